This design comes from an exercise in tuning for small area, a short achievable clock period and few clock cycles per item on the open sky130 flow, not from production work. Only simulation tests tie the RTL to the original design; equivalence was not proved. The runs stand in the order in which they began. Some may have run side by side, so a run need not build on the results above it, and the first need not be the original design. The series may have gaps, and a smaller design here may also do less where the tests do not look.

<file path="flow/design.v">
package md_unit_pkg;
  localparam int CNT_W = 5;
  localparam bit MADD_EN = 1'b1;
  localparam logic [3:0] MD_NONE  = 4'd0;
  localparam logic [3:0] MD_MULT  = 4'd1;
  localparam logic [3:0] MD_MULTU = 4'd2;
  localparam logic [3:0] MD_DIV   = 4'd3;
  localparam logic [3:0] MD_DIVU  = 4'd4;
  localparam logic [3:0] MD_MTHI  = 4'd5;
  localparam logic [3:0] MD_MTLO  = 4'd6;
  localparam logic [3:0] MD_MFHI  = 4'd7;
  localparam logic [3:0] MD_MFLO  = 4'd8;
  localparam logic [3:0] MD_MADD  = 4'd9;
  localparam logic [3:0] MD_MADDU = 4'd10;
  localparam logic [3:0] MD_MSUB  = 4'd11;
  localparam logic [3:0] MD_MSUBU = 4'd12;
  function automatic logic md_is_acc(
    input logic [3:0] op
  );
    md_is_acc = MADD_EN &&
      (op == MD_MADD || op == MD_MADDU ||
       op == MD_MSUB || op == MD_MSUBU);
  endfunction
  function automatic logic md_is_mul(
    input logic [3:0] op
  );
    md_is_mul = (op == MD_MULT || op == MD_MULTU);
  endfunction
  function automatic logic md_is_div(
    input logic [3:0] op
  );
    md_is_div = (op == MD_DIV || op == MD_DIVU);
  endfunction
  function automatic logic md_is_run(
    input logic [3:0] op
  );
    md_is_run = (op == MD_MULT || op == MD_MULTU ||
                 op == MD_DIV  || op == MD_DIVU) ||
      (MADD_EN &&
       (op == MD_MADD || op == MD_MADDU ||
        op == MD_MSUB || op == MD_MSUBU));
  endfunction
  function automatic logic md_is_signed(
    input logic [3:0] op
  );
    md_is_signed = (op == MD_MULT || op == MD_DIV ||
                    op == MD_MADD || op == MD_MSUB);
  endfunction
  function automatic logic md_is_sub(
    input logic [3:0] op
  );
    md_is_sub = (op == MD_MSUB || op == MD_MSUBU);
  endfunction
  function automatic logic md_is_class(
    input logic [3:0] op
  );
    md_is_class = (op == MD_MULT || op == MD_MULTU ||
                   op == MD_DIV  || op == MD_DIVU ||
                   op == MD_MTHI || op == MD_MTLO ||
                   op == MD_MFHI || op == MD_MFLO) ||
      (MADD_EN &&
       (op == MD_MADD || op == MD_MADDU ||
        op == MD_MSUB || op == MD_MSUBU));
  endfunction
endpackage
module md_calc
#(
  parameter int WIDTH = 32
) (
  input  logic [3:0]       op,
  input  logic [WIDTH-1:0] a,
  input  logic [WIDTH-1:0] b,
  input  logic [WIDTH-1:0] hi,
  input  logic [WIDTH-1:0] lo,
  output logic [WIDTH-1:0] hi_n,
  output logic [WIDTH-1:0] lo_n
);
  localparam int W2 = 2 * WIDTH;
  logic             sgn;
  logic             a_neg;
  logic             b_neg;
  logic             b_zero;
  logic             div_ok;
  logic             div_z;
  logic             mul_op;
  logic [WIDTH-1:0] a_mag;
  logic [WIDTH-1:0] b_mag;
  logic [WIDTH-1:0] q_mag;
  logic [WIDTH-1:0] r_mag;
  logic [WIDTH-1:0] quo;
  logic [WIDTH-1:0] rem;
  logic [W2-1:0]    p_mag;
  logic [W2-1:0]    prod;
  assign sgn    = md_unit_pkg::md_is_signed(op);
  assign a_neg  = sgn & a[WIDTH-1];
  assign b_neg  = sgn & b[WIDTH-1];
  assign a_mag  = a_neg ? -a : a;
  assign b_mag  = b_neg ? -b : b;
  assign b_zero = (b == '0);
  assign p_mag = {{WIDTH{1'b0}}, a_mag} *
                 {{WIDTH{1'b0}}, b_mag};
  assign prod  = (a_neg ^ b_neg) ? -p_mag : p_mag;
  assign q_mag = b_zero ? '0 : a_mag / b_mag;
  assign r_mag = b_zero ? '0 : a_mag % b_mag;
  assign quo   = (a_neg ^ b_neg) ? -q_mag : q_mag;
  assign rem   = a_neg ? -r_mag : r_mag;
  assign div_ok = md_unit_pkg::md_is_div(op) & ~b_zero;
  assign div_z  = md_unit_pkg::md_is_div(op) & b_zero;
  assign mul_op = md_unit_pkg::md_is_mul(op);
  logic          acc_op;
  logic [W2-1:0] acc;
  assign acc_op = md_unit_pkg::md_is_acc(op);
  assign acc    = md_unit_pkg::md_is_sub(op) ?
                  {hi, lo} - prod :
                  {hi, lo} + prod;
  always_comb begin
    {hi_n, lo_n} = {hi, lo};
    unique case (1'b1)
      div_ok:  {hi_n, lo_n} = {rem, quo};
      div_z:   {hi_n, lo_n} = {hi, lo};
      mul_op:  {hi_n, lo_n} = prod;
      acc_op:  {hi_n, lo_n} = acc;
      default: {hi_n, lo_n} = {hi, lo};
    endcase
  end
endmodule
module md_unit
#(
  parameter int WIDTH       = 32,
  parameter int MULT_CYCLES = 5,
  parameter int DIV_CYCLES  = 10
) (
  input  logic             clk,
  input  logic             reset,
  input  logic             start,
  input  logic             flush,
  input  logic [3:0]       MD_op,
  input  logic [WIDTH-1:0] A,
  input  logic [WIDTH-1:0] B,
  output logic             busy,
  output logic             stall,
  output logic [WIDTH-1:0] HI,
  output logic [WIDTH-1:0] LO
);
  typedef enum logic {
    IDLE = 1'b0,
    RUN  = 1'b1
  } state_e;
  localparam logic [md_unit_pkg::CNT_W-1:0] MC =
    md_unit_pkg::CNT_W'(MULT_CYCLES);
  localparam logic [md_unit_pkg::CNT_W-1:0] DC =
    md_unit_pkg::CNT_W'(DIV_CYCLES);
  localparam logic [md_unit_pkg::CNT_W-1:0] ONE =
    md_unit_pkg::CNT_W'(1);
  state_e           state;
  state_e           state_n;
  logic [md_unit_pkg::CNT_W-1:0] cnt;
  logic [md_unit_pkg::CNT_W-1:0] cnt_n;
  logic             load;
  logic [3:0]       op_q;
  logic [WIDTH-1:0] a_q;
  logic [WIDTH-1:0] b_q;
  logic [WIDTH-1:0] hi_q;
  logic [WIDTH-1:0] lo_q;
  logic [WIDTH-1:0] hi_n;
  logic [WIDTH-1:0] lo_n;
  logic [WIDTH-1:0] c_hi;
  logic [WIDTH-1:0] c_lo;
  md_calc #(
    .WIDTH(WIDTH)
  ) u_calc (
    .op   (op_q),
    .a    (a_q),
    .b    (b_q),
    .hi   (hi_q),
    .lo   (lo_q),
    .hi_n (c_hi),
    .lo_n (c_lo)
  );
  assign busy  = (state == RUN);
  assign stall = busy |
                 (start & md_unit_pkg::md_is_class(MD_op));
  assign HI    = hi_q;
  assign LO    = lo_q;
  always_ff @(posedge clk or posedge reset) begin
    if (reset) begin
      state <= IDLE;
      cnt   <= '0;
    end else begin
      state <= state_n;
      cnt   <= cnt_n;
    end
  end
  always_comb begin
    state_n = state;
    cnt_n   = cnt;
    load    = 1'b0;
    hi_n    = hi_q;
    lo_n    = lo_q;
    unique case (state)
      IDLE: begin
        if (start && !flush) begin
          if (md_unit_pkg::md_is_run(MD_op)) begin
            state_n = RUN;
            load    = 1'b1;
            cnt_n   = md_unit_pkg::md_is_div(MD_op) ? DC : MC;
          end else if (MD_op == md_unit_pkg::MD_MTHI) begin
            hi_n = A;
          end else if (MD_op == md_unit_pkg::MD_MTLO) begin
            lo_n = A;
          end
        end
      end
      RUN: begin
        if (flush) begin
          state_n = IDLE;
          cnt_n   = '0;
        end else if (cnt == ONE) begin
          state_n = IDLE;
          cnt_n   = '0;
          hi_n    = c_hi;
          lo_n    = c_lo;
        end else begin
          cnt_n = cnt - ONE;
        end
      end
      default: begin
        state_n = IDLE;
        cnt_n   = '0;
      end
    endcase
  end
  always_ff @(posedge clk or posedge reset) begin
    if (reset) begin
      op_q <= '0;
      a_q  <= '0;
      b_q  <= '0;
    end else if (load) begin
      op_q <= MD_op;
      a_q  <= A;
      b_q  <= B;
    end
  end
  always_ff @(posedge clk or posedge reset) begin
    if (reset) begin
      hi_q <= '0;
      lo_q <= '0;
    end else begin
      hi_q <= hi_n;
      lo_q <= lo_n;
    end
  end
endmodule
</file>
<file path="flow/run.sh">
#!/bin/bash
# synth_recipe.tcl (not shown) runs the flow's synth.tcl, then flattens the netlist and writes it again
# the make line also repeats each setting of config.mk as NAME=value (left out here)
make -C /OpenROAD-flow-scripts/flow DESIGN_CONFIG=/design/flow/config.mk WORK_HOME=/design/flow/orfs CLKGATE_MAP_FILE= SYNTH_SCRIPT=/design/flow/synth_recipe.tcl finish
</file>
<file path="flow/config.mk">
export PLATFORM = sky130hd
export DESIGN_NAME = md_unit
export DESIGN_NICKNAME = md_unit
export VERILOG_FILES = /design/flow/design.v
export SDC_FILE = /design/flow/constraint.sdc
export NUM_CORES = 4
export LEC_CHECK = 0
export CAP_MARGIN = 20
export CORE_MARGIN = 2
export CORE_UTILIZATION = 30
export SETUP_SLACK_MARGIN = 4
export SLEW_MARGIN = 20
</file>
<file path="flow/constraint.sdc">
create_clock -name core_clock -period 80.0 [get_ports {clk}]
set_input_delay 16.0000 -clock core_clock [delete_from_list [all_inputs] [get_ports {clk}]]
set_output_delay 16.0000 -clock core_clock [all_outputs]
set_load 0.01 [all_outputs]
</file>
==> results of run 1 <==
## sequential cells by signal, summed over array words and instances, names as in the netlist
signal / cells
a_q: 32
b_q: 32
cnt: 5
hi_q: 32
lo_q: 32
op_q: 4
state: 1
## synthesized netlist by cell type (25+ instances only)
master        n  area share
nand2_1    1552       0.071
inv_1      1184       0.054
nor2_1     1063       0.049
fa_1        898        0.22
ha_1        869        0.13
a21oi_1     719       0.044
o21ai_0     465       0.028
xnor2_1     425       0.046
clkbuf_1    401       0.018
xor2_1      258       0.028
a21o_1      243       0.022
nor3_1      240       0.015
nand3_1     195       0.012
a31oi_1     145       0.011
dfrtp_1     138       0.042
o21a_1      134       0.012
o31ai_1     109       0.010
nand4_1     107      0.0082
a211oi_1    102      0.0094
mux2_2      100       0.014
or3_1       100      0.0077
and3_1       92      0.0070
nand2b_1     91      0.0070
o211ai_1     89      0.0082
nor2b_1      86      0.0066
nor4_1       74      0.0057
and2_1       69      0.0053
o21bai_1     69      0.0063
or2_2        64      0.0049
buf_1        54      0.0025
a221oi_1     49      0.0053
o22ai_1      39      0.0030
and4_1       36      0.0039
o221ai_1     36      0.0039
a211o_1      33      0.0035
mux2i_1      33      0.0040
or4_1        33      0.0030
a31o_2       32      0.0034
a22oi_1      31      0.0028
a21boi_0     29      0.0027
a2111oi_0    27      0.0029
o31a_1       25      0.0027
## through the flow
step	instances	setup TNS [ns]	cell area (µm²)
finish	14990	0	95000
floorplan	10990	0	81810
global placement	14800	-122.22	90730
detailed placement	14810	-94.20	90750
CTS	14860	0	92350
global route	14980	0	94980
## how the worst min path moves through the flow
stage | startpoint | to | slack, ns | cells past startpoint
final | hi_q[8] | hi_q[8] | 0.55 | 2
after global routing | hi_q[8] | hi_q[8] | 0.57 | 2
after CTS | hi_q[8] | hi_q[8] | 0.55 | 2
after detailed placement | a_q[19] | a_q[19] | 0.54 | 1
after global placement | hi_q[8] | hi_q[8] | 0.51 | 2
after floorplan | b_q[16] | b_q[16] | 0.51 | 1
## cells by family (layout without fill, tap and decap cells)
group	count (synthesis)	count (layout)	share of synthesized area
other	0	14	0
and+or+nand+nor	3920	3921	0.2201
muxes	133	133	0.01782
xor gates and xnor gates	687	687	0.07408
buffers and inverters	1683	2096	0.07791
AOI/OAI and AO/OA	2660	2660	0.2147
DFF	138	138	0.04226
adders and majority gates	1767	1767	0.3531
## per-layer routing
metal  vias up  wire length (µm)
met2      4878            174000
li1      38710                 -
met3      1190             41770
met1     43210            164200
met5         -               186
met4        22             34360
## repair_timing
item / in CTS / in global routing
endpoints found under the setup margin: 64 / 64
resized for setup: 166 / 375
cloned: 1 / 3
setup buffers: 26 / 105
pin swaps: 27 / 125
## critical path: cells and delay by family (launching register included)
kind / cells / cell delay (ns)
and+or+nand+nor: 98 / 23.02
AOI/OAI and AO/OA: 152 / 32.66
DFF: 1 / 0.49
muxes: 5 / 1.19
xor gates and xnor gates: 1 / 0.11
buffers and inverters: 38 / 6.27
adders and majority gates: 32 / 10.02
## layout make-up
class	count	area, µm²	area share
tap	3570	4467	0.04702
sequential	138	3471	0.03653
clock inverter	3	40.04	0.0004215
timing repair buffer	861	7097	0.07470
inverter	1204	4528	0.04766
antenna	14	35.03	0.0003688
clock buffer	28	646.9	0.006809
multi-input combinational	9168	74720	0.7865
==> key figures, run 1 <==
STA
  – Final hold slack: 0.5463 ns
  – Max-slew violations: 0
  – Fmax: 13.50 MHz
  – Slew headroom: 0.1661
  – Worst Tran Pin Value: 1.250 ns
  – Period minus WS final: 74.08 ns
  – Final setup vio count: 0
  – Final period util: 0.9260
  – RSZ-0062 raised after global routing: true
  – Final worst slack: 5.918 ns
  – Clk_skew: 0.03442 ns
  – Final Hold Viols: 0

Worst hold path
  – HP Class: reg2reg

Floorplan
  – Core area: 270800 µm²
  – Die H: 525.9 µm
  – Row cnt: 191
  – Initial core utilization: 0.3018
  – Num ports: 138
  – Die width: 525.9 µm
  – Die ar.: 276600 µm²

GRT
  – Initial antenna violation count: 24
  – GR met3 Demand/Resource: 0.05747
  – Total Routing Usage GR: 0.2885
  – Met2 GRT Util: 0.4355
  – Global-route wire length before repair: 592.7 mm
  – GR Overflow Total: 0
  – Pin count of the biggest net entering global routing: 65
  – GR Util met1: 0.3721
  – GRT Max-Usage Layer: met2
  – Vias in the first global route: 84530

CTS
  – Clock-pin slew on the worst setup and hold paths: 0.08 ns
  – CTS tree: done
  – Hold-fix buffers, CTS: 0
  – CTS Buf Count: 25
  – Max Root-Sink Buffers: 3
  – Clock latency (worst-skew pair): 0.57 ns
  – H-tree depth: 4
  – CTS root buf: clkbuf_16
  – Clock sink count: 138

Final layout
  – Commonest cells after routing, fill and taps aside: nand2_1, inv_1, nor2_1, fa_1, ha_1
  – Nets@finish: 13240
  – FILL cells: 28860
  – Area Growth Syn to Fin: 16.27%
  – Share of cells above drive strength 1: 0.1297
  – Post-layout util: 0.3509
  – Commonest non-fill, non-tap cell in the layout: nand2_1

Place
  – Dpl ws: -2.667 ns
  – I/O Buffers: 137
  – Post-DP HPWL: 328.4 mm
  – Final GP Congestion: 1.086

Flow run
  – Max Cap Viol: 0

Setup path
  – Reg2reg path depth: 326
  – Critical path startpoint category: register
  – Required time of the critical path: 80.42 ns
  – Endpoint class of the critical path: register
  – Worst R2R Start: b_q[0]
  – Worst Path Arrival: 74.50 ns
  – Crit-path max FO: 23
  – Max incr delay on CP: 0.67 ns
  – Crit path to: hi_q[31]
  – Worst flop-to-flop path endpoint: hi_q[31]
  – Worst Setup SP: b_q[0]
  – Flop-to-flop setup slack: 5.92 ns
  – Crit Path Category: reg2reg
  – CP most frequent cell: ha_1
  – Slowest cell on crit path: nor4_1

Synthesis
  – Sequential fraction of the synthesis area: 0.04226
  – Synthesized net count: 12830
  – Mapped Cells: 10990
  – Post-synthesis cell area: 81710 µm²
  – Async SR Flop Fraction: 1.000
  – Number of synthesized flops with an enable pin: 0
  – Flops & latches, synth: 138
  – Top_reg_cell synth: dfrtp_1
  – Synthesized area per cell: 7.436 µm²
  – Yosys warns: 2
  – Synth cell types: 116

Route
  – Total number of vias: 88010
  – Routed wire length: 414.5 mm
  – DRC errors left: 0
  – 1st-pass router iterations: 8
  – Routed WL per cell: 27.66 µm
  – Detailed-route vias per instance: 5.873
  – Starting DRT DRC Count: 9865
  – Final ANT Viol Nets: 0

Status
  – Outcome: finished clean
Testbench counts, summed over its fixed seeds: cycles 15,718, ops 2,400.
Power of run 1 is left out: the tool's default activity adds up to more than one toggle a clock period on the data nets, which glitch-free logic cannot reach.
==> run 2, diff against run 1 <==
==> flow/design.v (replaced) <==
package md_unit_pkg;
  localparam logic [3:0] MD_NONE  = 4'd0;
  localparam logic [3:0] MD_MULT  = 4'd1;
  localparam logic [3:0] MD_MULTU = 4'd2;
  localparam logic [3:0] MD_DIV   = 4'd3;
  localparam logic [3:0] MD_DIVU  = 4'd4;
  localparam logic [3:0] MD_MTHI  = 4'd5;
  localparam logic [3:0] MD_MTLO  = 4'd6;
  localparam logic [3:0] MD_MFHI  = 4'd7;
  localparam logic [3:0] MD_MFLO  = 4'd8;
  localparam logic [3:0] MD_MADD  = 4'd9;
  localparam logic [3:0] MD_MADDU = 4'd10;
  localparam logic [3:0] MD_MSUB  = 4'd11;
  localparam logic [3:0] MD_MSUBU = 4'd12;
  localparam int DIV_STEPS = 4;
  localparam int DIV_LOG   = 2;   
endpackage
module md_mul (
  input  logic [32:0] x,
  input  logic [16:0] c,
  input  logic [63:0] acc,
  output logic [63:0] p
);
  logic [18:0] cx;
  assign cx = {c[16], c, 1'b0};
  logic [34:0] xe;
  assign xe = {x[32], x, 1'b0};   
  logic b0_one, b0_two, b0_neg;
  logic [33:0] pp0;
  assign b0_one = cx[1] ^ cx[0];
  assign b0_two = (cx[2] & ~cx[1] & ~cx[0]) | (~cx[2] & cx[1] & cx[0]);
  assign b0_neg = cx[2];
  for (genvar j = 0; j < 34; j++) begin : g_pp0
    assign pp0[j] = ((b0_one & xe[j + 1]) | (b0_two & xe[j])) ^ b0_neg;
  end
  logic b1_one, b1_two, b1_neg;
  logic [33:0] pp1;
  assign b1_one = cx[3] ^ cx[2];
  assign b1_two = (cx[4] & ~cx[3] & ~cx[2]) | (~cx[4] & cx[3] & cx[2]);
  assign b1_neg = cx[4];
  for (genvar j = 0; j < 34; j++) begin : g_pp1
    assign pp1[j] = ((b1_one & xe[j + 1]) | (b1_two & xe[j])) ^ b1_neg;
  end
  logic b2_one, b2_two, b2_neg;
  logic [33:0] pp2;
  assign b2_one = cx[5] ^ cx[4];
  assign b2_two = (cx[6] & ~cx[5] & ~cx[4]) | (~cx[6] & cx[5] & cx[4]);
  assign b2_neg = cx[6];
  for (genvar j = 0; j < 34; j++) begin : g_pp2
    assign pp2[j] = ((b2_one & xe[j + 1]) | (b2_two & xe[j])) ^ b2_neg;
  end
  logic b3_one, b3_two, b3_neg;
  logic [33:0] pp3;
  assign b3_one = cx[7] ^ cx[6];
  assign b3_two = (cx[8] & ~cx[7] & ~cx[6]) | (~cx[8] & cx[7] & cx[6]);
  assign b3_neg = cx[8];
  for (genvar j = 0; j < 34; j++) begin : g_pp3
    assign pp3[j] = ((b3_one & xe[j + 1]) | (b3_two & xe[j])) ^ b3_neg;
  end
  logic b4_one, b4_two, b4_neg;
  logic [33:0] pp4;
  assign b4_one = cx[9] ^ cx[8];
  assign b4_two = (cx[10] & ~cx[9] & ~cx[8]) | (~cx[10] & cx[9] & cx[8]);
  assign b4_neg = cx[10];
  for (genvar j = 0; j < 34; j++) begin : g_pp4
    assign pp4[j] = ((b4_one & xe[j + 1]) | (b4_two & xe[j])) ^ b4_neg;
  end
  logic b5_one, b5_two, b5_neg;
  logic [33:0] pp5;
  assign b5_one = cx[11] ^ cx[10];
  assign b5_two = (cx[12] & ~cx[11] & ~cx[10]) | (~cx[12] & cx[11] & cx[10]);
  assign b5_neg = cx[12];
  for (genvar j = 0; j < 34; j++) begin : g_pp5
    assign pp5[j] = ((b5_one & xe[j + 1]) | (b5_two & xe[j])) ^ b5_neg;
  end
  logic b6_one, b6_two, b6_neg;
  logic [33:0] pp6;
  assign b6_one = cx[13] ^ cx[12];
  assign b6_two = (cx[14] & ~cx[13] & ~cx[12]) | (~cx[14] & cx[13] & cx[12]);
  assign b6_neg = cx[14];
  for (genvar j = 0; j < 34; j++) begin : g_pp6
    assign pp6[j] = ((b6_one & xe[j + 1]) | (b6_two & xe[j])) ^ b6_neg;
  end
  logic b7_one, b7_two, b7_neg;
  logic [33:0] pp7;
  assign b7_one = cx[15] ^ cx[14];
  assign b7_two = (cx[16] & ~cx[15] & ~cx[14]) | (~cx[16] & cx[15] & cx[14]);
  assign b7_neg = cx[16];
  for (genvar j = 0; j < 34; j++) begin : g_pp7
    assign pp7[j] = ((b7_one & xe[j + 1]) | (b7_two & xe[j])) ^ b7_neg;
  end
  logic b8_one, b8_two, b8_neg;
  logic [33:0] pp8;
  assign b8_one = cx[17] ^ cx[16];
  assign b8_two = (cx[18] & ~cx[17] & ~cx[16]) | (~cx[18] & cx[17] & cx[16]);
  assign b8_neg = cx[18];
  for (genvar j = 0; j < 34; j++) begin : g_pp8
    assign pp8[j] = ((b8_one & xe[j + 1]) | (b8_two & xe[j])) ^ b8_neg;
  end
  logic w0, w1;
  assign w0 = pp0[14] ^ pp1[12];
  assign w1 = pp0[14] & pp1[12];
  logic w2, w3;
  assign w2 = pp0[15] ^ pp1[13];
  assign w3 = pp0[15] & pp1[13];
  logic w4, w5;
  assign w4 = pp0[16] ^ pp1[14] ^ pp2[12];
  assign w5 = (pp0[16] & pp1[14]) | (pp0[16] & pp2[12]) | (pp1[14] & pp2[12]);
  logic w6, w7;
  assign w6 = pp3[10] ^ pp4[8];
  assign w7 = pp3[10] & pp4[8];
  logic w8, w9;
  assign w8 = pp0[17] ^ pp1[15] ^ pp2[13];
  assign w9 = (pp0[17] & pp1[15]) | (pp0[17] & pp2[13]) | (pp1[15] & pp2[13]);
  logic w10, w11;
  assign w10 = pp3[11] ^ pp4[9];
  assign w11 = pp3[11] & pp4[9];
  logic w12, w13;
  assign w12 = pp0[18] ^ pp1[16] ^ pp2[14];
  assign w13 = (pp0[18] & pp1[16]) | (pp0[18] & pp2[14]) | (pp1[16] & pp2[14]);
  logic w14, w15;
  assign w14 = pp3[12] ^ pp4[10];
  assign w15 = pp3[12] & pp4[10];
  logic w16, w17;
  assign w16 = pp0[19] ^ pp1[17] ^ pp2[15];
  assign w17 = (pp0[19] & pp1[17]) | (pp0[19] & pp2[15]) | (pp1[17] & pp2[15]);
  logic w18, w19;
  assign w18 = pp3[13] ^ pp4[11];
  assign w19 = pp3[13] & pp4[11];
  logic w20, w21;
  assign w20 = pp0[20] ^ pp1[18] ^ pp2[16];
  assign w21 = (pp0[20] & pp1[18]) | (pp0[20] & pp2[16]) | (pp1[18] & pp2[16]);
  logic w22, w23;
  assign w22 = pp3[14] ^ pp4[12];
  assign w23 = pp3[14] & pp4[12];
  logic w24, w25;
  assign w24 = pp0[21] ^ pp1[19] ^ pp2[17];
  assign w25 = (pp0[21] & pp1[19]) | (pp0[21] & pp2[17]) | (pp1[19] & pp2[17]);
  logic w26, w27;
  assign w26 = pp3[15] ^ pp4[13];
  assign w27 = pp3[15] & pp4[13];
  logic w28, w29;
  assign w28 = pp0[22] ^ pp1[20] ^ pp2[18];
  assign w29 = (pp0[22] & pp1[20]) | (pp0[22] & pp2[18]) | (pp1[20] & pp2[18]);
  logic w30, w31;
  assign w30 = pp3[16] ^ pp4[14];
  assign w31 = pp3[16] & pp4[14];
  logic w32, w33;
  assign w32 = pp0[23] ^ pp1[21] ^ pp2[19];
  assign w33 = (pp0[23] & pp1[21]) | (pp0[23] & pp2[19]) | (pp1[21] & pp2[19]);
  logic w34, w35;
  assign w34 = pp3[17] ^ pp4[15];
  assign w35 = pp3[17] & pp4[15];
  logic w36, w37;
  assign w36 = pp0[24] ^ pp1[22] ^ pp2[20];
  assign w37 = (pp0[24] & pp1[22]) | (pp0[24] & pp2[20]) | (pp1[22] & pp2[20]);
  logic w38, w39;
  assign w38 = pp3[18] ^ pp4[16];
  assign w39 = pp3[18] & pp4[16];
  logic w40, w41;
  assign w40 = pp0[25] ^ pp1[23] ^ pp2[21];
  assign w41 = (pp0[25] & pp1[23]) | (pp0[25] & pp2[21]) | (pp1[23] & pp2[21]);
  logic w42, w43;
  assign w42 = pp3[19] ^ pp4[17];
  assign w43 = pp3[19] & pp4[17];
  logic w44, w45;
  assign w44 = pp0[26] ^ pp1[24] ^ pp2[22];
  assign w45 = (pp0[26] & pp1[24]) | (pp0[26] & pp2[22]) | (pp1[24] & pp2[22]);
  logic w46, w47;
  assign w46 = pp3[20] ^ pp4[18];
  assign w47 = pp3[20] & pp4[18];
  logic w48, w49;
  assign w48 = pp0[27] ^ pp1[25] ^ pp2[23];
  assign w49 = (pp0[27] & pp1[25]) | (pp0[27] & pp2[23]) | (pp1[25] & pp2[23]);
  logic w50, w51;
  assign w50 = pp3[21] ^ pp4[19];
  assign w51 = pp3[21] & pp4[19];
  logic w52, w53;
  assign w52 = pp0[28] ^ pp1[26] ^ pp2[24];
  assign w53 = (pp0[28] & pp1[26]) | (pp0[28] & pp2[24]) | (pp1[26] & pp2[24]);
  logic w54, w55;
  assign w54 = pp3[22] ^ pp4[20];
  assign w55 = pp3[22] & pp4[20];
  logic w56, w57;
  assign w56 = pp0[29] ^ pp1[27] ^ pp2[25];
  assign w57 = (pp0[29] & pp1[27]) | (pp0[29] & pp2[25]) | (pp1[27] & pp2[25]);
  logic w58, w59;
  assign w58 = pp3[23] ^ pp4[21];
  assign w59 = pp3[23] & pp4[21];
  logic w60, w61;
  assign w60 = pp0[30] ^ pp1[28] ^ pp2[26];
  assign w61 = (pp0[30] & pp1[28]) | (pp0[30] & pp2[26]) | (pp1[28] & pp2[26]);
  logic w62, w63;
  assign w62 = pp3[24] ^ pp4[22];
  assign w63 = pp3[24] & pp4[22];
  logic w64, w65;
  assign w64 = pp0[31] ^ pp1[29] ^ pp2[27];
  assign w65 = (pp0[31] & pp1[29]) | (pp0[31] & pp2[27]) | (pp1[29] & pp2[27]);
  logic w66, w67;
  assign w66 = pp3[25] ^ pp4[23];
  assign w67 = pp3[25] & pp4[23];
  logic w68, w69;
  assign w68 = pp0[32] ^ pp1[30] ^ pp2[28];
  assign w69 = (pp0[32] & pp1[30]) | (pp0[32] & pp2[28]) | (pp1[30] & pp2[28]);
  logic w70, w71;
  assign w70 = pp3[26] ^ pp4[24];
  assign w71 = pp3[26] & pp4[24];
  logic w72, w73;
  assign w72 = ~pp0[33] ^ pp1[31] ^ pp2[29];
  assign w73 = (~pp0[33] & pp1[31]) | (~pp0[33] & pp2[29]) | (pp1[31] & pp2[29]);
  logic w74, w75;
  assign w74 = pp3[27] ^ pp4[25] ^ pp5[23];
  assign w75 = (pp3[27] & pp4[25]) | (pp3[27] & pp5[23]) | (pp4[25] & pp5[23]);
  logic w76, w77;
  assign w76 = pp1[32] ^ pp2[30] ^ pp3[28];
  assign w77 = (pp1[32] & pp2[30]) | (pp1[32] & pp3[28]) | (pp2[30] & pp3[28]);
  logic w78, w79;
  assign w78 = pp4[26] ^ pp5[24];
  assign w79 = pp4[26] & pp5[24];
  logic w80, w81;
  assign w80 = ~pp1[33] ^ pp2[31] ^ pp3[29];
  assign w81 = (~pp1[33] & pp2[31]) | (~pp1[33] & pp3[29]) | (pp2[31] & pp3[29]);
  logic w82, w83;
  assign w82 = pp2[32] ^ pp3[30];
  assign w83 = pp2[32] & pp3[30];
  logic w84, w85;
  assign w84 = pp0[8] ^ pp1[6];
  assign w85 = pp0[8] & pp1[6];
  logic w86, w87;
  assign w86 = pp0[9] ^ pp1[7];
  assign w87 = pp0[9] & pp1[7];
  logic w88, w89;
  assign w88 = pp0[10] ^ pp1[8] ^ pp2[6];
  assign w89 = (pp0[10] & pp1[8]) | (pp0[10] & pp2[6]) | (pp1[8] & pp2[6]);
  logic w90, w91;
  assign w90 = pp3[4] ^ pp4[2];
  assign w91 = pp3[4] & pp4[2];
  logic w92, w93;
  assign w92 = pp0[11] ^ pp1[9] ^ pp2[7];
  assign w93 = (pp0[11] & pp1[9]) | (pp0[11] & pp2[7]) | (pp1[9] & pp2[7]);
  logic w94, w95;
  assign w94 = pp3[5] ^ pp4[3];
  assign w95 = pp3[5] & pp4[3];
  logic w96, w97;
  assign w96 = pp0[12] ^ pp1[10] ^ pp2[8];
  assign w97 = (pp0[12] & pp1[10]) | (pp0[12] & pp2[8]) | (pp1[10] & pp2[8]);
  logic w98, w99;
  assign w98 = pp3[6] ^ pp4[4] ^ pp5[2];
  assign w99 = (pp3[6] & pp4[4]) | (pp3[6] & pp5[2]) | (pp4[4] & pp5[2]);
  logic w100, w101;
  assign w100 = pp6[0] ^ b6_neg;
  assign w101 = pp6[0] & b6_neg;
  logic w102, w103;
  assign w102 = pp0[13] ^ pp1[11] ^ pp2[9];
  assign w103 = (pp0[13] & pp1[11]) | (pp0[13] & pp2[9]) | (pp1[11] & pp2[9]);
  logic w104, w105;
  assign w104 = pp3[7] ^ pp4[5] ^ pp5[3];
  assign w105 = (pp3[7] & pp4[5]) | (pp3[7] & pp5[3]) | (pp4[5] & pp5[3]);
  logic w106, w107;
  assign w106 = pp6[1] ^ acc[13];
  assign w107 = pp6[1] & acc[13];
  logic w108, w109;
  assign w108 = pp2[10] ^ pp3[8] ^ pp4[6];
  assign w109 = (pp2[10] & pp3[8]) | (pp2[10] & pp4[6]) | (pp3[8] & pp4[6]);
  logic w110, w111;
  assign w110 = pp5[4] ^ pp6[2] ^ pp7[0];
  assign w111 = (pp5[4] & pp6[2]) | (pp5[4] & pp7[0]) | (pp6[2] & pp7[0]);
  logic w112, w113;
  assign w112 = b7_neg ^ acc[14] ^ w0;
  assign w113 = (b7_neg & acc[14]) | (b7_neg & w0) | (acc[14] & w0);
  logic w114, w115;
  assign w114 = pp2[11] ^ pp3[9] ^ pp4[7];
  assign w115 = (pp2[11] & pp3[9]) | (pp2[11] & pp4[7]) | (pp3[9] & pp4[7]);
  logic w116, w117;
  assign w116 = pp5[5] ^ pp6[3] ^ pp7[1];
  assign w117 = (pp5[5] & pp6[3]) | (pp5[5] & pp7[1]) | (pp6[3] & pp7[1]);
  logic w118, w119;
  assign w118 = acc[15] ^ w1 ^ w2;
  assign w119 = (acc[15] & w1) | (acc[15] & w2) | (w1 & w2);
  logic w120, w121;
  assign w120 = pp5[6] ^ pp6[4] ^ pp7[2];
  assign w121 = (pp5[6] & pp6[4]) | (pp5[6] & pp7[2]) | (pp6[4] & pp7[2]);
  logic w122, w123;
  assign w122 = pp8[0] ^ b8_neg ^ acc[16];
  assign w123 = (pp8[0] & b8_neg) | (pp8[0] & acc[16]) | (b8_neg & acc[16]);
  logic w124, w125;
  assign w124 = w3 ^ w4 ^ w6;
  assign w125 = (w3 & w4) | (w3 & w6) | (w4 & w6);
  logic w126, w127;
  assign w126 = pp5[7] ^ pp6[5] ^ pp7[3];
  assign w127 = (pp5[7] & pp6[5]) | (pp5[7] & pp7[3]) | (pp6[5] & pp7[3]);
  logic w128, w129;
  assign w128 = pp8[1] ^ acc[17] ^ w5;
  assign w129 = (pp8[1] & acc[17]) | (pp8[1] & w5) | (acc[17] & w5);
  logic w130, w131;
  assign w130 = w7 ^ w8 ^ w10;
  assign w131 = (w7 & w8) | (w7 & w10) | (w8 & w10);
  logic w132, w133;
  assign w132 = pp5[8] ^ pp6[6] ^ pp7[4];
  assign w133 = (pp5[8] & pp6[6]) | (pp5[8] & pp7[4]) | (pp6[6] & pp7[4]);
  logic w134, w135;
  assign w134 = pp8[2] ^ acc[18] ^ w9;
  assign w135 = (pp8[2] & acc[18]) | (pp8[2] & w9) | (acc[18] & w9);
  logic w136, w137;
  assign w136 = w11 ^ w12 ^ w14;
  assign w137 = (w11 & w12) | (w11 & w14) | (w12 & w14);
  logic w138, w139;
  assign w138 = pp5[9] ^ pp6[7] ^ pp7[5];
  assign w139 = (pp5[9] & pp6[7]) | (pp5[9] & pp7[5]) | (pp6[7] & pp7[5]);
  logic w140, w141;
  assign w140 = pp8[3] ^ acc[19] ^ w13;
  assign w141 = (pp8[3] & acc[19]) | (pp8[3] & w13) | (acc[19] & w13);
  logic w142, w143;
  assign w142 = w15 ^ w16 ^ w18;
  assign w143 = (w15 & w16) | (w15 & w18) | (w16 & w18);
  logic w144, w145;
  assign w144 = pp5[10] ^ pp6[8] ^ pp7[6];
  assign w145 = (pp5[10] & pp6[8]) | (pp5[10] & pp7[6]) | (pp6[8] & pp7[6]);
  logic w146, w147;
  assign w146 = pp8[4] ^ acc[20] ^ w17;
  assign w147 = (pp8[4] & acc[20]) | (pp8[4] & w17) | (acc[20] & w17);
  logic w148, w149;
  assign w148 = w19 ^ w20 ^ w22;
  assign w149 = (w19 & w20) | (w19 & w22) | (w20 & w22);
  logic w150, w151;
  assign w150 = pp5[11] ^ pp6[9] ^ pp7[7];
  assign w151 = (pp5[11] & pp6[9]) | (pp5[11] & pp7[7]) | (pp6[9] & pp7[7]);
  logic w152, w153;
  assign w152 = pp8[5] ^ acc[21] ^ w21;
  assign w153 = (pp8[5] & acc[21]) | (pp8[5] & w21) | (acc[21] & w21);
  logic w154, w155;
  assign w154 = w23 ^ w24 ^ w26;
  assign w155 = (w23 & w24) | (w23 & w26) | (w24 & w26);
  logic w156, w157;
  assign w156 = pp5[12] ^ pp6[10] ^ pp7[8];
  assign w157 = (pp5[12] & pp6[10]) | (pp5[12] & pp7[8]) | (pp6[10] & pp7[8]);
  logic w158, w159;
  assign w158 = pp8[6] ^ acc[22] ^ w25;
  assign w159 = (pp8[6] & acc[22]) | (pp8[6] & w25) | (acc[22] & w25);
  logic w160, w161;
  assign w160 = w27 ^ w28 ^ w30;
  assign w161 = (w27 & w28) | (w27 & w30) | (w28 & w30);
  logic w162, w163;
  assign w162 = pp5[13] ^ pp6[11] ^ pp7[9];
  assign w163 = (pp5[13] & pp6[11]) | (pp5[13] & pp7[9]) | (pp6[11] & pp7[9]);
  logic w164, w165;
  assign w164 = pp8[7] ^ acc[23] ^ w29;
  assign w165 = (pp8[7] & acc[23]) | (pp8[7] & w29) | (acc[23] & w29);
  logic w166, w167;
  assign w166 = w31 ^ w32 ^ w34;
  assign w167 = (w31 & w32) | (w31 & w34) | (w32 & w34);
  logic w168, w169;
  assign w168 = pp5[14] ^ pp6[12] ^ pp7[10];
  assign w169 = (pp5[14] & pp6[12]) | (pp5[14] & pp7[10]) | (pp6[12] & pp7[10]);
  logic w170, w171;
  assign w170 = pp8[8] ^ acc[24] ^ w33;
  assign w171 = (pp8[8] & acc[24]) | (pp8[8] & w33) | (acc[24] & w33);
  logic w172, w173;
  assign w172 = w35 ^ w36 ^ w38;
  assign w173 = (w35 & w36) | (w35 & w38) | (w36 & w38);
  logic w174, w175;
  assign w174 = pp5[15] ^ pp6[13] ^ pp7[11];
  assign w175 = (pp5[15] & pp6[13]) | (pp5[15] & pp7[11]) | (pp6[13] & pp7[11]);
  logic w176, w177;
  assign w176 = pp8[9] ^ acc[25] ^ w37;
  assign w177 = (pp8[9] & acc[25]) | (pp8[9] & w37) | (acc[25] & w37);
  logic w178, w179;
  assign w178 = w39 ^ w40 ^ w42;
  assign w179 = (w39 & w40) | (w39 & w42) | (w40 & w42);
  logic w180, w181;
  assign w180 = pp5[16] ^ pp6[14] ^ pp7[12];
  assign w181 = (pp5[16] & pp6[14]) | (pp5[16] & pp7[12]) | (pp6[14] & pp7[12]);
  logic w182, w183;
  assign w182 = pp8[10] ^ acc[26] ^ w41;
  assign w183 = (pp8[10] & acc[26]) | (pp8[10] & w41) | (acc[26] & w41);
  logic w184, w185;
  assign w184 = w43 ^ w44 ^ w46;
  assign w185 = (w43 & w44) | (w43 & w46) | (w44 & w46);
  logic w186, w187;
  assign w186 = pp5[17] ^ pp6[15] ^ pp7[13];
  assign w187 = (pp5[17] & pp6[15]) | (pp5[17] & pp7[13]) | (pp6[15] & pp7[13]);
  logic w188, w189;
  assign w188 = pp8[11] ^ acc[27] ^ w45;
  assign w189 = (pp8[11] & acc[27]) | (pp8[11] & w45) | (acc[27] & w45);
  logic w190, w191;
  assign w190 = w47 ^ w48 ^ w50;
  assign w191 = (w47 & w48) | (w47 & w50) | (w48 & w50);
  logic w192, w193;
  assign w192 = pp5[18] ^ pp6[16] ^ pp7[14];
  assign w193 = (pp5[18] & pp6[16]) | (pp5[18] & pp7[14]) | (pp6[16] & pp7[14]);
  logic w194, w195;
  assign w194 = pp8[12] ^ acc[28] ^ w49;
  assign w195 = (pp8[12] & acc[28]) | (pp8[12] & w49) | (acc[28] & w49);
  logic w196, w197;
  assign w196 = w51 ^ w52 ^ w54;
  assign w197 = (w51 & w52) | (w51 & w54) | (w52 & w54);
  logic w198, w199;
  assign w198 = pp5[19] ^ pp6[17] ^ pp7[15];
  assign w199 = (pp5[19] & pp6[17]) | (pp5[19] & pp7[15]) | (pp6[17] & pp7[15]);
  logic w200, w201;
  assign w200 = pp8[13] ^ acc[29] ^ w53;
  assign w201 = (pp8[13] & acc[29]) | (pp8[13] & w53) | (acc[29] & w53);
  logic w202, w203;
  assign w202 = w55 ^ w56 ^ w58;
  assign w203 = (w55 & w56) | (w55 & w58) | (w56 & w58);
  logic w204, w205;
  assign w204 = pp5[20] ^ pp6[18] ^ pp7[16];
  assign w205 = (pp5[20] & pp6[18]) | (pp5[20] & pp7[16]) | (pp6[18] & pp7[16]);
  logic w206, w207;
  assign w206 = pp8[14] ^ acc[30] ^ w57;
  assign w207 = (pp8[14] & acc[30]) | (pp8[14] & w57) | (acc[30] & w57);
  logic w208, w209;
  assign w208 = w59 ^ w60 ^ w62;
  assign w209 = (w59 & w60) | (w59 & w62) | (w60 & w62);
  logic w210, w211;
  assign w210 = pp5[21] ^ pp6[19] ^ pp7[17];
  assign w211 = (pp5[21] & pp6[19]) | (pp5[21] & pp7[17]) | (pp6[19] & pp7[17]);
  logic w212, w213;
  assign w212 = pp8[15] ^ acc[31] ^ w61;
  assign w213 = (pp8[15] & acc[31]) | (pp8[15] & w61) | (acc[31] & w61);
  logic w214, w215;
  assign w214 = w63 ^ w64 ^ w66;
  assign w215 = (w63 & w64) | (w63 & w66) | (w64 & w66);
  logic w216, w217;
  assign w216 = pp5[22] ^ pp6[20] ^ pp7[18];
  assign w217 = (pp5[22] & pp6[20]) | (pp5[22] & pp7[18]) | (pp6[20] & pp7[18]);
  logic w218, w219;
  assign w218 = pp8[16] ^ acc[32] ^ w65;
  assign w219 = (pp8[16] & acc[32]) | (pp8[16] & w65) | (acc[32] & w65);
  logic w220, w221;
  assign w220 = w67 ^ w68 ^ w70;
  assign w221 = (w67 & w68) | (w67 & w70) | (w68 & w70);
  logic w222, w223;
  assign w222 = pp6[21] ^ pp7[19] ^ pp8[17];
  assign w223 = (pp6[21] & pp7[19]) | (pp6[21] & pp8[17]) | (pp7[19] & pp8[17]);
  logic w224, w225;
  assign w224 = acc[33] ^ 1'b1 ^ w69;
  assign w225 = (acc[33] & 1'b1) | (acc[33] & w69) | (1'b1 & w69);
  logic w226, w227;
  assign w226 = w71 ^ w72 ^ w74;
  assign w227 = (w71 & w72) | (w71 & w74) | (w72 & w74);
  logic w228, w229;
  assign w228 = pp6[22] ^ pp7[20] ^ pp8[18];
  assign w229 = (pp6[22] & pp7[20]) | (pp6[22] & pp8[18]) | (pp7[20] & pp8[18]);
  logic w230, w231;
  assign w230 = acc[34] ^ 1'b1 ^ w73;
  assign w231 = (acc[34] & 1'b1) | (acc[34] & w73) | (1'b1 & w73);
  logic w232, w233;
  assign w232 = w75 ^ w76 ^ w78;
  assign w233 = (w75 & w76) | (w75 & w78) | (w76 & w78);
  logic w234, w235;
  assign w234 = pp4[27] ^ pp5[25] ^ pp6[23];
  assign w235 = (pp4[27] & pp5[25]) | (pp4[27] & pp6[23]) | (pp5[25] & pp6[23]);
  logic w236, w237;
  assign w236 = pp7[21] ^ pp8[19] ^ acc[35];
  assign w237 = (pp7[21] & pp8[19]) | (pp7[21] & acc[35]) | (pp8[19] & acc[35]);
  logic w238, w239;
  assign w238 = w77 ^ w79 ^ w80;
  assign w239 = (w77 & w79) | (w77 & w80) | (w79 & w80);
  logic w240, w241;
  assign w240 = pp4[28] ^ pp5[26] ^ pp6[24];
  assign w241 = (pp4[28] & pp5[26]) | (pp4[28] & pp6[24]) | (pp5[26] & pp6[24]);
  logic w242, w243;
  assign w242 = pp7[22] ^ pp8[20] ^ acc[36];
  assign w243 = (pp7[22] & pp8[20]) | (pp7[22] & acc[36]) | (pp8[20] & acc[36]);
  logic w244, w245;
  assign w244 = 1'b1 ^ w81 ^ w82;
  assign w245 = (1'b1 & w81) | (1'b1 & w82) | (w81 & w82);
  logic w246, w247;
  assign w246 = ~pp2[33] ^ pp3[31] ^ pp4[29];
  assign w247 = (~pp2[33] & pp3[31]) | (~pp2[33] & pp4[29]) | (pp3[31] & pp4[29]);
  logic w248, w249;
  assign w248 = pp5[27] ^ pp6[25] ^ pp7[23];
  assign w249 = (pp5[27] & pp6[25]) | (pp5[27] & pp7[23]) | (pp6[25] & pp7[23]);
  logic w250, w251;
  assign w250 = pp8[21] ^ acc[37] ^ w83;
  assign w251 = (pp8[21] & acc[37]) | (pp8[21] & w83) | (acc[37] & w83);
  logic w252, w253;
  assign w252 = pp3[32] ^ pp4[30] ^ pp5[28];
  assign w253 = (pp3[32] & pp4[30]) | (pp3[32] & pp5[28]) | (pp4[30] & pp5[28]);
  logic w254, w255;
  assign w254 = pp6[26] ^ pp7[24] ^ pp8[22];
  assign w255 = (pp6[26] & pp7[24]) | (pp6[26] & pp8[22]) | (pp7[24] & pp8[22]);
  logic w256, w257;
  assign w256 = acc[38] ^ 1'b1;
  assign w257 = acc[38] & 1'b1;
  logic w258, w259;
  assign w258 = ~pp3[33] ^ pp4[31] ^ pp5[29];
  assign w259 = (~pp3[33] & pp4[31]) | (~pp3[33] & pp5[29]) | (pp4[31] & pp5[29]);
  logic w260, w261;
  assign w260 = pp6[27] ^ pp7[25] ^ pp8[23];
  assign w261 = (pp6[27] & pp7[25]) | (pp6[27] & pp8[23]) | (pp7[25] & pp8[23]);
  logic w262, w263;
  assign w262 = pp4[32] ^ pp5[30] ^ pp6[28];
  assign w263 = (pp4[32] & pp5[30]) | (pp4[32] & pp6[28]) | (pp5[30] & pp6[28]);
  logic w264, w265;
  assign w264 = pp7[26] ^ pp8[24];
  assign w265 = pp7[26] & pp8[24];
  logic w266, w267;
  assign w266 = ~pp4[33] ^ pp5[31] ^ pp6[29];
  assign w267 = (~pp4[33] & pp5[31]) | (~pp4[33] & pp6[29]) | (pp5[31] & pp6[29]);
  logic w268, w269;
  assign w268 = pp5[32] ^ pp6[30];
  assign w269 = pp5[32] & pp6[30];
  logic w270, w271;
  assign w270 = pp0[4] ^ pp1[2];
  assign w271 = pp0[4] & pp1[2];
  logic w272, w273;
  assign w272 = pp0[5] ^ pp1[3];
  assign w273 = pp0[5] & pp1[3];
  logic w274, w275;
  assign w274 = pp0[6] ^ pp1[4] ^ pp2[2];
  assign w275 = (pp0[6] & pp1[4]) | (pp0[6] & pp2[2]) | (pp1[4] & pp2[2]);
  logic w276, w277;
  assign w276 = pp3[0] ^ b3_neg;
  assign w277 = pp3[0] & b3_neg;
  logic w278, w279;
  assign w278 = pp0[7] ^ pp1[5] ^ pp2[3];
  assign w279 = (pp0[7] & pp1[5]) | (pp0[7] & pp2[3]) | (pp1[5] & pp2[3]);
  logic w280, w281;
  assign w280 = pp3[1] ^ acc[7];
  assign w281 = pp3[1] & acc[7];
  logic w282, w283;
  assign w282 = pp2[4] ^ pp3[2] ^ pp4[0];
  assign w283 = (pp2[4] & pp3[2]) | (pp2[4] & pp4[0]) | (pp3[2] & pp4[0]);
  logic w284, w285;
  assign w284 = b4_neg ^ acc[8] ^ w84;
  assign w285 = (b4_neg & acc[8]) | (b4_neg & w84) | (acc[8] & w84);
  logic w286, w287;
  assign w286 = pp2[5] ^ pp3[3] ^ pp4[1];
  assign w287 = (pp2[5] & pp3[3]) | (pp2[5] & pp4[1]) | (pp3[3] & pp4[1]);
  logic w288, w289;
  assign w288 = acc[9] ^ w85 ^ w86;
  assign w289 = (acc[9] & w85) | (acc[9] & w86) | (w85 & w86);
  logic w290, w291;
  assign w290 = pp5[0] ^ b5_neg ^ acc[10];
  assign w291 = (pp5[0] & b5_neg) | (pp5[0] & acc[10]) | (b5_neg & acc[10]);
  logic w292, w293;
  assign w292 = w87 ^ w88 ^ w90;
  assign w293 = (w87 & w88) | (w87 & w90) | (w88 & w90);
  logic w294, w295;
  assign w294 = pp5[1] ^ acc[11] ^ w89;
  assign w295 = (pp5[1] & acc[11]) | (pp5[1] & w89) | (acc[11] & w89);
  logic w296, w297;
  assign w296 = w91 ^ w92 ^ w94;
  assign w297 = (w91 & w92) | (w91 & w94) | (w92 & w94);
  logic w298, w299;
  assign w298 = acc[12] ^ w93 ^ w95;
  assign w299 = (acc[12] & w93) | (acc[12] & w95) | (w93 & w95);
  logic w300, w301;
  assign w300 = w96 ^ w98 ^ w100;
  assign w301 = (w96 & w98) | (w96 & w100) | (w98 & w100);
  logic w302, w303;
  assign w302 = w97 ^ w99 ^ w101;
  assign w303 = (w97 & w99) | (w97 & w101) | (w99 & w101);
  logic w304, w305;
  assign w304 = w102 ^ w104 ^ w106;
  assign w305 = (w102 & w104) | (w102 & w106) | (w104 & w106);
  logic w306, w307;
  assign w306 = w103 ^ w105 ^ w107;
  assign w307 = (w103 & w105) | (w103 & w107) | (w105 & w107);
  logic w308, w309;
  assign w308 = w108 ^ w110 ^ w112;
  assign w309 = (w108 & w110) | (w108 & w112) | (w110 & w112);
  logic w310, w311;
  assign w310 = w109 ^ w111 ^ w113;
  assign w311 = (w109 & w111) | (w109 & w113) | (w111 & w113);
  logic w312, w313;
  assign w312 = w114 ^ w116 ^ w118;
  assign w313 = (w114 & w116) | (w114 & w118) | (w116 & w118);
  logic w314, w315;
  assign w314 = w115 ^ w117 ^ w119;
  assign w315 = (w115 & w117) | (w115 & w119) | (w117 & w119);
  logic w316, w317;
  assign w316 = w120 ^ w122 ^ w124;
  assign w317 = (w120 & w122) | (w120 & w124) | (w122 & w124);
  logic w318, w319;
  assign w318 = w121 ^ w123 ^ w125;
  assign w319 = (w121 & w123) | (w121 & w125) | (w123 & w125);
  logic w320, w321;
  assign w320 = w126 ^ w128 ^ w130;
  assign w321 = (w126 & w128) | (w126 & w130) | (w128 & w130);
  logic w322, w323;
  assign w322 = w127 ^ w129 ^ w131;
  assign w323 = (w127 & w129) | (w127 & w131) | (w129 & w131);
  logic w324, w325;
  assign w324 = w132 ^ w134 ^ w136;
  assign w325 = (w132 & w134) | (w132 & w136) | (w134 & w136);
  logic w326, w327;
  assign w326 = w133 ^ w135 ^ w137;
  assign w327 = (w133 & w135) | (w133 & w137) | (w135 & w137);
  logic w328, w329;
  assign w328 = w138 ^ w140 ^ w142;
  assign w329 = (w138 & w140) | (w138 & w142) | (w140 & w142);
  logic w330, w331;
  assign w330 = w139 ^ w141 ^ w143;
  assign w331 = (w139 & w141) | (w139 & w143) | (w141 & w143);
  logic w332, w333;
  assign w332 = w144 ^ w146 ^ w148;
  assign w333 = (w144 & w146) | (w144 & w148) | (w146 & w148);
  logic w334, w335;
  assign w334 = w145 ^ w147 ^ w149;
  assign w335 = (w145 & w147) | (w145 & w149) | (w147 & w149);
  logic w336, w337;
  assign w336 = w150 ^ w152 ^ w154;
  assign w337 = (w150 & w152) | (w150 & w154) | (w152 & w154);
  logic w338, w339;
  assign w338 = w151 ^ w153 ^ w155;
  assign w339 = (w151 & w153) | (w151 & w155) | (w153 & w155);
  logic w340, w341;
  assign w340 = w156 ^ w158 ^ w160;
  assign w341 = (w156 & w158) | (w156 & w160) | (w158 & w160);
  logic w342, w343;
  assign w342 = w157 ^ w159 ^ w161;
  assign w343 = (w157 & w159) | (w157 & w161) | (w159 & w161);
  logic w344, w345;
  assign w344 = w162 ^ w164 ^ w166;
  assign w345 = (w162 & w164) | (w162 & w166) | (w164 & w166);
  logic w346, w347;
  assign w346 = w163 ^ w165 ^ w167;
  assign w347 = (w163 & w165) | (w163 & w167) | (w165 & w167);
  logic w348, w349;
  assign w348 = w168 ^ w170 ^ w172;
  assign w349 = (w168 & w170) | (w168 & w172) | (w170 & w172);
  logic w350, w351;
  assign w350 = w169 ^ w171 ^ w173;
  assign w351 = (w169 & w171) | (w169 & w173) | (w171 & w173);
  logic w352, w353;
  assign w352 = w174 ^ w176 ^ w178;
  assign w353 = (w174 & w176) | (w174 & w178) | (w176 & w178);
  logic w354, w355;
  assign w354 = w175 ^ w177 ^ w179;
  assign w355 = (w175 & w177) | (w175 & w179) | (w177 & w179);
  logic w356, w357;
  assign w356 = w180 ^ w182 ^ w184;
  assign w357 = (w180 & w182) | (w180 & w184) | (w182 & w184);
  logic w358, w359;
  assign w358 = w181 ^ w183 ^ w185;
  assign w359 = (w181 & w183) | (w181 & w185) | (w183 & w185);
  logic w360, w361;
  assign w360 = w186 ^ w188 ^ w190;
  assign w361 = (w186 & w188) | (w186 & w190) | (w188 & w190);
  logic w362, w363;
  assign w362 = w187 ^ w189 ^ w191;
  assign w363 = (w187 & w189) | (w187 & w191) | (w189 & w191);
  logic w364, w365;
  assign w364 = w192 ^ w194 ^ w196;
  assign w365 = (w192 & w194) | (w192 & w196) | (w194 & w196);
  logic w366, w367;
  assign w366 = w193 ^ w195 ^ w197;
  assign w367 = (w193 & w195) | (w193 & w197) | (w195 & w197);
  logic w368, w369;
  assign w368 = w198 ^ w200 ^ w202;
  assign w369 = (w198 & w200) | (w198 & w202) | (w200 & w202);
  logic w370, w371;
  assign w370 = w199 ^ w201 ^ w203;
  assign w371 = (w199 & w201) | (w199 & w203) | (w201 & w203);
  logic w372, w373;
  assign w372 = w204 ^ w206 ^ w208;
  assign w373 = (w204 & w206) | (w204 & w208) | (w206 & w208);
  logic w374, w375;
  assign w374 = w205 ^ w207 ^ w209;
  assign w375 = (w205 & w207) | (w205 & w209) | (w207 & w209);
  logic w376, w377;
  assign w376 = w210 ^ w212 ^ w214;
  assign w377 = (w210 & w212) | (w210 & w214) | (w212 & w214);
  logic w378, w379;
  assign w378 = w211 ^ w213 ^ w215;
  assign w379 = (w211 & w213) | (w211 & w215) | (w213 & w215);
  logic w380, w381;
  assign w380 = w216 ^ w218 ^ w220;
  assign w381 = (w216 & w218) | (w216 & w220) | (w218 & w220);
  logic w382, w383;
  assign w382 = w217 ^ w219 ^ w221;
  assign w383 = (w217 & w219) | (w217 & w221) | (w219 & w221);
  logic w384, w385;
  assign w384 = w222 ^ w224 ^ w226;
  assign w385 = (w222 & w224) | (w222 & w226) | (w224 & w226);
  logic w386, w387;
  assign w386 = w223 ^ w225 ^ w227;
  assign w387 = (w223 & w225) | (w223 & w227) | (w225 & w227);
  logic w388, w389;
  assign w388 = w228 ^ w230 ^ w232;
  assign w389 = (w228 & w230) | (w228 & w232) | (w230 & w232);
  logic w390, w391;
  assign w390 = w229 ^ w231 ^ w233;
  assign w391 = (w229 & w231) | (w229 & w233) | (w231 & w233);
  logic w392, w393;
  assign w392 = w234 ^ w236 ^ w238;
  assign w393 = (w234 & w236) | (w234 & w238) | (w236 & w238);
  logic w394, w395;
  assign w394 = w235 ^ w237 ^ w239;
  assign w395 = (w235 & w237) | (w235 & w239) | (w237 & w239);
  logic w396, w397;
  assign w396 = w240 ^ w242 ^ w244;
  assign w397 = (w240 & w242) | (w240 & w244) | (w242 & w244);
  logic w398, w399;
  assign w398 = w241 ^ w243 ^ w245;
  assign w399 = (w241 & w243) | (w241 & w245) | (w243 & w245);
  logic w400, w401;
  assign w400 = w246 ^ w248 ^ w250;
  assign w401 = (w246 & w248) | (w246 & w250) | (w248 & w250);
  logic w402, w403;
  assign w402 = w247 ^ w249 ^ w251;
  assign w403 = (w247 & w249) | (w247 & w251) | (w249 & w251);
  logic w404, w405;
  assign w404 = w252 ^ w254 ^ w256;
  assign w405 = (w252 & w254) | (w252 & w256) | (w254 & w256);
  logic w406, w407;
  assign w406 = acc[39] ^ w253 ^ w255;
  assign w407 = (acc[39] & w253) | (acc[39] & w255) | (w253 & w255);
  logic w408, w409;
  assign w408 = w257 ^ w258 ^ w260;
  assign w409 = (w257 & w258) | (w257 & w260) | (w258 & w260);
  logic w410, w411;
  assign w410 = acc[40] ^ 1'b1 ^ w259;
  assign w411 = (acc[40] & 1'b1) | (acc[40] & w259) | (1'b1 & w259);
  logic w412, w413;
  assign w412 = w261 ^ w262 ^ w264;
  assign w413 = (w261 & w262) | (w261 & w264) | (w262 & w264);
  logic w414, w415;
  assign w414 = pp7[27] ^ pp8[25] ^ acc[41];
  assign w415 = (pp7[27] & pp8[25]) | (pp7[27] & acc[41]) | (pp8[25] & acc[41]);
  logic w416, w417;
  assign w416 = w263 ^ w265 ^ w266;
  assign w417 = (w263 & w265) | (w263 & w266) | (w265 & w266);
  logic w418, w419;
  assign w418 = pp7[28] ^ pp8[26] ^ acc[42];
  assign w419 = (pp7[28] & pp8[26]) | (pp7[28] & acc[42]) | (pp8[26] & acc[42]);
  logic w420, w421;
  assign w420 = 1'b1 ^ w267 ^ w268;
  assign w421 = (1'b1 & w267) | (1'b1 & w268) | (w267 & w268);
  logic w422, w423;
  assign w422 = ~pp5[33] ^ pp6[31] ^ pp7[29];
  assign w423 = (~pp5[33] & pp6[31]) | (~pp5[33] & pp7[29]) | (pp6[31] & pp7[29]);
  logic w424, w425;
  assign w424 = pp8[27] ^ acc[43] ^ w269;
  assign w425 = (pp8[27] & acc[43]) | (pp8[27] & w269) | (acc[43] & w269);
  logic w426, w427;
  assign w426 = pp6[32] ^ pp7[30] ^ pp8[28];
  assign w427 = (pp6[32] & pp7[30]) | (pp6[32] & pp8[28]) | (pp7[30] & pp8[28]);
  logic w428, w429;
  assign w428 = acc[44] ^ 1'b1;
  assign w429 = acc[44] & 1'b1;
  logic w430, w431;
  assign w430 = ~pp6[33] ^ pp7[31] ^ pp8[29];
  assign w431 = (~pp6[33] & pp7[31]) | (~pp6[33] & pp8[29]) | (pp7[31] & pp8[29]);
  logic w432, w433;
  assign w432 = pp7[32] ^ pp8[30];
  assign w433 = pp7[32] & pp8[30];
  logic w434, w435;
  assign w434 = pp0[2] ^ pp1[0];
  assign w435 = pp0[2] & pp1[0];
  logic w436, w437;
  assign w436 = pp0[3] ^ pp1[1];
  assign w437 = pp0[3] & pp1[1];
  logic w438, w439;
  assign w438 = pp2[0] ^ b2_neg ^ acc[4];
  assign w439 = (pp2[0] & b2_neg) | (pp2[0] & acc[4]) | (b2_neg & acc[4]);
  logic w440, w441;
  assign w440 = pp2[1] ^ acc[5] ^ w271;
  assign w441 = (pp2[1] & acc[5]) | (pp2[1] & w271) | (acc[5] & w271);
  logic w442, w443;
  assign w442 = acc[6] ^ w273 ^ w274;
  assign w443 = (acc[6] & w273) | (acc[6] & w274) | (w273 & w274);
  logic w444, w445;
  assign w444 = w275 ^ w277 ^ w278;
  assign w445 = (w275 & w277) | (w275 & w278) | (w277 & w278);
  logic w446, w447;
  assign w446 = w279 ^ w281 ^ w282;
  assign w447 = (w279 & w281) | (w279 & w282) | (w281 & w282);
  logic w448, w449;
  assign w448 = w283 ^ w285 ^ w286;
  assign w449 = (w283 & w285) | (w283 & w286) | (w285 & w286);
  logic w450, w451;
  assign w450 = w287 ^ w289 ^ w290;
  assign w451 = (w287 & w289) | (w287 & w290) | (w289 & w290);
  logic w452, w453;
  assign w452 = w291 ^ w293 ^ w294;
  assign w453 = (w291 & w293) | (w291 & w294) | (w293 & w294);
  logic w454, w455;
  assign w454 = w295 ^ w297 ^ w298;
  assign w455 = (w295 & w297) | (w295 & w298) | (w297 & w298);
  logic w456, w457;
  assign w456 = w299 ^ w301 ^ w302;
  assign w457 = (w299 & w301) | (w299 & w302) | (w301 & w302);
  logic w458, w459;
  assign w458 = w303 ^ w305 ^ w306;
  assign w459 = (w303 & w305) | (w303 & w306) | (w305 & w306);
  logic w460, w461;
  assign w460 = w307 ^ w309 ^ w310;
  assign w461 = (w307 & w309) | (w307 & w310) | (w309 & w310);
  logic w462, w463;
  assign w462 = w311 ^ w313 ^ w314;
  assign w463 = (w311 & w313) | (w311 & w314) | (w313 & w314);
  logic w464, w465;
  assign w464 = w315 ^ w317 ^ w318;
  assign w465 = (w315 & w317) | (w315 & w318) | (w317 & w318);
  logic w466, w467;
  assign w466 = w319 ^ w321 ^ w322;
  assign w467 = (w319 & w321) | (w319 & w322) | (w321 & w322);
  logic w468, w469;
  assign w468 = w323 ^ w325 ^ w326;
  assign w469 = (w323 & w325) | (w323 & w326) | (w325 & w326);
  logic w470, w471;
  assign w470 = w327 ^ w329 ^ w330;
  assign w471 = (w327 & w329) | (w327 & w330) | (w329 & w330);
  logic w472, w473;
  assign w472 = w331 ^ w333 ^ w334;
  assign w473 = (w331 & w333) | (w331 & w334) | (w333 & w334);
  logic w474, w475;
  assign w474 = w335 ^ w337 ^ w338;
  assign w475 = (w335 & w337) | (w335 & w338) | (w337 & w338);
  logic w476, w477;
  assign w476 = w339 ^ w341 ^ w342;
  assign w477 = (w339 & w341) | (w339 & w342) | (w341 & w342);
  logic w478, w479;
  assign w478 = w343 ^ w345 ^ w346;
  assign w479 = (w343 & w345) | (w343 & w346) | (w345 & w346);
  logic w480, w481;
  assign w480 = w347 ^ w349 ^ w350;
  assign w481 = (w347 & w349) | (w347 & w350) | (w349 & w350);
  logic w482, w483;
  assign w482 = w351 ^ w353 ^ w354;
  assign w483 = (w351 & w353) | (w351 & w354) | (w353 & w354);
  logic w484, w485;
  assign w484 = w355 ^ w357 ^ w358;
  assign w485 = (w355 & w357) | (w355 & w358) | (w357 & w358);
  logic w486, w487;
  assign w486 = w359 ^ w361 ^ w362;
  assign w487 = (w359 & w361) | (w359 & w362) | (w361 & w362);
  logic w488, w489;
  assign w488 = w363 ^ w365 ^ w366;
  assign w489 = (w363 & w365) | (w363 & w366) | (w365 & w366);
  logic w490, w491;
  assign w490 = w367 ^ w369 ^ w370;
  assign w491 = (w367 & w369) | (w367 & w370) | (w369 & w370);
  logic w492, w493;
  assign w492 = w371 ^ w373 ^ w374;
  assign w493 = (w371 & w373) | (w371 & w374) | (w373 & w374);
  logic w494, w495;
  assign w494 = w375 ^ w377 ^ w378;
  assign w495 = (w375 & w377) | (w375 & w378) | (w377 & w378);
  logic w496, w497;
  assign w496 = w379 ^ w381 ^ w382;
  assign w497 = (w379 & w381) | (w379 & w382) | (w381 & w382);
  logic w498, w499;
  assign w498 = w383 ^ w385 ^ w386;
  assign w499 = (w383 & w385) | (w383 & w386) | (w385 & w386);
  logic w500, w501;
  assign w500 = w387 ^ w389 ^ w390;
  assign w501 = (w387 & w389) | (w387 & w390) | (w389 & w390);
  logic w502, w503;
  assign w502 = w391 ^ w393 ^ w394;
  assign w503 = (w391 & w393) | (w391 & w394) | (w393 & w394);
  logic w504, w505;
  assign w504 = w395 ^ w397 ^ w398;
  assign w505 = (w395 & w397) | (w395 & w398) | (w397 & w398);
  logic w506, w507;
  assign w506 = w399 ^ w401 ^ w402;
  assign w507 = (w399 & w401) | (w399 & w402) | (w401 & w402);
  logic w508, w509;
  assign w508 = w403 ^ w405 ^ w406;
  assign w509 = (w403 & w405) | (w403 & w406) | (w405 & w406);
  logic w510, w511;
  assign w510 = w407 ^ w409 ^ w410;
  assign w511 = (w407 & w409) | (w407 & w410) | (w409 & w410);
  logic w512, w513;
  assign w512 = w411 ^ w413 ^ w414;
  assign w513 = (w411 & w413) | (w411 & w414) | (w413 & w414);
  logic w514, w515;
  assign w514 = w415 ^ w417 ^ w418;
  assign w515 = (w415 & w417) | (w415 & w418) | (w417 & w418);
  logic w516, w517;
  assign w516 = w419 ^ w421 ^ w422;
  assign w517 = (w419 & w421) | (w419 & w422) | (w421 & w422);
  logic w518, w519;
  assign w518 = w423 ^ w425 ^ w426;
  assign w519 = (w423 & w425) | (w423 & w426) | (w425 & w426);
  logic w520, w521;
  assign w520 = acc[45] ^ w427 ^ w429;
  assign w521 = (acc[45] & w427) | (acc[45] & w429) | (w427 & w429);
  logic w522, w523;
  assign w522 = acc[46] ^ 1'b1 ^ w431;
  assign w523 = (acc[46] & 1'b1) | (acc[46] & w431) | (1'b1 & w431);
  logic w524, w525;
  assign w524 = ~pp7[33] ^ pp8[31] ^ acc[47];
  assign w525 = (~pp7[33] & pp8[31]) | (~pp7[33] & acc[47]) | (pp8[31] & acc[47]);
  logic w526, w527;
  assign w526 = pp8[32] ^ acc[48];
  assign w527 = pp8[32] & acc[48];
  logic w528, w529;
  assign w528 = pp0[0] ^ b0_neg;
  assign w529 = pp0[0] & b0_neg;
  logic w530, w531;
  assign w530 = pp0[1] ^ acc[1];
  assign w531 = pp0[1] & acc[1];
  logic w532, w533;
  assign w532 = b1_neg ^ acc[2] ^ w434;
  assign w533 = (b1_neg & acc[2]) | (b1_neg & w434) | (acc[2] & w434);
  logic w534, w535;
  assign w534 = acc[3] ^ w435 ^ w436;
  assign w535 = (acc[3] & w435) | (acc[3] & w436) | (w435 & w436);
  logic w536, w537;
  assign w536 = w437 ^ w438 ^ w270;
  assign w537 = (w437 & w438) | (w437 & w270) | (w438 & w270);
  logic w538, w539;
  assign w538 = w439 ^ w440 ^ w272;
  assign w539 = (w439 & w440) | (w439 & w272) | (w440 & w272);
  logic w540, w541;
  assign w540 = w441 ^ w442 ^ w276;
  assign w541 = (w441 & w442) | (w441 & w276) | (w442 & w276);
  logic w542, w543;
  assign w542 = w443 ^ w444 ^ w280;
  assign w543 = (w443 & w444) | (w443 & w280) | (w444 & w280);
  logic w544, w545;
  assign w544 = w445 ^ w446 ^ w284;
  assign w545 = (w445 & w446) | (w445 & w284) | (w446 & w284);
  logic w546, w547;
  assign w546 = w447 ^ w448 ^ w288;
  assign w547 = (w447 & w448) | (w447 & w288) | (w448 & w288);
  logic w548, w549;
  assign w548 = w449 ^ w450 ^ w292;
  assign w549 = (w449 & w450) | (w449 & w292) | (w450 & w292);
  logic w550, w551;
  assign w550 = w451 ^ w452 ^ w296;
  assign w551 = (w451 & w452) | (w451 & w296) | (w452 & w296);
  logic w552, w553;
  assign w552 = w453 ^ w454 ^ w300;
  assign w553 = (w453 & w454) | (w453 & w300) | (w454 & w300);
  logic w554, w555;
  assign w554 = w455 ^ w456 ^ w304;
  assign w555 = (w455 & w456) | (w455 & w304) | (w456 & w304);
  logic w556, w557;
  assign w556 = w457 ^ w458 ^ w308;
  assign w557 = (w457 & w458) | (w457 & w308) | (w458 & w308);
  logic w558, w559;
  assign w558 = w459 ^ w460 ^ w312;
  assign w559 = (w459 & w460) | (w459 & w312) | (w460 & w312);
  logic w560, w561;
  assign w560 = w461 ^ w462 ^ w316;
  assign w561 = (w461 & w462) | (w461 & w316) | (w462 & w316);
  logic w562, w563;
  assign w562 = w463 ^ w464 ^ w320;
  assign w563 = (w463 & w464) | (w463 & w320) | (w464 & w320);
  logic w564, w565;
  assign w564 = w465 ^ w466 ^ w324;
  assign w565 = (w465 & w466) | (w465 & w324) | (w466 & w324);
  logic w566, w567;
  assign w566 = w467 ^ w468 ^ w328;
  assign w567 = (w467 & w468) | (w467 & w328) | (w468 & w328);
  logic w568, w569;
  assign w568 = w469 ^ w470 ^ w332;
  assign w569 = (w469 & w470) | (w469 & w332) | (w470 & w332);
  logic w570, w571;
  assign w570 = w471 ^ w472 ^ w336;
  assign w571 = (w471 & w472) | (w471 & w336) | (w472 & w336);
  logic w572, w573;
  assign w572 = w473 ^ w474 ^ w340;
  assign w573 = (w473 & w474) | (w473 & w340) | (w474 & w340);
  logic w574, w575;
  assign w574 = w475 ^ w476 ^ w344;
  assign w575 = (w475 & w476) | (w475 & w344) | (w476 & w344);
  logic w576, w577;
  assign w576 = w477 ^ w478 ^ w348;
  assign w577 = (w477 & w478) | (w477 & w348) | (w478 & w348);
  logic w578, w579;
  assign w578 = w479 ^ w480 ^ w352;
  assign w579 = (w479 & w480) | (w479 & w352) | (w480 & w352);
  logic w580, w581;
  assign w580 = w481 ^ w482 ^ w356;
  assign w581 = (w481 & w482) | (w481 & w356) | (w482 & w356);
  logic w582, w583;
  assign w582 = w483 ^ w484 ^ w360;
  assign w583 = (w483 & w484) | (w483 & w360) | (w484 & w360);
  logic w584, w585;
  assign w584 = w485 ^ w486 ^ w364;
  assign w585 = (w485 & w486) | (w485 & w364) | (w486 & w364);
  logic w586, w587;
  assign w586 = w487 ^ w488 ^ w368;
  assign w587 = (w487 & w488) | (w487 & w368) | (w488 & w368);
  logic w588, w589;
  assign w588 = w489 ^ w490 ^ w372;
  assign w589 = (w489 & w490) | (w489 & w372) | (w490 & w372);
  logic w590, w591;
  assign w590 = w491 ^ w492 ^ w376;
  assign w591 = (w491 & w492) | (w491 & w376) | (w492 & w376);
  logic w592, w593;
  assign w592 = w493 ^ w494 ^ w380;
  assign w593 = (w493 & w494) | (w493 & w380) | (w494 & w380);
  logic w594, w595;
  assign w594 = w495 ^ w496 ^ w384;
  assign w595 = (w495 & w496) | (w495 & w384) | (w496 & w384);
  logic w596, w597;
  assign w596 = w497 ^ w498 ^ w388;
  assign w597 = (w497 & w498) | (w497 & w388) | (w498 & w388);
  logic w598, w599;
  assign w598 = w499 ^ w500 ^ w392;
  assign w599 = (w499 & w500) | (w499 & w392) | (w500 & w392);
  logic w600, w601;
  assign w600 = w501 ^ w502 ^ w396;
  assign w601 = (w501 & w502) | (w501 & w396) | (w502 & w396);
  logic w602, w603;
  assign w602 = w503 ^ w504 ^ w400;
  assign w603 = (w503 & w504) | (w503 & w400) | (w504 & w400);
  logic w604, w605;
  assign w604 = w505 ^ w506 ^ w404;
  assign w605 = (w505 & w506) | (w505 & w404) | (w506 & w404);
  logic w606, w607;
  assign w606 = w507 ^ w508 ^ w408;
  assign w607 = (w507 & w508) | (w507 & w408) | (w508 & w408);
  logic w608, w609;
  assign w608 = w509 ^ w510 ^ w412;
  assign w609 = (w509 & w510) | (w509 & w412) | (w510 & w412);
  logic w610, w611;
  assign w610 = w511 ^ w512 ^ w416;
  assign w611 = (w511 & w512) | (w511 & w416) | (w512 & w416);
  logic w612, w613;
  assign w612 = w513 ^ w514 ^ w420;
  assign w613 = (w513 & w514) | (w513 & w420) | (w514 & w420);
  logic w614, w615;
  assign w614 = w515 ^ w516 ^ w424;
  assign w615 = (w515 & w516) | (w515 & w424) | (w516 & w424);
  logic w616, w617;
  assign w616 = w517 ^ w518 ^ w428;
  assign w617 = (w517 & w518) | (w517 & w428) | (w518 & w428);
  logic w618, w619;
  assign w618 = w519 ^ w520 ^ w430;
  assign w619 = (w519 & w520) | (w519 & w430) | (w520 & w430);
  logic w620, w621;
  assign w620 = w521 ^ w522 ^ w432;
  assign w621 = (w521 & w522) | (w521 & w432) | (w522 & w432);
  logic w622, w623;
  assign w622 = w523 ^ w524 ^ w433;
  assign w623 = (w523 & w524) | (w523 & w433) | (w524 & w433);
  logic w624, w625;
  assign w624 = 1'b1 ^ w525 ^ w526;
  assign w625 = (1'b1 & w525) | (1'b1 & w526) | (w525 & w526);
  logic w626, w627;
  assign w626 = ~pp8[33] ^ acc[49] ^ w527;
  assign w627 = (~pp8[33] & acc[49]) | (~pp8[33] & w527) | (acc[49] & w527);
  logic w628, w629;
  assign w628 = acc[50] ^ 1'b1;
  assign w629 = acc[50] & 1'b1;
  logic w630, w631;
  assign w630 = acc[51] ^ 1'b1;
  assign w631 = acc[51] & 1'b1;
  logic w632, w633;
  assign w632 = acc[52] ^ 1'b1;
  assign w633 = acc[52] & 1'b1;
  logic w634, w635;
  assign w634 = acc[53] ^ 1'b1;
  assign w635 = acc[53] & 1'b1;
  logic w636, w637;
  assign w636 = acc[54] ^ 1'b1;
  assign w637 = acc[54] & 1'b1;
  logic w638, w639;
  assign w638 = acc[55] ^ 1'b1;
  assign w639 = acc[55] & 1'b1;
  logic w640, w641;
  assign w640 = acc[56] ^ 1'b1;
  assign w641 = acc[56] & 1'b1;
  logic w642, w643;
  assign w642 = acc[57] ^ 1'b1;
  assign w643 = acc[57] & 1'b1;
  logic w644, w645;
  assign w644 = acc[58] ^ 1'b1;
  assign w645 = acc[58] & 1'b1;
  logic w646, w647;
  assign w646 = acc[59] ^ 1'b1;
  assign w647 = acc[59] & 1'b1;
  logic w648, w649;
  assign w648 = acc[60] ^ 1'b1;
  assign w649 = acc[60] & 1'b1;
  logic w650, w651;
  assign w650 = acc[61] ^ 1'b1;
  assign w651 = acc[61] & 1'b1;
  logic w652, w653;
  assign w652 = acc[62] ^ 1'b1;
  assign w653 = acc[62] & 1'b1;
  logic w654, w655;
  assign w654 = acc[63] ^ 1'b1;
  assign w655 = acc[63] & 1'b1;
  logic [63:0] ra, rb;
  assign ra[0] = acc[0];
  assign rb[0] = w528;
  assign ra[1] = w529;
  assign rb[1] = w530;
  assign ra[2] = w531;
  assign rb[2] = w532;
  assign ra[3] = w533;
  assign rb[3] = w534;
  assign ra[4] = w535;
  assign rb[4] = w536;
  assign ra[5] = w537;
  assign rb[5] = w538;
  assign ra[6] = w539;
  assign rb[6] = w540;
  assign ra[7] = w541;
  assign rb[7] = w542;
  assign ra[8] = w543;
  assign rb[8] = w544;
  assign ra[9] = w545;
  assign rb[9] = w546;
  assign ra[10] = w547;
  assign rb[10] = w548;
  assign ra[11] = w549;
  assign rb[11] = w550;
  assign ra[12] = w551;
  assign rb[12] = w552;
  assign ra[13] = w553;
  assign rb[13] = w554;
  assign ra[14] = w555;
  assign rb[14] = w556;
  assign ra[15] = w557;
  assign rb[15] = w558;
  assign ra[16] = w559;
  assign rb[16] = w560;
  assign ra[17] = w561;
  assign rb[17] = w562;
  assign ra[18] = w563;
  assign rb[18] = w564;
  assign ra[19] = w565;
  assign rb[19] = w566;
  assign ra[20] = w567;
  assign rb[20] = w568;
  assign ra[21] = w569;
  assign rb[21] = w570;
  assign ra[22] = w571;
  assign rb[22] = w572;
  assign ra[23] = w573;
  assign rb[23] = w574;
  assign ra[24] = w575;
  assign rb[24] = w576;
  assign ra[25] = w577;
  assign rb[25] = w578;
  assign ra[26] = w579;
  assign rb[26] = w580;
  assign ra[27] = w581;
  assign rb[27] = w582;
  assign ra[28] = w583;
  assign rb[28] = w584;
  assign ra[29] = w585;
  assign rb[29] = w586;
  assign ra[30] = w587;
  assign rb[30] = w588;
  assign ra[31] = w589;
  assign rb[31] = w590;
  assign ra[32] = w591;
  assign rb[32] = w592;
  assign ra[33] = w593;
  assign rb[33] = w594;
  assign ra[34] = w595;
  assign rb[34] = w596;
  assign ra[35] = w597;
  assign rb[35] = w598;
  assign ra[36] = w599;
  assign rb[36] = w600;
  assign ra[37] = w601;
  assign rb[37] = w602;
  assign ra[38] = w603;
  assign rb[38] = w604;
  assign ra[39] = w605;
  assign rb[39] = w606;
  assign ra[40] = w607;
  assign rb[40] = w608;
  assign ra[41] = w609;
  assign rb[41] = w610;
  assign ra[42] = w611;
  assign rb[42] = w612;
  assign ra[43] = w613;
  assign rb[43] = w614;
  assign ra[44] = w615;
  assign rb[44] = w616;
  assign ra[45] = w617;
  assign rb[45] = w618;
  assign ra[46] = w619;
  assign rb[46] = w620;
  assign ra[47] = w621;
  assign rb[47] = w622;
  assign ra[48] = w623;
  assign rb[48] = w624;
  assign ra[49] = w625;
  assign rb[49] = w626;
  assign ra[50] = w627;
  assign rb[50] = w628;
  assign ra[51] = w629;
  assign rb[51] = w630;
  assign ra[52] = w631;
  assign rb[52] = w632;
  assign ra[53] = w633;
  assign rb[53] = w634;
  assign ra[54] = w635;
  assign rb[54] = w636;
  assign ra[55] = w637;
  assign rb[55] = w638;
  assign ra[56] = w639;
  assign rb[56] = w640;
  assign ra[57] = w641;
  assign rb[57] = w642;
  assign ra[58] = w643;
  assign rb[58] = w644;
  assign ra[59] = w645;
  assign rb[59] = w646;
  assign ra[60] = w647;
  assign rb[60] = w648;
  assign ra[61] = w649;
  assign rb[61] = w650;
  assign ra[62] = w651;
  assign rb[62] = w652;
  assign ra[63] = w653;
  assign rb[63] = w654;
  assign p = ra + rb;
endmodule
module md_clz (
  input  logic [31:0] x,
  output logic [5:0]  n
);
  always_comb begin
    n = 6'd32;
    for (int i = 0; i < 32; i++)
      if (x[i]) n = 6'(31 - i);
  end
endmodule
module md_div_steps #(
  parameter int S = 4
) (
  input  logic [31:0] d,
  input  logic [31:0] r_i,
  input  logic [31:0] q_i,
  output logic [31:0] r_o,
  output logic [31:0] q_o
);
  logic [S:0][31:0]   r;
  logic [S:0][31:0]   q;
  logic [S-1:0][32:0] t;
  assign r[0] = r_i;
  assign q[0] = q_i;
  for (genvar i = 0; i < S; i++) begin : g_step
    assign t[i] = {r[i], q[i][31]} - {1'b0, d};
    assign r[i+1] = t[i][32] ? {r[i][30:0], q[i][31]} : t[i][31:0];
    assign q[i+1] = {q[i][30:0], ~t[i][32]};
  end
  assign r_o = r[S];
  assign q_o = q[S];
endmodule
module md_unit (
  input  logic        clk,
  input  logic        reset,
  input  logic        start,
  input  logic        flush,
  input  logic [3:0]  MD_op,
  input  logic [31:0] A,
  input  logic [31:0] B,
  output logic        busy,
  output logic        stall,
  output logic [31:0] HI,
  output logic [31:0] LO
);
  localparam int S  = md_unit_pkg::DIV_STEPS;
  localparam int LS = md_unit_pkg::DIV_LOG;
  localparam int CW = 6 - LS;   
  localparam logic [4:0] SHM = 32 - S;   
  logic          busy_q;
  logic          mul_q;     
  logic [31:0]   hi_q;
  logic [31:0]   lo_q;
  logic [CW-1:0] cnt_q;
  logic [63:0]   t_q;       
  logic [32:0]   x_q;       
  logic [16:0]   ch_q;      
  logic          sub_q;
  logic          qneg_q;
  logic          rneg_q;
  logic acc_go;
  logic op_mul, op_acc, op_div, op_sgn, op_sub;
  assign acc_go = start & ~flush & ~busy_q;
  assign op_mul = (MD_op == md_unit_pkg::MD_MULT)  | (MD_op == md_unit_pkg::MD_MULTU) |
                  (MD_op == md_unit_pkg::MD_MADD)  | (MD_op == md_unit_pkg::MD_MADDU) |
                  (MD_op == md_unit_pkg::MD_MSUB)  | (MD_op == md_unit_pkg::MD_MSUBU);
  assign op_acc = (MD_op == md_unit_pkg::MD_MADD)  | (MD_op == md_unit_pkg::MD_MADDU) |
                  (MD_op == md_unit_pkg::MD_MSUB)  | (MD_op == md_unit_pkg::MD_MSUBU);
  assign op_sub = (MD_op == md_unit_pkg::MD_MSUB)  | (MD_op == md_unit_pkg::MD_MSUBU);
  assign op_div = (MD_op == md_unit_pkg::MD_DIV)   | (MD_op == md_unit_pkg::MD_DIVU);
  assign op_sgn = (MD_op == md_unit_pkg::MD_MULT)  | (MD_op == md_unit_pkg::MD_DIV) |
                  (MD_op == md_unit_pkg::MD_MADD)  | (MD_op == md_unit_pkg::MD_MSUB);
  assign busy  = busy_q;
  assign stall = busy_q | (start & (MD_op != 4'd0) & (MD_op <= 4'd12));
  assign HI    = hi_q;
  assign LO    = lo_q;
  logic [32:0] a33, b33;
  logic        a_fit, b_fit;
  logic [32:0] x_s;
  logic [16:0] c_s;
  logic [63:0] acc_s;
  logic [32:0] x_m;
  logic [16:0] c_m;
  logic [63:0] acc_m;
  logic [63:0] p;
  logic [63:0] mres;
  logic        msub;
  assign a33   = {op_sgn & A[31], A};
  assign b33   = {op_sgn & B[31], B};
  assign a_fit = (a33[32:16] == 17'h00000) | (a33[32:16] == 17'h1ffff);
  assign b_fit = (b33[32:16] == 17'h00000) | (b33[32:16] == 17'h1ffff);
  assign x_s   = (b_fit | ~a_fit) ? a33 : b33;
  assign c_s   = b_fit ? b33[16:0] : (a_fit ? a33[16:0] : {1'b0, B[15:0]});
  assign acc_s = op_acc ? ({hi_q, lo_q} ^ {64{op_sub}}) : 64'd0;
  assign x_m   = busy_q ? x_q  : x_s;
  assign c_m   = busy_q ? ch_q : c_s;
  assign acc_m = busy_q ? {16'd0, t_q[63:16]} : acc_s;
  md_mul u_mul (
    .x   (x_m),
    .c   (c_m),
    .acc (acc_m),
    .p   (p)
  );
  assign msub = busy_q ? sub_q : op_sub;
  assign mres = (busy_q ? {p[47:0], t_q[15:0]} : p) ^ {64{msub}};
  logic        a_neg, b_neg, b_zero;
  logic [31:0] am, bm;
  logic [5:0]  na, nb;
  logic [5:0]  k;         
  logic        q_zero;    
  logic [CW-1:0] ncyc;    
  logic [4:0]  sh;        
  logic [63:0] rq0;
  assign a_neg  = op_sgn & A[31];
  assign b_neg  = op_sgn & B[31];
  assign am     = a_neg ? -A : A;
  assign bm     = b_neg ? -B : B;
  assign b_zero = (B == 32'd0);
  md_clz u_clza (.x(am), .n(na));
  md_clz u_clzb (.x(bm), .n(nb));
  assign q_zero = (nb < na);
  assign k      = nb - na;
  assign ncyc   = CW'(k[4:0] >> LS) + CW'(1);
  assign sh     = ~k[4:0] & SHM;
  assign rq0    = {32'd0, am} << sh;
  logic [31:0] r_n, q_n;
  md_div_steps #(.S(S)) u_steps (
    .d   (x_q[31:0]),
    .r_i (t_q[63:32]),
    .q_i (t_q[31:0]),
    .r_o (r_n),
    .q_o (q_n)
  );
  logic last;
  assign last = (cnt_q == CW'(1));
  always_ff @(posedge clk or posedge reset) begin
    if (reset) begin
      busy_q <= 1'b0;
    end else if (busy_q) begin
      if (flush | mul_q | last) busy_q <= 1'b0;
    end else if (acc_go) begin
      if (op_div & ~b_zero & ~q_zero) busy_q <= 1'b1;
      if (op_mul & ~a_fit & ~b_fit)   busy_q <= 1'b1;
    end
  end
  always_ff @(posedge clk) begin
    if (busy_q) begin
      cnt_q <= cnt_q - CW'(1);
      t_q   <= {r_n, q_n};
    end else begin
      mul_q  <= op_mul;
      cnt_q  <= ncyc;
      t_q    <= op_div ? rq0 : p;
      x_q    <= op_div ? {1'b0, bm} : a33;
      ch_q   <= b33[32:16];
      sub_q  <= op_sub;
      qneg_q <= a_neg ^ b_neg;
      rneg_q <= a_neg;
    end
  end
  always_ff @(posedge clk or posedge reset) begin
    if (reset) begin
      hi_q <= 32'd0;
      lo_q <= 32'd0;
    end else if (busy_q) begin
      if (~flush & mul_q) begin
        hi_q <= mres[63:32];
        lo_q <= mres[31:0];
      end else if (~flush & last) begin
        hi_q <= rneg_q ? -r_n : r_n;
        lo_q <= qneg_q ? -q_n : q_n;
      end
    end else if (acc_go) begin
      if (op_mul & (a_fit | b_fit)) begin
        hi_q <= mres[63:32];
        lo_q <= mres[31:0];
      end else if (op_mul) begin
      end else if (op_div & ~b_zero & q_zero) begin
        hi_q <= A;
        lo_q <= 32'd0;
      end else if (MD_op == md_unit_pkg::MD_MTHI) begin
        hi_q <= A;
      end else if (MD_op == md_unit_pkg::MD_MTLO) begin
        lo_q <= A;
      end
    end
  end
endmodule
==> key figures, run 2 <==
CTS
  – Hold-fix buffers, CTS: 0
  – Clock sink count: 187
  – Max Root-Sink Buffers: 2
  – CTS Buf Count: 17
  – CTS tree: done
  – Clock latency (worst-skew pair): 0.56 ns
  – Post-CTS sizing: 0
  – CTS root buf: clkbuf_16
  – Setup Fix Bufs, Post-CTS: 0
  – H-tree depth: 4
  – Clock-pin slew on the worst setup and hold paths: 0.08 ns

Synthesis
  – Sequential fraction of the synthesis area: 0.1010
  – Largest cells by area after synthesis: fa_1, o21ai_0, a21oi_1
  – Post-synthesis cell area: 45560 µm²
  – Number of synthesized flops with an enable pin: 53
  – Async SR Flop Fraction: 0.3476
  – Post-synth top area cell: fa_1
  – Synth cell types: 98
  – Most frequent cell after synthesis: o21ai_0
  – Mapped Cells: 6425
  – Post-synth top cells: o21ai_0, a21oi_1, nand2_1
  – Flops & latches, synth: 187
  – Synthesized area per cell: 7.091 µm²
  – Synthesized net count: 7014
  – Share of the synthesized area in the top cell type: 0.1173
  – Top_reg_cell synth: dfxtp_1
  – Yosys warns: 2

Route
  – Routed WL per cell: 28.99 µm
  – Final ANT Viol Nets: 0
  – Routed wire length: 239.3 mm
  – Total number of vias: 52290
  – Detailed-route vias per instance: 6.335
  – Starting DRT DRC Count: 7573
  – 1st-pass router iterations: 7
  – DRC errors left: 0

STA
  – Worst Tran Pin Value: 1.289 ns
  – Clk_skew: 0.04193 ns
  – Final period util: 0.4239
  – Max-slew violations: 0
  – Setup tns final: 0 ns
  – RSZ-0062 raised after global routing: false
  – Period minus WS final: 33.91 ns
  – Slew headroom: 0.1348
  – Final Hold Viols: 0
  – Fmax: 29.49 MHz
  – Final setup vio count: 0

Setup path
  – Endpoint class of the critical path: output port
  – Worst Path Arrival: 17.91 ns
  – Crit-path max FO: 13
  – Critical path startpoint category: primary input
  – Slowest cell on crit path: clkdlybuf4s50_1
  – Crit Path Category: in2out
  – Max incr delay on CP: 0.62 ns
  – Required time of the critical path: 64.00 ns
  – CP cell instances: clkdlybuf4s50_1 -> nor2_1 -> nand2_1 -> o211ai_1 -> nand2_1 -> clkdlybuf4s50_1

GRT
  – Global-route wire length before repair: 344.7 mm
  – Total Routing Usage GR: 0.2978
  – Initial antenna violation count: 18
  – Vias in the first global route: 48690
  – Pin count of the biggest net entering global routing: 82
  – GR Overflow Total: 0

Final layout
  – Commonest cells after routing, fill and taps aside: a21oi_1, o21ai_0, nand2_1, inv_1, nor2_1
  – Nets@finish: 6794
  – Commonest non-fill, non-tap cell in the layout: a21oi_1
  – Area Growth Syn to Fin: 8.741%
  – Biggest register: t_q
  – Top flop regs: t_q: 64 flops, x_q: 33 flops
  – Max reg flops: 64
  – Share of cells above drive strength 1: 0.05854

Floorplan
  – Row cnt: 143
  – Initial core utilization: 0.3010
  – Die H: 393.7 µm
  – Num ports: 138
  – Core area: 151400 µm²
  – Die ar.: 155000 µm²
  – Die width: 393.7 µm

Worst hold path
  – HP Class: reg2reg

Status
  – Outcome: finished clean

Place
  – I/O Buffers: 137
  – Final GP Congestion: 1.044
  – Post-DP HPWL: 182.6 mm

Flow run
  – Max Cap Viol: 0
## run 2: worst paths after layout
kind | startpoint | endpoint | slack [ns] | cells past startpoint
setup / recovery | MD_op[0] | stall | 46.09 | 6
hold / removal | cnt_q[0] | cnt_q[0] | 0.52 | 1
setup reg to reg | x_q[1] | hi_q[28] | 61.47 | 58
hold reg to reg | cnt_q[0] | cnt_q[0] | 0.52 | 1
max in group asynchronous | reset | busy_q | 63.20 | 3
min in group asynchronous | reset | lo_q[28] | 16.08 | 3
## run 2: logic make-up (layout without fill, tap and decap cells)
group                      count (synthesis)  in the layout  synth area share
other                                      0              6                 0
adders and majority gates                517            517            0.1860
and+or+nand+nor                         1576           1576            0.1579
AOI/OAI and AO/OA                       2489           2489            0.3438
muxes                                    161            161           0.03688
buffers and inverters                   1035            828           0.08607
DFF                                      187            187            0.1010
xor gates and xnor gates                 460            460           0.08843
## run 2: layout make-up
| cell class | count | area (µm²) |
|---|---|---|
| fill | 16360 | 101800 |
| timing repair buffer | 326 | 2790 |
| clock buffer | 18 | 429.2 |
| multi-input combinational | 5203 | 37240 |
| antenna | 6 | 15.01 |
| tap | 2030 | 2540 |
| sequential | 187 | 4603 |
| clock inverter | 14 | 155.1 |
| inverter | 470 | 1767 |
## run 2: per-layer routing
layer	track usage	vias to the layer above	part of all wire
met3	0.06792	818	0.11
met1	0.3799	25010	0.39
li1	-	22770	-
met2	0.4373	3686	0.41
met5	0	-	0.00036
met4	0.2214	12	0.089
## run 2: worst max-delay path: cells and delay by family
| family | cells | cell delay [ns] |
|---|---|---|
| simple gates | 3 | 0.66 |
| buf+inv | 2 | 1.12 |
| compound gates | 1 | 0.12 |
## run 2: through the flow
step                        util  area [µm²]  std cells  hold slack, ns  worst slack [ns]
after floorplan                -       45560       6425          0.4560             47.32
after global placement    0.3233       48940       8216          0.4936             46.07
after detailed placement  0.3233       48940       8216          0.5105             46.12
after CTS                 0.3272       49520       8248          0.5218             46.11
after global routing      0.3272       49530       8249          0.5488             45.95
final                     0.3273       49540       8254          0.5204             46.09
Testbench counts for the RTL of run 2, summed over its fixed seeds: cycles 4,101, ops 2,400.
Power of run 2 is left out for the same reason.
==> run 3, diff against run 2 <==
--- a/flow/design.v
+++ b/flow/design.v
@@ -15,9 +15,657 @@
   localparam int DIV_STEPS = 4;
   localparam int DIV_LOG   = 2;   
 endpackage
+module md_add64 (
+  input  logic [63:0] a,
+  input  logic [63:0] b,
+  input  logic        cin,
+  output logic [63:0] s,
+  output logic        co
+);
+  logic [63:0] g, p;
+  assign g = a & b;
+  assign p = a ^ b;
+  logic g0c;
+  assign g0c = g[0] | (p[0] & cin);
+  logic G0;
+  assign G0 = g[1] | (p[1] & g0c);
+  logic G1;
+  assign G1 = g[3] | (p[3] & g[2]);
+  logic P1;
+  assign P1 = p[3] & p[2];
+  logic G2;
+  assign G2 = g[5] | (p[5] & g[4]);
+  logic P2;
+  assign P2 = p[5] & p[4];
+  logic G3;
+  assign G3 = g[7] | (p[7] & g[6]);
+  logic P3;
+  assign P3 = p[7] & p[6];
+  logic G4;
+  assign G4 = g[9] | (p[9] & g[8]);
+  logic P4;
+  assign P4 = p[9] & p[8];
+  logic G5;
+  assign G5 = g[11] | (p[11] & g[10]);
+  logic P5;
+  assign P5 = p[11] & p[10];
+  logic G6;
+  assign G6 = g[13] | (p[13] & g[12]);
+  logic P6;
+  assign P6 = p[13] & p[12];
+  logic G7;
+  assign G7 = g[15] | (p[15] & g[14]);
+  logic P7;
+  assign P7 = p[15] & p[14];
+  logic G8;
+  assign G8 = g[17] | (p[17] & g[16]);
+  logic P8;
+  assign P8 = p[17] & p[16];
+  logic G9;
+  assign G9 = g[19] | (p[19] & g[18]);
+  logic P9;
+  assign P9 = p[19] & p[18];
+  logic G10;
+  assign G10 = g[21] | (p[21] & g[20]);
+  logic P10;
+  assign P10 = p[21] & p[20];
+  logic G11;
+  assign G11 = g[23] | (p[23] & g[22]);
+  logic P11;
+  assign P11 = p[23] & p[22];
+  logic G12;
+  assign G12 = g[25] | (p[25] & g[24]);
+  logic P12;
+  assign P12 = p[25] & p[24];
+  logic G13;
+  assign G13 = g[27] | (p[27] & g[26]);
+  logic P13;
+  assign P13 = p[27] & p[26];
+  logic G14;
+  assign G14 = g[29] | (p[29] & g[28]);
+  logic P14;
+  assign P14 = p[29] & p[28];
+  logic G15;
+  assign G15 = g[31] | (p[31] & g[30]);
+  logic P15;
+  assign P15 = p[31] & p[30];
+  logic G16;
+  assign G16 = g[33] | (p[33] & g[32]);
+  logic P16;
+  assign P16 = p[33] & p[32];
+  logic G17;
+  assign G17 = g[35] | (p[35] & g[34]);
+  logic P17;
+  assign P17 = p[35] & p[34];
+  logic G18;
+  assign G18 = g[37] | (p[37] & g[36]);
+  logic P18;
+  assign P18 = p[37] & p[36];
+  logic G19;
+  assign G19 = g[39] | (p[39] & g[38]);
+  logic P19;
+  assign P19 = p[39] & p[38];
+  logic G20;
+  assign G20 = g[41] | (p[41] & g[40]);
+  logic P20;
+  assign P20 = p[41] & p[40];
+  logic G21;
+  assign G21 = g[43] | (p[43] & g[42]);
+  logic P21;
+  assign P21 = p[43] & p[42];
+  logic G22;
+  assign G22 = g[45] | (p[45] & g[44]);
+  logic P22;
+  assign P22 = p[45] & p[44];
+  logic G23;
+  assign G23 = g[47] | (p[47] & g[46]);
+  logic P23;
+  assign P23 = p[47] & p[46];
+  logic G24;
+  assign G24 = g[49] | (p[49] & g[48]);
+  logic P24;
+  assign P24 = p[49] & p[48];
+  logic G25;
+  assign G25 = g[51] | (p[51] & g[50]);
+  logic P25;
+  assign P25 = p[51] & p[50];
+  logic G26;
+  assign G26 = g[53] | (p[53] & g[52]);
+  logic P26;
+  assign P26 = p[53] & p[52];
+  logic G27;
+  assign G27 = g[55] | (p[55] & g[54]);
+  logic P27;
+  assign P27 = p[55] & p[54];
+  logic G28;
+  assign G28 = g[57] | (p[57] & g[56]);
+  logic P28;
+  assign P28 = p[57] & p[56];
+  logic G29;
+  assign G29 = g[59] | (p[59] & g[58]);
+  logic P29;
+  assign P29 = p[59] & p[58];
+  logic G30;
+  assign G30 = g[61] | (p[61] & g[60]);
+  logic P30;
+  assign P30 = p[61] & p[60];
+  logic G31;
+  assign G31 = g[63] | (p[63] & g[62]);
+  logic P31;
+  assign P31 = p[63] & p[62];
+  logic G32;
+  assign G32 = G1 | (P1 & G0);
+  logic G33;
+  assign G33 = G3 | (P3 & G2);
+  logic P33;
+  assign P33 = P3 & P2;
+  logic G34;
+  assign G34 = G5 | (P5 & G4);
+  logic P34;
+  assign P34 = P5 & P4;
+  logic G35;
+  assign G35 = G7 | (P7 & G6);
+  logic P35;
+  assign P35 = P7 & P6;
+  logic G36;
+  assign G36 = G9 | (P9 & G8);
+  logic P36;
+  assign P36 = P9 & P8;
+  logic G37;
+  assign G37 = G11 | (P11 & G10);
+  logic P37;
+  assign P37 = P11 & P10;
+  logic G38;
+  assign G38 = G13 | (P13 & G12);
+  logic P38;
+  assign P38 = P13 & P12;
+  logic G39;
+  assign G39 = G15 | (P15 & G14);
+  logic P39;
+  assign P39 = P15 & P14;
+  logic G40;
+  assign G40 = G17 | (P17 & G16);
+  logic P40;
+  assign P40 = P17 & P16;
+  logic G41;
+  assign G41 = G19 | (P19 & G18);
+  logic P41;
+  assign P41 = P19 & P18;
+  logic G42;
+  assign G42 = G21 | (P21 & G20);
+  logic P42;
+  assign P42 = P21 & P20;
+  logic G43;
+  assign G43 = G23 | (P23 & G22);
+  logic P43;
+  assign P43 = P23 & P22;
+  logic G44;
+  assign G44 = G25 | (P25 & G24);
+  logic P44;
+  assign P44 = P25 & P24;
+  logic G45;
+  assign G45 = G27 | (P27 & G26);
+  logic P45;
+  assign P45 = P27 & P26;
+  logic G46;
+  assign G46 = G29 | (P29 & G28);
+  logic P46;
+  assign P46 = P29 & P28;
+  logic G47;
+  assign G47 = G31 | (P31 & G30);
+  logic P47;
+  assign P47 = P31 & P30;
+  logic G48;
+  assign G48 = G33 | (P33 & G32);
+  logic G49;
+  assign G49 = G35 | (P35 & G34);
+  logic P49;
+  assign P49 = P35 & P34;
+  logic G50;
+  assign G50 = G37 | (P37 & G36);
+  logic P50;
+  assign P50 = P37 & P36;
+  logic G51;
+  assign G51 = G39 | (P39 & G38);
+  logic P51;
+  assign P51 = P39 & P38;
+  logic G52;
+  assign G52 = G41 | (P41 & G40);
+  logic P52;
+  assign P52 = P41 & P40;
+  logic G53;
+  assign G53 = G43 | (P43 & G42);
+  logic P53;
+  assign P53 = P43 & P42;
+  logic G54;
+  assign G54 = G45 | (P45 & G44);
+  logic P54;
+  assign P54 = P45 & P44;
+  logic G55;
+  assign G55 = G47 | (P47 & G46);
+  logic P55;
+  assign P55 = P47 & P46;
+  logic G56;
+  assign G56 = G49 | (P49 & G48);
+  logic G57;
+  assign G57 = G51 | (P51 & G50);
+  logic P57;
+  assign P57 = P51 & P50;
+  logic G58;
+  assign G58 = G53 | (P53 & G52);
+  logic P58;
+  assign P58 = P53 & P52;
+  logic G59;
+  assign G59 = G55 | (P55 & G54);
+  logic P59;
+  assign P59 = P55 & P54;
+  logic G60;
+  assign G60 = G57 | (P57 & G56);
+  logic G61;
+  assign G61 = G59 | (P59 & G58);
+  logic P61;
+  assign P61 = P59 & P58;
+  logic G62;
+  assign G62 = G61 | (P61 & G60);
+  logic G63;
+  assign G63 = G58 | (P58 & G60);
+  logic G64;
+  assign G64 = G50 | (P50 & G56);
+  logic G65;
+  assign G65 = G52 | (P52 & G60);
+  logic G66;
+  assign G66 = G54 | (P54 & G63);
+  logic G67;
+  assign G67 = G34 | (P34 & G48);
+  logic G68;
+  assign G68 = G36 | (P36 & G56);
+  logic G69;
+  assign G69 = G38 | (P38 & G64);
+  logic G70;
+  assign G70 = G40 | (P40 & G60);
+  logic G71;
+  assign G71 = G42 | (P42 & G65);
+  logic G72;
+  assign G72 = G44 | (P44 & G63);
+  logic G73;
+  assign G73 = G46 | (P46 & G66);
+  logic G74;
+  assign G74 = G2 | (P2 & G32);
+  logic G75;
+  assign G75 = G4 | (P4 & G48);
+  logic G76;
+  assign G76 = G6 | (P6 & G67);
+  logic G77;
+  assign G77 = G8 | (P8 & G56);
+  logic G78;
+  assign G78 = G10 | (P10 & G68);
+  logic G79;
+  assign G79 = G12 | (P12 & G64);
+  logic G80;
+  assign G80 = G14 | (P14 & G69);
+  logic G81;
+  assign G81 = G16 | (P16 & G60);
+  logic G82;
+  assign G82 = G18 | (P18 & G70);
+  logic G83;
+  assign G83 = G20 | (P20 & G65);
+  logic G84;
+  assign G84 = G22 | (P22 & G71);
+  logic G85;
+  assign G85 = G24 | (P24 & G63);
+  logic G86;
+  assign G86 = G26 | (P26 & G72);
+  logic G87;
+  assign G87 = G28 | (P28 & G66);
+  logic G88;
+  assign G88 = G30 | (P30 & G73);
+  logic G89;
+  assign G89 = g[2] | (p[2] & G0);
+  logic G90;
+  assign G90 = g[4] | (p[4] & G32);
+  logic G91;
+  assign G91 = g[6] | (p[6] & G74);
+  logic G92;
+  assign G92 = g[8] | (p[8] & G48);
+  logic G93;
+  assign G93 = g[10] | (p[10] & G75);
+  logic G94;
+  assign G94 = g[12] | (p[12] & G67);
+  logic G95;
+  assign G95 = g[14] | (p[14] & G76);
+  logic G96;
+  assign G96 = g[16] | (p[16] & G56);
+  logic G97;
+  assign G97 = g[18] | (p[18] & G77);
+  logic G98;
+  assign G98 = g[20] | (p[20] & G68);
+  logic G99;
+  assign G99 = g[22] | (p[22] & G78);
+  logic G100;
+  assign G100 = g[24] | (p[24] & G64);
+  logic G101;
+  assign G101 = g[26] | (p[26] & G79);
+  logic G102;
+  assign G102 = g[28] | (p[28] & G69);
+  logic G103;
+  assign G103 = g[30] | (p[30] & G80);
+  logic G104;
+  assign G104 = g[32] | (p[32] & G60);
+  logic G105;
+  assign G105 = g[34] | (p[34] & G81);
+  logic G106;
+  assign G106 = g[36] | (p[36] & G70);
+  logic G107;
+  assign G107 = g[38] | (p[38] & G82);
+  logic G108;
+  assign G108 = g[40] | (p[40] & G65);
+  logic G109;
+  assign G109 = g[42] | (p[42] & G83);
+  logic G110;
+  assign G110 = g[44] | (p[44] & G71);
+  logic G111;
+  assign G111 = g[46] | (p[46] & G84);
+  logic G112;
+  assign G112 = g[48] | (p[48] & G63);
+  logic G113;
+  assign G113 = g[50] | (p[50] & G85);
+  logic G114;
+  assign G114 = g[52] | (p[52] & G72);
+  logic G115;
+  assign G115 = g[54] | (p[54] & G86);
+  logic G116;
+  assign G116 = g[56] | (p[56] & G66);
+  logic G117;
+  assign G117 = g[58] | (p[58] & G87);
+  logic G118;
+  assign G118 = g[60] | (p[60] & G73);
+  logic G119;
+  assign G119 = g[62] | (p[62] & G88);
+  assign s[0] = p[0] ^ cin;
+  assign s[1] = p[1] ^ g0c;
+  assign s[2] = p[2] ^ G0;
+  assign s[3] = p[3] ^ G89;
+  assign s[4] = p[4] ^ G32;
+  assign s[5] = p[5] ^ G90;
+  assign s[6] = p[6] ^ G74;
+  assign s[7] = p[7] ^ G91;
+  assign s[8] = p[8] ^ G48;
+  assign s[9] = p[9] ^ G92;
+  assign s[10] = p[10] ^ G75;
+  assign s[11] = p[11] ^ G93;
+  assign s[12] = p[12] ^ G67;
+  assign s[13] = p[13] ^ G94;
+  assign s[14] = p[14] ^ G76;
+  assign s[15] = p[15] ^ G95;
+  assign s[16] = p[16] ^ G56;
+  assign s[17] = p[17] ^ G96;
+  assign s[18] = p[18] ^ G77;
+  assign s[19] = p[19] ^ G97;
+  assign s[20] = p[20] ^ G68;
+  assign s[21] = p[21] ^ G98;
+  assign s[22] = p[22] ^ G78;
+  assign s[23] = p[23] ^ G99;
+  assign s[24] = p[24] ^ G64;
+  assign s[25] = p[25] ^ G100;
+  assign s[26] = p[26] ^ G79;
+  assign s[27] = p[27] ^ G101;
+  assign s[28] = p[28] ^ G69;
+  assign s[29] = p[29] ^ G102;
+  assign s[30] = p[30] ^ G80;
+  assign s[31] = p[31] ^ G103;
+  assign s[32] = p[32] ^ G60;
+  assign s[33] = p[33] ^ G104;
+  assign s[34] = p[34] ^ G81;
+  assign s[35] = p[35] ^ G105;
+  assign s[36] = p[36] ^ G70;
+  assign s[37] = p[37] ^ G106;
+  assign s[38] = p[38] ^ G82;
+  assign s[39] = p[39] ^ G107;
+  assign s[40] = p[40] ^ G65;
+  assign s[41] = p[41] ^ G108;
+  assign s[42] = p[42] ^ G83;
+  assign s[43] = p[43] ^ G109;
+  assign s[44] = p[44] ^ G71;
+  assign s[45] = p[45] ^ G110;
+  assign s[46] = p[46] ^ G84;
+  assign s[47] = p[47] ^ G111;
+  assign s[48] = p[48] ^ G63;
+  assign s[49] = p[49] ^ G112;
+  assign s[50] = p[50] ^ G85;
+  assign s[51] = p[51] ^ G113;
+  assign s[52] = p[52] ^ G72;
+  assign s[53] = p[53] ^ G114;
+  assign s[54] = p[54] ^ G86;
+  assign s[55] = p[55] ^ G115;
+  assign s[56] = p[56] ^ G66;
+  assign s[57] = p[57] ^ G116;
+  assign s[58] = p[58] ^ G87;
+  assign s[59] = p[59] ^ G117;
+  assign s[60] = p[60] ^ G73;
+  assign s[61] = p[61] ^ G118;
+  assign s[62] = p[62] ^ G88;
+  assign s[63] = p[63] ^ G119;
+  assign co = G62;
+endmodule
+module md_add33 (
+  input  logic [32:0] a,
+  input  logic [32:0] b,
+  input  logic        cin,
+  output logic [32:0] s,
+  output logic        co
+);
+  logic [32:0] g, p;
+  assign g = a & b;
+  assign p = a ^ b;
+  logic g0c;
+  assign g0c = g[0] | (p[0] & cin);
+  logic G0;
+  assign G0 = g[1] | (p[1] & g0c);
+  logic G1;
+  assign G1 = g[3] | (p[3] & g[2]);
+  logic P1;
+  assign P1 = p[3] & p[2];
+  logic G2;
+  assign G2 = g[5] | (p[5] & g[4]);
+  logic P2;
+  assign P2 = p[5] & p[4];
+  logic G3;
+  assign G3 = g[7] | (p[7] & g[6]);
+  logic P3;
+  assign P3 = p[7] & p[6];
+  logic G4;
+  assign G4 = g[9] | (p[9] & g[8]);
+  logic P4;
+  assign P4 = p[9] & p[8];
+  logic G5;
+  assign G5 = g[11] | (p[11] & g[10]);
+  logic P5;
+  assign P5 = p[11] & p[10];
+  logic G6;
+  assign G6 = g[13] | (p[13] & g[12]);
+  logic P6;
+  assign P6 = p[13] & p[12];
+  logic G7;
+  assign G7 = g[15] | (p[15] & g[14]);
+  logic P7;
+  assign P7 = p[15] & p[14];
+  logic G8;
+  assign G8 = g[17] | (p[17] & g[16]);
+  logic P8;
+  assign P8 = p[17] & p[16];
+  logic G9;
+  assign G9 = g[19] | (p[19] & g[18]);
+  logic P9;
+  assign P9 = p[19] & p[18];
+  logic G10;
+  assign G10 = g[21] | (p[21] & g[20]);
+  logic P10;
+  assign P10 = p[21] & p[20];
+  logic G11;
+  assign G11 = g[23] | (p[23] & g[22]);
+  logic P11;
+  assign P11 = p[23] & p[22];
+  logic G12;
+  assign G12 = g[25] | (p[25] & g[24]);
+  logic P12;
+  assign P12 = p[25] & p[24];
+  logic G13;
+  assign G13 = g[27] | (p[27] & g[26]);
+  logic P13;
+  assign P13 = p[27] & p[26];
+  logic G14;
+  assign G14 = g[29] | (p[29] & g[28]);
+  logic P14;
+  assign P14 = p[29] & p[28];
+  logic G15;
+  assign G15 = g[31] | (p[31] & g[30]);
+  logic P15;
+  assign P15 = p[31] & p[30];
+  logic G16;
+  assign G16 = G1 | (P1 & G0);
+  logic G17;
+  assign G17 = G3 | (P3 & G2);
+  logic P17;
+  assign P17 = P3 & P2;
+  logic G18;
+  assign G18 = G5 | (P5 & G4);
+  logic P18;
+  assign P18 = P5 & P4;
+  logic G19;
+  assign G19 = G7 | (P7 & G6);
+  logic P19;
+  assign P19 = P7 & P6;
+  logic G20;
+  assign G20 = G9 | (P9 & G8);
+  logic P20;
+  assign P20 = P9 & P8;
+  logic G21;
+  assign G21 = G11 | (P11 & G10);
+  logic P21;
+  assign P21 = P11 & P10;
+  logic G22;
+  assign G22 = G13 | (P13 & G12);
+  logic P22;
+  assign P22 = P13 & P12;
+  logic G23;
+  assign G23 = G15 | (P15 & G14);
+  logic P23;
+  assign P23 = P15 & P14;
+  logic G24;
+  assign G24 = G17 | (P17 & G16);
+  logic G25;
+  assign G25 = G19 | (P19 & G18);
+  logic P25;
+  assign P25 = P19 & P18;
+  logic G26;
+  assign G26 = G21 | (P21 & G20);
+  logic P26;
+  assign P26 = P21 & P20;
+  logic G27;
+  assign G27 = G23 | (P23 & G22);
+  logic P27;
+  assign P27 = P23 & P22;
+  logic G28;
+  assign G28 = G25 | (P25 & G24);
+  logic G29;
+  assign G29 = G27 | (P27 & G26);
+  logic P29;
+  assign P29 = P27 & P26;
+  logic G30;
+  assign G30 = G29 | (P29 & G28);
+  logic G31;
+  assign G31 = G26 | (P26 & G28);
+  logic G32;
+  assign G32 = G18 | (P18 & G24);
+  logic G33;
+  assign G33 = G20 | (P20 & G28);
+  logic G34;
+  assign G34 = G22 | (P22 & G31);
+  logic G35;
+  assign G35 = G2 | (P2 & G16);
+  logic G36;
+  assign G36 = G4 | (P4 & G24);
+  logic G37;
+  assign G37 = G6 | (P6 & G32);
+  logic G38;
+  assign G38 = G8 | (P8 & G28);
+  logic G39;
+  assign G39 = G10 | (P10 & G33);
+  logic G40;
+  assign G40 = G12 | (P12 & G31);
+  logic G41;
+  assign G41 = G14 | (P14 & G34);
+  logic G42;
+  assign G42 = g[2] | (p[2] & G0);
+  logic G43;
+  assign G43 = g[4] | (p[4] & G16);
+  logic G44;
+  assign G44 = g[6] | (p[6] & G35);
+  logic G45;
+  assign G45 = g[8] | (p[8] & G24);
+  logic G46;
+  assign G46 = g[10] | (p[10] & G36);
+  logic G47;
+  assign G47 = g[12] | (p[12] & G32);
+  logic G48;
+  assign G48 = g[14] | (p[14] & G37);
+  logic G49;
+  assign G49 = g[16] | (p[16] & G28);
+  logic G50;
+  assign G50 = g[18] | (p[18] & G38);
+  logic G51;
+  assign G51 = g[20] | (p[20] & G33);
+  logic G52;
+  assign G52 = g[22] | (p[22] & G39);
+  logic G53;
+  assign G53 = g[24] | (p[24] & G31);
+  logic G54;
+  assign G54 = g[26] | (p[26] & G40);
+  logic G55;
+  assign G55 = g[28] | (p[28] & G34);
+  logic G56;
+  assign G56 = g[30] | (p[30] & G41);
+  logic G57;
+  assign G57 = g[32] | (p[32] & G30);
+  assign s[0] = p[0] ^ cin;
+  assign s[1] = p[1] ^ g0c;
+  assign s[2] = p[2] ^ G0;
+  assign s[3] = p[3] ^ G42;
+  assign s[4] = p[4] ^ G16;
+  assign s[5] = p[5] ^ G43;
+  assign s[6] = p[6] ^ G35;
+  assign s[7] = p[7] ^ G44;
+  assign s[8] = p[8] ^ G24;
+  assign s[9] = p[9] ^ G45;
+  assign s[10] = p[10] ^ G36;
+  assign s[11] = p[11] ^ G46;
+  assign s[12] = p[12] ^ G32;
+  assign s[13] = p[13] ^ G47;
+  assign s[14] = p[14] ^ G37;
+  assign s[15] = p[15] ^ G48;
+  assign s[16] = p[16] ^ G28;
+  assign s[17] = p[17] ^ G49;
+  assign s[18] = p[18] ^ G38;
+  assign s[19] = p[19] ^ G50;
+  assign s[20] = p[20] ^ G33;
+  assign s[21] = p[21] ^ G51;
+  assign s[22] = p[22] ^ G39;
+  assign s[23] = p[23] ^ G52;
+  assign s[24] = p[24] ^ G31;
+  assign s[25] = p[25] ^ G53;
+  assign s[26] = p[26] ^ G40;
+  assign s[27] = p[27] ^ G54;
+  assign s[28] = p[28] ^ G34;
+  assign s[29] = p[29] ^ G55;
+  assign s[30] = p[30] ^ G41;
+  assign s[31] = p[31] ^ G56;
+  assign s[32] = p[32] ^ G30;
+  assign co = G57;
+endmodule
 module md_mul (
   input  logic [32:0] x,
   input  logic [16:0] c,
+  input  logic        neg,
   input  logic [63:0] acc,
   output logic [63:0] p
 );
@@ -29,7 +677,7 @@
   logic [33:0] pp0;
   assign b0_one = cx[1] ^ cx[0];
   assign b0_two = (cx[2] & ~cx[1] & ~cx[0]) | (~cx[2] & cx[1] & cx[0]);
-  assign b0_neg = cx[2];
+  assign b0_neg = cx[2] ^ neg;
   for (genvar j = 0; j < 34; j++) begin : g_pp0
     assign pp0[j] = ((b0_one & xe[j + 1]) | (b0_two & xe[j])) ^ b0_neg;
   end
@@ -37,7 +685,7 @@
   logic [33:0] pp1;
   assign b1_one = cx[3] ^ cx[2];
   assign b1_two = (cx[4] & ~cx[3] & ~cx[2]) | (~cx[4] & cx[3] & cx[2]);
-  assign b1_neg = cx[4];
+  assign b1_neg = cx[4] ^ neg;
   for (genvar j = 0; j < 34; j++) begin : g_pp1
     assign pp1[j] = ((b1_one & xe[j + 1]) | (b1_two & xe[j])) ^ b1_neg;
   end
@@ -45,7 +693,7 @@
   logic [33:0] pp2;
   assign b2_one = cx[5] ^ cx[4];
   assign b2_two = (cx[6] & ~cx[5] & ~cx[4]) | (~cx[6] & cx[5] & cx[4]);
-  assign b2_neg = cx[6];
+  assign b2_neg = cx[6] ^ neg;
   for (genvar j = 0; j < 34; j++) begin : g_pp2
     assign pp2[j] = ((b2_one & xe[j + 1]) | (b2_two & xe[j])) ^ b2_neg;
   end
@@ -53,7 +701,7 @@
   logic [33:0] pp3;
   assign b3_one = cx[7] ^ cx[6];
   assign b3_two = (cx[8] & ~cx[7] & ~cx[6]) | (~cx[8] & cx[7] & cx[6]);
-  assign b3_neg = cx[8];
+  assign b3_neg = cx[8] ^ neg;
   for (genvar j = 0; j < 34; j++) begin : g_pp3
     assign pp3[j] = ((b3_one & xe[j + 1]) | (b3_two & xe[j])) ^ b3_neg;
   end
@@ -61,7 +709,7 @@
   logic [33:0] pp4;
   assign b4_one = cx[9] ^ cx[8];
   assign b4_two = (cx[10] & ~cx[9] & ~cx[8]) | (~cx[10] & cx[9] & cx[8]);
-  assign b4_neg = cx[10];
+  assign b4_neg = cx[10] ^ neg;
   for (genvar j = 0; j < 34; j++) begin : g_pp4
     assign pp4[j] = ((b4_one & xe[j + 1]) | (b4_two & xe[j])) ^ b4_neg;
   end
@@ -69,7 +717,7 @@
   logic [33:0] pp5;
   assign b5_one = cx[11] ^ cx[10];
   assign b5_two = (cx[12] & ~cx[11] & ~cx[10]) | (~cx[12] & cx[11] & cx[10]);
-  assign b5_neg = cx[12];
+  assign b5_neg = cx[12] ^ neg;
   for (genvar j = 0; j < 34; j++) begin : g_pp5
     assign pp5[j] = ((b5_one & xe[j + 1]) | (b5_two & xe[j])) ^ b5_neg;
   end
@@ -77,7 +725,7 @@
   logic [33:0] pp6;
   assign b6_one = cx[13] ^ cx[12];
   assign b6_two = (cx[14] & ~cx[13] & ~cx[12]) | (~cx[14] & cx[13] & cx[12]);
-  assign b6_neg = cx[14];
+  assign b6_neg = cx[14] ^ neg;
   for (genvar j = 0; j < 34; j++) begin : g_pp6
     assign pp6[j] = ((b6_one & xe[j + 1]) | (b6_two & xe[j])) ^ b6_neg;
   end
@@ -85,7 +733,7 @@
   logic [33:0] pp7;
   assign b7_one = cx[15] ^ cx[14];
   assign b7_two = (cx[16] & ~cx[15] & ~cx[14]) | (~cx[16] & cx[15] & cx[14]);
-  assign b7_neg = cx[16];
+  assign b7_neg = cx[16] ^ neg;
   for (genvar j = 0; j < 34; j++) begin : g_pp7
     assign pp7[j] = ((b7_one & xe[j + 1]) | (b7_two & xe[j])) ^ b7_neg;
   end
@@ -93,7 +741,7 @@
   logic [33:0] pp8;
   assign b8_one = cx[17] ^ cx[16];
   assign b8_two = (cx[18] & ~cx[17] & ~cx[16]) | (~cx[18] & cx[17] & cx[16]);
-  assign b8_neg = cx[18];
+  assign b8_neg = cx[18] ^ neg;
   for (genvar j = 0; j < 34; j++) begin : g_pp8
     assign pp8[j] = ((b8_one & xe[j + 1]) | (b8_two & xe[j])) ^ b8_neg;
   end
@@ -1210,7 +1858,8 @@
   assign rb[62] = w652;
   assign ra[63] = w653;
   assign rb[63] = w654;
-  assign p = ra + rb;
+  logic co_unused;
+  md_add64 u_cpa (.a(ra), .b(rb), .cin(1'b0), .s(p), .co(co_unused));
 endmodule
 module md_clz (
   input  logic [31:0] x,
@@ -1237,7 +1886,14 @@
   assign r[0] = r_i;
   assign q[0] = q_i;
   for (genvar i = 0; i < S; i++) begin : g_step
-    assign t[i] = {r[i], q[i][31]} - {1'b0, d};
+    logic co;
+    md_add33 u_sub (
+      .a   ({r[i], q[i][31]}),
+      .b   ({1'b1, ~d}),
+      .cin (1'b1),
+      .s   (t[i]),
+      .co  (co)
+    );
     assign r[i+1] = t[i][32] ? {r[i][30:0], q[i][31]} : t[i][31:0];
     assign q[i+1] = {q[i][30:0], ~t[i][32]};
   end
@@ -1305,18 +1961,19 @@
   assign b_fit = (b33[32:16] == 17'h00000) | (b33[32:16] == 17'h1ffff);
   assign x_s   = (b_fit | ~a_fit) ? a33 : b33;
   assign c_s   = b_fit ? b33[16:0] : (a_fit ? a33[16:0] : {1'b0, B[15:0]});
-  assign acc_s = op_acc ? ({hi_q, lo_q} ^ {64{op_sub}}) : 64'd0;
+  assign acc_s = op_acc ? {hi_q, lo_q} : 64'd0;
   assign x_m   = busy_q ? x_q  : x_s;
   assign c_m   = busy_q ? ch_q : c_s;
   assign acc_m = busy_q ? {16'd0, t_q[63:16]} : acc_s;
   md_mul u_mul (
     .x   (x_m),
     .c   (c_m),
+    .neg (msub),
     .acc (acc_m),
     .p   (p)
   );
   assign msub = busy_q ? sub_q : op_sub;
-  assign mres = (busy_q ? {p[47:0], t_q[15:0]} : p) ^ {64{msub}};
+  assign mres = busy_q ? {p[47:0], t_q[15:0]} : p;
   logic        a_neg, b_neg, b_zero;
   logic [31:0] am, bm;
   logic [5:0]  na, nb;
@@ -1366,12 +2023,14 @@
       cnt_q  <= ncyc;
       t_q    <= op_div ? rq0 : p;
       x_q    <= op_div ? {1'b0, bm} : a33;
-      ch_q   <= b33[32:16];
-      sub_q  <= op_sub;
       qneg_q <= a_neg ^ b_neg;
       rneg_q <= a_neg;
     end
   end
+  always_ff @(posedge clk) begin
+    ch_q  <= b33[32:16];
+    sub_q <= op_sub;
+  end
   always_ff @(posedge clk or posedge reset) begin
     if (reset) begin
       hi_q <= 32'd0;
==> key figures, run 3 <==
Status
  – Outcome: finished clean

Final layout
  – Commonest cells after routing, fill and taps aside: nand2_1, inv_1, fa_1, xnor2_1, a21oi_1
  – Max reg flops: 64
  – Biggest register: t_q
  – Area Growth Syn to Fin: 10.72%
  – Commonest non-fill, non-tap cell in the layout: nand2_1
  – Top flop regs: t_q: 64 flops, x_q: 33 flops
  – Share of cells above drive strength 1: 0.06197
  – Nets@finish: 5502

Floorplan
  – Initial core utilization: 0.3029
  – Num ports: 138
  – Die H: 366.0 µm
  – Die ar.: 134000 µm²
  – Row cnt: 132
  – Core area: 129800 µm²
  – Die width: 366.0 µm

Synthesis
  – Synthesized net count: 5560
  – Flops & latches, synth: 187
  – Yosys warns: 2
  – Mapped Cells: 4886
  – Sequential fraction of the synthesis area: 0.1127
  – Post-synth top cells: nand2_1, inv_1, fa_1
  – Most frequent cell after synthesis: nand2_1
  – Synth cell types: 93
  – Async SR Flop Fraction: 0.3476
  – Number of synthesized flops with an enable pin: 36
  – Post-synthesis cell area: 39320 µm²
  – Synthesized area per cell: 8.047 µm²
  – Top_reg_cell synth: dfxtp_1
  – Largest cells by area after synthesis: fa_1, ha_1, xnor2_1
  – Share of the synthesized area in the top cell type: 0.1823
  – Post-synth top area cell: fa_1

Route
  – Final ANT Viol Nets: 0
  – Starting DRT DRC Count: 5129
  – Routed wire length: 182.8 mm
  – DRC errors left: 0
  – Detailed-route vias per instance: 5.967
  – Routed WL per cell: 27.71 µm
  – 1st-pass router iterations: 8
  – Total number of vias: 39350

Worst hold path
  – Min-delay src: cnt_q[0]
  – Hold EP: cnt_q[0]
  – Worst hold stages: 1
  – HP Class: reg2reg

STA
  – Max-slew violations: 0
  – Fmax: 29.65 MHz
  – Worst Tran Pin Value: 1.161 ns
  – RSZ-0062 raised after global routing: false
  – Final worst slack: 46.27 ns
  – Final setup vio count: 0
  – Slew headroom: 0.2233
  – Setup tns final: 0 ns
  – Period minus WS final: 33.73 ns
  – Final Hold Viols: 0
  – Clk_skew: 0.01896 ns
  – Final period util: 0.4216

Place
  – Final GP Congestion: 1.026
  – Post-DP HPWL: 141.4 mm
  – Dpl ws: 46.28 ns
  – I/O Buffers: 137

GRT
  – Total Routing Usage GR: 0.2638
  – Global-route wire length before repair: 262.3 mm
  – Pin count of the biggest net entering global routing: 75
  – GR Overflow Total: 0
  – Vias in the first global route: 37270
  – Initial antenna violation count: 13

Setup path
  – Slowest cell on crit path: clkdlybuf4s50_1
  – CP most frequent cell: clkdlybuf4s50_1
  – Max incr delay on CP: 0.58 ns
  – Worst R2R Start: x_q[0]
  – Crit Path Category: in2out
  – Flop-to-flop setup slack: 60.81 ns
  – CP cell instances: clkdlybuf4s50_1 -> nor2_1 -> o211ai_1 -> nand2_1 -> clkdlybuf4s50_1
  – Worst Path Arrival: 17.73 ns
  – Required time of the critical path: 64.00 ns
  – Endpoint class of the critical path: output port
  – Reg2reg path depth: 63
  – Critical path startpoint category: primary input
  – Crit-path max FO: 10
  – Worst flop-to-flop path endpoint: lo_q[26]

CTS
  – Hold-fix buffers, CTS: 0
  – CTS root buf: clkbuf_16
  – Clock sink count: 187
  – Post-CTS sizing: 0
  – Setup Fix Bufs, Post-CTS: 0
  – CTS tree: done
  – Clock-pin slew on the worst setup and hold paths: 0.09 ns
  – H-tree depth: 4
  – Max Root-Sink Buffers: 2
  – Clock latency (worst-skew pair): 0.53 ns
  – CTS Buf Count: 17

Flow run
  – Max Cap Viol: 0
[run 3: critical path: cells and delay by family]
family	cells	cell delay [ns]
buffers and inverters	2	1.14
AO/OA/AOI/OAI	1	0.15
AND/OR/NAND/NOR	2	0.44
[run 3: worst max path at each step]
| stage | from | to | slack, ns |
|---|---|---|---|
| 4_1_cts | MD_op[0] | stall | 46.27 |
| 6_report | MD_op[0] | stall | 46.27 |
| 2_1_floorplan | MD_op[0] | stall | 47.30 |
| 3_5_place_dp | MD_op[0] | stall | 46.28 |
| 5_1_grt | MD_op[0] | stall | 46.10 |
| 3_3_place_gp | MD_op[0] | stall | 46.20 |
[run 3: cells by family after synthesis]
family | synth area share
DFF | 0.1127
adders and majority gates | 0.2599
AOI/OAI and AO/OA | 0.2264
buffers and inverters | 0.07412
xor gates and xnor gates | 0.1245
muxes | 0.05925
and+or+nand+nor | 0.1431
[run 3: per-stage QoR]
| step | hold slack (ns) | area [µm²] | util | std cells |
|---|---|---|---|---|
| 5_1_grt | 0.5326 | 43510 | 0.3352 | 6585 |
| 2_1_floorplan | 0.4612 | 39320 | - | 4886 |
| 3_5_place_dp | 0.4940 | 42880 | 0.3303 | 6551 |
| 6_report | 0.5156 | 43530 | 0.3354 | 6595 |
| 4_1_cts | 0.5067 | 43490 | 0.3350 | 6583 |
| 3_3_place_gp | 0.4808 | 42880 | 0.3303 | 6551 |
[run 3: layer usage]
layer  global-route usage  vias up  wire (µm)
met5                    0        -        102
met4               0.1231       16       9339
met3              0.07462      523      22780
met2               0.3843     2547      75860
met1               0.3578    19270      74700
li1                     -    16990          -
[run 3: final cells by class]
| type | count | area, µm² |
|---|---|---|
| flip-flops and latches | 187 | 4433 |
| clock buffers | 17 | 425.4 |
| diodes | 12 | 30.03 |
| fillers | 13810 | 86280 |
| inverters | 407 | 1534 |
| well taps | 1742 | 2180 |
| repair buffers | 279 | 2437 |
| clock inverters | 15 | 188.9 |
| multi-input cells | 3936 | 32310 |
Testbench counts for the RTL of run 3, summed over its fixed seeds: cycles 4,101, ops 2,400.
Power of run 3 is left out for the same reason.
==> run 4, diff against run 3 <==
==> flow/design.v (replaced) <==
package md_unit_pkg;
  localparam logic [3:0] MD_NONE  = 4'd0;
  localparam logic [3:0] MD_MULT  = 4'd1;
  localparam logic [3:0] MD_MULTU = 4'd2;
  localparam logic [3:0] MD_DIV   = 4'd3;
  localparam logic [3:0] MD_DIVU  = 4'd4;
  localparam logic [3:0] MD_MTHI  = 4'd5;
  localparam logic [3:0] MD_MTLO  = 4'd6;
  localparam logic [3:0] MD_MFHI  = 4'd7;
  localparam logic [3:0] MD_MFLO  = 4'd8;
  localparam logic [3:0] MD_MADD  = 4'd9;
  localparam logic [3:0] MD_MADDU = 4'd10;
  localparam logic [3:0] MD_MSUB  = 4'd11;
  localparam logic [3:0] MD_MSUBU = 4'd12;
  localparam int DIV_STEPS = 4;
  localparam int DIV_LOG   = 2;   
endpackage
module md_add64 (
  input  logic [63:0] a,
  input  logic [63:0] b,
  input  logic        cin,
  output logic [63:0] s,
  output logic        co
);
  logic [63:0] g, p;
  assign g = a & b;
  assign p = a ^ b;
  logic g0c;
  assign g0c = g[0] | (p[0] & cin);
  logic G0;
  assign G0 = g[1] | (p[1] & g0c);
  logic G1;
  assign G1 = g[3] | (p[3] & g[2]);
  logic P1;
  assign P1 = p[3] & p[2];
  logic G2;
  assign G2 = g[5] | (p[5] & g[4]);
  logic P2;
  assign P2 = p[5] & p[4];
  logic G3;
  assign G3 = g[7] | (p[7] & g[6]);
  logic P3;
  assign P3 = p[7] & p[6];
  logic G4;
  assign G4 = g[9] | (p[9] & g[8]);
  logic P4;
  assign P4 = p[9] & p[8];
  logic G5;
  assign G5 = g[11] | (p[11] & g[10]);
  logic P5;
  assign P5 = p[11] & p[10];
  logic G6;
  assign G6 = g[13] | (p[13] & g[12]);
  logic P6;
  assign P6 = p[13] & p[12];
  logic G7;
  assign G7 = g[15] | (p[15] & g[14]);
  logic P7;
  assign P7 = p[15] & p[14];
  logic G8;
  assign G8 = g[17] | (p[17] & g[16]);
  logic P8;
  assign P8 = p[17] & p[16];
  logic G9;
  assign G9 = g[19] | (p[19] & g[18]);
  logic P9;
  assign P9 = p[19] & p[18];
  logic G10;
  assign G10 = g[21] | (p[21] & g[20]);
  logic P10;
  assign P10 = p[21] & p[20];
  logic G11;
  assign G11 = g[23] | (p[23] & g[22]);
  logic P11;
  assign P11 = p[23] & p[22];
  logic G12;
  assign G12 = g[25] | (p[25] & g[24]);
  logic P12;
  assign P12 = p[25] & p[24];
  logic G13;
  assign G13 = g[27] | (p[27] & g[26]);
  logic P13;
  assign P13 = p[27] & p[26];
  logic G14;
  assign G14 = g[29] | (p[29] & g[28]);
  logic P14;
  assign P14 = p[29] & p[28];
  logic G15;
  assign G15 = g[31] | (p[31] & g[30]);
  logic P15;
  assign P15 = p[31] & p[30];
  logic G16;
  assign G16 = g[33] | (p[33] & g[32]);
  logic P16;
  assign P16 = p[33] & p[32];
  logic G17;
  assign G17 = g[35] | (p[35] & g[34]);
  logic P17;
  assign P17 = p[35] & p[34];
  logic G18;
  assign G18 = g[37] | (p[37] & g[36]);
  logic P18;
  assign P18 = p[37] & p[36];
  logic G19;
  assign G19 = g[39] | (p[39] & g[38]);
  logic P19;
  assign P19 = p[39] & p[38];
  logic G20;
  assign G20 = g[41] | (p[41] & g[40]);
  logic P20;
  assign P20 = p[41] & p[40];
  logic G21;
  assign G21 = g[43] | (p[43] & g[42]);
  logic P21;
  assign P21 = p[43] & p[42];
  logic G22;
  assign G22 = g[45] | (p[45] & g[44]);
  logic P22;
  assign P22 = p[45] & p[44];
  logic G23;
  assign G23 = g[47] | (p[47] & g[46]);
  logic P23;
  assign P23 = p[47] & p[46];
  logic G24;
  assign G24 = g[49] | (p[49] & g[48]);
  logic P24;
  assign P24 = p[49] & p[48];
  logic G25;
  assign G25 = g[51] | (p[51] & g[50]);
  logic P25;
  assign P25 = p[51] & p[50];
  logic G26;
  assign G26 = g[53] | (p[53] & g[52]);
  logic P26;
  assign P26 = p[53] & p[52];
  logic G27;
  assign G27 = g[55] | (p[55] & g[54]);
  logic P27;
  assign P27 = p[55] & p[54];
  logic G28;
  assign G28 = g[57] | (p[57] & g[56]);
  logic P28;
  assign P28 = p[57] & p[56];
  logic G29;
  assign G29 = g[59] | (p[59] & g[58]);
  logic P29;
  assign P29 = p[59] & p[58];
  logic G30;
  assign G30 = g[61] | (p[61] & g[60]);
  logic P30;
  assign P30 = p[61] & p[60];
  logic G31;
  assign G31 = g[63] | (p[63] & g[62]);
  logic P31;
  assign P31 = p[63] & p[62];
  logic G32;
  assign G32 = G1 | (P1 & G0);
  logic G33;
  assign G33 = G3 | (P3 & G2);
  logic P33;
  assign P33 = P3 & P2;
  logic G34;
  assign G34 = G5 | (P5 & G4);
  logic P34;
  assign P34 = P5 & P4;
  logic G35;
  assign G35 = G7 | (P7 & G6);
  logic P35;
  assign P35 = P7 & P6;
  logic G36;
  assign G36 = G9 | (P9 & G8);
  logic P36;
  assign P36 = P9 & P8;
  logic G37;
  assign G37 = G11 | (P11 & G10);
  logic P37;
  assign P37 = P11 & P10;
  logic G38;
  assign G38 = G13 | (P13 & G12);
  logic P38;
  assign P38 = P13 & P12;
  logic G39;
  assign G39 = G15 | (P15 & G14);
  logic P39;
  assign P39 = P15 & P14;
  logic G40;
  assign G40 = G17 | (P17 & G16);
  logic P40;
  assign P40 = P17 & P16;
  logic G41;
  assign G41 = G19 | (P19 & G18);
  logic P41;
  assign P41 = P19 & P18;
  logic G42;
  assign G42 = G21 | (P21 & G20);
  logic P42;
  assign P42 = P21 & P20;
  logic G43;
  assign G43 = G23 | (P23 & G22);
  logic P43;
  assign P43 = P23 & P22;
  logic G44;
  assign G44 = G25 | (P25 & G24);
  logic P44;
  assign P44 = P25 & P24;
  logic G45;
  assign G45 = G27 | (P27 & G26);
  logic P45;
  assign P45 = P27 & P26;
  logic G46;
  assign G46 = G29 | (P29 & G28);
  logic P46;
  assign P46 = P29 & P28;
  logic G47;
  assign G47 = G31 | (P31 & G30);
  logic P47;
  assign P47 = P31 & P30;
  logic G48;
  assign G48 = G33 | (P33 & G32);
  logic G49;
  assign G49 = G35 | (P35 & G34);
  logic P49;
  assign P49 = P35 & P34;
  logic G50;
  assign G50 = G37 | (P37 & G36);
  logic P50;
  assign P50 = P37 & P36;
  logic G51;
  assign G51 = G39 | (P39 & G38);
  logic P51;
  assign P51 = P39 & P38;
  logic G52;
  assign G52 = G41 | (P41 & G40);
  logic P52;
  assign P52 = P41 & P40;
  logic G53;
  assign G53 = G43 | (P43 & G42);
  logic P53;
  assign P53 = P43 & P42;
  logic G54;
  assign G54 = G45 | (P45 & G44);
  logic P54;
  assign P54 = P45 & P44;
  logic G55;
  assign G55 = G47 | (P47 & G46);
  logic P55;
  assign P55 = P47 & P46;
  logic G56;
  assign G56 = G49 | (P49 & G48);
  logic G57;
  assign G57 = G51 | (P51 & G50);
  logic P57;
  assign P57 = P51 & P50;
  logic G58;
  assign G58 = G53 | (P53 & G52);
  logic P58;
  assign P58 = P53 & P52;
  logic G59;
  assign G59 = G55 | (P55 & G54);
  logic P59;
  assign P59 = P55 & P54;
  logic G60;
  assign G60 = G57 | (P57 & G56);
  logic G61;
  assign G61 = G59 | (P59 & G58);
  logic P61;
  assign P61 = P59 & P58;
  logic G62;
  assign G62 = G61 | (P61 & G60);
  logic G63;
  assign G63 = G58 | (P58 & G60);
  logic G64;
  assign G64 = G50 | (P50 & G56);
  logic G65;
  assign G65 = G52 | (P52 & G60);
  logic G66;
  assign G66 = G54 | (P54 & G63);
  logic G67;
  assign G67 = G34 | (P34 & G48);
  logic G68;
  assign G68 = G36 | (P36 & G56);
  logic G69;
  assign G69 = G38 | (P38 & G64);
  logic G70;
  assign G70 = G40 | (P40 & G60);
  logic G71;
  assign G71 = G42 | (P42 & G65);
  logic G72;
  assign G72 = G44 | (P44 & G63);
  logic G73;
  assign G73 = G46 | (P46 & G66);
  logic G74;
  assign G74 = G2 | (P2 & G32);
  logic G75;
  assign G75 = G4 | (P4 & G48);
  logic G76;
  assign G76 = G6 | (P6 & G67);
  logic G77;
  assign G77 = G8 | (P8 & G56);
  logic G78;
  assign G78 = G10 | (P10 & G68);
  logic G79;
  assign G79 = G12 | (P12 & G64);
  logic G80;
  assign G80 = G14 | (P14 & G69);
  logic G81;
  assign G81 = G16 | (P16 & G60);
  logic G82;
  assign G82 = G18 | (P18 & G70);
  logic G83;
  assign G83 = G20 | (P20 & G65);
  logic G84;
  assign G84 = G22 | (P22 & G71);
  logic G85;
  assign G85 = G24 | (P24 & G63);
  logic G86;
  assign G86 = G26 | (P26 & G72);
  logic G87;
  assign G87 = G28 | (P28 & G66);
  logic G88;
  assign G88 = G30 | (P30 & G73);
  logic G89;
  assign G89 = g[2] | (p[2] & G0);
  logic G90;
  assign G90 = g[4] | (p[4] & G32);
  logic G91;
  assign G91 = g[6] | (p[6] & G74);
  logic G92;
  assign G92 = g[8] | (p[8] & G48);
  logic G93;
  assign G93 = g[10] | (p[10] & G75);
  logic G94;
  assign G94 = g[12] | (p[12] & G67);
  logic G95;
  assign G95 = g[14] | (p[14] & G76);
  logic G96;
  assign G96 = g[16] | (p[16] & G56);
  logic G97;
  assign G97 = g[18] | (p[18] & G77);
  logic G98;
  assign G98 = g[20] | (p[20] & G68);
  logic G99;
  assign G99 = g[22] | (p[22] & G78);
  logic G100;
  assign G100 = g[24] | (p[24] & G64);
  logic G101;
  assign G101 = g[26] | (p[26] & G79);
  logic G102;
  assign G102 = g[28] | (p[28] & G69);
  logic G103;
  assign G103 = g[30] | (p[30] & G80);
  logic G104;
  assign G104 = g[32] | (p[32] & G60);
  logic G105;
  assign G105 = g[34] | (p[34] & G81);
  logic G106;
  assign G106 = g[36] | (p[36] & G70);
  logic G107;
  assign G107 = g[38] | (p[38] & G82);
  logic G108;
  assign G108 = g[40] | (p[40] & G65);
  logic G109;
  assign G109 = g[42] | (p[42] & G83);
  logic G110;
  assign G110 = g[44] | (p[44] & G71);
  logic G111;
  assign G111 = g[46] | (p[46] & G84);
  logic G112;
  assign G112 = g[48] | (p[48] & G63);
  logic G113;
  assign G113 = g[50] | (p[50] & G85);
  logic G114;
  assign G114 = g[52] | (p[52] & G72);
  logic G115;
  assign G115 = g[54] | (p[54] & G86);
  logic G116;
  assign G116 = g[56] | (p[56] & G66);
  logic G117;
  assign G117 = g[58] | (p[58] & G87);
  logic G118;
  assign G118 = g[60] | (p[60] & G73);
  logic G119;
  assign G119 = g[62] | (p[62] & G88);
  assign s[0] = p[0] ^ cin;
  assign s[1] = p[1] ^ g0c;
  assign s[2] = p[2] ^ G0;
  assign s[3] = p[3] ^ G89;
  assign s[4] = p[4] ^ G32;
  assign s[5] = p[5] ^ G90;
  assign s[6] = p[6] ^ G74;
  assign s[7] = p[7] ^ G91;
  assign s[8] = p[8] ^ G48;
  assign s[9] = p[9] ^ G92;
  assign s[10] = p[10] ^ G75;
  assign s[11] = p[11] ^ G93;
  assign s[12] = p[12] ^ G67;
  assign s[13] = p[13] ^ G94;
  assign s[14] = p[14] ^ G76;
  assign s[15] = p[15] ^ G95;
  assign s[16] = p[16] ^ G56;
  assign s[17] = p[17] ^ G96;
  assign s[18] = p[18] ^ G77;
  assign s[19] = p[19] ^ G97;
  assign s[20] = p[20] ^ G68;
  assign s[21] = p[21] ^ G98;
  assign s[22] = p[22] ^ G78;
  assign s[23] = p[23] ^ G99;
  assign s[24] = p[24] ^ G64;
  assign s[25] = p[25] ^ G100;
  assign s[26] = p[26] ^ G79;
  assign s[27] = p[27] ^ G101;
  assign s[28] = p[28] ^ G69;
  assign s[29] = p[29] ^ G102;
  assign s[30] = p[30] ^ G80;
  assign s[31] = p[31] ^ G103;
  assign s[32] = p[32] ^ G60;
  assign s[33] = p[33] ^ G104;
  assign s[34] = p[34] ^ G81;
  assign s[35] = p[35] ^ G105;
  assign s[36] = p[36] ^ G70;
  assign s[37] = p[37] ^ G106;
  assign s[38] = p[38] ^ G82;
  assign s[39] = p[39] ^ G107;
  assign s[40] = p[40] ^ G65;
  assign s[41] = p[41] ^ G108;
  assign s[42] = p[42] ^ G83;
  assign s[43] = p[43] ^ G109;
  assign s[44] = p[44] ^ G71;
  assign s[45] = p[45] ^ G110;
  assign s[46] = p[46] ^ G84;
  assign s[47] = p[47] ^ G111;
  assign s[48] = p[48] ^ G63;
  assign s[49] = p[49] ^ G112;
  assign s[50] = p[50] ^ G85;
  assign s[51] = p[51] ^ G113;
  assign s[52] = p[52] ^ G72;
  assign s[53] = p[53] ^ G114;
  assign s[54] = p[54] ^ G86;
  assign s[55] = p[55] ^ G115;
  assign s[56] = p[56] ^ G66;
  assign s[57] = p[57] ^ G116;
  assign s[58] = p[58] ^ G87;
  assign s[59] = p[59] ^ G117;
  assign s[60] = p[60] ^ G73;
  assign s[61] = p[61] ^ G118;
  assign s[62] = p[62] ^ G88;
  assign s[63] = p[63] ^ G119;
  assign co = G62;
endmodule
module md_add33 (
  input  logic [32:0] a,
  input  logic [32:0] b,
  input  logic        cin,
  output logic [32:0] s,
  output logic        co
);
  logic [32:0] g, p;
  assign g = a & b;
  assign p = a ^ b;
  logic g0c;
  assign g0c = g[0] | (p[0] & cin);
  logic G0;
  assign G0 = g[1] | (p[1] & g0c);
  logic G1;
  assign G1 = g[3] | (p[3] & g[2]);
  logic P1;
  assign P1 = p[3] & p[2];
  logic G2;
  assign G2 = g[5] | (p[5] & g[4]);
  logic P2;
  assign P2 = p[5] & p[4];
  logic G3;
  assign G3 = g[7] | (p[7] & g[6]);
  logic P3;
  assign P3 = p[7] & p[6];
  logic G4;
  assign G4 = g[9] | (p[9] & g[8]);
  logic P4;
  assign P4 = p[9] & p[8];
  logic G5;
  assign G5 = g[11] | (p[11] & g[10]);
  logic P5;
  assign P5 = p[11] & p[10];
  logic G6;
  assign G6 = g[13] | (p[13] & g[12]);
  logic P6;
  assign P6 = p[13] & p[12];
  logic G7;
  assign G7 = g[15] | (p[15] & g[14]);
  logic P7;
  assign P7 = p[15] & p[14];
  logic G8;
  assign G8 = g[17] | (p[17] & g[16]);
  logic P8;
  assign P8 = p[17] & p[16];
  logic G9;
  assign G9 = g[19] | (p[19] & g[18]);
  logic P9;
  assign P9 = p[19] & p[18];
  logic G10;
  assign G10 = g[21] | (p[21] & g[20]);
  logic P10;
  assign P10 = p[21] & p[20];
  logic G11;
  assign G11 = g[23] | (p[23] & g[22]);
  logic P11;
  assign P11 = p[23] & p[22];
  logic G12;
  assign G12 = g[25] | (p[25] & g[24]);
  logic P12;
  assign P12 = p[25] & p[24];
  logic G13;
  assign G13 = g[27] | (p[27] & g[26]);
  logic P13;
  assign P13 = p[27] & p[26];
  logic G14;
  assign G14 = g[29] | (p[29] & g[28]);
  logic P14;
  assign P14 = p[29] & p[28];
  logic G15;
  assign G15 = g[31] | (p[31] & g[30]);
  logic P15;
  assign P15 = p[31] & p[30];
  logic G16;
  assign G16 = G1 | (P1 & G0);
  logic G17;
  assign G17 = G3 | (P3 & G2);
  logic P17;
  assign P17 = P3 & P2;
  logic G18;
  assign G18 = G5 | (P5 & G4);
  logic P18;
  assign P18 = P5 & P4;
  logic G19;
  assign G19 = G7 | (P7 & G6);
  logic P19;
  assign P19 = P7 & P6;
  logic G20;
  assign G20 = G9 | (P9 & G8);
  logic P20;
  assign P20 = P9 & P8;
  logic G21;
  assign G21 = G11 | (P11 & G10);
  logic P21;
  assign P21 = P11 & P10;
  logic G22;
  assign G22 = G13 | (P13 & G12);
  logic P22;
  assign P22 = P13 & P12;
  logic G23;
  assign G23 = G15 | (P15 & G14);
  logic P23;
  assign P23 = P15 & P14;
  logic G24;
  assign G24 = G17 | (P17 & G16);
  logic G25;
  assign G25 = G19 | (P19 & G18);
  logic P25;
  assign P25 = P19 & P18;
  logic G26;
  assign G26 = G21 | (P21 & G20);
  logic P26;
  assign P26 = P21 & P20;
  logic G27;
  assign G27 = G23 | (P23 & G22);
  logic P27;
  assign P27 = P23 & P22;
  logic G28;
  assign G28 = G25 | (P25 & G24);
  logic G29;
  assign G29 = G27 | (P27 & G26);
  logic P29;
  assign P29 = P27 & P26;
  logic G30;
  assign G30 = G29 | (P29 & G28);
  logic G31;
  assign G31 = G26 | (P26 & G28);
  logic G32;
  assign G32 = G18 | (P18 & G24);
  logic G33;
  assign G33 = G20 | (P20 & G28);
  logic G34;
  assign G34 = G22 | (P22 & G31);
  logic G35;
  assign G35 = G2 | (P2 & G16);
  logic G36;
  assign G36 = G4 | (P4 & G24);
  logic G37;
  assign G37 = G6 | (P6 & G32);
  logic G38;
  assign G38 = G8 | (P8 & G28);
  logic G39;
  assign G39 = G10 | (P10 & G33);
  logic G40;
  assign G40 = G12 | (P12 & G31);
  logic G41;
  assign G41 = G14 | (P14 & G34);
  logic G42;
  assign G42 = g[2] | (p[2] & G0);
  logic G43;
  assign G43 = g[4] | (p[4] & G16);
  logic G44;
  assign G44 = g[6] | (p[6] & G35);
  logic G45;
  assign G45 = g[8] | (p[8] & G24);
  logic G46;
  assign G46 = g[10] | (p[10] & G36);
  logic G47;
  assign G47 = g[12] | (p[12] & G32);
  logic G48;
  assign G48 = g[14] | (p[14] & G37);
  logic G49;
  assign G49 = g[16] | (p[16] & G28);
  logic G50;
  assign G50 = g[18] | (p[18] & G38);
  logic G51;
  assign G51 = g[20] | (p[20] & G33);
  logic G52;
  assign G52 = g[22] | (p[22] & G39);
  logic G53;
  assign G53 = g[24] | (p[24] & G31);
  logic G54;
  assign G54 = g[26] | (p[26] & G40);
  logic G55;
  assign G55 = g[28] | (p[28] & G34);
  logic G56;
  assign G56 = g[30] | (p[30] & G41);
  logic G57;
  assign G57 = g[32] | (p[32] & G30);
  assign s[0] = p[0] ^ cin;
  assign s[1] = p[1] ^ g0c;
  assign s[2] = p[2] ^ G0;
  assign s[3] = p[3] ^ G42;
  assign s[4] = p[4] ^ G16;
  assign s[5] = p[5] ^ G43;
  assign s[6] = p[6] ^ G35;
  assign s[7] = p[7] ^ G44;
  assign s[8] = p[8] ^ G24;
  assign s[9] = p[9] ^ G45;
  assign s[10] = p[10] ^ G36;
  assign s[11] = p[11] ^ G46;
  assign s[12] = p[12] ^ G32;
  assign s[13] = p[13] ^ G47;
  assign s[14] = p[14] ^ G37;
  assign s[15] = p[15] ^ G48;
  assign s[16] = p[16] ^ G28;
  assign s[17] = p[17] ^ G49;
  assign s[18] = p[18] ^ G38;
  assign s[19] = p[19] ^ G50;
  assign s[20] = p[20] ^ G33;
  assign s[21] = p[21] ^ G51;
  assign s[22] = p[22] ^ G39;
  assign s[23] = p[23] ^ G52;
  assign s[24] = p[24] ^ G31;
  assign s[25] = p[25] ^ G53;
  assign s[26] = p[26] ^ G40;
  assign s[27] = p[27] ^ G54;
  assign s[28] = p[28] ^ G34;
  assign s[29] = p[29] ^ G55;
  assign s[30] = p[30] ^ G41;
  assign s[31] = p[31] ^ G56;
  assign s[32] = p[32] ^ G30;
  assign co = G57;
endmodule
module md_mul (
  input  logic [32:0] x,
  input  logic [16:0] c,
  input  logic        neg,
  input  logic        xr,
  input  logic [63:0] acc,
  output logic [63:0] p
);
  logic [18:0] cx;
  assign cx = {c[16], c, 1'b0};
  logic [34:0] xe;
  assign xe = {x[32], x, 1'b0};   
  logic b0_one, b0_two, b0_neg;
  logic [33:0] pp0;
  assign b0_one = cx[1] ^ cx[0];
  assign b0_two = (cx[2] & ~cx[1] & ~cx[0]) | (~cx[2] & cx[1] & cx[0]);
  assign b0_neg = cx[2] ^ neg;
  for (genvar j = 0; j < 34; j++) begin : g_pp0
    assign pp0[j] = ((b0_one & xe[j + 1]) | (b0_two & xe[j])) ^ b0_neg;
  end
  logic b1_one, b1_two, b1_neg;
  logic [33:0] pp1;
  assign b1_one = cx[3] ^ cx[2];
  assign b1_two = (cx[4] & ~cx[3] & ~cx[2]) | (~cx[4] & cx[3] & cx[2]);
  assign b1_neg = cx[4] ^ neg;
  for (genvar j = 0; j < 34; j++) begin : g_pp1
    assign pp1[j] = ((b1_one & xe[j + 1]) | (b1_two & xe[j])) ^ b1_neg;
  end
  logic b2_one, b2_two, b2_neg;
  logic [33:0] pp2;
  assign b2_one = cx[5] ^ cx[4];
  assign b2_two = (cx[6] & ~cx[5] & ~cx[4]) | (~cx[6] & cx[5] & cx[4]);
  assign b2_neg = cx[6] ^ neg;
  for (genvar j = 0; j < 34; j++) begin : g_pp2
    assign pp2[j] = ((b2_one & xe[j + 1]) | (b2_two & xe[j])) ^ b2_neg;
  end
  logic b3_one, b3_two, b3_neg;
  logic [33:0] pp3;
  assign b3_one = cx[7] ^ cx[6];
  assign b3_two = (cx[8] & ~cx[7] & ~cx[6]) | (~cx[8] & cx[7] & cx[6]);
  assign b3_neg = cx[8] ^ neg;
  for (genvar j = 0; j < 34; j++) begin : g_pp3
    assign pp3[j] = ((b3_one & xe[j + 1]) | (b3_two & xe[j])) ^ b3_neg;
  end
  logic b4_one, b4_two, b4_neg;
  logic [33:0] pp4;
  assign b4_one = cx[9] ^ cx[8];
  assign b4_two = (cx[10] & ~cx[9] & ~cx[8]) | (~cx[10] & cx[9] & cx[8]);
  assign b4_neg = cx[10] ^ neg;
  for (genvar j = 0; j < 34; j++) begin : g_pp4
    assign pp4[j] = ((b4_one & xe[j + 1]) | (b4_two & xe[j])) ^ b4_neg;
  end
  logic b5_one, b5_two, b5_neg;
  logic [33:0] pp5;
  assign b5_one = cx[11] ^ cx[10];
  assign b5_two = (cx[12] & ~cx[11] & ~cx[10]) | (~cx[12] & cx[11] & cx[10]);
  assign b5_neg = cx[12] ^ neg;
  for (genvar j = 0; j < 34; j++) begin : g_pp5
    assign pp5[j] = ((b5_one & xe[j + 1]) | (b5_two & xe[j])) ^ b5_neg;
  end
  logic b6_one, b6_two, b6_neg;
  logic [33:0] pp6;
  assign b6_one = cx[13] ^ cx[12];
  assign b6_two = (cx[14] & ~cx[13] & ~cx[12]) | (~cx[14] & cx[13] & cx[12]);
  assign b6_neg = cx[14] ^ neg;
  for (genvar j = 0; j < 34; j++) begin : g_pp6
    assign pp6[j] = ((b6_one & xe[j + 1]) | (b6_two & xe[j])) ^ b6_neg;
  end
  logic b7_one, b7_two, b7_neg;
  logic [33:0] pp7;
  assign b7_one = cx[15] ^ cx[14];
  assign b7_two = (cx[16] & ~cx[15] & ~cx[14]) | (~cx[16] & cx[15] & cx[14]);
  assign b7_neg = cx[16] ^ neg;
  for (genvar j = 0; j < 34; j++) begin : g_pp7
    assign pp7[j] = ((b7_one & xe[j + 1]) | (b7_two & xe[j])) ^ b7_neg;
  end
  logic b8_one, b8_two, b8_neg;
  logic [33:0] pp8;
  assign b8_one = cx[17] ^ cx[16];
  assign b8_two = (cx[18] & ~cx[17] & ~cx[16]) | (~cx[18] & cx[17] & cx[16]);
  assign b8_neg = cx[18] ^ neg;
  for (genvar j = 0; j < 34; j++) begin : g_pp8
    assign pp8[j] = ((b8_one & xe[j + 1]) | (b8_two & xe[j])) ^ b8_neg;
  end
  logic [31:0] xrow;
  assign xrow = {32{xr}} & (x[31:0] ^ {32{neg}});
  logic xrn;
  assign xrn = xr & neg;
  logic w0, w1;
  assign w0 = pp0[14] ^ pp1[12];
  assign w1 = pp0[14] & pp1[12];
  logic w2, w3;
  assign w2 = pp0[15] ^ pp1[13];
  assign w3 = pp0[15] & pp1[13];
  logic w4, w5;
  assign w4 = pp0[16] ^ pp1[14] ^ pp2[12];
  assign w5 = (pp0[16] & pp1[14]) | (pp0[16] & pp2[12]) | (pp1[14] & pp2[12]);
  logic w6, w7;
  assign w6 = pp3[10] ^ pp4[8];
  assign w7 = pp3[10] & pp4[8];
  logic w8, w9;
  assign w8 = pp0[17] ^ pp1[15] ^ pp2[13];
  assign w9 = (pp0[17] & pp1[15]) | (pp0[17] & pp2[13]) | (pp1[15] & pp2[13]);
  logic w10, w11;
  assign w10 = pp3[11] ^ pp4[9];
  assign w11 = pp3[11] & pp4[9];
  logic w12, w13;
  assign w12 = pp0[18] ^ pp1[16] ^ pp2[14];
  assign w13 = (pp0[18] & pp1[16]) | (pp0[18] & pp2[14]) | (pp1[16] & pp2[14]);
  logic w14, w15;
  assign w14 = pp3[12] ^ pp4[10];
  assign w15 = pp3[12] & pp4[10];
  logic w16, w17;
  assign w16 = pp0[19] ^ pp1[17] ^ pp2[15];
  assign w17 = (pp0[19] & pp1[17]) | (pp0[19] & pp2[15]) | (pp1[17] & pp2[15]);
  logic w18, w19;
  assign w18 = pp3[13] ^ pp4[11];
  assign w19 = pp3[13] & pp4[11];
  logic w20, w21;
  assign w20 = pp0[20] ^ pp1[18] ^ pp2[16];
  assign w21 = (pp0[20] & pp1[18]) | (pp0[20] & pp2[16]) | (pp1[18] & pp2[16]);
  logic w22, w23;
  assign w22 = pp3[14] ^ pp4[12];
  assign w23 = pp3[14] & pp4[12];
  logic w24, w25;
  assign w24 = pp0[21] ^ pp1[19] ^ pp2[17];
  assign w25 = (pp0[21] & pp1[19]) | (pp0[21] & pp2[17]) | (pp1[19] & pp2[17]);
  logic w26, w27;
  assign w26 = pp3[15] ^ pp4[13];
  assign w27 = pp3[15] & pp4[13];
  logic w28, w29;
  assign w28 = pp0[22] ^ pp1[20] ^ pp2[18];
  assign w29 = (pp0[22] & pp1[20]) | (pp0[22] & pp2[18]) | (pp1[20] & pp2[18]);
  logic w30, w31;
  assign w30 = pp3[16] ^ pp4[14];
  assign w31 = pp3[16] & pp4[14];
  logic w32, w33;
  assign w32 = pp0[23] ^ pp1[21] ^ pp2[19];
  assign w33 = (pp0[23] & pp1[21]) | (pp0[23] & pp2[19]) | (pp1[21] & pp2[19]);
  logic w34, w35;
  assign w34 = pp3[17] ^ pp4[15];
  assign w35 = pp3[17] & pp4[15];
  logic w36, w37;
  assign w36 = pp0[24] ^ pp1[22] ^ pp2[20];
  assign w37 = (pp0[24] & pp1[22]) | (pp0[24] & pp2[20]) | (pp1[22] & pp2[20]);
  logic w38, w39;
  assign w38 = pp3[18] ^ pp4[16];
  assign w39 = pp3[18] & pp4[16];
  logic w40, w41;
  assign w40 = pp0[25] ^ pp1[23] ^ pp2[21];
  assign w41 = (pp0[25] & pp1[23]) | (pp0[25] & pp2[21]) | (pp1[23] & pp2[21]);
  logic w42, w43;
  assign w42 = pp3[19] ^ pp4[17];
  assign w43 = pp3[19] & pp4[17];
  logic w44, w45;
  assign w44 = pp0[26] ^ pp1[24] ^ pp2[22];
  assign w45 = (pp0[26] & pp1[24]) | (pp0[26] & pp2[22]) | (pp1[24] & pp2[22]);
  logic w46, w47;
  assign w46 = pp3[20] ^ pp4[18];
  assign w47 = pp3[20] & pp4[18];
  logic w48, w49;
  assign w48 = pp0[27] ^ pp1[25] ^ pp2[23];
  assign w49 = (pp0[27] & pp1[25]) | (pp0[27] & pp2[23]) | (pp1[25] & pp2[23]);
  logic w50, w51;
  assign w50 = pp3[21] ^ pp4[19];
  assign w51 = pp3[21] & pp4[19];
  logic w52, w53;
  assign w52 = pp0[28] ^ pp1[26] ^ pp2[24];
  assign w53 = (pp0[28] & pp1[26]) | (pp0[28] & pp2[24]) | (pp1[26] & pp2[24]);
  logic w54, w55;
  assign w54 = pp3[22] ^ pp4[20];
  assign w55 = pp3[22] & pp4[20];
  logic w56, w57;
  assign w56 = pp0[29] ^ pp1[27] ^ pp2[25];
  assign w57 = (pp0[29] & pp1[27]) | (pp0[29] & pp2[25]) | (pp1[27] & pp2[25]);
  logic w58, w59;
  assign w58 = pp3[23] ^ pp4[21];
  assign w59 = pp3[23] & pp4[21];
  logic w60, w61;
  assign w60 = pp0[30] ^ pp1[28] ^ pp2[26];
  assign w61 = (pp0[30] & pp1[28]) | (pp0[30] & pp2[26]) | (pp1[28] & pp2[26]);
  logic w62, w63;
  assign w62 = pp3[24] ^ pp4[22];
  assign w63 = pp3[24] & pp4[22];
  logic w64, w65;
  assign w64 = pp0[31] ^ pp1[29] ^ pp2[27];
  assign w65 = (pp0[31] & pp1[29]) | (pp0[31] & pp2[27]) | (pp1[29] & pp2[27]);
  logic w66, w67;
  assign w66 = pp3[25] ^ pp4[23];
  assign w67 = pp3[25] & pp4[23];
  logic w68, w69;
  assign w68 = pp0[32] ^ pp1[30] ^ pp2[28];
  assign w69 = (pp0[32] & pp1[30]) | (pp0[32] & pp2[28]) | (pp1[30] & pp2[28]);
  logic w70, w71;
  assign w70 = pp3[26] ^ pp4[24] ^ pp5[22];
  assign w71 = (pp3[26] & pp4[24]) | (pp3[26] & pp5[22]) | (pp4[24] & pp5[22]);
  logic w72, w73;
  assign w72 = pp6[20] ^ pp7[18];
  assign w73 = pp6[20] & pp7[18];
  logic w74, w75;
  assign w74 = ~pp0[33] ^ pp1[31] ^ pp2[29];
  assign w75 = (~pp0[33] & pp1[31]) | (~pp0[33] & pp2[29]) | (pp1[31] & pp2[29]);
  logic w76, w77;
  assign w76 = pp3[27] ^ pp4[25] ^ pp5[23];
  assign w77 = (pp3[27] & pp4[25]) | (pp3[27] & pp5[23]) | (pp4[25] & pp5[23]);
  logic w78, w79;
  assign w78 = pp6[21] ^ pp7[19] ^ pp8[17];
  assign w79 = (pp6[21] & pp7[19]) | (pp6[21] & pp8[17]) | (pp7[19] & pp8[17]);
  logic w80, w81;
  assign w80 = pp1[32] ^ pp2[30] ^ pp3[28];
  assign w81 = (pp1[32] & pp2[30]) | (pp1[32] & pp3[28]) | (pp2[30] & pp3[28]);
  logic w82, w83;
  assign w82 = pp4[26] ^ pp5[24] ^ pp6[22];
  assign w83 = (pp4[26] & pp5[24]) | (pp4[26] & pp6[22]) | (pp5[24] & pp6[22]);
  logic w84, w85;
  assign w84 = pp7[20] ^ pp8[18];
  assign w85 = pp7[20] & pp8[18];
  logic w86, w87;
  assign w86 = ~pp1[33] ^ pp2[31] ^ pp3[29];
  assign w87 = (~pp1[33] & pp2[31]) | (~pp1[33] & pp3[29]) | (pp2[31] & pp3[29]);
  logic w88, w89;
  assign w88 = pp4[27] ^ pp5[25] ^ pp6[23];
  assign w89 = (pp4[27] & pp5[25]) | (pp4[27] & pp6[23]) | (pp5[25] & pp6[23]);
  logic w90, w91;
  assign w90 = pp2[32] ^ pp3[30] ^ pp4[28];
  assign w91 = (pp2[32] & pp3[30]) | (pp2[32] & pp4[28]) | (pp3[30] & pp4[28]);
  logic w92, w93;
  assign w92 = pp5[26] ^ pp6[24];
  assign w93 = pp5[26] & pp6[24];
  logic w94, w95;
  assign w94 = ~pp2[33] ^ pp3[31] ^ pp4[29];
  assign w95 = (~pp2[33] & pp3[31]) | (~pp2[33] & pp4[29]) | (pp3[31] & pp4[29]);
  logic w96, w97;
  assign w96 = pp3[32] ^ pp4[30];
  assign w97 = pp3[32] & pp4[30];
  logic w98, w99;
  assign w98 = pp0[8] ^ pp1[6];
  assign w99 = pp0[8] & pp1[6];
  logic w100, w101;
  assign w100 = pp0[9] ^ pp1[7];
  assign w101 = pp0[9] & pp1[7];
  logic w102, w103;
  assign w102 = pp0[10] ^ pp1[8] ^ pp2[6];
  assign w103 = (pp0[10] & pp1[8]) | (pp0[10] & pp2[6]) | (pp1[8] & pp2[6]);
  logic w104, w105;
  assign w104 = pp3[4] ^ pp4[2];
  assign w105 = pp3[4] & pp4[2];
  logic w106, w107;
  assign w106 = pp0[11] ^ pp1[9] ^ pp2[7];
  assign w107 = (pp0[11] & pp1[9]) | (pp0[11] & pp2[7]) | (pp1[9] & pp2[7]);
  logic w108, w109;
  assign w108 = pp3[5] ^ pp4[3];
  assign w109 = pp3[5] & pp4[3];
  logic w110, w111;
  assign w110 = pp0[12] ^ pp1[10] ^ pp2[8];
  assign w111 = (pp0[12] & pp1[10]) | (pp0[12] & pp2[8]) | (pp1[10] & pp2[8]);
  logic w112, w113;
  assign w112 = pp3[6] ^ pp4[4] ^ pp5[2];
  assign w113 = (pp3[6] & pp4[4]) | (pp3[6] & pp5[2]) | (pp4[4] & pp5[2]);
  logic w114, w115;
  assign w114 = pp6[0] ^ b6_neg;
  assign w115 = pp6[0] & b6_neg;
  logic w116, w117;
  assign w116 = pp0[13] ^ pp1[11] ^ pp2[9];
  assign w117 = (pp0[13] & pp1[11]) | (pp0[13] & pp2[9]) | (pp1[11] & pp2[9]);
  logic w118, w119;
  assign w118 = pp3[7] ^ pp4[5] ^ pp5[3];
  assign w119 = (pp3[7] & pp4[5]) | (pp3[7] & pp5[3]) | (pp4[5] & pp5[3]);
  logic w120, w121;
  assign w120 = pp6[1] ^ acc[13];
  assign w121 = pp6[1] & acc[13];
  logic w122, w123;
  assign w122 = pp2[10] ^ pp3[8] ^ pp4[6];
  assign w123 = (pp2[10] & pp3[8]) | (pp2[10] & pp4[6]) | (pp3[8] & pp4[6]);
  logic w124, w125;
  assign w124 = pp5[4] ^ pp6[2] ^ pp7[0];
  assign w125 = (pp5[4] & pp6[2]) | (pp5[4] & pp7[0]) | (pp6[2] & pp7[0]);
  logic w126, w127;
  assign w126 = b7_neg ^ acc[14] ^ w0;
  assign w127 = (b7_neg & acc[14]) | (b7_neg & w0) | (acc[14] & w0);
  logic w128, w129;
  assign w128 = pp2[11] ^ pp3[9] ^ pp4[7];
  assign w129 = (pp2[11] & pp3[9]) | (pp2[11] & pp4[7]) | (pp3[9] & pp4[7]);
  logic w130, w131;
  assign w130 = pp5[5] ^ pp6[3] ^ pp7[1];
  assign w131 = (pp5[5] & pp6[3]) | (pp5[5] & pp7[1]) | (pp6[3] & pp7[1]);
  logic w132, w133;
  assign w132 = acc[15] ^ w1 ^ w2;
  assign w133 = (acc[15] & w1) | (acc[15] & w2) | (w1 & w2);
  logic w134, w135;
  assign w134 = pp5[6] ^ pp6[4] ^ pp7[2];
  assign w135 = (pp5[6] & pp6[4]) | (pp5[6] & pp7[2]) | (pp6[4] & pp7[2]);
  logic w136, w137;
  assign w136 = pp8[0] ^ b8_neg ^ acc[16];
  assign w137 = (pp8[0] & b8_neg) | (pp8[0] & acc[16]) | (b8_neg & acc[16]);
  logic w138, w139;
  assign w138 = w3 ^ w4 ^ w6;
  assign w139 = (w3 & w4) | (w3 & w6) | (w4 & w6);
  logic w140, w141;
  assign w140 = pp5[7] ^ pp6[5] ^ pp7[3];
  assign w141 = (pp5[7] & pp6[5]) | (pp5[7] & pp7[3]) | (pp6[5] & pp7[3]);
  logic w142, w143;
  assign w142 = pp8[1] ^ acc[17] ^ w5;
  assign w143 = (pp8[1] & acc[17]) | (pp8[1] & w5) | (acc[17] & w5);
  logic w144, w145;
  assign w144 = w7 ^ w8 ^ w10;
  assign w145 = (w7 & w8) | (w7 & w10) | (w8 & w10);
  logic w146, w147;
  assign w146 = pp5[8] ^ pp6[6] ^ pp7[4];
  assign w147 = (pp5[8] & pp6[6]) | (pp5[8] & pp7[4]) | (pp6[6] & pp7[4]);
  logic w148, w149;
  assign w148 = pp8[2] ^ acc[18] ^ w9;
  assign w149 = (pp8[2] & acc[18]) | (pp8[2] & w9) | (acc[18] & w9);
  logic w150, w151;
  assign w150 = w11 ^ w12 ^ w14;
  assign w151 = (w11 & w12) | (w11 & w14) | (w12 & w14);
  logic w152, w153;
  assign w152 = pp5[9] ^ pp6[7] ^ pp7[5];
  assign w153 = (pp5[9] & pp6[7]) | (pp5[9] & pp7[5]) | (pp6[7] & pp7[5]);
  logic w154, w155;
  assign w154 = pp8[3] ^ acc[19] ^ w13;
  assign w155 = (pp8[3] & acc[19]) | (pp8[3] & w13) | (acc[19] & w13);
  logic w156, w157;
  assign w156 = w15 ^ w16 ^ w18;
  assign w157 = (w15 & w16) | (w15 & w18) | (w16 & w18);
  logic w158, w159;
  assign w158 = pp5[10] ^ pp6[8] ^ pp7[6];
  assign w159 = (pp5[10] & pp6[8]) | (pp5[10] & pp7[6]) | (pp6[8] & pp7[6]);
  logic w160, w161;
  assign w160 = pp8[4] ^ acc[20] ^ w17;
  assign w161 = (pp8[4] & acc[20]) | (pp8[4] & w17) | (acc[20] & w17);
  logic w162, w163;
  assign w162 = w19 ^ w20 ^ w22;
  assign w163 = (w19 & w20) | (w19 & w22) | (w20 & w22);
  logic w164, w165;
  assign w164 = pp5[11] ^ pp6[9] ^ pp7[7];
  assign w165 = (pp5[11] & pp6[9]) | (pp5[11] & pp7[7]) | (pp6[9] & pp7[7]);
  logic w166, w167;
  assign w166 = pp8[5] ^ acc[21] ^ w21;
  assign w167 = (pp8[5] & acc[21]) | (pp8[5] & w21) | (acc[21] & w21);
  logic w168, w169;
  assign w168 = w23 ^ w24 ^ w26;
  assign w169 = (w23 & w24) | (w23 & w26) | (w24 & w26);
  logic w170, w171;
  assign w170 = pp5[12] ^ pp6[10] ^ pp7[8];
  assign w171 = (pp5[12] & pp6[10]) | (pp5[12] & pp7[8]) | (pp6[10] & pp7[8]);
  logic w172, w173;
  assign w172 = pp8[6] ^ acc[22] ^ w25;
  assign w173 = (pp8[6] & acc[22]) | (pp8[6] & w25) | (acc[22] & w25);
  logic w174, w175;
  assign w174 = w27 ^ w28 ^ w30;
  assign w175 = (w27 & w28) | (w27 & w30) | (w28 & w30);
  logic w176, w177;
  assign w176 = pp5[13] ^ pp6[11] ^ pp7[9];
  assign w177 = (pp5[13] & pp6[11]) | (pp5[13] & pp7[9]) | (pp6[11] & pp7[9]);
  logic w178, w179;
  assign w178 = pp8[7] ^ acc[23] ^ w29;
  assign w179 = (pp8[7] & acc[23]) | (pp8[7] & w29) | (acc[23] & w29);
  logic w180, w181;
  assign w180 = w31 ^ w32 ^ w34;
  assign w181 = (w31 & w32) | (w31 & w34) | (w32 & w34);
  logic w182, w183;
  assign w182 = pp5[14] ^ pp6[12] ^ pp7[10];
  assign w183 = (pp5[14] & pp6[12]) | (pp5[14] & pp7[10]) | (pp6[12] & pp7[10]);
  logic w184, w185;
  assign w184 = pp8[8] ^ acc[24] ^ w33;
  assign w185 = (pp8[8] & acc[24]) | (pp8[8] & w33) | (acc[24] & w33);
  logic w186, w187;
  assign w186 = w35 ^ w36 ^ w38;
  assign w187 = (w35 & w36) | (w35 & w38) | (w36 & w38);
  logic w188, w189;
  assign w188 = pp5[15] ^ pp6[13] ^ pp7[11];
  assign w189 = (pp5[15] & pp6[13]) | (pp5[15] & pp7[11]) | (pp6[13] & pp7[11]);
  logic w190, w191;
  assign w190 = pp8[9] ^ acc[25] ^ w37;
  assign w191 = (pp8[9] & acc[25]) | (pp8[9] & w37) | (acc[25] & w37);
  logic w192, w193;
  assign w192 = w39 ^ w40 ^ w42;
  assign w193 = (w39 & w40) | (w39 & w42) | (w40 & w42);
  logic w194, w195;
  assign w194 = pp5[16] ^ pp6[14] ^ pp7[12];
  assign w195 = (pp5[16] & pp6[14]) | (pp5[16] & pp7[12]) | (pp6[14] & pp7[12]);
  logic w196, w197;
  assign w196 = pp8[10] ^ acc[26] ^ w41;
  assign w197 = (pp8[10] & acc[26]) | (pp8[10] & w41) | (acc[26] & w41);
  logic w198, w199;
  assign w198 = w43 ^ w44 ^ w46;
  assign w199 = (w43 & w44) | (w43 & w46) | (w44 & w46);
  logic w200, w201;
  assign w200 = pp5[17] ^ pp6[15] ^ pp7[13];
  assign w201 = (pp5[17] & pp6[15]) | (pp5[17] & pp7[13]) | (pp6[15] & pp7[13]);
  logic w202, w203;
  assign w202 = pp8[11] ^ acc[27] ^ w45;
  assign w203 = (pp8[11] & acc[27]) | (pp8[11] & w45) | (acc[27] & w45);
  logic w204, w205;
  assign w204 = w47 ^ w48 ^ w50;
  assign w205 = (w47 & w48) | (w47 & w50) | (w48 & w50);
  logic w206, w207;
  assign w206 = pp5[18] ^ pp6[16] ^ pp7[14];
  assign w207 = (pp5[18] & pp6[16]) | (pp5[18] & pp7[14]) | (pp6[16] & pp7[14]);
  logic w208, w209;
  assign w208 = pp8[12] ^ acc[28] ^ w49;
  assign w209 = (pp8[12] & acc[28]) | (pp8[12] & w49) | (acc[28] & w49);
  logic w210, w211;
  assign w210 = w51 ^ w52 ^ w54;
  assign w211 = (w51 & w52) | (w51 & w54) | (w52 & w54);
  logic w212, w213;
  assign w212 = pp5[19] ^ pp6[17] ^ pp7[15];
  assign w213 = (pp5[19] & pp6[17]) | (pp5[19] & pp7[15]) | (pp6[17] & pp7[15]);
  logic w214, w215;
  assign w214 = pp8[13] ^ acc[29] ^ w53;
  assign w215 = (pp8[13] & acc[29]) | (pp8[13] & w53) | (acc[29] & w53);
  logic w216, w217;
  assign w216 = w55 ^ w56 ^ w58;
  assign w217 = (w55 & w56) | (w55 & w58) | (w56 & w58);
  logic w218, w219;
  assign w218 = pp5[20] ^ pp6[18] ^ pp7[16];
  assign w219 = (pp5[20] & pp6[18]) | (pp5[20] & pp7[16]) | (pp6[18] & pp7[16]);
  logic w220, w221;
  assign w220 = pp8[14] ^ acc[30] ^ w57;
  assign w221 = (pp8[14] & acc[30]) | (pp8[14] & w57) | (acc[30] & w57);
  logic w222, w223;
  assign w222 = w59 ^ w60 ^ w62;
  assign w223 = (w59 & w60) | (w59 & w62) | (w60 & w62);
  logic w224, w225;
  assign w224 = pp5[21] ^ pp6[19] ^ pp7[17];
  assign w225 = (pp5[21] & pp6[19]) | (pp5[21] & pp7[17]) | (pp6[19] & pp7[17]);
  logic w226, w227;
  assign w226 = pp8[15] ^ acc[31] ^ w61;
  assign w227 = (pp8[15] & acc[31]) | (pp8[15] & w61) | (acc[31] & w61);
  logic w228, w229;
  assign w228 = w63 ^ w64 ^ w66;
  assign w229 = (w63 & w64) | (w63 & w66) | (w64 & w66);
  logic w230, w231;
  assign w230 = pp8[16] ^ acc[32] ^ xrow[0];
  assign w231 = (pp8[16] & acc[32]) | (pp8[16] & xrow[0]) | (acc[32] & xrow[0]);
  logic w232, w233;
  assign w232 = xrn ^ w65 ^ w67;
  assign w233 = (xrn & w65) | (xrn & w67) | (w65 & w67);
  logic w234, w235;
  assign w234 = w68 ^ w70 ^ w72;
  assign w235 = (w68 & w70) | (w68 & w72) | (w70 & w72);
  logic w236, w237;
  assign w236 = acc[33] ^ xrow[1] ^ 1'b1;
  assign w237 = (acc[33] & xrow[1]) | (acc[33] & 1'b1) | (xrow[1] & 1'b1);
  logic w238, w239;
  assign w238 = w69 ^ w71 ^ w73;
  assign w239 = (w69 & w71) | (w69 & w73) | (w71 & w73);
  logic w240, w241;
  assign w240 = w74 ^ w76 ^ w78;
  assign w241 = (w74 & w76) | (w74 & w78) | (w76 & w78);
  logic w242, w243;
  assign w242 = acc[34] ^ xrow[2] ^ 1'b1;
  assign w243 = (acc[34] & xrow[2]) | (acc[34] & 1'b1) | (xrow[2] & 1'b1);
  logic w244, w245;
  assign w244 = w75 ^ w77 ^ w79;
  assign w245 = (w75 & w77) | (w75 & w79) | (w77 & w79);
  logic w246, w247;
  assign w246 = w80 ^ w82 ^ w84;
  assign w247 = (w80 & w82) | (w80 & w84) | (w82 & w84);
  logic w248, w249;
  assign w248 = pp7[21] ^ pp8[19] ^ acc[35];
  assign w249 = (pp7[21] & pp8[19]) | (pp7[21] & acc[35]) | (pp8[19] & acc[35]);
  logic w250, w251;
  assign w250 = xrow[3] ^ w81 ^ w83;
  assign w251 = (xrow[3] & w81) | (xrow[3] & w83) | (w81 & w83);
  logic w252, w253;
  assign w252 = w85 ^ w86 ^ w88;
  assign w253 = (w85 & w86) | (w85 & w88) | (w86 & w88);
  logic w254, w255;
  assign w254 = pp7[22] ^ pp8[20] ^ acc[36];
  assign w255 = (pp7[22] & pp8[20]) | (pp7[22] & acc[36]) | (pp8[20] & acc[36]);
  logic w256, w257;
  assign w256 = xrow[4] ^ 1'b1 ^ w87;
  assign w257 = (xrow[4] & 1'b1) | (xrow[4] & w87) | (1'b1 & w87);
  logic w258, w259;
  assign w258 = w89 ^ w90 ^ w92;
  assign w259 = (w89 & w90) | (w89 & w92) | (w90 & w92);
  logic w260, w261;
  assign w260 = pp5[27] ^ pp6[25] ^ pp7[23];
  assign w261 = (pp5[27] & pp6[25]) | (pp5[27] & pp7[23]) | (pp6[25] & pp7[23]);
  logic w262, w263;
  assign w262 = pp8[21] ^ acc[37] ^ xrow[5];
  assign w263 = (pp8[21] & acc[37]) | (pp8[21] & xrow[5]) | (acc[37] & xrow[5]);
  logic w264, w265;
  assign w264 = w91 ^ w93 ^ w94;
  assign w265 = (w91 & w93) | (w91 & w94) | (w93 & w94);
  logic w266, w267;
  assign w266 = pp5[28] ^ pp6[26] ^ pp7[24];
  assign w267 = (pp5[28] & pp6[26]) | (pp5[28] & pp7[24]) | (pp6[26] & pp7[24]);
  logic w268, w269;
  assign w268 = pp8[22] ^ acc[38] ^ xrow[6];
  assign w269 = (pp8[22] & acc[38]) | (pp8[22] & xrow[6]) | (acc[38] & xrow[6]);
  logic w270, w271;
  assign w270 = 1'b1 ^ w95 ^ w96;
  assign w271 = (1'b1 & w95) | (1'b1 & w96) | (w95 & w96);
  logic w272, w273;
  assign w272 = ~pp3[33] ^ pp4[31] ^ pp5[29];
  assign w273 = (~pp3[33] & pp4[31]) | (~pp3[33] & pp5[29]) | (pp4[31] & pp5[29]);
  logic w274, w275;
  assign w274 = pp6[27] ^ pp7[25] ^ pp8[23];
  assign w275 = (pp6[27] & pp7[25]) | (pp6[27] & pp8[23]) | (pp7[25] & pp8[23]);
  logic w276, w277;
  assign w276 = acc[39] ^ xrow[7] ^ w97;
  assign w277 = (acc[39] & xrow[7]) | (acc[39] & w97) | (xrow[7] & w97);
  logic w278, w279;
  assign w278 = pp4[32] ^ pp5[30] ^ pp6[28];
  assign w279 = (pp4[32] & pp5[30]) | (pp4[32] & pp6[28]) | (pp5[30] & pp6[28]);
  logic w280, w281;
  assign w280 = pp7[26] ^ pp8[24] ^ acc[40];
  assign w281 = (pp7[26] & pp8[24]) | (pp7[26] & acc[40]) | (pp8[24] & acc[40]);
  logic w282, w283;
  assign w282 = xrow[8] ^ 1'b1;
  assign w283 = xrow[8] & 1'b1;
  logic w284, w285;
  assign w284 = ~pp4[33] ^ pp5[31] ^ pp6[29];
  assign w285 = (~pp4[33] & pp5[31]) | (~pp4[33] & pp6[29]) | (pp5[31] & pp6[29]);
  logic w286, w287;
  assign w286 = pp7[27] ^ pp8[25] ^ acc[41];
  assign w287 = (pp7[27] & pp8[25]) | (pp7[27] & acc[41]) | (pp8[25] & acc[41]);
  logic w288, w289;
  assign w288 = pp5[32] ^ pp6[30] ^ pp7[28];
  assign w289 = (pp5[32] & pp6[30]) | (pp5[32] & pp7[28]) | (pp6[30] & pp7[28]);
  logic w290, w291;
  assign w290 = pp8[26] ^ acc[42];
  assign w291 = pp8[26] & acc[42];
  logic w292, w293;
  assign w292 = ~pp5[33] ^ pp6[31] ^ pp7[29];
  assign w293 = (~pp5[33] & pp6[31]) | (~pp5[33] & pp7[29]) | (pp6[31] & pp7[29]);
  logic w294, w295;
  assign w294 = pp6[32] ^ pp7[30];
  assign w295 = pp6[32] & pp7[30];
  logic w296, w297;
  assign w296 = pp0[4] ^ pp1[2];
  assign w297 = pp0[4] & pp1[2];
  logic w298, w299;
  assign w298 = pp0[5] ^ pp1[3];
  assign w299 = pp0[5] & pp1[3];
  logic w300, w301;
  assign w300 = pp0[6] ^ pp1[4] ^ pp2[2];
  assign w301 = (pp0[6] & pp1[4]) | (pp0[6] & pp2[2]) | (pp1[4] & pp2[2]);
  logic w302, w303;
  assign w302 = pp3[0] ^ b3_neg;
  assign w303 = pp3[0] & b3_neg;
  logic w304, w305;
  assign w304 = pp0[7] ^ pp1[5] ^ pp2[3];
  assign w305 = (pp0[7] & pp1[5]) | (pp0[7] & pp2[3]) | (pp1[5] & pp2[3]);
  logic w306, w307;
  assign w306 = pp3[1] ^ acc[7];
  assign w307 = pp3[1] & acc[7];
  logic w308, w309;
  assign w308 = pp2[4] ^ pp3[2] ^ pp4[0];
  assign w309 = (pp2[4] & pp3[2]) | (pp2[4] & pp4[0]) | (pp3[2] & pp4[0]);
  logic w310, w311;
  assign w310 = b4_neg ^ acc[8] ^ w98;
  assign w311 = (b4_neg & acc[8]) | (b4_neg & w98) | (acc[8] & w98);
  logic w312, w313;
  assign w312 = pp2[5] ^ pp3[3] ^ pp4[1];
  assign w313 = (pp2[5] & pp3[3]) | (pp2[5] & pp4[1]) | (pp3[3] & pp4[1]);
  logic w314, w315;
  assign w314 = acc[9] ^ w99 ^ w100;
  assign w315 = (acc[9] & w99) | (acc[9] & w100) | (w99 & w100);
  logic w316, w317;
  assign w316 = pp5[0] ^ b5_neg ^ acc[10];
  assign w317 = (pp5[0] & b5_neg) | (pp5[0] & acc[10]) | (b5_neg & acc[10]);
  logic w318, w319;
  assign w318 = w101 ^ w102 ^ w104;
  assign w319 = (w101 & w102) | (w101 & w104) | (w102 & w104);
  logic w320, w321;
  assign w320 = pp5[1] ^ acc[11] ^ w103;
  assign w321 = (pp5[1] & acc[11]) | (pp5[1] & w103) | (acc[11] & w103);
  logic w322, w323;
  assign w322 = w105 ^ w106 ^ w108;
  assign w323 = (w105 & w106) | (w105 & w108) | (w106 & w108);
  logic w324, w325;
  assign w324 = acc[12] ^ w107 ^ w109;
  assign w325 = (acc[12] & w107) | (acc[12] & w109) | (w107 & w109);
  logic w326, w327;
  assign w326 = w110 ^ w112 ^ w114;
  assign w327 = (w110 & w112) | (w110 & w114) | (w112 & w114);
  logic w328, w329;
  assign w328 = w111 ^ w113 ^ w115;
  assign w329 = (w111 & w113) | (w111 & w115) | (w113 & w115);
  logic w330, w331;
  assign w330 = w116 ^ w118 ^ w120;
  assign w331 = (w116 & w118) | (w116 & w120) | (w118 & w120);
  logic w332, w333;
  assign w332 = w117 ^ w119 ^ w121;
  assign w333 = (w117 & w119) | (w117 & w121) | (w119 & w121);
  logic w334, w335;
  assign w334 = w122 ^ w124 ^ w126;
  assign w335 = (w122 & w124) | (w122 & w126) | (w124 & w126);
  logic w336, w337;
  assign w336 = w123 ^ w125 ^ w127;
  assign w337 = (w123 & w125) | (w123 & w127) | (w125 & w127);
  logic w338, w339;
  assign w338 = w128 ^ w130 ^ w132;
  assign w339 = (w128 & w130) | (w128 & w132) | (w130 & w132);
  logic w340, w341;
  assign w340 = w129 ^ w131 ^ w133;
  assign w341 = (w129 & w131) | (w129 & w133) | (w131 & w133);
  logic w342, w343;
  assign w342 = w134 ^ w136 ^ w138;
  assign w343 = (w134 & w136) | (w134 & w138) | (w136 & w138);
  logic w344, w345;
  assign w344 = w135 ^ w137 ^ w139;
  assign w345 = (w135 & w137) | (w135 & w139) | (w137 & w139);
  logic w346, w347;
  assign w346 = w140 ^ w142 ^ w144;
  assign w347 = (w140 & w142) | (w140 & w144) | (w142 & w144);
  logic w348, w349;
  assign w348 = w141 ^ w143 ^ w145;
  assign w349 = (w141 & w143) | (w141 & w145) | (w143 & w145);
  logic w350, w351;
  assign w350 = w146 ^ w148 ^ w150;
  assign w351 = (w146 & w148) | (w146 & w150) | (w148 & w150);
  logic w352, w353;
  assign w352 = w147 ^ w149 ^ w151;
  assign w353 = (w147 & w149) | (w147 & w151) | (w149 & w151);
  logic w354, w355;
  assign w354 = w152 ^ w154 ^ w156;
  assign w355 = (w152 & w154) | (w152 & w156) | (w154 & w156);
  logic w356, w357;
  assign w356 = w153 ^ w155 ^ w157;
  assign w357 = (w153 & w155) | (w153 & w157) | (w155 & w157);
  logic w358, w359;
  assign w358 = w158 ^ w160 ^ w162;
  assign w359 = (w158 & w160) | (w158 & w162) | (w160 & w162);
  logic w360, w361;
  assign w360 = w159 ^ w161 ^ w163;
  assign w361 = (w159 & w161) | (w159 & w163) | (w161 & w163);
  logic w362, w363;
  assign w362 = w164 ^ w166 ^ w168;
  assign w363 = (w164 & w166) | (w164 & w168) | (w166 & w168);
  logic w364, w365;
  assign w364 = w165 ^ w167 ^ w169;
  assign w365 = (w165 & w167) | (w165 & w169) | (w167 & w169);
  logic w366, w367;
  assign w366 = w170 ^ w172 ^ w174;
  assign w367 = (w170 & w172) | (w170 & w174) | (w172 & w174);
  logic w368, w369;
  assign w368 = w171 ^ w173 ^ w175;
  assign w369 = (w171 & w173) | (w171 & w175) | (w173 & w175);
  logic w370, w371;
  assign w370 = w176 ^ w178 ^ w180;
  assign w371 = (w176 & w178) | (w176 & w180) | (w178 & w180);
  logic w372, w373;
  assign w372 = w177 ^ w179 ^ w181;
  assign w373 = (w177 & w179) | (w177 & w181) | (w179 & w181);
  logic w374, w375;
  assign w374 = w182 ^ w184 ^ w186;
  assign w375 = (w182 & w184) | (w182 & w186) | (w184 & w186);
  logic w376, w377;
  assign w376 = w183 ^ w185 ^ w187;
  assign w377 = (w183 & w185) | (w183 & w187) | (w185 & w187);
  logic w378, w379;
  assign w378 = w188 ^ w190 ^ w192;
  assign w379 = (w188 & w190) | (w188 & w192) | (w190 & w192);
  logic w380, w381;
  assign w380 = w189 ^ w191 ^ w193;
  assign w381 = (w189 & w191) | (w189 & w193) | (w191 & w193);
  logic w382, w383;
  assign w382 = w194 ^ w196 ^ w198;
  assign w383 = (w194 & w196) | (w194 & w198) | (w196 & w198);
  logic w384, w385;
  assign w384 = w195 ^ w197 ^ w199;
  assign w385 = (w195 & w197) | (w195 & w199) | (w197 & w199);
  logic w386, w387;
  assign w386 = w200 ^ w202 ^ w204;
  assign w387 = (w200 & w202) | (w200 & w204) | (w202 & w204);
  logic w388, w389;
  assign w388 = w201 ^ w203 ^ w205;
  assign w389 = (w201 & w203) | (w201 & w205) | (w203 & w205);
  logic w390, w391;
  assign w390 = w206 ^ w208 ^ w210;
  assign w391 = (w206 & w208) | (w206 & w210) | (w208 & w210);
  logic w392, w393;
  assign w392 = w207 ^ w209 ^ w211;
  assign w393 = (w207 & w209) | (w207 & w211) | (w209 & w211);
  logic w394, w395;
  assign w394 = w212 ^ w214 ^ w216;
  assign w395 = (w212 & w214) | (w212 & w216) | (w214 & w216);
  logic w396, w397;
  assign w396 = w213 ^ w215 ^ w217;
  assign w397 = (w213 & w215) | (w213 & w217) | (w215 & w217);
  logic w398, w399;
  assign w398 = w218 ^ w220 ^ w222;
  assign w399 = (w218 & w220) | (w218 & w222) | (w220 & w222);
  logic w400, w401;
  assign w400 = w219 ^ w221 ^ w223;
  assign w401 = (w219 & w221) | (w219 & w223) | (w221 & w223);
  logic w402, w403;
  assign w402 = w224 ^ w226 ^ w228;
  assign w403 = (w224 & w226) | (w224 & w228) | (w226 & w228);
  logic w404, w405;
  assign w404 = w225 ^ w227 ^ w229;
  assign w405 = (w225 & w227) | (w225 & w229) | (w227 & w229);
  logic w406, w407;
  assign w406 = w230 ^ w232 ^ w234;
  assign w407 = (w230 & w232) | (w230 & w234) | (w232 & w234);
  logic w408, w409;
  assign w408 = w231 ^ w233 ^ w235;
  assign w409 = (w231 & w233) | (w231 & w235) | (w233 & w235);
  logic w410, w411;
  assign w410 = w236 ^ w238 ^ w240;
  assign w411 = (w236 & w238) | (w236 & w240) | (w238 & w240);
  logic w412, w413;
  assign w412 = w237 ^ w239 ^ w241;
  assign w413 = (w237 & w239) | (w237 & w241) | (w239 & w241);
  logic w414, w415;
  assign w414 = w242 ^ w244 ^ w246;
  assign w415 = (w242 & w244) | (w242 & w246) | (w244 & w246);
  logic w416, w417;
  assign w416 = w243 ^ w245 ^ w247;
  assign w417 = (w243 & w245) | (w243 & w247) | (w245 & w247);
  logic w418, w419;
  assign w418 = w248 ^ w250 ^ w252;
  assign w419 = (w248 & w250) | (w248 & w252) | (w250 & w252);
  logic w420, w421;
  assign w420 = w249 ^ w251 ^ w253;
  assign w421 = (w249 & w251) | (w249 & w253) | (w251 & w253);
  logic w422, w423;
  assign w422 = w254 ^ w256 ^ w258;
  assign w423 = (w254 & w256) | (w254 & w258) | (w256 & w258);
  logic w424, w425;
  assign w424 = w255 ^ w257 ^ w259;
  assign w425 = (w255 & w257) | (w255 & w259) | (w257 & w259);
  logic w426, w427;
  assign w426 = w260 ^ w262 ^ w264;
  assign w427 = (w260 & w262) | (w260 & w264) | (w262 & w264);
  logic w428, w429;
  assign w428 = w261 ^ w263 ^ w265;
  assign w429 = (w261 & w263) | (w261 & w265) | (w263 & w265);
  logic w430, w431;
  assign w430 = w266 ^ w268 ^ w270;
  assign w431 = (w266 & w268) | (w266 & w270) | (w268 & w270);
  logic w432, w433;
  assign w432 = w267 ^ w269 ^ w271;
  assign w433 = (w267 & w269) | (w267 & w271) | (w269 & w271);
  logic w434, w435;
  assign w434 = w272 ^ w274 ^ w276;
  assign w435 = (w272 & w274) | (w272 & w276) | (w274 & w276);
  logic w436, w437;
  assign w436 = w273 ^ w275 ^ w277;
  assign w437 = (w273 & w275) | (w273 & w277) | (w275 & w277);
  logic w438, w439;
  assign w438 = w278 ^ w280 ^ w282;
  assign w439 = (w278 & w280) | (w278 & w282) | (w280 & w282);
  logic w440, w441;
  assign w440 = xrow[9] ^ w279 ^ w281;
  assign w441 = (xrow[9] & w279) | (xrow[9] & w281) | (w279 & w281);
  logic w442, w443;
  assign w442 = w283 ^ w284 ^ w286;
  assign w443 = (w283 & w284) | (w283 & w286) | (w284 & w286);
  logic w444, w445;
  assign w444 = xrow[10] ^ 1'b1 ^ w285;
  assign w445 = (xrow[10] & 1'b1) | (xrow[10] & w285) | (1'b1 & w285);
  logic w446, w447;
  assign w446 = w287 ^ w288 ^ w290;
  assign w447 = (w287 & w288) | (w287 & w290) | (w288 & w290);
  logic w448, w449;
  assign w448 = pp8[27] ^ acc[43] ^ xrow[11];
  assign w449 = (pp8[27] & acc[43]) | (pp8[27] & xrow[11]) | (acc[43] & xrow[11]);
  logic w450, w451;
  assign w450 = w289 ^ w291 ^ w292;
  assign w451 = (w289 & w291) | (w289 & w292) | (w291 & w292);
  logic w452, w453;
  assign w452 = pp8[28] ^ acc[44] ^ xrow[12];
  assign w453 = (pp8[28] & acc[44]) | (pp8[28] & xrow[12]) | (acc[44] & xrow[12]);
  logic w454, w455;
  assign w454 = 1'b1 ^ w293 ^ w294;
  assign w455 = (1'b1 & w293) | (1'b1 & w294) | (w293 & w294);
  logic w456, w457;
  assign w456 = ~pp6[33] ^ pp7[31] ^ pp8[29];
  assign w457 = (~pp6[33] & pp7[31]) | (~pp6[33] & pp8[29]) | (pp7[31] & pp8[29]);
  logic w458, w459;
  assign w458 = acc[45] ^ xrow[13] ^ w295;
  assign w459 = (acc[45] & xrow[13]) | (acc[45] & w295) | (xrow[13] & w295);
  logic w460, w461;
  assign w460 = pp7[32] ^ pp8[30] ^ acc[46];
  assign w461 = (pp7[32] & pp8[30]) | (pp7[32] & acc[46]) | (pp8[30] & acc[46]);
  logic w462, w463;
  assign w462 = xrow[14] ^ 1'b1;
  assign w463 = xrow[14] & 1'b1;
  logic w464, w465;
  assign w464 = ~pp7[33] ^ pp8[31] ^ acc[47];
  assign w465 = (~pp7[33] & pp8[31]) | (~pp7[33] & acc[47]) | (pp8[31] & acc[47]);
  logic w466, w467;
  assign w466 = pp8[32] ^ acc[48];
  assign w467 = pp8[32] & acc[48];
  logic w468, w469;
  assign w468 = pp0[2] ^ pp1[0];
  assign w469 = pp0[2] & pp1[0];
  logic w470, w471;
  assign w470 = pp0[3] ^ pp1[1];
  assign w471 = pp0[3] & pp1[1];
  logic w472, w473;
  assign w472 = pp2[0] ^ b2_neg ^ acc[4];
  assign w473 = (pp2[0] & b2_neg) | (pp2[0] & acc[4]) | (b2_neg & acc[4]);
  logic w474, w475;
  assign w474 = pp2[1] ^ acc[5] ^ w297;
  assign w475 = (pp2[1] & acc[5]) | (pp2[1] & w297) | (acc[5] & w297);
  logic w476, w477;
  assign w476 = acc[6] ^ w299 ^ w300;
  assign w477 = (acc[6] & w299) | (acc[6] & w300) | (w299 & w300);
  logic w478, w479;
  assign w478 = w301 ^ w303 ^ w304;
  assign w479 = (w301 & w303) | (w301 & w304) | (w303 & w304);
  logic w480, w481;
  assign w480 = w305 ^ w307 ^ w308;
  assign w481 = (w305 & w307) | (w305 & w308) | (w307 & w308);
  logic w482, w483;
  assign w482 = w309 ^ w311 ^ w312;
  assign w483 = (w309 & w311) | (w309 & w312) | (w311 & w312);
  logic w484, w485;
  assign w484 = w313 ^ w315 ^ w316;
  assign w485 = (w313 & w315) | (w313 & w316) | (w315 & w316);
  logic w486, w487;
  assign w486 = w317 ^ w319 ^ w320;
  assign w487 = (w317 & w319) | (w317 & w320) | (w319 & w320);
  logic w488, w489;
  assign w488 = w321 ^ w323 ^ w324;
  assign w489 = (w321 & w323) | (w321 & w324) | (w323 & w324);
  logic w490, w491;
  assign w490 = w325 ^ w327 ^ w328;
  assign w491 = (w325 & w327) | (w325 & w328) | (w327 & w328);
  logic w492, w493;
  assign w492 = w329 ^ w331 ^ w332;
  assign w493 = (w329 & w331) | (w329 & w332) | (w331 & w332);
  logic w494, w495;
  assign w494 = w333 ^ w335 ^ w336;
  assign w495 = (w333 & w335) | (w333 & w336) | (w335 & w336);
  logic w496, w497;
  assign w496 = w337 ^ w339 ^ w340;
  assign w497 = (w337 & w339) | (w337 & w340) | (w339 & w340);
  logic w498, w499;
  assign w498 = w341 ^ w343 ^ w344;
  assign w499 = (w341 & w343) | (w341 & w344) | (w343 & w344);
  logic w500, w501;
  assign w500 = w345 ^ w347 ^ w348;
  assign w501 = (w345 & w347) | (w345 & w348) | (w347 & w348);
  logic w502, w503;
  assign w502 = w349 ^ w351 ^ w352;
  assign w503 = (w349 & w351) | (w349 & w352) | (w351 & w352);
  logic w504, w505;
  assign w504 = w353 ^ w355 ^ w356;
  assign w505 = (w353 & w355) | (w353 & w356) | (w355 & w356);
  logic w506, w507;
  assign w506 = w357 ^ w359 ^ w360;
  assign w507 = (w357 & w359) | (w357 & w360) | (w359 & w360);
  logic w508, w509;
  assign w508 = w361 ^ w363 ^ w364;
  assign w509 = (w361 & w363) | (w361 & w364) | (w363 & w364);
  logic w510, w511;
  assign w510 = w365 ^ w367 ^ w368;
  assign w511 = (w365 & w367) | (w365 & w368) | (w367 & w368);
  logic w512, w513;
  assign w512 = w369 ^ w371 ^ w372;
  assign w513 = (w369 & w371) | (w369 & w372) | (w371 & w372);
  logic w514, w515;
  assign w514 = w373 ^ w375 ^ w376;
  assign w515 = (w373 & w375) | (w373 & w376) | (w375 & w376);
  logic w516, w517;
  assign w516 = w377 ^ w379 ^ w380;
  assign w517 = (w377 & w379) | (w377 & w380) | (w379 & w380);
  logic w518, w519;
  assign w518 = w381 ^ w383 ^ w384;
  assign w519 = (w381 & w383) | (w381 & w384) | (w383 & w384);
  logic w520, w521;
  assign w520 = w385 ^ w387 ^ w388;
  assign w521 = (w385 & w387) | (w385 & w388) | (w387 & w388);
  logic w522, w523;
  assign w522 = w389 ^ w391 ^ w392;
  assign w523 = (w389 & w391) | (w389 & w392) | (w391 & w392);
  logic w524, w525;
  assign w524 = w393 ^ w395 ^ w396;
  assign w525 = (w393 & w395) | (w393 & w396) | (w395 & w396);
  logic w526, w527;
  assign w526 = w397 ^ w399 ^ w400;
  assign w527 = (w397 & w399) | (w397 & w400) | (w399 & w400);
  logic w528, w529;
  assign w528 = w401 ^ w403 ^ w404;
  assign w529 = (w401 & w403) | (w401 & w404) | (w403 & w404);
  logic w530, w531;
  assign w530 = w405 ^ w407 ^ w408;
  assign w531 = (w405 & w407) | (w405 & w408) | (w407 & w408);
  logic w532, w533;
  assign w532 = w409 ^ w411 ^ w412;
  assign w533 = (w409 & w411) | (w409 & w412) | (w411 & w412);
  logic w534, w535;
  assign w534 = w413 ^ w415 ^ w416;
  assign w535 = (w413 & w415) | (w413 & w416) | (w415 & w416);
  logic w536, w537;
  assign w536 = w417 ^ w419 ^ w420;
  assign w537 = (w417 & w419) | (w417 & w420) | (w419 & w420);
  logic w538, w539;
  assign w538 = w421 ^ w423 ^ w424;
  assign w539 = (w421 & w423) | (w421 & w424) | (w423 & w424);
  logic w540, w541;
  assign w540 = w425 ^ w427 ^ w428;
  assign w541 = (w425 & w427) | (w425 & w428) | (w427 & w428);
  logic w542, w543;
  assign w542 = w429 ^ w431 ^ w432;
  assign w543 = (w429 & w431) | (w429 & w432) | (w431 & w432);
  logic w544, w545;
  assign w544 = w433 ^ w435 ^ w436;
  assign w545 = (w433 & w435) | (w433 & w436) | (w435 & w436);
  logic w546, w547;
  assign w546 = w437 ^ w439 ^ w440;
  assign w547 = (w437 & w439) | (w437 & w440) | (w439 & w440);
  logic w548, w549;
  assign w548 = w441 ^ w443 ^ w444;
  assign w549 = (w441 & w443) | (w441 & w444) | (w443 & w444);
  logic w550, w551;
  assign w550 = w445 ^ w447 ^ w448;
  assign w551 = (w445 & w447) | (w445 & w448) | (w447 & w448);
  logic w552, w553;
  assign w552 = w449 ^ w451 ^ w452;
  assign w553 = (w449 & w451) | (w449 & w452) | (w451 & w452);
  logic w554, w555;
  assign w554 = w453 ^ w455 ^ w456;
  assign w555 = (w453 & w455) | (w453 & w456) | (w455 & w456);
  logic w556, w557;
  assign w556 = w457 ^ w459 ^ w460;
  assign w557 = (w457 & w459) | (w457 & w460) | (w459 & w460);
  logic w558, w559;
  assign w558 = xrow[15] ^ w461 ^ w463;
  assign w559 = (xrow[15] & w461) | (xrow[15] & w463) | (w461 & w463);
  logic w560, w561;
  assign w560 = xrow[16] ^ 1'b1 ^ w465;
  assign w561 = (xrow[16] & 1'b1) | (xrow[16] & w465) | (1'b1 & w465);
  logic w562, w563;
  assign w562 = ~pp8[33] ^ acc[49] ^ xrow[17];
  assign w563 = (~pp8[33] & acc[49]) | (~pp8[33] & xrow[17]) | (acc[49] & xrow[17]);
  logic w564, w565;
  assign w564 = acc[50] ^ xrow[18];
  assign w565 = acc[50] & xrow[18];
  logic w566, w567;
  assign w566 = acc[51] ^ xrow[19];
  assign w567 = acc[51] & xrow[19];
  logic w568, w569;
  assign w568 = acc[52] ^ xrow[20];
  assign w569 = acc[52] & xrow[20];
  logic w570, w571;
  assign w570 = acc[53] ^ xrow[21];
  assign w571 = acc[53] & xrow[21];
  logic w572, w573;
  assign w572 = acc[54] ^ xrow[22];
  assign w573 = acc[54] & xrow[22];
  logic w574, w575;
  assign w574 = acc[55] ^ xrow[23];
  assign w575 = acc[55] & xrow[23];
  logic w576, w577;
  assign w576 = acc[56] ^ xrow[24];
  assign w577 = acc[56] & xrow[24];
  logic w578, w579;
  assign w578 = acc[57] ^ xrow[25];
  assign w579 = acc[57] & xrow[25];
  logic w580, w581;
  assign w580 = acc[58] ^ xrow[26];
  assign w581 = acc[58] & xrow[26];
  logic w582, w583;
  assign w582 = acc[59] ^ xrow[27];
  assign w583 = acc[59] & xrow[27];
  logic w584, w585;
  assign w584 = acc[60] ^ xrow[28];
  assign w585 = acc[60] & xrow[28];
  logic w586, w587;
  assign w586 = acc[61] ^ xrow[29];
  assign w587 = acc[61] & xrow[29];
  logic w588, w589;
  assign w588 = acc[62] ^ xrow[30];
  assign w589 = acc[62] & xrow[30];
  logic w590, w591;
  assign w590 = acc[63] ^ xrow[31];
  assign w591 = acc[63] & xrow[31];
  logic w592, w593;
  assign w592 = pp0[0] ^ b0_neg;
  assign w593 = pp0[0] & b0_neg;
  logic w594, w595;
  assign w594 = pp0[1] ^ acc[1];
  assign w595 = pp0[1] & acc[1];
  logic w596, w597;
  assign w596 = b1_neg ^ acc[2] ^ w468;
  assign w597 = (b1_neg & acc[2]) | (b1_neg & w468) | (acc[2] & w468);
  logic w598, w599;
  assign w598 = acc[3] ^ w469 ^ w470;
  assign w599 = (acc[3] & w469) | (acc[3] & w470) | (w469 & w470);
  logic w600, w601;
  assign w600 = w471 ^ w472 ^ w296;
  assign w601 = (w471 & w472) | (w471 & w296) | (w472 & w296);
  logic w602, w603;
  assign w602 = w473 ^ w474 ^ w298;
  assign w603 = (w473 & w474) | (w473 & w298) | (w474 & w298);
  logic w604, w605;
  assign w604 = w475 ^ w476 ^ w302;
  assign w605 = (w475 & w476) | (w475 & w302) | (w476 & w302);
  logic w606, w607;
  assign w606 = w477 ^ w478 ^ w306;
  assign w607 = (w477 & w478) | (w477 & w306) | (w478 & w306);
  logic w608, w609;
  assign w608 = w479 ^ w480 ^ w310;
  assign w609 = (w479 & w480) | (w479 & w310) | (w480 & w310);
  logic w610, w611;
  assign w610 = w481 ^ w482 ^ w314;
  assign w611 = (w481 & w482) | (w481 & w314) | (w482 & w314);
  logic w612, w613;
  assign w612 = w483 ^ w484 ^ w318;
  assign w613 = (w483 & w484) | (w483 & w318) | (w484 & w318);
  logic w614, w615;
  assign w614 = w485 ^ w486 ^ w322;
  assign w615 = (w485 & w486) | (w485 & w322) | (w486 & w322);
  logic w616, w617;
  assign w616 = w487 ^ w488 ^ w326;
  assign w617 = (w487 & w488) | (w487 & w326) | (w488 & w326);
  logic w618, w619;
  assign w618 = w489 ^ w490 ^ w330;
  assign w619 = (w489 & w490) | (w489 & w330) | (w490 & w330);
  logic w620, w621;
  assign w620 = w491 ^ w492 ^ w334;
  assign w621 = (w491 & w492) | (w491 & w334) | (w492 & w334);
  logic w622, w623;
  assign w622 = w493 ^ w494 ^ w338;
  assign w623 = (w493 & w494) | (w493 & w338) | (w494 & w338);
  logic w624, w625;
  assign w624 = w495 ^ w496 ^ w342;
  assign w625 = (w495 & w496) | (w495 & w342) | (w496 & w342);
  logic w626, w627;
  assign w626 = w497 ^ w498 ^ w346;
  assign w627 = (w497 & w498) | (w497 & w346) | (w498 & w346);
  logic w628, w629;
  assign w628 = w499 ^ w500 ^ w350;
  assign w629 = (w499 & w500) | (w499 & w350) | (w500 & w350);
  logic w630, w631;
  assign w630 = w501 ^ w502 ^ w354;
  assign w631 = (w501 & w502) | (w501 & w354) | (w502 & w354);
  logic w632, w633;
  assign w632 = w503 ^ w504 ^ w358;
  assign w633 = (w503 & w504) | (w503 & w358) | (w504 & w358);
  logic w634, w635;
  assign w634 = w505 ^ w506 ^ w362;
  assign w635 = (w505 & w506) | (w505 & w362) | (w506 & w362);
  logic w636, w637;
  assign w636 = w507 ^ w508 ^ w366;
  assign w637 = (w507 & w508) | (w507 & w366) | (w508 & w366);
  logic w638, w639;
  assign w638 = w509 ^ w510 ^ w370;
  assign w639 = (w509 & w510) | (w509 & w370) | (w510 & w370);
  logic w640, w641;
  assign w640 = w511 ^ w512 ^ w374;
  assign w641 = (w511 & w512) | (w511 & w374) | (w512 & w374);
  logic w642, w643;
  assign w642 = w513 ^ w514 ^ w378;
  assign w643 = (w513 & w514) | (w513 & w378) | (w514 & w378);
  logic w644, w645;
  assign w644 = w515 ^ w516 ^ w382;
  assign w645 = (w515 & w516) | (w515 & w382) | (w516 & w382);
  logic w646, w647;
  assign w646 = w517 ^ w518 ^ w386;
  assign w647 = (w517 & w518) | (w517 & w386) | (w518 & w386);
  logic w648, w649;
  assign w648 = w519 ^ w520 ^ w390;
  assign w649 = (w519 & w520) | (w519 & w390) | (w520 & w390);
  logic w650, w651;
  assign w650 = w521 ^ w522 ^ w394;
  assign w651 = (w521 & w522) | (w521 & w394) | (w522 & w394);
  logic w652, w653;
  assign w652 = w523 ^ w524 ^ w398;
  assign w653 = (w523 & w524) | (w523 & w398) | (w524 & w398);
  logic w654, w655;
  assign w654 = w525 ^ w526 ^ w402;
  assign w655 = (w525 & w526) | (w525 & w402) | (w526 & w402);
  logic w656, w657;
  assign w656 = w527 ^ w528 ^ w406;
  assign w657 = (w527 & w528) | (w527 & w406) | (w528 & w406);
  logic w658, w659;
  assign w658 = w529 ^ w530 ^ w410;
  assign w659 = (w529 & w530) | (w529 & w410) | (w530 & w410);
  logic w660, w661;
  assign w660 = w531 ^ w532 ^ w414;
  assign w661 = (w531 & w532) | (w531 & w414) | (w532 & w414);
  logic w662, w663;
  assign w662 = w533 ^ w534 ^ w418;
  assign w663 = (w533 & w534) | (w533 & w418) | (w534 & w418);
  logic w664, w665;
  assign w664 = w535 ^ w536 ^ w422;
  assign w665 = (w535 & w536) | (w535 & w422) | (w536 & w422);
  logic w666, w667;
  assign w666 = w537 ^ w538 ^ w426;
  assign w667 = (w537 & w538) | (w537 & w426) | (w538 & w426);
  logic w668, w669;
  assign w668 = w539 ^ w540 ^ w430;
  assign w669 = (w539 & w540) | (w539 & w430) | (w540 & w430);
  logic w670, w671;
  assign w670 = w541 ^ w542 ^ w434;
  assign w671 = (w541 & w542) | (w541 & w434) | (w542 & w434);
  logic w672, w673;
  assign w672 = w543 ^ w544 ^ w438;
  assign w673 = (w543 & w544) | (w543 & w438) | (w544 & w438);
  logic w674, w675;
  assign w674 = w545 ^ w546 ^ w442;
  assign w675 = (w545 & w546) | (w545 & w442) | (w546 & w442);
  logic w676, w677;
  assign w676 = w547 ^ w548 ^ w446;
  assign w677 = (w547 & w548) | (w547 & w446) | (w548 & w446);
  logic w678, w679;
  assign w678 = w549 ^ w550 ^ w450;
  assign w679 = (w549 & w550) | (w549 & w450) | (w550 & w450);
  logic w680, w681;
  assign w680 = w551 ^ w552 ^ w454;
  assign w681 = (w551 & w552) | (w551 & w454) | (w552 & w454);
  logic w682, w683;
  assign w682 = w553 ^ w554 ^ w458;
  assign w683 = (w553 & w554) | (w553 & w458) | (w554 & w458);
  logic w684, w685;
  assign w684 = w555 ^ w556 ^ w462;
  assign w685 = (w555 & w556) | (w555 & w462) | (w556 & w462);
  logic w686, w687;
  assign w686 = w557 ^ w558 ^ w464;
  assign w687 = (w557 & w558) | (w557 & w464) | (w558 & w464);
  logic w688, w689;
  assign w688 = w559 ^ w560 ^ w466;
  assign w689 = (w559 & w560) | (w559 & w466) | (w560 & w466);
  logic w690, w691;
  assign w690 = w561 ^ w562 ^ w467;
  assign w691 = (w561 & w562) | (w561 & w467) | (w562 & w467);
  logic w692, w693;
  assign w692 = 1'b1 ^ w563 ^ w564;
  assign w693 = (1'b1 & w563) | (1'b1 & w564) | (w563 & w564);
  logic w694, w695;
  assign w694 = 1'b1 ^ w565 ^ w566;
  assign w695 = (1'b1 & w565) | (1'b1 & w566) | (w565 & w566);
  logic w696, w697;
  assign w696 = 1'b1 ^ w567 ^ w568;
  assign w697 = (1'b1 & w567) | (1'b1 & w568) | (w567 & w568);
  logic w698, w699;
  assign w698 = 1'b1 ^ w569 ^ w570;
  assign w699 = (1'b1 & w569) | (1'b1 & w570) | (w569 & w570);
  logic w700, w701;
  assign w700 = 1'b1 ^ w571 ^ w572;
  assign w701 = (1'b1 & w571) | (1'b1 & w572) | (w571 & w572);
  logic w702, w703;
  assign w702 = 1'b1 ^ w573 ^ w574;
  assign w703 = (1'b1 & w573) | (1'b1 & w574) | (w573 & w574);
  logic w704, w705;
  assign w704 = 1'b1 ^ w575 ^ w576;
  assign w705 = (1'b1 & w575) | (1'b1 & w576) | (w575 & w576);
  logic w706, w707;
  assign w706 = 1'b1 ^ w577 ^ w578;
  assign w707 = (1'b1 & w577) | (1'b1 & w578) | (w577 & w578);
  logic w708, w709;
  assign w708 = 1'b1 ^ w579 ^ w580;
  assign w709 = (1'b1 & w579) | (1'b1 & w580) | (w579 & w580);
  logic w710, w711;
  assign w710 = 1'b1 ^ w581 ^ w582;
  assign w711 = (1'b1 & w581) | (1'b1 & w582) | (w581 & w582);
  logic w712, w713;
  assign w712 = 1'b1 ^ w583 ^ w584;
  assign w713 = (1'b1 & w583) | (1'b1 & w584) | (w583 & w584);
  logic w714, w715;
  assign w714 = 1'b1 ^ w585 ^ w586;
  assign w715 = (1'b1 & w585) | (1'b1 & w586) | (w585 & w586);
  logic w716, w717;
  assign w716 = 1'b1 ^ w587 ^ w588;
  assign w717 = (1'b1 & w587) | (1'b1 & w588) | (w587 & w588);
  logic w718, w719;
  assign w718 = 1'b1 ^ w589 ^ w590;
  assign w719 = (1'b1 & w589) | (1'b1 & w590) | (w589 & w590);
  logic [63:0] ra, rb;
  assign ra[0] = acc[0];
  assign rb[0] = w592;
  assign ra[1] = w593;
  assign rb[1] = w594;
  assign ra[2] = w595;
  assign rb[2] = w596;
  assign ra[3] = w597;
  assign rb[3] = w598;
  assign ra[4] = w599;
  assign rb[4] = w600;
  assign ra[5] = w601;
  assign rb[5] = w602;
  assign ra[6] = w603;
  assign rb[6] = w604;
  assign ra[7] = w605;
  assign rb[7] = w606;
  assign ra[8] = w607;
  assign rb[8] = w608;
  assign ra[9] = w609;
  assign rb[9] = w610;
  assign ra[10] = w611;
  assign rb[10] = w612;
  assign ra[11] = w613;
  assign rb[11] = w614;
  assign ra[12] = w615;
  assign rb[12] = w616;
  assign ra[13] = w617;
  assign rb[13] = w618;
  assign ra[14] = w619;
  assign rb[14] = w620;
  assign ra[15] = w621;
  assign rb[15] = w622;
  assign ra[16] = w623;
  assign rb[16] = w624;
  assign ra[17] = w625;
  assign rb[17] = w626;
  assign ra[18] = w627;
  assign rb[18] = w628;
  assign ra[19] = w629;
  assign rb[19] = w630;
  assign ra[20] = w631;
  assign rb[20] = w632;
  assign ra[21] = w633;
  assign rb[21] = w634;
  assign ra[22] = w635;
  assign rb[22] = w636;
  assign ra[23] = w637;
  assign rb[23] = w638;
  assign ra[24] = w639;
  assign rb[24] = w640;
  assign ra[25] = w641;
  assign rb[25] = w642;
  assign ra[26] = w643;
  assign rb[26] = w644;
  assign ra[27] = w645;
  assign rb[27] = w646;
  assign ra[28] = w647;
  assign rb[28] = w648;
  assign ra[29] = w649;
  assign rb[29] = w650;
  assign ra[30] = w651;
  assign rb[30] = w652;
  assign ra[31] = w653;
  assign rb[31] = w654;
  assign ra[32] = w655;
  assign rb[32] = w656;
  assign ra[33] = w657;
  assign rb[33] = w658;
  assign ra[34] = w659;
  assign rb[34] = w660;
  assign ra[35] = w661;
  assign rb[35] = w662;
  assign ra[36] = w663;
  assign rb[36] = w664;
  assign ra[37] = w665;
  assign rb[37] = w666;
  assign ra[38] = w667;
  assign rb[38] = w668;
  assign ra[39] = w669;
  assign rb[39] = w670;
  assign ra[40] = w671;
  assign rb[40] = w672;
  assign ra[41] = w673;
  assign rb[41] = w674;
  assign ra[42] = w675;
  assign rb[42] = w676;
  assign ra[43] = w677;
  assign rb[43] = w678;
  assign ra[44] = w679;
  assign rb[44] = w680;
  assign ra[45] = w681;
  assign rb[45] = w682;
  assign ra[46] = w683;
  assign rb[46] = w684;
  assign ra[47] = w685;
  assign rb[47] = w686;
  assign ra[48] = w687;
  assign rb[48] = w688;
  assign ra[49] = w689;
  assign rb[49] = w690;
  assign ra[50] = w691;
  assign rb[50] = w692;
  assign ra[51] = w693;
  assign rb[51] = w694;
  assign ra[52] = w695;
  assign rb[52] = w696;
  assign ra[53] = w697;
  assign rb[53] = w698;
  assign ra[54] = w699;
  assign rb[54] = w700;
  assign ra[55] = w701;
  assign rb[55] = w702;
  assign ra[56] = w703;
  assign rb[56] = w704;
  assign ra[57] = w705;
  assign rb[57] = w706;
  assign ra[58] = w707;
  assign rb[58] = w708;
  assign ra[59] = w709;
  assign rb[59] = w710;
  assign ra[60] = w711;
  assign rb[60] = w712;
  assign ra[61] = w713;
  assign rb[61] = w714;
  assign ra[62] = w715;
  assign rb[62] = w716;
  assign ra[63] = w717;
  assign rb[63] = w718;
  logic co_unused;
  md_add64 u_cpa (.a(ra), .b(rb), .cin(1'b0), .s(p), .co(co_unused));
endmodule
module md_clz (
  input  logic [31:0] x,
  output logic [5:0]  n
);
  always_comb begin
    n = 6'd32;
    for (int i = 0; i < 32; i++)
      if (x[i]) n = 6'(31 - i);
  end
endmodule
module md_div_steps #(
  parameter int S = 4
) (
  input  logic [31:0] d,
  input  logic [31:0] r_i,
  input  logic [31:0] q_i,
  output logic [31:0] r_o,
  output logic [31:0] q_o
);
  logic [S:0][31:0]   r;
  logic [S:0][31:0]   q;
  logic [S-1:0][32:0] t;
  assign r[0] = r_i;
  assign q[0] = q_i;
  for (genvar i = 0; i < S; i++) begin : g_step
    logic co;
    md_add33 u_sub (
      .a   ({r[i], q[i][31]}),
      .b   ({1'b1, ~d}),
      .cin (1'b1),
      .s   (t[i]),
      .co  (co)
    );
    assign r[i+1] = t[i][32] ? {r[i][30:0], q[i][31]} : t[i][31:0];
    assign q[i+1] = {q[i][30:0], ~t[i][32]};
  end
  assign r_o = r[S];
  assign q_o = q[S];
endmodule
module md_cneg (
  input  logic        n,
  input  logic [31:0] x,
  output logic [31:0] y
);
  logic [31:0] v;
  logic [32:0] c;
  assign v    = x ^ {32{n}};
  assign c[0] = n;
  for (genvar i = 0; i < 32; i++) begin : g_inc
    assign y[i]   = v[i] ^ c[i];
    assign c[i+1] = v[i] & c[i];
  end
endmodule
module md_unit (
  input  logic        clk,
  input  logic        reset,
  input  logic        start,
  input  logic        flush,
  input  logic [3:0]  MD_op,
  input  logic [31:0] A,
  input  logic [31:0] B,
  output logic        busy,
  output logic        stall,
  output logic [31:0] HI,
  output logic [31:0] LO
);
  localparam int S  = md_unit_pkg::DIV_STEPS;
  localparam int LS = md_unit_pkg::DIV_LOG;
  localparam int CW = 6 - LS;   
  localparam logic [4:0] SHM = 32 - S;   
  logic          busy_q;
  logic          mul_q;     
  logic [31:0]   hi_q;
  logic [31:0]   lo_q;
  logic [CW-1:0] cnt_q;
  logic [63:0]   t_q;       
  logic [32:0]   x_q;       
  logic [16:0]   ch_q;      
  logic          sub_q;
  logic          qneg_q;
  logic          rneg_q;
  logic          dz_q;      
  logic acc_go;
  logic op_mul, op_acc, op_div, op_sgn, op_sub;
  assign acc_go = start & ~flush & ~busy_q;
  assign op_mul = (MD_op == md_unit_pkg::MD_MULT)  | (MD_op == md_unit_pkg::MD_MULTU) |
                  (MD_op == md_unit_pkg::MD_MADD)  | (MD_op == md_unit_pkg::MD_MADDU) |
                  (MD_op == md_unit_pkg::MD_MSUB)  | (MD_op == md_unit_pkg::MD_MSUBU);
  assign op_acc = (MD_op == md_unit_pkg::MD_MADD)  | (MD_op == md_unit_pkg::MD_MADDU) |
                  (MD_op == md_unit_pkg::MD_MSUB)  | (MD_op == md_unit_pkg::MD_MSUBU);
  assign op_sub = (MD_op == md_unit_pkg::MD_MSUB)  | (MD_op == md_unit_pkg::MD_MSUBU);
  assign op_div = (MD_op == md_unit_pkg::MD_DIV)   | (MD_op == md_unit_pkg::MD_DIVU);
  assign op_sgn = (MD_op == md_unit_pkg::MD_MULT)  | (MD_op == md_unit_pkg::MD_DIV) |
                  (MD_op == md_unit_pkg::MD_MADD)  | (MD_op == md_unit_pkg::MD_MSUB);
  assign busy  = busy_q;
  assign stall = busy_q | (start & (MD_op != 4'd0) & (MD_op <= 4'd12));
  assign HI    = hi_q;
  assign LO    = lo_q;
  logic [32:0] a33, b33;
  logic        a_fit, b_fit;
  logic [32:0] x_s;
  logic [16:0] c_s;
  logic [63:0] acc_s;
  logic [32:0] x_m;
  logic [16:0] c_m;
  logic [63:0] acc_m;
  logic [63:0] p;
  logic [63:0] mres;
  logic        msub;
  logic        xrow;
  assign a33   = {op_sgn & A[31], A};
  assign b33   = {op_sgn & B[31], B};
  assign a_fit = (A[31:16] == 16'h0000) | (A[31:16] == 16'hffff);
  assign b_fit = (B[31:16] == 16'h0000) | (B[31:16] == 16'hffff);
  assign x_s   = (b_fit | ~a_fit) ? a33 : b33;
  assign c_s   = b_fit ? b33[16:0] : (a_fit ? a33[16:0] : {1'b0, B[15:0]});
  assign acc_s = op_acc ? {hi_q, lo_q} : 64'd0;
  assign x_m   = busy_q ? x_q  : x_s;
  assign c_m   = busy_q ? ch_q : c_s;
  assign acc_m = busy_q ? {16'd0, t_q[63:16]} : acc_s;
  md_mul u_mul (
    .x   (x_m),
    .c   (c_m),
    .neg (msub),
    .xr  (xrow),
    .acc (acc_m),
    .p   (p)
  );
  assign msub = busy_q ? sub_q : op_sub;
  assign xrow = ~busy_q & ~op_sgn & (a_fit | b_fit) & c_s[16];
  assign mres = busy_q ? {p[47:0], t_q[15:0]} : p;
  logic        a_neg, b_neg, b_zero;
  logic [31:0] am, bm;
  logic [5:0]  na, nb;
  logic [5:0]  k;         
  logic        q_zero;    
  logic [CW-1:0] ncyc;    
  logic [4:0]  sh;        
  logic [63:0] rq0;
  assign a_neg  = op_sgn & A[31];
  assign b_neg  = op_sgn & B[31];
  md_cneg u_nega (.n(a_neg), .x(A), .y(am));
  md_cneg u_negb (.n(b_neg), .x(B), .y(bm));
  assign b_zero = (B == 32'd0);
  md_clz u_clza (.x(am), .n(na));
  md_clz u_clzb (.x(bm), .n(nb));
  assign q_zero = (nb < na);
  assign k      = nb - na;
  assign ncyc   = CW'(k[4:0] >> LS) + CW'(1);
  assign sh     = ~k[4:0] & SHM;
  assign rq0    = {32'd0, am} << sh;
  logic [31:0] r_n, q_n;
  md_div_steps #(.S(S)) u_steps (
    .d   (x_q[31:0]),
    .r_i (t_q[63:32]),
    .q_i (t_q[31:0]),
    .r_o (r_n),
    .q_o (q_n)
  );
  logic [31:0] r_fix, q_fix;
  md_cneg u_negr (.n(rneg_q), .x(r_n), .y(r_fix));
  md_cneg u_negq (.n(qneg_q), .x(q_n), .y(q_fix));
  logic last;
  assign last = (cnt_q == CW'(1));
  always_ff @(posedge clk or posedge reset) begin
    if (reset) begin
      busy_q <= 1'b0;
    end else if (busy_q) begin
      if (flush | mul_q | last) busy_q <= 1'b0;
    end else if (acc_go) begin
      if (op_div & ~q_zero)           busy_q <= 1'b1;
      if (op_mul & ~a_fit & ~b_fit)   busy_q <= 1'b1;
    end
  end
  always_ff @(posedge clk) begin
    if (busy_q) begin
      cnt_q <= cnt_q - CW'(1);
      t_q   <= {r_n, q_n};
    end else begin
      mul_q  <= op_mul;
      cnt_q  <= b_zero ? CW'(1) : ncyc;
      dz_q   <= b_zero;
      t_q    <= op_div ? rq0 : p;
      x_q    <= op_div ? {1'b0, bm} : a33;
      qneg_q <= a_neg ^ b_neg;
      rneg_q <= a_neg;
    end
  end
  always_ff @(posedge clk) begin
    ch_q  <= b33[32:16];
    sub_q <= op_sub;
  end
  always_ff @(posedge clk or posedge reset) begin
    if (reset) begin
      hi_q <= 32'd0;
      lo_q <= 32'd0;
    end else if (busy_q) begin
      if (~flush & mul_q) begin
        hi_q <= mres[63:32];
        lo_q <= mres[31:0];
      end else if (~flush & last & ~dz_q) begin
        hi_q <= r_fix;
        lo_q <= q_fix;
      end
    end else if (acc_go) begin
      if (op_mul & (a_fit | b_fit)) begin
        hi_q <= mres[63:32];
        lo_q <= mres[31:0];
      end else if (op_mul) begin
      end else if (op_div & ~b_zero & q_zero) begin
        hi_q <= A;
        lo_q <= 32'd0;
      end else if (MD_op == md_unit_pkg::MD_MTHI) begin
        hi_q <= A;
      end else if (MD_op == md_unit_pkg::MD_MTLO) begin
        lo_q <= A;
      end
    end
  end
endmodule
==> key figures, run 4 <==
Status
  – Outcome: finished clean

Final layout
  – Top flop regs: t_q: 64 flops, x_q: 33 flops
  – Max reg flops: 64
  – Nets@finish: 5434
  – Filler-free cell count of the finished design: 6358
  – Post-layout util: 0.3355
  – Area Growth Syn to Fin: 11.28%
  – Commonest non-fill, non-tap cell in the layout: nand2_1
  – Biggest register: t_q
  – Commonest cells after routing, fill and taps aside: nand2_1, inv_1, xnor2_1, ha_1, fa_1
  – Share of cells above drive strength 1: 0.06032

GRT
  – Total Routing Usage GR: 0.2599
  – GR Overflow Total: 0
  – Pin count of the biggest net entering global routing: 158
  – Vias in the first global route: 35080
  – Initial antenna violation count: 8
  – Global-route wire length before repair: 249.7 mm

CTS
  – CTS tree: done
  – Setup Fix Bufs, Post-CTS: 0
  – CTS Buf Count: 17
  – H-tree depth: 4
  – Post-CTS sizing: 0
  – Max Root-Sink Buffers: 2
  – Clock latency (worst-skew pair): 0.53 ns
  – Clock-pin slew on the worst setup and hold paths: 0.08 ns
  – Hold-fix buffers, CTS: 0
  – CTS root buf: clkbuf_16
  – Clock sink count: 188

Synthesis
  – Post-synthesis cell area: 38990 µm²
  – Largest cells by area after synthesis: fa_1, ha_1, xnor2_1
  – Flops & latches, synth: 188
  – Share of the synthesized area in the top cell type: 0.1936
  – Post-synthesis adder-cell area fraction: 0.3184
  – Multiplexer share of the synthesized area: 0.04967
  – Top_reg_cell synth: dfxtp_1
  – Largest family of logic cells by synthesized area: adder cells
  – Synth cell types: 77
  – Sequential fraction of the synthesis area: 0.1144
  – Most frequent cell after synthesis: nand2_1
  – Complex-gate fraction of the synthesized area: 0.1911
  – Async SR Flop Fraction: 0.3457
  – Synthesized area per cell: 8.414 µm²
  – Post-synthesis simple-gate area fraction: 0.1128
  – Synthesized net count: 5472
  – XOR/XNOR Fraction of Synth Area: 0.1383
  – Yosys warns: 2
  – Number of synthesized flops with an enable pin: 37
  – Mapped Cells: 4634
  – Post-synth top cells: nand2_1, inv_1, xnor2_1
  – Post-synth top area cell: fa_1

Route
  – Total number of vias: 36240
  – Routed WL per cell: 27.41 µm
  – Detailed-route vias per instance: 5.700
  – 1st-pass router iterations: 6
  – DRC errors left: 0
  – Final ANT Viol Nets: 0
  – Starting DRT DRC Count: 4674
  – Routed wire length: 174.3 mm

Setup path
  – CP most frequent cell: clkdlybuf4s50_1
  – Max incr delay on CP: 0.69 ns
  – Reg2reg path depth: 85
  – Critical path startpoint category: primary input
  – Worst R2R Start: x_q[0]
  – Flop-to-flop setup slack: 57.22 ns
  – Crit-path leading delay family: buffers and inverters
  – Required time of the critical path: 64.00 ns
  – Worst Path Arrival: 17.91 ns
  – Crit Path Category: in2out
  – Crit-path max FO: 8
  – Slowest cell on crit path: clkdlybuf4s50_1
  – Endpoint class of the critical path: output port
  – CP cell instances: clkdlybuf4s50_1 -> nor2_1 -> o211ai_1 -> nand2_1 -> clkdlybuf4s50_1
  – Worst path buffer plus inverter count: 2
  – Worst flop-to-flop path endpoint: hi_q[31]

Floorplan
  – Initial core utilization: 0.3015
  – Die ar.: 132900 µm²
  – Num ports: 138
  – Die H: 364.5 µm
  – Row cnt: 132
  – Core area: 129300 µm²
  – Die width: 364.5 µm

Place
  – Final GP Congestion: 1.023
  – Placed insts: 6318
  – Dpl ws: 46.20 ns
  – I/O Buffers: 137
  – Post-DP HPWL: 133.7 mm

STA
  – Period minus WS final: 33.91 ns
  – RSZ-0062 raised after global routing: false
  – Setup tns final: 0 ns
  – Slew headroom: 0.1873
  – Final worst slack: 46.09 ns
  – Final setup vio count: 0
  – Max-slew violations: 0
  – Clk_skew: 0.02429 ns
  – Final period util: 0.4238
  – Fmax: 29.49 MHz
  – Final Hold Viols: 0
  – Worst Tran Pin Value: 1.211 ns

Worst hold path
  – Hold EP: t_q[11]
  – Worst hold stages: 2
  – HP Class: reg2reg
  – Min-delay src: t_q[7]

Flow run
  – Max Cap Viol: 0
-- run 4: cell families after synthesis --
| group | count (synthesis) |
|---|---|
| xor+xnor | 615 |
| fa+ha+maj | 766 |
| compound gates | 1120 |
| flops | 188 |
| mux | 178 |
| simple gates | 995 |
| buf+inv | 772 |
-- run 4: worst reg2reg max path, delay by kind of cell (launching register included) --
family	cells	cell delay [ns]
and+or+nand+nor	13	3.71
AOI/OAI and AO/OA	20	6.61
xor gates and xnor gates	4	0.82
adders and majority gates	35	7.52
DFF	1	0.44
muxes	4	1.30
buffers and inverters	9	2.35
-- run 4: final cells by class --
class                           instances  area [µm²]
Clock buffer                           20       457.9
Multi-Input combinational cell       3674       32160
Sequential cell                       188        4463
Fill cell                           13470       85930
Tap cell                             1742        2180
Timing Repair Buffer                  253        2275
Inverter                              462        1737
Clock inverter                         12       103.9
Antenna cell                            7       17.52
-- run 4: routing by layer --
layer	vias to the layer above	global-route usage	wire [µm]
met2	2135	0.3793	72310
met1	17800	0.3384	68590
met3	444	0.07121	20460
li1	15860	-	-
met4	4	0.1616	12920
met5	-	0	23
-- run 4: stage by stage --
stage	hold slack (ns)	cell area, µm²
floorplan	0.4552	38990
global placement	0.4851	42720
detailed placement	0.4827	42760
CTS	0.4965	43320
global route	0.5286	43380
finish	0.4996	43390
-- run 4: how the worst max path moves through the flow --
| stage | startpoint | endpoint | slack [ns] | depth (start not counted) |
|---|---|---|---|---|
| 4_1_cts | MD_op[0] | stall | 46.19 | 5 |
| 6_report | MD_op[0] | stall | 46.09 | 5 |
| 5_1_grt | MD_op[0] | stall | 46.09 | 5 |
| 3_5_place_dp | MD_op[0] | stall | 46.20 | 5 |
| 3_3_place_gp | MD_op[0] | stall | 46.13 | 6 |
| 2_1_floorplan | MD_op[0] | stall | 47.34 | 5 |
Testbench counts for the RTL of run 4, summed over its fixed seeds: cycles 3,919, ops 2,400.
Power of run 4 is left out for the same reason.
==> run 5, diff against run 4 <==
==> flow/flow/run.sh (new file) <==
#!/bin/bash
# Layout flow: the standard layout (standard.sh) with two changes:
#  - repair_timing runs with a larger setup margin, so that it also sizes
#    the short input-to-output path (start/MD_op -> stall), whose slack is
#    far above the standard margin;
#  - the port buffers are sky130_fd_sc_hd__buf_1 (the repair steps resize
#    them where needed).
# Constraints (clock period, I/O delays, output load) are the standard flow's, unchanged.
# Each step's full output goes to its own log file here and under orfs/logs.
set -euo pipefail
# standard synthesis, unchanged
bash standard.sh synth > log_synth.txt 2>&1
# the rest of the standard layout with the two settings above
sed 's/"\${@:-finish}"/SETUP_SLACK_MARGIN=48 "BUFFER_PORTS_ARGS=-buffer_cell sky130_fd_sc_hd__buf_1" "${@:-finish}"/' \
  standard.sh > standard_tuned.sh
grep -q 'SETUP_SLACK_MARGIN=48' standard_tuned.sh
bash standard_tuned.sh finish > log_layout.txt 2>&1
test -f out/final.def
==> flow/standard.sh (new file) <==
#!/bin/bash
# synth_recipe.tcl (not shown) runs the flow's synth.tcl, then flattens the netlist and writes it again
# the make line also repeats each setting of config.mk as NAME=value (left out here)
make -C /OpenROAD-flow-scripts/flow DESIGN_CONFIG=/design/flow/config.mk WORK_HOME=/design/flow/orfs CLKGATE_MAP_FILE= SYNTH_SCRIPT=/design/flow/synth_recipe.tcl "${@:-finish}"
--- a/flow/config.mk
+++ b/flow/config.mk
@@ -7,6 +7,5 @@
 export LEC_CHECK = 0
 export CAP_MARGIN = 20
 export CORE_MARGIN = 2
-export CORE_UTILIZATION = 30
-export SETUP_SLACK_MARGIN = 4
+export CORE_UTILIZATION = 40
 export SLEW_MARGIN = 20
removed: flow/run.sh
==> key figures, run 5 <==
CTS
  – Clock latency (worst-skew pair): 0.49 ns
  – Hold-fix buffers, CTS: 0
  – CTS root buf: clkbuf_16
  – Clock sink count: 188
  – Clock-pin slew on the worst setup and hold paths: 0.09 ns
  – CTS Buf Count: 17
  – H-tree depth: 4
  – Max Root-Sink Buffers: 2
  – CTS tree: done

Status
  – Outcome: finished clean

Synthesis
  – Mapped Cells: 4634
  – Top_reg_cell synth: dfxtp_1
  – Sequential fraction of the synthesis area: 0.1144
  – Synth cell types: 77
  – Largest cells by area after synthesis: fa_1, ha_1, xnor2_1
  – Synthesized net count: 5472
  – Post-synth top area cell: fa_1
  – Yosys warns: 2
  – Flops & latches, synth: 188
  – Synthesized area per cell: 8.414 µm²
  – Post-synth top cells: nand2_1, inv_1, xnor2_1
  – Share of the synthesized area in the top cell type: 0.1936
  – Number of synthesized flops with an enable pin: 37
  – Post-synthesis cell area: 38990 µm²
  – Most frequent cell after synthesis: nand2_1
  – Async SR Flop Fraction: 0.3457

Place
  – I/O Buffers: 137
  – Post-DP HPWL: 124.6 mm
  – Final GP Congestion: 1.002

Setup path
  – CP most frequent cell: nand2_1
  – Slowest cell on crit path: buf_2
  – Worst path buffer plus inverter count: 2
  – CP cell instances: buf_12 -> nor2_4 -> nand2_1 -> o211ai_1 -> nand2_1 -> buf_2
  – Crit-path max FO: 3
  – Crit Path Category: in2out
  – Crit-path leading delay family: buffers and inverters
  – Endpoint class of the critical path: output port
  – Worst Path Arrival: 16.56 ns
  – Required time of the critical path: 64.00 ns
  – Max incr delay on CP: 0.14 ns
  – Critical path startpoint category: primary input

Final layout
  – Commonest non-fill, non-tap cell in the layout: nand2_1
  – FILL cells: 9862
  – Biggest register: t_q
  – Max reg flops: 64
  – Area Growth Syn to Fin: 7.955%
  – Nets@finish: 5454
  – Storage cell area: 4463 µm²
  – Area occupied by multi-input gates: 32110 µm²
  – Commonest cells after routing, fill and taps aside: nand2_1, inv_1, xnor2_1, ha_1, fa_1
  – Top flop regs: t_q: 64 flops, x_q: 33 flops
  – Share of cells above drive strength 1: 0.06654

STA
  – Clk_skew: 0.02721 ns
  – Fmax: 30.71 MHz
  – Final period util: 0.4070
  – Setup tns final: 0 ns
  – RSZ-0062 raised after global routing: true
  – Worst Tran Pin Value: 1.174 ns
  – Max-slew violations: 0
  – Slew headroom: 0.2123
  – Period minus WS final: 32.56 ns
  – Final setup vio count: 0
  – Final Hold Viols: 0

Route
  – Total number of vias: 35610
  – Routed WL per cell: 27.16 µm
  – DRC errors left: 0
  – Final ANT Viol Nets: 0
  – Routed wire length: 160.5 mm
  – Starting DRT DRC Count: 4181
  – 1st-pass router iterations: 6
  – Detailed-route vias per instance: 6.027

GRT
  – Initial antenna violation count: 5
  – Total Routing Usage GR: 0.3192
  – GR Overflow Total: 0
  – Vias in the first global route: 34120
  – Global-route wire length before repair: 234.1 mm
  – Pin count of the biggest net entering global routing: 162

Worst hold path
  – HP Class: reg2reg

Floorplan
  – Core area: 96710 µm²
  – Die ar.: 100000 µm²
  – Row cnt: 114
  – Die H: 316.2 µm
  – Initial core utilization: 0.4032
  – Num ports: 138
  – Die width: 316.2 µm

Flow run
  – Max Cap Viol: 0
[run 5: cell type report]
cell class	count	area share
multi-input cells	3674	0.7629
flip-flops and latches	188	0.1060
inverters	462	0.04126
repair buffers	273	0.03802
well taps	1276	0.03793
clock buffers	18	0.01020
clock inverters	14	0.003418
diodes	4	0.0002378
[run 5: routing by layer]
| metal | track usage | routed length (µm) |
|---|---|---|
| met1 | 0.4305 | 66000 |
| met2 | 0.4763 | 68600 |
| met3 | 0.08797 | 17450 |
| met4 | 0.1428 | 8369 |
| met5 | 0 | 44 |
[run 5: path summary, 6_finish.rpt]
| check | from | endpoint | slack, ns | depth (start not counted) |
|---|---|---|---|---|
| hold reg to reg | t_q[7] | t_q[11] | 0.50 | 2 |
| hold / removal | t_q[7] | t_q[11] | 0.50 | 2 |
| min in group asynchronous | reset | lo_q[22] | 15.42 | 2 |
| max in group asynchronous | reset | busy_q | 63.35 | 3 |
| setup reg to reg | x_q[0] | hi_q[31] | 57.82 | 86 |
| setup / recovery | MD_op[0] | stall | 47.44 | 6 |
[run 5: logic make-up (layout without fill, tap and decap cells)]
family | Yosys count | after routing | synth area share
DFF | 188 | 188 | 0.1144
AOI/OAI and AO/OA | 1120 | 1120 | 0.1911
other | 0 | 4 | 0
and+or+nand+nor | 995 | 995 | 0.1128
xor gates and xnor gates | 615 | 615 | 0.1383
buffers and inverters | 772 | 767 | 0.07538
muxes | 178 | 178 | 0.04967
adders and majority gates | 766 | 766 | 0.3184
[run 5: what timing repair did]
action                                  CTS  global route
endpoints found under the setup margin    1             1
cloned                                    0             0
hold endpoints to repair                  0             0
gates resized for setup                  19             1
setup buffers                             4             2
pin swaps                                 4             2
[run 5: worst min-delay path, stage by stage (launching register included)]
cell and delay [ns]:
dfxtp_1 0.35, inv_1 0.06, a21oi_1 0.05
[run 5: through the flow]
stage	area, µm²	utilization	instances	hold WS (ns)	setup WS [ns]
finish	42090	0.4353	5909	0.5000	47.44
global route	42090	0.4352	5908	0.5310	47.37
CTS	42060	0.4349	5903	0.4947	47.47
detailed placement	41400	0.4281	5867	0.4809	47.21
global placement	41390	0.4280	5866	0.4835	47.18
floorplan	39020	-	4634	0.4552	47.49
Power of run 5 is left out for the same reason.
==> run 6, diff against run 5 <==
--- a/flow/config.mk
+++ b/flow/config.mk
@@ -7,5 +7,5 @@
 export LEC_CHECK = 0
 export CAP_MARGIN = 20
 export CORE_MARGIN = 2
-export CORE_UTILIZATION = 40
+export CORE_UTILIZATION = 55
 export SLEW_MARGIN = 20
==> key figures, run 6 <==
Worst hold path
  – Worst hold stages: 1
  – HP Class: reg2reg

Floorplan
  – Core area: 70150 µm²
  – Die ar.: 73040 µm²
  – Die width: 270.3 µm
  – Initial core utilization: 0.5558
  – Die H: 270.3 µm
  – Row cnt: 97
  – Num ports: 138

STA
  – RSZ-0062 raised after global routing: true
  – Clk_skew: 0.02008 ns
  – Worst Tran Pin Value: 1.202 ns
  – Final Hold Viols: 0
  – Setup tns final: 0 ns
  – Final setup vio count: 0
  – Period minus WS final: 32.57 ns
  – Fmax: 30.70 MHz
  – Final hold slack: 0.5178 ns
  – Slew headroom: 0.1931
  – Max-slew violations: 0
  – Final period util: 0.4071

Final layout
  – Area occupied by multi-input gates: 32070 µm²
  – FILL cells: 6608
  – Top flop regs: t_q: 64 flops, x_q: 33 flops
  – Nets@finish: 5439
  – Commonest non-fill, non-tap cell in the layout: nand2_1
  – Share of cells above drive strength 1: 0.06177
  – Storage cell area: 4463 µm²
  – Max reg flops: 64
  – Commonest cells after routing, fill and taps aside: nand2_1, inv_1, xnor2_1, ha_1, fa_1
  – Area Growth Syn to Fin: 6.456%
  – Biggest register: t_q

CTS
  – Clock-pin slew on the worst setup and hold paths: 0.09 ns
  – CTS Buf Count: 17
  – H-tree depth: 4
  – CTS root buf: clkbuf_16
  – Clock latency (worst-skew pair): 0.49 ns
  – Max Root-Sink Buffers: 2
  – CTS tree: done
  – Hold-fix buffers, CTS: 0
  – Clock sink count: 188

Route
  – DRC errors left: 0
  – Starting DRT DRC Count: 4822
  – Final ANT Viol Nets: 0
  – Detailed-route vias per instance: 6.464
  – Routed wire length: 157.0 mm
  – Routed WL per cell: 28.25 µm
  – 1st-pass router iterations: 9
  – Total number of vias: 35910

GRT
  – Initial antenna violation count: 7
  – Pin count of the biggest net entering global routing: 169
  – GR Overflow Total: 0
  – Vias in the first global route: 34280
  – Global-route wire length before repair: 231.3 mm
  – Total Routing Usage GR: 0.4267

Synthesis
  – Share of the synthesized area in the top cell type: 0.1936
  – Async SR Flop Fraction: 0.3457
  – Synth cell types: 77
  – Post-synthesis cell area: 38990 µm²
  – Post-synth top area cell: fa_1
  – Synthesized net count: 5472
  – Flops & latches, synth: 188
  – Number of synthesized flops with an enable pin: 37
  – Top_reg_cell synth: dfxtp_1
  – Yosys warns: 2
  – Post-synth top cells: nand2_1, inv_1, xnor2_1
  – Sequential fraction of the synthesis area: 0.1144
  – Most frequent cell after synthesis: nand2_1
  – Synthesized area per cell: 8.414 µm²
  – Largest cells by area after synthesis: fa_1, ha_1, xnor2_1
  – Mapped Cells: 4634

Setup path
  – Reg2reg path depth: 84
  – Critical path startpoint category: primary input
  – Required time of the critical path: 64.00 ns
  – Worst Path Arrival: 16.57 ns
  – Endpoint class of the critical path: output port
  – Crit Path Category: in2out
  – Crit-path max FO: 4

Place
  – Final GP Congestion: 1.036
  – Post-DP HPWL: 119.0 mm
  – I/O Buffers: 137

Flow run
  – Max Cap Viol: 0

Status
  – Outcome: finished clean
run 6: cell count changes in the layout (fill, tap and decap cells not counted), sizes merged:
cell / change
clkinv: +1
diode: -2
clkbuf: +1
inv: -2
buf: -15
run 6: kinds of logic after synthesis:
group / Yosys count / synth area share
buf+inv: 772 / 0.07538
mux: 178 / 0.04967
compound gates: 1120 / 0.1911
flops: 188 / 0.1144
fa+ha+maj: 766 / 0.3184
xor+xnor: 615 / 0.1383
simple gates: 995 / 0.1128
run 6: worst paths after layout:
path	start	endpoint	slack (ns)
setup reg to reg	t_q[31]	hi_q[31]	57.61
setup / recovery	MD_op[1]	stall	47.43
max in group asynchronous	reset	busy_q	63.38
min in group asynchronous	reset	lo_q[17]	15.76
hold / removal	lo_q[11]	lo_q[11]	0.52
hold reg to reg	lo_q[11]	lo_q[11]	0.52
run 6: final cells by class:
class | count | area share
multi-input cells | 3674 | 0.7727
flip-flops and latches | 188 | 0.1075
inverters | 462 | 0.04181
repair buffers | 258 | 0.03551
well taps | 940 | 0.02833
clock buffers | 19 | 0.01118
clock inverters | 13 | 0.002864
diodes | 2 | 0.0001206
run 6: critical path: stages:
cell and delay, ns:
buf_8 0.10, nor2_4 0.13, nand2_1 0.06, o211ai_1 0.07, nand2_1 0.06, buf_2 0.14
run 6: metrics by stage:
| stage | std cells | utilization | area [µm²] | setup WS [ns] |
|---|---|---|---|---|
| 6_report | 5556 | 0.5917 | 41510 | 47.43 |
| 5_1_grt | 5554 | 0.5917 | 41500 | 47.37 |
| 4_1_cts | 5554 | 0.5917 | 41500 | 47.45 |
| 3_5_place_dp | 5519 | 0.5825 | 40860 | 47.22 |
| 3_3_place_gp | 5519 | 0.5825 | 40860 | 47.21 |
| 2_1_floorplan | 4634 | - | 39020 | 47.49 |
run 6: repair_timing:
item / 4_1_cts / 5_1_grt
resized for setup: 15 / 0
setup buffers: 3 / 0
pin swaps: 4 / 0
setup endpoints to repair: 1 / 1
run 6: routing by layer:
layer | global-route usage | wire, µm
met5 | 0 | 117
met4 | 0.2044 | 9222
met3 | 0.1014 | 17190
met2 | 0.6414 | 67170
met1 | 0.5776 | 63250
Power of run 6 is left out for the same reason.
==> run 7, diff against run 6 <==
==> flow/config.mk (replaced) <==
export PLATFORM = sky130hd
export DESIGN_NAME = md_unit
export DESIGN_NICKNAME = md_unit
export VERILOG_FILES = /design/flow/design.v
export SDC_FILE = /design/flow/constraint.sdc
export NUM_CORES = 4
export LEC_CHECK = 0
export CAP_MARGIN = 5
export CORE_MARGIN = 2
export CORE_UTILIZATION = 40
export SLEW_MARGIN = 5
==> key figures, run 7 <==
Final layout
  – Post-route cell area: 42080 µm²
  – Max reg flops: 64
  – FILL cells: 9753
  – Commonest cells after routing, fill and taps aside: nand2_1, inv_1, xnor2_1, ha_1, fa_1
  – Nets@finish: 5452
  – Commonest non-fill, non-tap cell in the layout: nand2_1
  – Area Growth Syn to Fin: 7.907%
  – Biggest register: t_q
  – Share of cells above drive strength 1: 0.06570
  – Top flop regs: t_q: 64 flops, x_q: 33 flops
  – Filler-free cell count of the finished design: 5908

CTS
  – Clock-pin slew on the worst setup and hold paths: 0.09 ns
  – Hold-fix buffers, CTS: 0
  – Clock sink count: 188
  – H-tree depth: 4
  – Clock latency (worst-skew pair): 0.49 ns
  – CTS root buf: clkbuf_16
  – Max Root-Sink Buffers: 2
  – CTS Buf Count: 17
  – CTS tree: done

Route
  – Routed wire length: 160.5 mm
  – Detailed-route vias per instance: 6.029
  – Final ANT Viol Nets: 0
  – 1st-pass router iterations: 6
  – Starting DRT DRC Count: 4128
  – Total number of vias: 35620
  – DRC errors left: 0
  – Routed WL per cell: 27.17 µm

Synthesis
  – Post-synth top cells: nand2_1, inv_1, xnor2_1
  – Async SR Flop Fraction: 0.3457
  – Yosys warns: 2
  – Mapped Cells: 4634
  – Post-synthesis cell area: 38990 µm²
  – Post-synth top area cell: fa_1
  – Share of the synthesized area in the top cell type: 0.1936
  – Largest cells by area after synthesis: fa_1, ha_1, xnor2_1
  – Synth cell types: 77
  – Synthesized net count: 5472
  – Number of synthesized flops with an enable pin: 37
  – Sequential fraction of the synthesis area: 0.1144
  – Flops & latches, synth: 188
  – Top_reg_cell synth: dfxtp_1
  – Most frequent cell after synthesis: nand2_1
  – Synthesized area per cell: 8.414 µm²

Setup path
  – Crit-path max FO: 5
  – Worst path buffer plus inverter count: 2
  – CP cell instances: buf_12 -> nor2_4 -> nand2_1 -> o211ai_1 -> nand2_1 -> buf_2
  – Critical path startpoint category: primary input
  – CP most frequent cell: nand2_1
  – Required time of the critical path: 64.00 ns
  – Worst Path Arrival: 16.55 ns
  – Crit Path Category: in2out
  – Slowest cell on crit path: buf_2
  – Max incr delay on CP: 0.14 ns
  – Crit-path leading delay family: buffers and inverters
  – Endpoint class of the critical path: output port

STA
  – Setup tns final: 0 ns
  – Final Hold Viols: 0
  – RSZ-0062 raised after global routing: true
  – Clk_skew: 0.02674 ns
  – Worst Tran Pin Value: 1.331 ns
  – Slew headroom: 0.1064
  – Max-slew violations: 0
  – Final hold slack: 0.4966 ns
  – Final period util: 0.4068
  – Final setup vio count: 0
  – Fmax: 30.73 MHz
  – Period minus WS final: 32.55 ns

Floorplan
  – Die ar.: 100000 µm²
  – Core area: 96710 µm²
  – Die width: 316.2 µm
  – Row cnt: 114
  – Initial core utilization: 0.4032
  – Num ports: 138
  – Die H: 316.2 µm

Place
  – Final GP Congestion: 1.002
  – I/O Buffers: 137
  – Placed insts: 5866
  – Post-DP HPWL: 124.6 mm
  – Area after DPL: 41390 µm²

GRT
  – Total Routing Usage GR: 0.3195
  – Pin count of the biggest net entering global routing: 162
  – Global-route wire length before repair: 234.3 mm
  – Vias in the first global route: 34160
  – GR Overflow Total: 0
  – Initial antenna violation count: 7

Worst hold path
  – HP Class: reg2reg

Flow run
  – Max Cap Viol: 0

Status
  – Outcome: finished clean
==> run 7: changes by cell type in the layout (fill, tap and decap cells not counted), sizes merged <==
cell | before | now
diode | 2 | 5
buf | 258 | 271
clkbuf | 19 | 18
clkinv | 6 | 9
inv | 468 | 466
==> run 7: layout make-up <==
cell class	count	area, µm²	share of cell area
flip-flops and latches	188	4463	0.1061
clock buffers	18	429.2	0.01020
multi-input cells	3674	32100	0.7630
well taps	1276	1597	0.03794
inverters	462	1737	0.04128
clock inverters	14	148.9	0.003539
diodes	5	12.51	0.0002974
repair buffers	271	1585	0.03768
==> run 7: what timing repair did <==
action	CTS	global route
gates resized for setup	18	2
setup endpoints to repair	1	1
setup buffers	2	3
pin swaps	4	2
==> run 7: per-layer routing <==
metal	track usage	vias to the layer above	part of all wire
met1	0.4379	17430	0.41
li1	-	15890	-
met4	0.1410	2	0.053
met5	0	-	0.000069
met3	0.07554	366	0.10
met2	0.4790	1938	0.43
==> run 7: path summary, 6_finish.rpt <==
| check | from | end | slack, ns | depth (start not counted) |
|---|---|---|---|---|
| worst max-delay path | MD_op[0] | stall | 47.45 | 6 |
| worst min-delay path | t_q[7] | t_q[11] | 0.50 | 2 |
| worst max register to register | x_q[0] | hi_q[31] | 57.67 | 86 |
| worst min register to register | t_q[7] | t_q[11] | 0.50 | 2 |
| max in group asynchronous | reset | busy_q | 63.34 | 3 |
| min in group asynchronous | reset | lo_q[22] | 15.43 | 2 |
==> run 7: cell families (layout without fill, tap and decap cells) <==
logic type | count (synthesis) | count (layout) | share of synthesized area
compound gates | 1120 | 1120 | 0.1911
xor+xnor | 615 | 615 | 0.1383
fa+ha+maj | 766 | 766 | 0.3184
buf+inv | 772 | 765 | 0.07538
flops | 188 | 188 | 0.1144
mux | 178 | 178 | 0.04967
other cells | 0 | 5 | 0
simple gates | 995 | 995 | 0.1128
==> run 7: tightest hold or removal path, stage by stage (launching register included) <==
cell and delay (ns):
dfxtp_1 0.35, inv_1 0.06, a21oi_1 0.05
==> run 7: metrics by stage <==
step           setup slack, ns  utilization
2_1_floorplan            47.49            -
3_3_place_gp             47.18       0.4280
3_5_place_dp             47.22       0.4280
4_1_cts                  47.47       0.4346
5_1_grt                  47.39       0.4351
6_report                 47.45       0.4351
Power of run 7 is left out for the same reason.
==> run 8, diff against run 7 <==
--- a/flow/design.v
+++ b/flow/design.v
@@ -1975,7 +1975,7 @@
 module md_div_steps #(
   parameter int S = 4
 ) (
-  input  logic [31:0] d,
+  input  logic [31:0] nd,    
   input  logic [31:0] r_i,
   input  logic [31:0] q_i,
   output logic [31:0] r_o,
@@ -1990,7 +1990,7 @@
     logic co;
     md_add33 u_sub (
       .a   ({r[i], q[i][31]}),
-      .b   ({1'b1, ~d}),
+      .b   ({1'b1, nd}),
       .cin (1'b1),
       .s   (t[i]),
       .co  (co)
@@ -2115,7 +2115,7 @@
   assign rq0    = {32'd0, am} << sh;
   logic [31:0] r_n, q_n;
   md_div_steps #(.S(S)) u_steps (
-    .d   (x_q[31:0]),
+    .nd  (x_q[31:0]),
     .r_i (t_q[63:32]),
     .q_i (t_q[31:0]),
     .r_o (r_n),
@@ -2145,7 +2145,7 @@
       cnt_q  <= b_zero ? CW'(1) : ncyc;
       dz_q   <= b_zero;
       t_q    <= op_div ? rq0 : p;
-      x_q    <= op_div ? {1'b0, bm} : a33;
+      x_q    <= op_div ? {a33[32], ~bm} : a33;
       qneg_q <= a_neg ^ b_neg;
       rneg_q <= a_neg;
     end
==> flow/flow/run.sh (replaced) <==
#!/bin/bash
# Layout flow: the standard layout (standard.sh, same ORFS scripts and
# synth_recipe.tcl) with three changes:
#  - synthesis is run with SYNTH_ARGS=-noabc, which skips the generic ABC pass
#    inside Yosys's synth command, so that extract_fa maps the full/half adders
#    of the design as written (fewer inverters around the adder cells); the
#    registers and their names are the same as the standard synthesis';
#  - repair_timing runs with a larger setup margin, so that it also sizes the
#    short input-to-output path (start/MD_op -> stall), whose slack is far
#    above the standard margin;
#  - the port buffers are sky130_fd_sc_hd__buf_1 (the repair steps resize
#    them where needed).
# Constraints (clock period, I/O delays, output load) are the standard flow's, unchanged.
# Each step's full output goes to its own log file here and under orfs/logs.
set -euo pipefail
sed 's/"\${@:-finish}"/SYNTH_ARGS=-noabc SETUP_SLACK_MARGIN=48 "BUFFER_PORTS_ARGS=-buffer_cell sky130_fd_sc_hd__buf_1" "${@:-finish}"/' \
  standard.sh > standard_tuned.sh
grep -q 'SETUP_SLACK_MARGIN=48' standard_tuned.sh
bash standard_tuned.sh synth > log_synth.txt 2>&1
bash standard_tuned.sh finish > log_layout.txt 2>&1
test -f out/final.def
--- a/flow/config.mk
+++ b/flow/config.mk
@@ -5,7 +5,7 @@
 export SDC_FILE = /design/flow/constraint.sdc
 export NUM_CORES = 4
 export LEC_CHECK = 0
-export CAP_MARGIN = 5
+export CAP_MARGIN = 20
 export CORE_MARGIN = 2
 export CORE_UTILIZATION = 40
-export SLEW_MARGIN = 5
+export SLEW_MARGIN = 20
==> key figures, run 8 <==
Final layout
  – Max reg flops: 64
  – Commonest non-fill, non-tap cell in the layout: nand2_1
  – Commonest cells after routing, fill and taps aside: nand2_1, xnor2_1, ha_1, fa_1, o21ai_0
  – Area occupied by multi-input gates: 32850 µm²
  – Storage cell area: 4433 µm²
  – Biggest register: t_q
  – Post-route cell area: 42110 µm²
  – Nets@finish: 5373
  – Share of cells above drive strength 1: 0.07411
  – Area Growth Syn to Fin: 8.006%
  – FILL cells: 9805

Worst hold path
  – Min-delay src: hi_q[11]
  – HP Class: reg2reg
  – Worst hold stages: 2
  – Hold EP: hi_q[11]

Place
  – I/O Buffers: 137
  – Dpl ws: 46.87 ns
  – Post-DP HPWL: 126.8 mm
  – Area after DPL: 41360 µm²
  – Final GP Congestion: 1.076

Synthesis
  – Async SR Flop Fraction: 0.3476
  – Post-synthesis cell area: 38990 µm²
  – Sequential fraction of the synthesis area: 0.1136
  – Most frequent cell after synthesis: nand2_1
  – Synthesized area per cell: 8.577 µm²
  – Synth cell types: 91
  – Post-synth top cells: nand2_1, xnor2_1, ha_1
  – Top_reg_cell synth: dfxtp_1
  – Mapped Cells: 4546
  – Yosys warns: 2
  – Flops & latches, synth: 187
  – Number of synthesized flops with an enable pin: 36
  – Share of the synthesized area in the top cell type: 0.1951
  – Post-synth top area cell: fa_1
  – Synthesized net count: 5398
  – Largest cells by area after synthesis: fa_1, ha_1, xnor2_1

CTS
  – CTS root buf: clkbuf_16
  – Max Root-Sink Buffers: 2
  – CTS tree: done
  – Hold-fix buffers, CTS: 0
  – Clock-pin slew on the worst setup and hold paths: 0.08 ns
  – CTS Buf Count: 17
  – Clock latency (worst-skew pair): 0.51 ns
  – Clock sink count: 187
  – H-tree depth: 4

Floorplan
  – Die ar.: 99990 µm²
  – Row cnt: 114
  – Die width: 316.2 µm
  – Num ports: 138
  – Die H: 316.2 µm
  – Core area: 96710 µm²
  – Initial core utilization: 0.4032

Setup path
  – Endpoint class of the critical path: output port
  – Worst Path Arrival: 16.74 ns
  – Reg2reg path depth: 90
  – Worst flop-to-flop path endpoint: hi_q[31]
  – Flop-to-flop setup slack: 57.32 ns
  – Crit Path Category: in2out
  – Worst R2R Start: x_q[0]
  – Critical path startpoint category: primary input
  – Crit-path max FO: 3
  – Required time of the critical path: 64.00 ns

STA
  – Setup tns final: 0 ns
  – Clk_skew: 0.02487 ns
  – Final worst slack: 47.26 ns
  – Fmax: 30.54 MHz
  – Final period util: 0.4093
  – Slew headroom: 0.1866
  – RSZ-0062 raised after global routing: true
  – Period minus WS final: 32.74 ns
  – Final setup vio count: 0
  – Max-slew violations: 0
  – Final Hold Viols: 0
  – Worst Tran Pin Value: 1.220 ns

Route
  – DRC errors left: 0
  – Total number of vias: 36790
  – 1st-pass router iterations: 6
  – Routed WL per cell: 28.31 µm
  – Routed wire length: 164.6 mm
  – Detailed-route vias per instance: 6.327
  – Final ANT Viol Nets: 0
  – Starting DRT DRC Count: 4132

GRT
  – Global-route wire length before repair: 239.8 mm
  – Initial antenna violation count: 8
  – Total Routing Usage GR: 0.3264
  – GR Overflow Total: 0
  – Vias in the first global route: 35030
  – Pin count of the biggest net entering global routing: 128

Flow run
  – Max Cap Viol: 0

Status
  – Outcome: finished clean
## run 8: timing repair
item	in CTS	in global routing
endpoints found under the setup margin	1	1
setup buffers	2	2
gates cloned	0	0
gates resized for setup	12	3
pin swaps	3	3
## run 8: kinds of logic (layout without fill, tap and decap cells)
| family | after synthesis | count (layout) | synth area share |
|---|---|---|---|
| muxes | 120 | 120 | 0.03154 |
| DFF | 187 | 187 | 0.1136 |
| buffers and inverters | 550 | 538 | 0.05478 |
| other | 0 | 4 | 0 |
| adders and majority gates | 780 | 780 | 0.3235 |
| xor gates and xnor gates | 572 | 572 | 0.1285 |
| AOI/OAI and AO/OA | 1271 | 1271 | 0.2232 |
| and+or+nand+nor | 1066 | 1066 | 0.1250 |
## run 8: routing by layer
metal / up-vias / routed length [µm] / global-route usage
met5: - / 41 / 0
met4: 6 / 9221 / 0.1567
met3: 382 / 18810 / 0.09699
met2: 2042 / 69990 / 0.4850
met1: 18220 / 66510 / 0.4334
li1: 16140 / - / -
## run 8: worst max path at each step
stage	depth (start not counted)	end	startpoint
floorplan	5	stall	MD_op[2]
global placement	5	stall	MD_op[2]
detailed placement	5	stall	MD_op[2]
CTS	6	stall	MD_op[1]
global route	6	stall	MD_op[0]
finish	6	stall	MD_op[0]
## run 8: final cells by class
class,count,share of cell area
inverters,204,0.01824
well taps,1276,0.03791
multi-input cells,3809,0.7801
clock buffers,17,0.01010
repair buffers,302,0.04269
flip-flops and latches,187,0.1053
clock inverters,15,0.005437
diodes,4,0.0002377
## run 8: per-stage QoR
stage | std cells | util | hold slack (ns)
after global routing | 5812 | 0.4354 | 0.5308
after CTS | 5808 | 0.4349 | 0.5103
after detailed placement | 5774 | 0.4277 | 0.4925
after floorplan | 4546 | - | 0.4550
final | 5814 | 0.4355 | 0.5104
after global placement | 5774 | 0.4277 | 0.4865
## run 8: critical path, stage by stage
cell and delay, ns:
buf_8 0.10, nor2_4 0.18, nand2_2 0.06, o211ai_1 0.13, nand2_1 0.11, buf_2 0.17
Testbench counts for the RTL of run 8, summed over its fixed seeds: cycles 3,919, ops 2,400.
Power of run 8 is left out for the same reason.
==> run 9, diff against run 8 <==
--- a/flow/design.v
+++ b/flow/design.v
@@ -1975,7 +1975,7 @@
 module md_div_steps #(
   parameter int S = 4
 ) (
-  input  logic [31:0] nd,    
+  input  logic [31:0] d,
   input  logic [31:0] r_i,
   input  logic [31:0] q_i,
   output logic [31:0] r_o,
@@ -1990,7 +1990,7 @@
     logic co;
     md_add33 u_sub (
       .a   ({r[i], q[i][31]}),
-      .b   ({1'b1, nd}),
+      .b   ({1'b1, ~d}),
       .cin (1'b1),
       .s   (t[i]),
       .co  (co)
@@ -2115,7 +2115,7 @@
   assign rq0    = {32'd0, am} << sh;
   logic [31:0] r_n, q_n;
   md_div_steps #(.S(S)) u_steps (
-    .nd  (x_q[31:0]),
+    .d   (x_q[31:0]),
     .r_i (t_q[63:32]),
     .q_i (t_q[31:0]),
     .r_o (r_n),
@@ -2145,7 +2145,7 @@
       cnt_q  <= b_zero ? CW'(1) : ncyc;
       dz_q   <= b_zero;
       t_q    <= op_div ? rq0 : p;
-      x_q    <= op_div ? {a33[32], ~bm} : a33;
+      x_q    <= op_div ? {1'b0, bm} : a33;
       qneg_q <= a_neg ^ b_neg;
       rneg_q <= a_neg;
     end
==> flow/flow/run.sh (replaced) <==
#!/bin/bash
# Layout flow: the standard layout (standard.sh) with two changes:
#  - repair_timing runs with a larger setup margin, so that it also sizes
#    the short input-to-output path (start/MD_op -> stall), whose slack is
#    far above the standard margin;
#  - the port buffers are sky130_fd_sc_hd__buf_1 (the repair steps resize
#    them where needed).
# Constraints (clock period, I/O delays, output load) are the standard flow's, unchanged.
# Each step's full output goes to its own log file here and under orfs/logs.
set -euo pipefail
# standard synthesis, unchanged
bash standard.sh synth > log_synth.txt 2>&1
# the rest of the standard layout with the two settings above
sed 's/"\${@:-finish}"/SETUP_SLACK_MARGIN=48 "BUFFER_PORTS_ARGS=-buffer_cell sky130_fd_sc_hd__buf_1" "${@:-finish}"/' \
  standard.sh > standard_tuned.sh
grep -q 'SETUP_SLACK_MARGIN=48' standard_tuned.sh
bash standard_tuned.sh finish > log_layout.txt 2>&1
test -f out/final.def
--- a/flow/config.mk
+++ b/flow/config.mk
@@ -7,5 +7,7 @@
 export LEC_CHECK = 0
 export CAP_MARGIN = 20
 export CORE_MARGIN = 2
-export CORE_UTILIZATION = 40
+export CORE_UTILIZATION = 65
+export CTS_BUF_LIST = sky130_fd_sc_hd__clkbuf_8
+export PLACE_DENSITY = 0.75
 export SLEW_MARGIN = 20
==> key figures, run 9 <==
Synthesis
  – Largest cells by area after synthesis: fa_1, ha_1, xnor2_1
  – Sequential fraction of the synthesis area: 0.1144
  – Post-synth top area cell: fa_1
  – Synthesized net count: 5472
  – Yosys warns: 2
  – Synth cell types: 77
  – Async SR Flop Fraction: 0.3457
  – Mapped Cells: 4634
  – Top_reg_cell synth: dfxtp_1
  – Post-synth top cells: nand2_1, inv_1, xnor2_1
  – Post-synthesis cell area: 38990 µm²
  – Share of the synthesized area in the top cell type: 0.1936
  – Synthesized area per cell: 8.414 µm²
  – Flops & latches, synth: 188
  – Number of synthesized flops with an enable pin: 37
  – Most frequent cell after synthesis: nand2_1

STA
  – Period minus WS final: 32.58 ns
  – Max-slew violations: 0
  – Setup tns final: 0 ns
  – Final setup vio count: 0
  – RSZ-0062 raised after global routing: true
  – Clk_skew: 0.02467 ns
  – Slew headroom: 0.1017
  – Final period util: 0.4072
  – Fmax: 30.70 MHz
  – Final Hold Viols: 0
  – Worst Tran Pin Value: 1.338 ns

GRT
  – Pin count of the biggest net entering global routing: 81
  – Vias in the first global route: 35590
  – Global-route wire length before repair: 225.1 mm
  – GR Overflow Total: 0
  – Total Routing Usage GR: 0.4843
  – Initial antenna violation count: 7

Route
  – Routed wire length: 150.8 mm
  – Starting DRT DRC Count: 5318
  – DRC errors left: 0
  – Routed WL per cell: 27.93 µm
  – 1st-pass router iterations: 7
  – Total number of vias: 36840
  – Final ANT Viol Nets: 0
  – Detailed-route vias per instance: 6.822

Final layout
  – FILL cells: 4987
  – Commonest cells after routing, fill and taps aside: nand2_1, inv_1, xnor2_1, ha_1, fa_1
  – Commonest non-fill, non-tap cell in the layout: nand2_1
  – Nets@finish: 5445
  – Post-route cell area: 41110 µm²
  – Share of cells above drive strength 1: 0.06017
  – Max reg flops: 64
  – Area Growth Syn to Fin: 5.442%
  – Top flop regs: t_q: 64 flops, x_q: 33 flops
  – Biggest register: t_q

CTS
  – H-tree depth: 4
  – Clock sink count: 188
  – CTS root buf: clkbuf_8
  – Clock latency (worst-skew pair): 0.55 ns
  – Max Root-Sink Buffers: 2
  – CTS Buf Count: 17
  – Clock-pin slew on the worst setup and hold paths: 0.12 ns
  – CTS tree: done
  – Hold-fix buffers, CTS: 0

Floorplan
  – Core area: 59130 µm²
  – Die ar.: 61960 µm²
  – Die width: 248.9 µm
  – Initial core utilization: 0.6594
  – Num ports: 138
  – Row cnt: 89
  – Die H: 248.9 µm

Place
  – Final GP Congestion: 1.068
  – Area after DPL: 40620 µm²
  – I/O Buffers: 137
  – Post-DP HPWL: 114.2 mm

Setup path
  – Slowest cell on crit path: buf_2
  – Endpoint class of the critical path: output port
  – Required time of the critical path: 64.00 ns
  – Worst Path Arrival: 16.58 ns
  – Critical path startpoint category: primary input
  – Max incr delay on CP: 0.14 ns
  – Crit Path Category: in2out
  – Crit-path max FO: 3
  – CP cell instances: buf_12 -> nor2_4 -> nand2_1 -> o211ai_1 -> nand2_1 -> buf_2
  – CP most frequent cell: nand2_1
  – Crit-path leading delay family: simple AND/OR/NAND/NOR gates
  – Worst path buffer plus inverter count: 2

Flow run
  – Max Cap Viol: 0

Status
  – Outcome: finished clean

Worst hold path
  – HP Class: reg2reg
## run 9: cell count changes after synthesis, sizes merged, moves of 22 or more
cell,delta
o211ai,-26
buf,-22
a22oi,+24
and2,-22
nand2,+34
xor2,+29
nand3,-30
o21ai,-50
o22ai,-44
nor2,-30
a21oi,+30
a21o,-51
inv,+258
mux2i,+35
## run 9: repair_timing
action / 4_1_cts / 5_1_grt
gates resized for setup: 16 / 2
hold endpoints to repair: 0 / 0
pin swaps: 4 / 3
endpoints found under the setup margin: 1 / 1
setup buffers: 2 / 3
## run 9: path summary, 6_finish.rpt
path	startpoint	to	slack (ns)	depth (start not counted)
min	t_q[7]	t_q[11]	0.52	2
max in group asynchronous	reset	busy_q	63.49	3
min in group asynchronous	reset	lo_q[19]	15.71	3
max reg2reg	t_q[31]	hi_q[31]	57.66	82
min reg2reg	t_q[7]	t_q[11]	0.52	2
max	MD_op[0]	stall	47.42	6
## run 9: cells by family (layout without fill, tap and decap cells)
family | Yosys count | in the layout | synth area share
other | 0 | 7 | 0
adders and majority gates | 766 | 766 | 0.3184
DFF | 188 | 188 | 0.1144
xor gates and xnor gates | 615 | 615 | 0.1383
buffers and inverters | 772 | 758 | 0.07538
and+or+nand+nor | 995 | 995 | 0.1128
AOI/OAI and AO/OA | 1120 | 1120 | 0.1911
muxes | 178 | 178 | 0.04967
## run 9: worst register-to-register path, delay by kind of cell (launching register included)
| family | cells | cell delay [ns] |
|---|---|---|
| adder cells (fa/ha/maj) | 33 | 7.16 |
| AO/OA/AOI/OAI | 22 | 8.01 |
| buffers and inverters | 8 | 1.85 |
| XOR/XNOR | 4 | 1.00 |
| AND/OR/NAND/NOR | 12 | 2.68 |
| flip-flops | 1 | 0.49 |
| multiplexers | 3 | 1.13 |
## run 9: metal layers
| metal | wire length [µm] | vias up | GRT usage |
|---|---|---|---|
| met5 | 37 | - | 0 |
| met4 | 12730 | 6 | 0.3158 |
| met1 | 54470 | 17480 | 0.6193 |
| met3 | 21600 | 716 | 0.1520 |
| met2 | 61990 | 2773 | 0.7067 |
| li1 | - | 15860 | - |
## run 9: layout make-up
| type | count | area (µm²) | share of cell area |
|---|---|---|---|
| Inverter | 462 | 1735 | 0.04221 |
| Tap cell | 773 | 967.2 | 0.02352 |
| Timing Repair Buffer | 264 | 1515 | 0.03685 |
| Clock buffer | 20 | 275.3 | 0.006695 |
| Antenna cell | 7 | 17.52 | 0.0004261 |
| Multi-Input combinational cell | 3674 | 32030 | 0.7791 |
| Sequential cell | 188 | 4463 | 0.1086 |
| Clock inverter | 12 | 110.1 | 0.002678 |
## run 9: stage by stage
stage                     setup slack (ns)  hold WS (ns)    util  std cells
after floorplan                      47.49        0.4552       -       4634
after global placement               47.22        0.4868  0.6869       5356
after detailed placement             47.20        0.4964  0.6869       5356
after CTS                            47.45        0.5046  0.6944       5390
after global routing                 47.35        0.5334  0.6951       5394
final                                47.42        0.5225  0.6953       5400
Testbench counts for the RTL of run 9, summed over its fixed seeds: cycles 3,919, ops 2,400.
Power of run 9 is left out for the same reason.
==> run 10, diff against run 9 <==
--- a/flow/config.mk
+++ b/flow/config.mk
@@ -8,6 +8,5 @@
 export CAP_MARGIN = 20
 export CORE_MARGIN = 2
 export CORE_UTILIZATION = 65
-export CTS_BUF_LIST = sky130_fd_sc_hd__clkbuf_8
 export PLACE_DENSITY = 0.75
 export SLEW_MARGIN = 20
==> key figures, run 10 <==
Synthesis
  – Mapped Cells: 4634
  – Post-synthesis cell area: 38990 µm²
  – Post-synth top cells: nand2_1, inv_1, xnor2_1
  – Share of the synthesized area in the top cell type: 0.1936
  – Post-synth top area cell: fa_1
  – Yosys warns: 2
  – Synthesized area per cell: 8.414 µm²
  – Largest cells by area after synthesis: fa_1, ha_1, xnor2_1
  – Async SR Flop Fraction: 0.3457
  – Number of synthesized flops with an enable pin: 37
  – Sequential fraction of the synthesis area: 0.1144
  – Flops & latches, synth: 188
  – Synthesized net count: 5472
  – Most frequent cell after synthesis: nand2_1
  – Top_reg_cell synth: dfxtp_1
  – Synth cell types: 77

Final layout
  – Commonest non-fill, non-tap cell in the layout: nand2_1
  – Biggest register: t_q
  – Nets@finish: 5445
  – Storage cell area: 4463 µm²
  – Commonest cells after routing, fill and taps aside: nand2_1, inv_1, xnor2_1, ha_1, fa_1
  – Area Growth Syn to Fin: 5.908%
  – Area occupied by multi-input gates: 32030 µm²
  – Max reg flops: 64
  – Post-layout util: 0.6984
  – FILL cells: 4957
  – Share of cells above drive strength 1: 0.06017
  – Filler-free cell count of the finished design: 5396
  – Top flop regs: t_q: 64 flops, x_q: 33 flops

Setup path
  – Worst flop-to-flop path endpoint: hi_q[31]
  – Worst R2R Start: t_q[31]
  – Endpoint class of the critical path: output port
  – Reg2reg path depth: 83
  – Crit-path max FO: 3
  – Flop-to-flop setup slack: 57.72 ns
  – Crit Path Category: in2out
  – Critical path startpoint category: primary input
  – Worst Path Arrival: 16.58 ns
  – Required time of the critical path: 64.00 ns

CTS
  – CTS tree: done
  – Max Root-Sink Buffers: 2
  – Clock sink count: 188
  – CTS root buf: clkbuf_16
  – CTS Buf Count: 17
  – Hold-fix buffers, CTS: 0
  – Clock latency (worst-skew pair): 0.49 ns
  – H-tree depth: 4
  – Clock-pin slew on the worst setup and hold paths: 0.08 ns

Route
  – Routed WL per cell: 28.04 µm
  – Routed wire length: 151.3 mm
  – Detailed-route vias per instance: 6.822
  – DRC errors left: 0
  – 1st-pass router iterations: 7
  – Final ANT Viol Nets: 0
  – Total number of vias: 36810
  – Starting DRT DRC Count: 5092

Place
  – Final GP Congestion: 1.068
  – Post-DP HPWL: 114.2 mm
  – Placed insts: 5356
  – I/O Buffers: 137

STA
  – RSZ-0062 raised after global routing: true
  – Clk_skew: 0.01531 ns
  – Period minus WS final: 32.58 ns
  – Final Hold Viols: 0
  – Fmax: 30.70 MHz
  – Slew headroom: 0.1213
  – Max-slew violations: 0
  – Final setup vio count: 0
  – Worst Tran Pin Value: 1.309 ns
  – Final period util: 0.4072
  – Setup tns final: 0 ns

GRT
  – Initial antenna violation count: 3
  – Global-route wire length before repair: 225.6 mm
  – Pin count of the biggest net entering global routing: 81
  – GR Overflow Total: 0
  – Vias in the first global route: 35610
  – Total Routing Usage GR: 0.4857

Worst hold path
  – Min-delay src: t_q[7]
  – HP Class: reg2reg
  – Hold EP: t_q[11]
  – Worst hold stages: 2

Flow run
  – Max Cap Viol: 0

Floorplan
  – Row cnt: 89
  – Initial core utilization: 0.6594
  – Die width: 248.9 µm
  – Die H: 248.9 µm
  – Die ar.: 61960 µm²
  – Core area: 59130 µm²
  – Num ports: 138

Status
  – Outcome: finished clean
## run 10: cell families (layout without fill, tap and decap cells)
kind of cell    count (synthesis)  count (layout)  synth area share
xor+xnor                      615             615            0.1383
other cells                     0               3                 0
simple gates                  995             995            0.1128
fa+ha+maj                     766             766            0.3184
mux                           178             178           0.04967
flops                         188             188            0.1144
buf+inv                       772             758           0.07538
compound gates               1120            1120            0.1911
## run 10: worst max path at each step
stage,slack [ns],to,cells after the start,startpoint
after global placement,47.22,stall,6,MD_op[0]
after floorplan,47.49,stall,5,MD_op[0]
after global routing,47.35,stall,6,MD_op[0]
after detailed placement,47.20,stall,5,MD_op[0]
final,47.42,stall,6,MD_op[0]
after CTS,47.45,stall,6,MD_op[1]
## run 10: critical path, stage by stage
cell and delay, ns:
buf_12 0.10, nor2_4 0.11, nand2_1 0.06, o211ai_1 0.08, nand2_1 0.08, buf_2 0.14
## run 10: metal layers
layer	vias to the layer above	global-route usage	share of wire
met2	2690	0.7108	0.42
met5	-	0.001544	0
met4	0	0.3122	0.081
li1	15850	-	-
met3	647	0.1470	0.14
met1	17620	0.6246	0.37
## run 10: area by class of cell
class                      count  area share
multi-input combinational   3674      0.7756
antenna                        3   0.0001818
sequential                   188      0.1081
clock buffer                  20     0.01130
inverter                     462     0.04202
clock inverter                12    0.002666
tap                          773     0.02342
timing repair buffer         264     0.03669
## run 10: stage by stage
step	hold slack (ns)	area [µm²]	setup WS, ns
after floorplan	0.4552	39020	47.49
after global routing	0.5360	41290	47.35
after global placement	0.4868	40620	47.22
final	0.5158	41300	47.42
after CTS	0.5023	41250	47.45
after detailed placement	0.4964	40620	47.20
## run 10: repair_timing
item | CTS | global route
resized for setup | 16 | 2
pin swaps | 4 | 3
setup endpoints to repair | 1 | 1
setup buffers | 2 | 3
Power of run 10 is left out for the same reason.

==> what the ideal ports hide <==
How much do the figures lean on ideal ports? The routed layouts below were timed once more, with nothing changed but the port constraints.
Step 1 (the two cells are an assumption about what drives the block):
set clk [get_ports {clk}]
set_driving_cell -lib_cell sky130_fd_sc_hd__clkbuf_16 $clk
set_driving_cell -lib_cell sky130_fd_sc_hd__buf_2 [delete_from_list [all_inputs] $clk]
Step 2, shift: input delay + t, output delay - t, t = (earliest + latest rising clock arrival at the registers) / 2. This alone moves slack from input paths to output paths.
Three values: ideal, step 1, step 2; two values: the first two.
run | shift t [ns] | setup WS [ns] | clock arrival spread, ns | cell pins on the clock port's net
run 1 | 0.613 | 5.918 / 5.918 / 5.918 | 0.035 / 0.034 | 1
run 2 | 0.608 | 46.087 / 46.066 / 46.066 | 0.042 / 0.042 | 1
run 3 | 0.579 | 46.268 / 46.245 / 46.245 | 0.019 / 0.019 | 1
run 4 | 0.586 | 46.092 / 46.017 / 46.017 | 0.024 / 0.024 | 1
run 5 | 0.548 | 47.441 / 47.395 / 47.395 | 0.027 / 0.027 | 1
run 6 | 0.545 | 47.431 / 47.386 / 47.386 | 0.020 / 0.020 | 1
run 7 | 0.548 | 47.454 / 47.407 / 47.407 | 0.027 / 0.027 | 1
run 8 | 0.557 | 47.256 / 47.215 / 47.215 | 0.025 / 0.025 | 1
run 9 | 0.601 | 47.425 / 47.373 / 47.373 | 0.025 / 0.025 | 1
run 10 | 0.548 | 47.424 / 47.371 / 47.371 | 0.015 / 0.015 | 1
After both steps every run listed still meets setup and hold. The setup slack of run 4, which loses most, moves by -0.075 ns with the drivers and by -0.075 ns with both steps.
